This is an optimization exercise on Yosys and OpenROAD, whose aim is a short achievable clock period and few clock cycles, not a production implementation. The RTL was checked by simulation tests, not by an equivalence proof against the original design. Order is by start time. A run may have started before the one above it ended, and the first run may already hold edits. The series may have gaps, and a smaller design here may also do less where the tests do not look. In runs 7 to 13 the design's own scripts or RTL, not TritonCTS, make the clock network. The flow treats the clock pin as an ideal source. Dropping or thinning the clock tree relies on that and would not hold on a real chip.

### flow/constraint.sdc
create_clock -name core_clock -period 5.5 [get_ports {clk}]
set_input_delay 1.1000 -clock core_clock [delete_from_list [all_inputs] [get_ports {clk}]]
set_output_delay 1.1000 -clock core_clock [all_outputs]
set_load 0.01 [all_outputs]
### flow/design.v
package lsu_pkg;
  typedef logic [31:0] word_t;
  typedef logic [3:0] byte_en_t;
  typedef enum logic [2:0] {
    OP_LB  = 3'd0,
    OP_LH  = 3'd1,
    OP_LW  = 3'd2,
    OP_LBU = 3'd3,
    OP_LHU = 3'd4,
    OP_SB  = 3'd5,
    OP_SH  = 3'd6,
    OP_SW  = 3'd7
  } mem_op_e;
  localparam int REQ_DEPTH = 4;
  localparam int REQ_PTR_W = 2;
  localparam int RSP_CREDITS = 2;
  localparam int RSP_CNT_W   = 2;
  localparam int DMEM_WORDS = 64;
  localparam int DMEM_AW    = 6;
endpackage
`timescale 1ns/1ps
module lsu_request_queue (
  input  logic            clk,
  input  logic            nrst,
  input  logic            req_valid,
  input  lsu_pkg::mem_op_e req_op,
  input  lsu_pkg::word_t  req_addr,
  input  lsu_pkg::word_t  req_wdata,
  input  logic            pop,
  output logic            head_valid,
  output lsu_pkg::mem_op_e head_op,
  output lsu_pkg::word_t  head_addr,
  output lsu_pkg::word_t  head_wdata,
  output logic            req_credit
);
  lsu_pkg::mem_op_e op_q    [lsu_pkg::REQ_DEPTH];
  lsu_pkg::word_t   addr_q  [lsu_pkg::REQ_DEPTH];
  lsu_pkg::word_t   wdata_q [lsu_pkg::REQ_DEPTH];
  logic [lsu_pkg::REQ_PTR_W-1:0] wr_ptr;
  logic [lsu_pkg::REQ_PTR_W-1:0] rd_ptr;
  logic [lsu_pkg::REQ_PTR_W:0]   count;
  logic                 full;
  logic                 push;
  assign full = count[lsu_pkg::REQ_PTR_W];
  assign push = req_valid && !full;
  always_ff @(posedge clk) begin
    if (push) begin
      op_q[wr_ptr]    <= req_op;
      addr_q[wr_ptr]  <= req_addr;
      wdata_q[wr_ptr] <= req_wdata;
    end
  end
  always_ff @(posedge clk) begin
    if (!nrst) begin
      wr_ptr <= '0;
      rd_ptr <= '0;
      count  <= '0;
    end else begin
      if (push) begin
        wr_ptr <= wr_ptr + 1'b1;
      end
      if (pop) begin
        rd_ptr <= rd_ptr + 1'b1;
      end
      case ({push, pop})
        2'b10:   count <= count + 1'b1;
        2'b01:   count <= count - 1'b1;
        default: count <= count;
      endcase
    end
  end
  assign head_valid = (count != '0);
  assign head_op    = op_q[rd_ptr];
  assign head_addr  = addr_q[rd_ptr];
  assign head_wdata = wdata_q[rd_ptr];
  assign req_credit = pop;
endmodule
`timescale 1ns/1ps
module lsu_mem_stage (
  input  logic             clk,
  input  logic             nrst,
  input  logic             head_valid,
  input  lsu_pkg::mem_op_e head_op,
  input  lsu_pkg::word_t   head_addr,
  input  lsu_pkg::word_t   head_wdata,
  input  logic             load_room,
  output logic             pop,
  output logic             load_issue,
  output logic             load_valid,
  output lsu_pkg::mem_op_e load_op,
  output logic [1:0]       load_lane,
  output lsu_pkg::word_t   load_word
);
  lsu_pkg::word_t dmem [lsu_pkg::DMEM_WORDS];
  logic               is_load;
  logic               store_en;
  logic [lsu_pkg::DMEM_AW-1:0] word_idx;
  lsu_pkg::word_t              store_data;
  lsu_pkg::byte_en_t           store_be;
  always_comb begin
    case (head_op)
      lsu_pkg::OP_LB, lsu_pkg::OP_LH, lsu_pkg::OP_LW, lsu_pkg::OP_LBU, lsu_pkg::OP_LHU: is_load = 1'b1;
      default:                             is_load = 1'b0;
    endcase
  end
  assign pop        = head_valid && (!is_load || load_room);
  assign load_issue = pop && is_load;
  assign store_en   = pop && !is_load;
  assign word_idx = head_addr[lsu_pkg::DMEM_AW+1:2];
  always_comb begin
    case (head_op)
      lsu_pkg::OP_SB: begin
        store_data = {4{head_wdata[7:0]}};
        store_be   = 4'b0001 << head_addr[1:0];
      end
      lsu_pkg::OP_SH: begin
        store_data = {2{head_wdata[15:0]}};
        store_be   = head_addr[1] ? 4'b1100 : 4'b0011;
      end
      lsu_pkg::OP_SW: begin
        store_data = head_wdata;
        store_be   = 4'b1111;
      end
      default: begin
        store_data = head_wdata;
        store_be   = '0;
      end
    endcase
  end
  always_ff @(posedge clk) begin
    if (store_en) begin
      for (int i = 0; i < 4; i++) begin
        if (store_be[i]) begin
          dmem[word_idx][i*8 +: 8] <= store_data[i*8 +: 8];
        end
      end
    end
  end
  always_ff @(posedge clk) begin
    if (load_issue) begin
      load_word <= dmem[word_idx];
      load_op   <= head_op;
      load_lane <= head_addr[1:0];
    end
  end
  always_ff @(posedge clk) begin
    if (!nrst) begin
      load_valid <= 1'b0;
    end else begin
      load_valid <= load_issue;
    end
  end
endmodule
`timescale 1ns/1ps
module lsu_load_return (
  input  logic             clk,
  input  logic             nrst,
  input  logic             load_issue,
  input  logic             load_valid,
  input  lsu_pkg::mem_op_e load_op,
  input  logic [1:0]       load_lane,
  input  lsu_pkg::word_t   load_word,
  input  logic             rsp_credit,
  output logic             load_room,
  output logic             rsp_valid,
  output lsu_pkg::word_t   rsp_data
);
  logic [lsu_pkg::RSP_CNT_W-1:0] credit_cnt;
  logic [7:0]           lane_byte;
  logic [15:0]          lane_half;
  lsu_pkg::word_t                load_ext;
  assign lane_byte = load_word[load_lane*8 +: 8];
  assign lane_half = load_lane[1] ? load_word[31:16] : load_word[15:0];
  always_comb begin
    case (load_op)
      lsu_pkg::OP_LB:   load_ext = {{24{lane_byte[7]}}, lane_byte};
      lsu_pkg::OP_LBU:  load_ext = {24'b0, lane_byte};
      lsu_pkg::OP_LH:   load_ext = {{16{lane_half[15]}}, lane_half};
      lsu_pkg::OP_LHU:  load_ext = {16'b0, lane_half};
      default: load_ext = load_word;
    endcase
  end
  always_ff @(posedge clk) begin
    if (load_valid) begin
      rsp_data <= load_ext;
    end
  end
  always_ff @(posedge clk) begin
    if (!nrst) begin
      rsp_valid <= 1'b0;
    end else begin
      rsp_valid <= load_valid;
    end
  end
  always_ff @(posedge clk) begin
    if (!nrst) begin
      credit_cnt <= lsu_pkg::RSP_CREDITS[lsu_pkg::RSP_CNT_W-1:0];
    end else begin
      case ({load_issue, rsp_credit})
        2'b10:   credit_cnt <= credit_cnt - 1'b1;
        2'b01:   credit_cnt <= credit_cnt + 1'b1;
        default: credit_cnt <= credit_cnt;
      endcase
    end
  end
  assign load_room = (credit_cnt != '0);
endmodule
`timescale 1ns/1ps
module lsu_top (
  input  logic             clk,
  input  logic             nrst,
  input  logic             req_valid,
  input  logic [2:0]       req_op,
  input  logic [31:0]      req_addr,
  input  logic [31:0]      req_wdata,
  input  logic             rsp_credit,
  output logic             req_credit,
  output logic             rsp_valid,
  output logic [31:0]      rsp_data
);
  logic    head_valid;
  lsu_pkg::mem_op_e head_op;
  lsu_pkg::word_t   head_addr;
  lsu_pkg::word_t   head_wdata;
  logic    pop;
  logic       load_room;
  logic       load_issue;
  logic       load_valid;
  lsu_pkg::mem_op_e    load_op;
  logic [1:0] load_lane;
  lsu_pkg::word_t      load_word;
  lsu_request_queue u_request_queue (
    .clk        (clk),
    .nrst       (nrst),
    .req_valid  (req_valid),
    .req_op     (req_op),
    .req_addr   (req_addr),
    .req_wdata  (req_wdata),
    .pop        (pop),
    .head_valid (head_valid),
    .head_op    (head_op),
    .head_addr  (head_addr),
    .head_wdata (head_wdata),
    .req_credit (req_credit)
  );
  lsu_mem_stage u_mem_stage (
    .clk        (clk),
    .nrst       (nrst),
    .head_valid (head_valid),
    .head_op    (head_op),
    .head_addr  (head_addr),
    .head_wdata (head_wdata),
    .load_room  (load_room),
    .pop        (pop),
    .load_issue (load_issue),
    .load_valid (load_valid),
    .load_op    (load_op),
    .load_lane  (load_lane),
    .load_word  (load_word)
  );
  lsu_load_return u_load_return (
    .clk        (clk),
    .nrst       (nrst),
    .load_issue (load_issue),
    .load_valid (load_valid),
    .load_op    (load_op),
    .load_lane  (load_lane),
    .load_word  (load_word),
    .rsp_credit (rsp_credit),
    .load_room  (load_room),
    .rsp_valid  (rsp_valid),
    .rsp_data   (rsp_data)
  );
endmodule
### flow/run.sh
#!/bin/bash
# synth_recipe.tcl (not shown) runs the flow's synth.tcl, then flattens the netlist and writes it again
# the make line also repeats each setting of config.mk as NAME=value (left out here)
make -C /OpenROAD-flow-scripts/flow DESIGN_CONFIG=/design/flow/config.mk WORK_HOME=/design/flow/orfs CLKGATE_MAP_FILE= SYNTH_SCRIPT=/design/flow/synth_recipe.tcl finish
### flow/config.mk
export PLATFORM = sky130hd
export DESIGN_NAME = lsu_top
export DESIGN_NICKNAME = lsu_top
export VERILOG_FILES = /design/flow/design.v
export SDC_FILE = /design/flow/constraint.sdc
export NUM_CORES = 4
export LEC_CHECK = 0
export CAP_MARGIN = 20
export CORE_MARGIN = 2
export CORE_UTILIZATION = 40
export SLEW_MARGIN = 20
==> results of run 1 <==
-- cell usage in the layout, fill, tap and decap left out, types with 142 or more instances in the layout --
master                         n
sky130_fd_sc_hd__nand2_1     448
sky130_fd_sc_hd__a21oi_1     160
sky130_fd_sc_hd__mux2i_1     258
sky130_fd_sc_hd__buf_4       321
sky130_fd_sc_hd__edfxtp_1   2289
sky130_fd_sc_hd__a22o_1      142
sky130_fd_sc_hd__a22oi_1     357
sky130_fd_sc_hd__nor2_1      314
sky130_fd_sc_hd__clkbuf_16   226
sky130_fd_sc_hd__o21ai_0     194
-- metrics by stage --
stage	area (um^2)	setup WS (ns)	utilization
3_3_place_gp	93600	0.968	0.430
4_1_cts	101000	0.154	0.463
5_1_grt	101000	0.158	0.463
6_report	101000	0.431	0.463
2_1_floorplan	87700	0.719	-
3_5_place_dp	93600	0.887	0.430
-- path summary, 6_finish.rpt --
| check | startpoint | to | cells after the start |
|---|---|---|---|
| min reg2reg | u_load_return.credit_cnt[1] | u_load_return.credit_cnt[1] | 2 |
| max | register | req_credit | 9 |
| max reg2reg | register | u_mem_stage.dmem[28][9] | 6 |
| min | u_load_return.credit_cnt[1] | u_load_return.credit_cnt[1] | 2 |
-- critical path, delay by kind of cell (launching register included) --
family / cells / cell delay (ns)
buffers and inverters: 5 / 1.75
AOI/OAI and AO/OA: 2 / 0.45
muxes: 2 / 0.46
DFF: 1 / 0.46
-- kinds of logic (layout without fill, tap and decap cells) --
kind of cell / Yosys count / count (layout) / share of synthesized area
AOI/OAI and AO/OA: 1242 / 1242 / 0.103
xor gates and xnor gates: 8 / 8 / 0.000799
adders and majority gates: 7 / 7 / 0.00108
buffers and inverters: 354 / 859 / 0.0172
DFF: 2302 / 2302 / 0.786
muxes: 351 / 351 / 0.0480
other: 0 / 1 / 0
and+or+nand+nor: 916 / 916 / 0.0438
-- metal layers --
| layer | up-vias | GRT usage | share of wire |
|---|---|---|---|
| met5 | - | 0.00346 | 0.00069 |
| met4 | 14 | 0.0812 | 0.038 |
| li1 | 21400 | - | - |
| met3 | 400 | 0.0514 | 0.10 |
| met2 | 2461 | 0.343 | 0.46 |
| met1 | 25800 | 0.304 | 0.40 |
-- flip-flops by register name, summed over array words and instances, names as in the netlist, named ones only --
signal,flops
u_load_return.credit_cnt,2
u_load_return.rsp_data,32
u_mem_stage.load_op,3
u_mem_stage.dmem,2048
u_mem_stage.load_valid,1
u_request_queue.op_q,12
u_request_queue.wr_ptr,2
u_request_queue.wdata_q,128
u_mem_stage.load_lane,2
u_load_return.rsp_valid,1
u_request_queue.rd_ptr,2
u_request_queue.count,3
u_mem_stage.load_word,32
u_request_queue.addr_q,32
-- area by class of cell --
type / instances / area share
Clock inverter: 152 / 0.0130
Multi-Input combinational cell: 2524 / 0.173
Timing Repair Buffer: 420 / 0.0356
Antenna cell: 1 / 0.0000248
Clock buffer: 269 / 0.0577
Tap cell: 2854 / 0.0354
Inverter: 18 / 0.000670
Sequential cell: 2302 / 0.684
==> key figures, run 1 <==
Clocking
  – Clock Latency Late Sink: 0.88 ns
  – Total setup buffers inserted after CTS: 0
  – CTS Buffer Depth: 3
  – CTS Root Buffer Type: sky130_fd_sc_hd__clkbuf_16
  – Number of H-tree levels: 4
  – Number of gates resized after cts: 0
  – Clock-pin transition on the worst setup and hold timing paths: approximately 0.06 ns
  – Clock tree from TritonCTS: built
  – Cts bufs inserted: 225
  – Clock sinks: 2302
  – Number of buffers inserted by hold repair at cts: 0

Logic synthesis
  – Cell with the most instances after synthesis: sky130_fd_sc_hd__edfxtp_1
  – Yosys reg bits: 2302
  – Share of flip-flops with an asynchronous set or reset after synthesis: 0
  – Number of distinct standard cells referenced by the synthesized netlist: 62
  – Portion of the post-synthesis area used by sequential elements: 0.786
  – Gate count after technology mapping: 5180
  – Leading cell types by total area after synthesis: sky130_fd_sc_hd__edfxtp_1 (78%), sky130_fd_sc_hd__a22oi_1 (3.1%), sky130_fd_sc_hd__mux2i_1 (2.9%), sky130_fd_sc_hd__nand2_1 (1.9%), sky130_fd_sc_hd__a22o_1 (1.4%)
  – Cell area after technology mapping: 87700 um^2
  – Net count after synthesis: 5258
  – Post-synth top cells: sky130_fd_sc_hd__edfxtp_1 (2289), sky130_fd_sc_hd__nand2_1 (450), sky130_fd_sc_hd__a22oi_1 (357)
  – Area share of the largest cell type after synthesis: 0.783
  – Total number of yosys warnings: 3
  – Primary flip-flop cell chosen by synthesis mapping: sky130_fd_sc_hd__edfxtp_1
  – Number of enable-type register cells in the synthesized netlist: 2289
  – Avg Cell Area, Syn: between 15 and 20 um^2
  – Most area-hungry cell type in the Yosys netlist: sky130_fd_sc_hd__edfxtp_1

Critical path
  – Maximum fanout count along the critical path: 25
  – CP Data Arrival Time: a little under 4 ns
  – Required time at the endpoint of the critical path: 4.40 ns
  – Category of the most critical setup path: register to primary output
  – Worst R2R Setup Slack: a little under 0.9 ns
  – Slowest Stage Delay on Critical Path: 0.62 ns
  – Slowest-stage cell, CP: sky130_fd_sc_hd__clkdlybuf4s50_1
  – Most used cell, CP: sky130_fd_sc_hd__buf_4
  – Element type at the critical path start: register
  – Worst path cell trace: buf_4 -> buf_4 -> mux2i_1 -> mux2_2 -> inv_1 -> o21ai_0 -> buf_4 -> a21oi_2 -> clkdlybuf4s50_1
  – Critical Path End Type: primary output

Global route
  – Pin count of the biggest net entering global routing: between 100 and 150
  – All-Layer GR Usage: 0.221
  – First-pass GRT wire length: 355000 um
  – Initial antenna violation count: 13
  – Grt ovf: 0
  – Number of global-route vias before repair: between 40000 and 50000

Detailed routing
  – Number of nets still failing antenna checks after routing: 0
  – Count of vias placed by the detailed router: 50000
  – Number of design rule violations left after detail routing: 0
  – Drt initial violations: ~6000
  – Per-cell routed wire length: 29.5 um
  – Number of detailed-route iterations in the first pass: 6
  – Average vias per placed instance: 5.86
  – Final wirelength: approximately 250000 um

Floorplanning
  – Number of placement rows: 171
  – Core outline area: between 200000 and 250000 um^2
  – Initial core utilization: 0.403
  – Number of primary I/O pins: ~110
  – Vertical extent of the die: 472 um
  – Area enclosed by the die boundary: between 200000 and 250000 um^2
  – Width of the die: around 470 um

Placed design
  – Number of port buffers: 80
  – Placed Cells: 8116
  – Final Wtd Congestion: 0.867
  – HPWL after detailed placement: 155000 um

STA
  – Setup-failing EPs final: 0
  – Share of the clock period used by the worst path: 0.922
  – Final hold vios: 0
  – Count of final max-slew check failures: 0
  – Slew of the pin with the lowest slew margin: 1.15 ns
  – Headroom to the max-slew limit: 0.232
  – Maximum clock skew at final layout: 0.0615 ns
  – RSZ-0062 raised after global routing: false
  – Hold_ws: 0.529 ns
  – Final sum of negative setup slack: 0 ns
  – Min Clock Period, post-route: 5.07 ns
  – Maximum operating frequency: between 150 and 200 MHz

Finish
  – Combined flip-flop and latch cell area: 69000 um^2
  – Layout overhead on the synthesized area: 14.9%
  – Post-layout nets: 5569
  – Final Instance Count excl. Fillers: 8540
  – Fraction of layout cells with a size suffix above 1: 0.144
  – # fillers: 18400
  – Area taken by multi-input logic gates: between 15000 and 20000 um^2

Job
  – Max-cap check violation count: 0

Run status
  – Run status: timing/DRC/antenna clean

Hold path
  – Type of the tightest min-delay check: register to register
Testbench counts, summed over its fixed seeds: cycles 8,799.
Power of run 1 is not shown: the default activity estimate is doubtful for this run.
==> inputs of run 2 (changes only) <==
==> flow/design.v (replaced) <==
package lsu_pkg;
  typedef logic [31:0] word_t;
  typedef logic [3:0] byte_en_t;
  typedef enum logic [2:0] {
    OP_LB  = 3'd0,
    OP_LH  = 3'd1,
    OP_LW  = 3'd2,
    OP_LBU = 3'd3,
    OP_LHU = 3'd4,
    OP_SB  = 3'd5,
    OP_SH  = 3'd6,
    OP_SW  = 3'd7
  } mem_op_e;
  localparam int REQ_DEPTH = 4;
  localparam int RSP_CREDITS = 2;
  localparam int LD_LIMIT = 8;
  localparam int RSP_DEPTH = LD_LIMIT + REQ_DEPTH;
  localparam int DMEM_WORDS = 64;
  localparam int DMEM_AW    = 6;
endpackage
`timescale 1ns/1ps
module lsu_request_queue (
  input  logic        clk,
  input  logic        nrst,
  input  logic        req_valid,
  input  logic [2:0]  req_op,
  input  logic [31:0] req_addr,
  input  logic [31:0] req_wdata,
  input  logic        rsp_sent,
  output logic        in_valid,
  output logic [2:0]  in_op,
  output logic [7:0]  in_addr,
  output logic [31:0] in_wdata,
  output logic        req_credit
);
  logic [lsu_pkg::REQ_DEPTH-1:0] pq_ld;
  logic [2:0]                    pq_cnt;
  logic [3:0]                    cul;
  logic in_ld;
  logic head_v;
  logic head_ld;
  logic give;
  logic give_ld;
  always_ff @(posedge clk) begin
    in_op    <= req_op;
    in_addr  <= req_addr[7:0];
    in_wdata <= req_wdata;
  end
  always_ff @(posedge clk) begin
    if (!nrst) in_valid <= 1'b0;
    else       in_valid <= req_valid;
  end
  assign in_ld   = (in_op <= 3'd4);
  assign head_v  = (pq_cnt != 3'd0) || in_valid;
  assign head_ld = (pq_cnt != 3'd0) ? pq_ld[0] : in_ld;
  assign give    = head_v && (!head_ld || (cul < lsu_pkg::LD_LIMIT));
  assign give_ld = give && head_ld;
  always_ff @(posedge clk) begin
    if (!nrst) begin
      req_credit <= 1'b0;
      pq_cnt     <= 3'd0;
      cul        <= 4'd0;
    end else begin
      req_credit <= give;
      pq_cnt     <= pq_cnt + {2'b0, in_valid} - {2'b0, give};
      case ({give_ld, rsp_sent})
        2'b10:   cul <= cul + 1'b1;
        2'b01:   cul <= cul - 1'b1;
        default: cul <= cul;
      endcase
    end
  end
  always_ff @(posedge clk) begin
    for (int i = 0; i < lsu_pkg::REQ_DEPTH; i++) begin
      if (in_valid && ({1'b0, pq_cnt} - {3'b0, give}) == i[3:0]) begin
        pq_ld[i] <= in_ld;
      end else if (give) begin
        pq_ld[i] <= (i + 1 < lsu_pkg::REQ_DEPTH) ? pq_ld[(i + 1) % lsu_pkg::REQ_DEPTH] : 1'b0;
      end
    end
  end
endmodule
`timescale 1ns/1ps
module lsu_mem_stage (
  input  logic        clk,
  input  logic        nrst,
  input  logic        in_valid,
  input  logic [2:0]  in_op,
  input  logic [7:0]  in_addr,
  input  logic [31:0] in_wdata,
  output logic        ld_valid,
  output logic [31:0] ld_data
);
  logic [lsu_pkg::DMEM_WORDS-1:0][31:0] dmem;
  logic [lsu_pkg::DMEM_WORDS*4-1:0] s1_we;
  logic [31:0] s1_wdata;
  logic        s1_ld;
  logic [5:0]  s1_widx;
  logic [1:0]  s1_lane;
  logic        s1_w, s1_h, s1_sx;
  logic [3:0][31:0] s2_grp;
  logic        s2_ld;
  logic [1:0]  s2_wsel;
  logic [1:0]  s2_lane;
  logic        s2_w, s2_h, s2_sx;
  logic [31:0] s3_word;
  logic        s3_ld;
  logic [1:0]  s3_lane;
  logic        s3_w, s3_h, s3_sx;
  logic        is_store;
  logic [3:0]  be;
  logic [31:0] wdata_al;
  assign is_store = (in_op >= 3'd5);
  always_comb begin
    case (in_op)
      lsu_pkg::OP_SB: begin
        wdata_al = {4{in_wdata[7:0]}};
        be       = 4'b0001 << in_addr[1:0];
      end
      lsu_pkg::OP_SH: begin
        wdata_al = {2{in_wdata[15:0]}};
        be       = in_addr[1] ? 4'b1100 : 4'b0011;
      end
      default: begin
        wdata_al = in_wdata;
        be       = 4'b1111;
      end
    endcase
  end
  always_ff @(posedge clk) begin
    for (int w = 0; w < lsu_pkg::DMEM_WORDS; w++) begin
      for (int b = 0; b < 4; b++) begin
        s1_we[w*4+b] <= in_valid && is_store && (in_addr[7:2] == w[5:0]) && be[b];
      end
    end
    s1_wdata <= wdata_al;
    s1_widx  <= in_addr[7:2];
    s1_lane  <= in_addr[1:0];
    s1_w     <= (in_op == lsu_pkg::OP_LW);
    s1_h     <= (in_op == lsu_pkg::OP_LH) || (in_op == lsu_pkg::OP_LHU);
    s1_sx    <= (in_op == lsu_pkg::OP_LB) || (in_op == lsu_pkg::OP_LH);
  end
  always_ff @(posedge clk) begin
    if (!nrst) s1_ld <= 1'b0;
    else       s1_ld <= in_valid && !is_store;
  end
  always_ff @(posedge clk) begin
    for (int w = 0; w < lsu_pkg::DMEM_WORDS; w++) begin
      for (int b = 0; b < 4; b++) begin
        if (s1_we[w*4+b]) dmem[w][b*8 +: 8] <= s1_wdata[b*8 +: 8];
      end
    end
  end
  always_ff @(posedge clk) begin
    for (int g = 0; g < 4; g++) begin
      s2_grp[g] <= dmem[{g[1:0], s1_widx[3:0]}];
    end
    s2_wsel <= s1_widx[5:4];
    s2_lane <= s1_lane;
    s2_w    <= s1_w;
    s2_h    <= s1_h;
    s2_sx   <= s1_sx;
  end
  always_ff @(posedge clk) begin
    s3_word <= s2_grp[s2_wsel];
    s3_lane <= s2_lane;
    s3_w    <= s2_w;
    s3_h    <= s2_h;
    s3_sx   <= s2_sx;
  end
  always_ff @(posedge clk) begin
    if (!nrst) begin
      s2_ld    <= 1'b0;
      s3_ld    <= 1'b0;
      ld_valid <= 1'b0;
    end else begin
      s2_ld    <= s1_ld;
      s3_ld    <= s2_ld;
      ld_valid <= s3_ld;
    end
  end
  logic [7:0]  lane_byte;
  logic [15:0] lane_half;
  logic        sign;
  assign lane_byte = s3_word[s3_lane*8 +: 8];
  assign lane_half = s3_lane[1] ? s3_word[31:16] : s3_word[15:0];
  assign sign      = s3_sx && (s3_h ? lane_half[15] : lane_byte[7]);
  always_ff @(posedge clk) begin
    if (s3_w) begin
      ld_data <= s3_word;
    end else if (s3_h) begin
      ld_data <= {{16{sign}}, lane_half};
    end else begin
      ld_data <= {{24{sign}}, lane_byte};
    end
  end
endmodule
`timescale 1ns/1ps
module lsu_load_return (
  input  logic        clk,
  input  logic        nrst,
  input  logic        ld_valid,
  input  logic [31:0] ld_data,
  input  logic        rsp_credit,
  output logic        rsp_valid,
  output logic [31:0] rsp_data
);
  localparam int D = lsu_pkg::RSP_DEPTH;
  logic [D-1:0][31:0] slot;
  logic [D:0]         fpos;
  logic [1:0]         rcred;
  logic [1:0]         rcred_nx;
  logic               push;
  logic               pop;
  logic               any_nx;
  assign push = ld_valid;
  assign pop  = rsp_valid;
  assign rsp_data = slot[0];
  always_ff @(posedge clk) begin
    for (int i = 0; i < D; i++) begin
      if (push && (pop ? fpos[i+1] : fpos[i])) begin
        slot[i] <= ld_data;
      end else if (pop) begin
        slot[i] <= (i + 1 < D) ? slot[(i + 1) % D] : slot[i];
      end
    end
  end
  assign rcred_nx = rcred - {1'b0, pop} + {1'b0, rsp_credit};
  assign any_nx   = push || !(fpos[0] || (fpos[1] && pop));
  always_ff @(posedge clk) begin
    if (!nrst) begin
      fpos      <= {{D{1'b0}}, 1'b1};
      rcred     <= lsu_pkg::RSP_CREDITS[1:0];
      rsp_valid <= 1'b0;
    end else begin
      case ({push, pop})
        2'b10:   fpos <= {fpos[D-1:0], 1'b0};
        2'b01:   fpos <= {1'b0, fpos[D:1]};
        default: fpos <= fpos;
      endcase
      rcred     <= rcred_nx;
      rsp_valid <= any_nx && (rcred_nx != 2'd0);
    end
  end
endmodule
`timescale 1ns/1ps
module lsu_top (
  input  logic             clk,
  input  logic             nrst,
  input  logic             req_valid,
  input  logic [2:0]       req_op,
  input  logic [31:0]      req_addr,
  input  logic [31:0]      req_wdata,
  input  logic             rsp_credit,
  output logic             req_credit,
  output logic             rsp_valid,
  output logic [31:0]      rsp_data
);
  logic        in_valid;
  logic [2:0]  in_op;
  logic [7:0]  in_addr;
  logic [31:0] in_wdata;
  logic        ld_valid;
  logic [31:0] ld_data;
  lsu_request_queue u_request_queue (
    .clk        (clk),
    .nrst       (nrst),
    .req_valid  (req_valid),
    .req_op     (req_op),
    .req_addr   (req_addr),
    .req_wdata  (req_wdata),
    .rsp_sent   (rsp_valid),
    .in_valid   (in_valid),
    .in_op      (in_op),
    .in_addr    (in_addr),
    .in_wdata   (in_wdata),
    .req_credit (req_credit)
  );
  lsu_mem_stage u_mem_stage (
    .clk        (clk),
    .nrst       (nrst),
    .in_valid   (in_valid),
    .in_op      (in_op),
    .in_addr    (in_addr),
    .in_wdata   (in_wdata),
    .ld_valid   (ld_valid),
    .ld_data    (ld_data)
  );
  lsu_load_return u_load_return (
    .clk        (clk),
    .nrst       (nrst),
    .ld_valid   (ld_valid),
    .ld_data    (ld_data),
    .rsp_credit (rsp_credit),
    .rsp_valid  (rsp_valid),
    .rsp_data   (rsp_data)
  );
endmodule
==> run 2 against run 1 <==
Still clean on timing, DRC and antenna. Register-to-register slack better by 0.87 ns. Final area increased by 22%. Worst setup slack better by 1.3 ns. Synthesized area increased by 24%. Highest routed layer unchanged.
==> key figures, run 2 <==
Logic synthesis
  – Leading cell types by total area after synthesis: sky130_fd_sc_hd__edfxtp_1 (67%), sky130_fd_sc_hd__mux4_2 (11%), sky130_fd_sc_hd__dfxtp_1 (11%), sky130_fd_sc_hd__mux2_2 (4.0%), sky130_fd_sc_hd__a22oi_1 (1.7%)
  – Portion of the post-synthesis area used by sequential elements: 0.780 (-0.00694)
  – Total number of yosys warnings: 3 (unchanged)
  – Most area-hungry cell type in the Yosys netlist: sky130_fd_sc_hd__edfxtp_1
  – Post-synth top cells: sky130_fd_sc_hd__edfxtp_1 (2436), sky130_fd_sc_hd__dfxtp_1 (575), sky130_fd_sc_hd__mux4_2 (544)
  – Gate count after technology mapping: 5314 (+2.6%)
  – Avg Cell Area, Syn: 20.4 um^2 (+21%)
  – Number of enable-type register cells in the synthesized netlist: 2436 (+6.4%)
  – Share of flip-flops with an asynchronous set or reset after synthesis: 0 (unchanged)
  – Net count after synthesis: 5397 (+2.6%)
  – Yosys reg bits: 3011 (+31%)
  – Area share of the largest cell type after synthesis: 0.674 (-0.110)
  – Cell with the most instances after synthesis: sky130_fd_sc_hd__edfxtp_1
  – Primary flip-flop cell chosen by synthesis mapping: sky130_fd_sc_hd__edfxtp_1
  – Number of distinct standard cells referenced by the synthesized netlist: 51 (-18%)
  – Cell area after technology mapping: 109000 um^2 (+24%)

Detailed routing
  – DRT met1 WL: 101000 um (+0.31%)
  – Number of nets still failing antenna checks after routing: 0 (unchanged)
  – Average vias per placed instance: 5.39 (-8.0%)
  – Per-cell routed wire length: 26.5 um (-10%)
  – Max layer used: met5
  – Detailed-routed wire length on met3: 19800 um (-23%)
  – Wire length on met2: 117000 um (+0.99%)
  – Number of detailed-route iterations in the first pass: 10 (+4)
  – Number of design rule violations left after detail routing: 0 (unchanged)
  – Count of vias placed by the detailed router: 49900 (-0.36%)
  – Final wirelength: 246000 um (-2.5%)
  – Drt initial violations: 5916 (-2.0%)

Clocking
  – Clock-pin transition on the worst setup and hold timing paths: 0.06 ns (about the same)
  – CTS Root Buffer Type: sky130_fd_sc_hd__clkbuf_16
  – Cts bufs inserted: 310 (+38%)
  – Number of gates resized after cts: 0 (unchanged)
  – Total setup buffers inserted after CTS: 0 (unchanged)
  – Clock tree from TritonCTS: built
  – Number of H-tree levels: 5 (+1)
  – Clock sinks: 3011 (+31%)
  – Clock Latency Late Sink: 0.95 ns (+0.07 ns)
  – CTS Buffer Depth: 4 (+1)
  – Number of buffers inserted by hold repair at cts: 0 (unchanged)

Finish
  – Number of flip-flops under the largest register name: 2048 (unchanged)
  – Post-layout nets: 5521 (-0.86%)
  – Most frequent cells in the layout: sky130_fd_sc_hd__edfxtp_1 (2436), sky130_fd_sc_hd__mux4_2 (544), sky130_fd_sc_hd__dfxtp_1 (539)
  – Registers with the highest flip-flop counts: u_mem_stage.dmem (2048), u_load_return.slot (384), u_mem_stage.s1_we (256)
  – Fraction of layout cells with a size suffix above 1: 0.265 (+0.122)
  – Register name with the most flops: u_mem_stage.dmem
  – Layout overhead on the synthesized area: 13.0%
  – Commonest non-fill, non-tap cell in the layout: sky130_fd_sc_hd__edfxtp_1

STA
  – Min Clock Period, post-route: 3.76 ns (-1.31 ns)
  – Maximum clock skew at final layout: 0.101 ns (+0.0400 ns)
  – Hold_ws: 0.325 ns (-0.204 ns)
  – Count of final max-slew check failures: 0 (unchanged)
  – Final sum of negative setup slack: 0 ns (unchanged)
  – Slew of the pin with the lowest slew margin: 1.20 ns (+0.0431 ns)
  – Share of the clock period used by the worst path: 0.684 (-0.237)
  – Headroom to the max-slew limit: 0.203 (-0.0288)
  – Maximum operating frequency: 266 MHz (+35%)
  – RSZ-0062 raised after global routing: false
  – Final hold vios: 0 (unchanged)
  – Setup-failing EPs final: 0 (unchanged)

Hold path
  – Type of the tightest min-delay check: register to register
  – Hold path startpoint: u_mem_stage.s2_w

Placed design
  – Final Wtd Congestion: 0.811 (-6.5%)
  – Number of port buffers: 80 (unchanged)
  – HPWL after detailed placement: 146000 um (-5.7%)

Critical path
  – Worst setup path startpoint: u_request_queue.in_op[1]
  – Slowest-stage cell, CP: sky130_fd_sc_hd__o21ai_1
  – CP delay by family, top: compound AO/OA/AOI/OAI gates
  – Worst r2r src: u_request_queue.in_op[1]
  – Required time at the endpoint of the critical path: 6.10 ns (+1.70 ns)
  – CP Data Arrival Time: 4.36 ns (+0.39 ns)
  – Maximum fanout count along the critical path: 10 (-60%)
  – Worst path cell trace: o21ai_1 -> mux2_2 -> o2bb2ai_1 -> inv_2 -> ha_1 -> ha_1 -> xnor2_1 -> nand3_1 -> or3_1 -> mux2_2
  – Slowest Stage Delay on Critical Path: 0.88 ns (+0.26 ns)
  – Critical Path End Type: register
  – Combined buffer and inverter count along the critical path: 1 (-4)
  – Category of the most critical setup path: register to register
  – Element type at the critical path start: register

Global route
  – Pin count of the biggest net entering global routing: 101 (-16%)
  – Grt ovf: 0 (unchanged)
  – Initial antenna violation count: 20 (+7)
  – Number of global-route vias before repair: 50600 (+4.4%)
  – All-Layer GR Usage: 0.176 (-0.0453)
  – First-pass GRT wire length: 355000 um (about the same)

Floorplanning
  – Core outline area: 271000 um^2 (+24%)
  – Number of placement rows: 191 (+12%)
  – Width of the die: 525 um (+11%)
  – Initial core utilization: 0.401 (-0.00172)
  – Number of primary I/O pins: 105 (unchanged)
  – Vertical extent of the die: 525 um (+11%)
  – Area enclosed by the die boundary: 276000 um^2 (+24%)

Job
  – Max-cap check violation count: 0 (unchanged)

Run status
  – Run status: timing/DRC/antenna clean
## run 2: per-stage QoR
step / cells / instance area [um^2] / setup WS [ns] / util
after global routing: 9247 / 123000 / 1.48 / 0.454
after CTS: 9243 / 123000 / 1.73 / 0.454
after detailed placement: 8695 / 113000 / 1.78 / 0.417
after floorplan: 5314 / 109000 / 2.73 / -
final: 9254 / 123000 / 1.74 / 0.454
after global placement: 8695 / 113000 / 1.80 / 0.417
## run 2: path summary, 6_finish.rpt
kind,endpoint,slack [ns],cells after the start
setup / recovery,u_request_queue.pq_ld[1],1.74,10
hold / removal,u_mem_stage.s3_w,0.33,0
setup reg to reg,u_request_queue.pq_ld[1],1.74,10
hold reg to reg,u_mem_stage.s3_w,0.33,0
## run 2: cell type report
cell class	instances	area (um^2)
multi-input cells	1945	22100
inverters	15	56.3
flip-flops and latches	3011	84700
clock inverters	106	897
diodes	10	25.0
clock buffers	442	8900
fillers	22600	148000
repair buffers	155	1570
well taps	3570	4470
## run 2: per-layer routing
layer | global-route usage | vias to the layer above
li1 | - | 21500
met2 | 0.281 | 1817
met4 | 0.0536 | 20
met3 | 0.0411 | 467
met5 | 0 | -
met1 | 0.240 | 26100
## run 2: cells by family (layout without fill, tap and decap cells)
logic type | count (synthesis) | count (layout) | synth area share
DFF | 3011 | 3011 | 0.780
muxes | 950 | 950 | 0.155
buffers and inverters | 358 | 718 | 0.0175
AOI/OAI and AO/OA | 333 | 333 | 0.0218
xor gates and xnor gates | 8 | 8 | 0.000645
and+or+nand+nor | 642 | 642 | 0.0244
other | 0 | 10 | 0
adders and majority gates | 12 | 12 | 0.00145
Testbench counts for the RTL of run 2, summed over its fixed seeds: cycles 6,456.
Power of run 2 is not shown: the default activity estimate is doubtful for this run.
==> inputs of run 3 (changes only) <==
--- a/flow/design.v
+++ b/flow/design.v
@@ -27,55 +27,109 @@
   input  logic [31:0] req_addr,
   input  logic [31:0] req_wdata,
   input  logic        rsp_sent,
-  output logic        in_valid,
+  output logic        in_ld,
+  output logic        in_st,
   output logic [2:0]  in_op,
   output logic [7:0]  in_addr,
+  output logic [7:0]  in_whi,
+  output logic [7:0]  in_wlo,
+  output logic [3:0]  in_be,
   output logic [31:0] in_wdata,
   output logic        req_credit
 );
-  logic [lsu_pkg::REQ_DEPTH-1:0] pq_ld;
-  logic [2:0]                    pq_cnt;
-  logic [3:0]                    cul;
-  logic in_ld;
+  localparam int QD = lsu_pkg::REQ_DEPTH;
+  localparam int LL = lsu_pkg::LD_LIMIT;
+  logic [QD-1:0] pq_ld;
+  logic [QD:0]   pq_fill;
+  logic [LL:0]   cul;
+  logic          room;
+  logic in_valid;
   logic head_v;
   logic head_ld;
   logic give;
   logic give_ld;
+  logic req_ld;
+  logic [3:0] be;
+  logic [31:0] wdata_al;
+  always_comb begin
+    case (req_op)
+      lsu_pkg::OP_SB: begin
+        wdata_al = {4{req_wdata[7:0]}};
+        be       = 4'b0001 << req_addr[1:0];
+      end
+      lsu_pkg::OP_SH: begin
+        wdata_al = {2{req_wdata[15:0]}};
+        be       = req_addr[1] ? 4'b1100 : 4'b0011;
+      end
+      default: begin
+        wdata_al = req_wdata;
+        be       = 4'b1111;
+      end
+    endcase
+  end
+  assign req_ld = (req_op <= 3'd4);
   always_ff @(posedge clk) begin
     in_op    <= req_op;
     in_addr  <= req_addr[7:0];
-    in_wdata <= req_wdata;
+    in_wdata <= wdata_al;
+    in_be    <= be;
+    for (int i = 0; i < 8; i++) begin
+      in_wlo[i] <= (req_addr[4:2] == i[2:0]);
+    end
   end
   always_ff @(posedge clk) begin
-    if (!nrst) in_valid <= 1'b0;
-    else       in_valid <= req_valid;
+    if (!nrst) begin
+      in_ld  <= 1'b0;
+      in_st  <= 1'b0;
+      in_whi <= '0;
+    end else begin
+      in_ld  <= req_valid && req_ld;
+      in_st  <= req_valid && !req_ld;
+      for (int i = 0; i < 8; i++) begin
+        in_whi[i] <= req_valid && !req_ld && (req_addr[7:5] == i[2:0]);
+      end
+    end
   end
-  assign in_ld   = (in_op <= 3'd4);
-  assign head_v  = (pq_cnt != 3'd0) || in_valid;
-  assign head_ld = (pq_cnt != 3'd0) ? pq_ld[0] : in_ld;
-  assign give    = head_v && (!head_ld || (cul < lsu_pkg::LD_LIMIT));
-  assign give_ld = give && head_ld;
+  assign in_valid = in_ld || in_st;
+  assign head_v   = !pq_fill[0] || in_valid;
+  assign head_ld  = pq_fill[0] ? in_ld : pq_ld[0];
+  assign give     = head_v && (!head_ld || room);
+  assign give_ld  = give && head_ld;
   always_ff @(posedge clk) begin
     if (!nrst) begin
       req_credit <= 1'b0;
-      pq_cnt     <= 3'd0;
-      cul        <= 4'd0;
+      pq_fill    <= {{QD{1'b0}}, 1'b1};
+      cul        <= {{LL{1'b0}}, 1'b1};
+      room       <= 1'b1;
     end else begin
       req_credit <= give;
-      pq_cnt     <= pq_cnt + {2'b0, in_valid} - {2'b0, give};
+      case ({in_valid, give})
+        2'b10:   pq_fill <= {pq_fill[QD-1:0], 1'b0};
+        2'b01:   pq_fill <= {1'b0, pq_fill[QD:1]};
+        default: pq_fill <= pq_fill;
+      endcase
       case ({give_ld, rsp_sent})
-        2'b10:   cul <= cul + 1'b1;
-        2'b01:   cul <= cul - 1'b1;
-        default: cul <= cul;
+        2'b10: begin
+          cul  <= {cul[LL-1:0], 1'b0};
+          room <= !cul[LL-1];
+        end
+        2'b01: begin
+          cul  <= {1'b0, cul[LL:1]};
+          room <= 1'b1;
+        end
+        default: begin
+          cul  <= cul;
+          room <= room;
+        end
       endcase
     end
   end
   always_ff @(posedge clk) begin
-    for (int i = 0; i < lsu_pkg::REQ_DEPTH; i++) begin
-      if (in_valid && ({1'b0, pq_cnt} - {3'b0, give}) == i[3:0]) begin
+    for (int i = 0; i < QD; i++) begin
+      if (in_valid && (give ? pq_fill[i+1] : pq_fill[i])) begin
         pq_ld[i] <= in_ld;
       end else if (give) begin
-        pq_ld[i] <= (i + 1 < lsu_pkg::REQ_DEPTH) ? pq_ld[(i + 1) % lsu_pkg::REQ_DEPTH] : 1'b0;
+        pq_ld[i] <= (i + 1 < QD) ? pq_ld[(i + 1) % QD] : 1'b0;
       end
     end
   end
@@ -84,9 +138,12 @@
 module lsu_mem_stage (
   input  logic        clk,
   input  logic        nrst,
-  input  logic        in_valid,
+  input  logic        in_ld,
   input  logic [2:0]  in_op,
   input  logic [7:0]  in_addr,
+  input  logic [7:0]  in_whi,
+  input  logic [7:0]  in_wlo,
+  input  logic [3:0]  in_be,
   input  logic [31:0] in_wdata,
   output logic        ld_valid,
   output logic [31:0] ld_data
@@ -107,33 +164,13 @@
   logic        s3_ld;
   logic [1:0]  s3_lane;
   logic        s3_w, s3_h, s3_sx;
-  logic        is_store;
-  logic [3:0]  be;
-  logic [31:0] wdata_al;
-  assign is_store = (in_op >= 3'd5);
-  always_comb begin
-    case (in_op)
-      lsu_pkg::OP_SB: begin
-        wdata_al = {4{in_wdata[7:0]}};
-        be       = 4'b0001 << in_addr[1:0];
-      end
-      lsu_pkg::OP_SH: begin
-        wdata_al = {2{in_wdata[15:0]}};
-        be       = in_addr[1] ? 4'b1100 : 4'b0011;
-      end
-      default: begin
-        wdata_al = in_wdata;
-        be       = 4'b1111;
-      end
-    endcase
-  end
   always_ff @(posedge clk) begin
     for (int w = 0; w < lsu_pkg::DMEM_WORDS; w++) begin
       for (int b = 0; b < 4; b++) begin
-        s1_we[w*4+b] <= in_valid && is_store && (in_addr[7:2] == w[5:0]) && be[b];
+        s1_we[w*4+b] <= in_whi[w/8] && in_wlo[w%8] && in_be[b];
       end
     end
-    s1_wdata <= wdata_al;
+    s1_wdata <= in_wdata;
     s1_widx  <= in_addr[7:2];
     s1_lane  <= in_addr[1:0];
     s1_w     <= (in_op == lsu_pkg::OP_LW);
@@ -142,7 +179,7 @@
   end
   always_ff @(posedge clk) begin
     if (!nrst) s1_ld <= 1'b0;
-    else       s1_ld <= in_valid && !is_store;
+    else       s1_ld <= in_ld;
   end
   always_ff @(posedge clk) begin
     for (int w = 0; w < lsu_pkg::DMEM_WORDS; w++) begin
@@ -256,9 +293,13 @@
   output logic             rsp_valid,
   output logic [31:0]      rsp_data
 );
-  logic        in_valid;
+  logic        in_ld;
+  logic        in_st;
   logic [2:0]  in_op;
   logic [7:0]  in_addr;
+  logic [7:0]  in_whi;
+  logic [7:0]  in_wlo;
+  logic [3:0]  in_be;
   logic [31:0] in_wdata;
   logic        ld_valid;
   logic [31:0] ld_data;
@@ -270,18 +311,25 @@
     .req_addr   (req_addr),
     .req_wdata  (req_wdata),
     .rsp_sent   (rsp_valid),
-    .in_valid   (in_valid),
+    .in_ld      (in_ld),
+    .in_st      (in_st),
     .in_op      (in_op),
     .in_addr    (in_addr),
+    .in_whi     (in_whi),
+    .in_wlo     (in_wlo),
+    .in_be      (in_be),
     .in_wdata   (in_wdata),
     .req_credit (req_credit)
   );
   lsu_mem_stage u_mem_stage (
     .clk        (clk),
     .nrst       (nrst),
-    .in_valid   (in_valid),
+    .in_ld      (in_ld),
     .in_op      (in_op),
     .in_addr    (in_addr),
+    .in_whi     (in_whi),
+    .in_wlo     (in_wlo),
+    .in_be      (in_be),
     .in_wdata   (in_wdata),
     .ld_valid   (ld_valid),
     .ld_data    (ld_data)
--- a/flow/config.mk
+++ b/flow/config.mk
@@ -5,7 +5,9 @@
 export SDC_FILE = /design/flow/constraint.sdc
 export NUM_CORES = 4
 export LEC_CHECK = 0
+export ABC_CLOCK_PERIOD_IN_PS = 2500
 export CAP_MARGIN = 20
 export CORE_MARGIN = 2
 export CORE_UTILIZATION = 40
+export SETUP_SLACK_MARGIN = 3.0
 export SLEW_MARGIN = 20
==> run 3 against run 2 <==
Still clean on timing, DRC and antenna. Maximum frequency rose by 50%. Non-clock buffer count grew 42. Routed wire length is 1.8% higher. Sequential cell count rose by 29. First-iteration DRC count decreased by 10%. Final cell count rose by 0.69%. Synthesized cell count is 0.43% higher. Worst setup slack improved by 1.3 ns. Final area grew 1.6%. Highest routed layer unchanged.
==> key figures, run 3 <==
STA
  – RSZ-0062 raised after global routing: true
  – Slew of the pin with the lowest slew margin: 0.992 ns (-0.204 ns)
  – Maximum clock skew at final layout: 0.0737 ns (-0.0277 ns)
  – Min Clock Period, post-route: 2.51 ns (-1.26 ns)
  – Maximum operating frequency: 399 MHz (+50%)
  – Final hold vios: 0 (unchanged)
  – Setup-failing EPs final: 0 (unchanged)
  – Headroom to the max-slew limit: 0.339 (+0.136)
  – Count of final max-slew check failures: 0 (unchanged)
  – Final sum of negative setup slack: 0 ns (unchanged)
  – Share of the clock period used by the worst path: 0.455 (-0.229)

Global route
  – Grt ovf: 0 (unchanged)
  – Number of global-route vias before repair: 51800 (+2.4%)
  – All-Layer GR Usage: 0.178 (+0.00188)
  – First-pass GRT wire length: 363000 um (+2.5%)
  – Initial antenna violation count: 18 (-10%)
  – Pin count of the biggest net entering global routing: 120 (+19%)

Logic synthesis
  – Cell area after technology mapping: 110000 um^2 (+1.1%)
  – Gate count after technology mapping: 5337 (+0.43%)
  – Net count after synthesis: 5413 (+0.30%)
  – Portion of the post-synthesis area used by sequential elements: 0.776 (-0.00308)
  – Area share of the largest cell type after synthesis: 0.666 (-0.00723)
  – Leading cell types by total area after synthesis: sky130_fd_sc_hd__edfxtp_1 (67%), sky130_fd_sc_hd__mux4_2 (11%), sky130_fd_sc_hd__dfxtp_1 (11%), sky130_fd_sc_hd__mux2_2 (4.0%), sky130_fd_sc_hd__and3_1 (1.5%)
  – Number of distinct standard cells referenced by the synthesized netlist: 42 (-18%)
  – Most area-hungry cell type in the Yosys netlist: sky130_fd_sc_hd__edfxtp_1
  – Number of enable-type register cells in the synthesized netlist: 2436 (unchanged)
  – Post-synth top cells: sky130_fd_sc_hd__edfxtp_1 (2436), sky130_fd_sc_hd__dfxtp_1 (604), sky130_fd_sc_hd__mux4_2 (544)
  – Cell with the most instances after synthesis: sky130_fd_sc_hd__edfxtp_1
  – Total number of yosys warnings: 3 (unchanged)
  – Yosys reg bits: 3040 (+0.96%)
  – Primary flip-flop cell chosen by synthesis mapping: sky130_fd_sc_hd__edfxtp_1
  – Avg Cell Area, Syn: 20.6 um^2 (+0.65%)
  – Share of flip-flops with an asynchronous set or reset after synthesis: 0 (unchanged)

Finish
  – Number of flip-flops under the largest register name: 2048 (unchanged)
  – Commonest non-fill, non-tap cell in the layout: sky130_fd_sc_hd__edfxtp_1
  – Register name with the most flops: u_mem_stage.dmem
  – # fillers: 22600 (+0.35%)
  – Post-layout nets: 5542 (+0.38%)
  – Utilization after layout: 0.456 (+0.00243)
  – Registers with the highest flip-flop counts: u_mem_stage.dmem (2048), u_load_return.slot (384), u_mem_stage.s1_we (256)
  – Most frequent cells in the layout: sky130_fd_sc_hd__edfxtp_1 (2436), sky130_fd_sc_hd__dfxtp_1 (553), sky130_fd_sc_hd__mux4_2 (544)
  – Fraction of layout cells with a size suffix above 1: 0.288 (+0.0221)
  – Layout overhead on the synthesized area: 13.6%

Run status
  – Run status: timing/DRC/antenna clean

Critical path
  – CP delay by family, top: flip-flops
  – Slowest-stage cell, CP: sky130_fd_sc_hd__edfxtp_1
  – Worst path cell trace: buf_2
  – Element type at the critical path start: register
  – Combined buffer and inverter count along the critical path: 1 (unchanged)
  – Slowest Stage Delay on Critical Path: 0.41 ns (-0.47 ns)
  – Worst R2R Setup Slack: 3.01 ns (+1.27 ns)
  – CP Data Arrival Time: 1.41 ns (-2.95 ns)
  – Category of the most critical setup path: register to primary output
  – Critical Path End Type: primary output
  – Maximum fanout count along the critical path: 1 (-9)
  – Required time at the endpoint of the critical path: 4.40 ns (-1.70 ns)

Placed design
  – Final Wtd Congestion: 0.781 (-3.7%)
  – HPWL after detailed placement: 145000 um (-1.0%)
  – Number of port buffers: 80 (unchanged)

Clocking
  – Clock sinks: 3040 (+0.96%)
  – Clock tree from TritonCTS: built
  – Number of buffers inserted by hold repair at cts: 0 (unchanged)
  – Clock Latency Late Sink: 0.89 ns (-0.06 ns)
  – Cts bufs inserted: 308 (-0.65%)
  – CTS Buffer Depth: 4 (unchanged)
  – Clock-pin transition on the worst setup and hold timing paths: 0.06 ns (about the same)
  – Number of H-tree levels: 5 (unchanged)
  – CTS Root Buffer Type: sky130_fd_sc_hd__clkbuf_16

Detailed routing
  – Final wirelength: 250000 um (+1.8%)
  – Average vias per placed instance: 5.46 (+1.3%)
  – Number of detailed-route iterations in the first pass: 5 (-5)
  – Per-cell routed wire length: 26.8 um (+1.1%)
  – Number of nets still failing antenna checks after routing: 0 (unchanged)
  – Count of vias placed by the detailed router: 50800 (+2.0%)
  – Number of design rule violations left after detail routing: 0 (unchanged)
  – Drt initial violations: 5307 (-10%)

Job
  – Max-cap check violation count: 0 (unchanged)

Floorplanning
  – Vertical extent of the die: 528 um (+0.54%)
  – Number of placement rows: 192 (+0.52%)
  – Number of primary I/O pins: 105 (unchanged)
  – Initial core utilization: 0.402 (about the same)
  – Core outline area: 273000 um^2 (+1.1%)
  – Area enclosed by the die boundary: 279000 um^2 (+1.1%)
  – Width of the die: 528 um (+0.54%)

Hold path
  – Type of the tightest min-delay check: register to register
run 3: logic make-up (layout without fill, tap and decap cells):
family                     count (synthesis)  in the layout  share of synthesized area
buffers and inverters                    389            767                     0.0182
muxes                                    982            982                      0.156
AOI/OAI and AO/OA                        350            350                     0.0217
xor gates and xnor gates                   3              3                   0.000239
adders and majority gates                  5              5                   0.000570
and+or+nand+nor                          568            570                     0.0268
other                                      0             12                          0
DFF                                     3040           3040                      0.776
run 3: area by class of cell:
class	count	area, um^2	area share
Sequential cell	3040	85400	0.684
Clock inverter	139	1480	0.0119
Clock buffer	422	8750	0.0701
Timing Repair Buffer	197	1900	0.0152
Antenna cell	12	30.0	0.000241
Tap cell	3589	4490	0.0360
Multi-Input combinational cell	1910	22700	0.182
Inverter	9	37.5	0.000301
run 3: timing repair:
action,CTS,global route
pin swaps,1,0
setup endpoints to repair,357,121
setup buffers,13,1
resized for setup,155,10
gates cloned,6,0
run 3: routing by layer:
metal  routed length (um)  share of wire  GRT usage
met5                   27        0.00011          0
met2               124000           0.50      0.297
met4                 4670          0.019     0.0405
met3                15900          0.063     0.0293
met1               106000           0.42      0.244
run 3: path summary, 6_finish.rpt:
kind                                 from  depth (start not counted)                        to
min reg2reg  u_request_queue.in_wdata[16]                          0  u_mem_stage.s1_wdata[16]
max reg2reg        u_mem_stage.s1_widx[2]                          3    u_mem_stage.s2_grp[93]
max                u_load_return.slot[31]                          1              rsp_data[31]
min          u_request_queue.in_wdata[16]                          0  u_mem_stage.s1_wdata[16]
run 3: per-stage QoR:
step           instances  hold WS, ns  area, um^2  worst slack (ns)
3_3_place_gp        8725        0.310      114000              1.86
4_1_cts             9305        0.312      125000              2.89
3_5_place_dp        8725        0.312      114000              1.86
5_1_grt             9306        0.322      125000              2.92
6_report            9318        0.306      125000              2.99
2_1_floorplan       5337        0.310      110000              3.04
Testbench counts for the RTL of run 3, summed over its fixed seeds: cycles 6,456.
Power of run 3 is not shown: the default activity estimate is doubtful for this run.
==> inputs of run 4 (changes only) <==
--- a/flow/design.v
+++ b/flow/design.v
@@ -146,89 +146,51 @@
   input  logic [3:0]  in_be,
   input  logic [31:0] in_wdata,
   output logic        ld_valid,
-  output logic [31:0] ld_data
+  output logic [31:0] ld_word,
+  output logic [1:0]  ld_lane,
+  output logic        ld_w,
+  output logic        ld_h,
+  output logic        ld_sx
 );
   logic [lsu_pkg::DMEM_WORDS-1:0][31:0] dmem;
-  logic [lsu_pkg::DMEM_WORDS*4-1:0] s1_we;
-  logic [31:0] s1_wdata;
+  logic [15:0][31:0] s1_grp;
   logic        s1_ld;
-  logic [5:0]  s1_widx;
+  logic [3:0]  s1_gsel;
   logic [1:0]  s1_lane;
   logic        s1_w, s1_h, s1_sx;
-  logic [3:0][31:0] s2_grp;
-  logic        s2_ld;
-  logic [1:0]  s2_wsel;
-  logic [1:0]  s2_lane;
-  logic        s2_w, s2_h, s2_sx;
-  logic [31:0] s3_word;
-  logic        s3_ld;
-  logic [1:0]  s3_lane;
-  logic        s3_w, s3_h, s3_sx;
   always_ff @(posedge clk) begin
     for (int w = 0; w < lsu_pkg::DMEM_WORDS; w++) begin
       for (int b = 0; b < 4; b++) begin
-        s1_we[w*4+b] <= in_whi[w/8] && in_wlo[w%8] && in_be[b];
+        if (in_whi[w/8] && in_wlo[w%8] && in_be[b]) begin
+          dmem[w][b*8 +: 8] <= in_wdata[b*8 +: 8];
+        end
       end
     end
-    s1_wdata <= in_wdata;
-    s1_widx  <= in_addr[7:2];
-    s1_lane  <= in_addr[1:0];
-    s1_w     <= (in_op == lsu_pkg::OP_LW);
-    s1_h     <= (in_op == lsu_pkg::OP_LH) || (in_op == lsu_pkg::OP_LHU);
-    s1_sx    <= (in_op == lsu_pkg::OP_LB) || (in_op == lsu_pkg::OP_LH);
   end
   always_ff @(posedge clk) begin
-    if (!nrst) s1_ld <= 1'b0;
-    else       s1_ld <= in_ld;
-  end
-  always_ff @(posedge clk) begin
-    for (int w = 0; w < lsu_pkg::DMEM_WORDS; w++) begin
-      for (int b = 0; b < 4; b++) begin
-        if (s1_we[w*4+b]) dmem[w][b*8 +: 8] <= s1_wdata[b*8 +: 8];
-      end
-    end
-  end
-  always_ff @(posedge clk) begin
-    for (int g = 0; g < 4; g++) begin
-      s2_grp[g] <= dmem[{g[1:0], s1_widx[3:0]}];
+    for (int g = 0; g < 16; g++) begin
+      s1_grp[g] <= dmem[{g[3:0], in_addr[3:2]}];
     end
-    s2_wsel <= s1_widx[5:4];
-    s2_lane <= s1_lane;
-    s2_w    <= s1_w;
-    s2_h    <= s1_h;
-    s2_sx   <= s1_sx;
+    s1_gsel <= in_addr[7:4];
+    s1_lane <= in_addr[1:0];
+    s1_w    <= (in_op == lsu_pkg::OP_LW);
+    s1_h    <= (in_op == lsu_pkg::OP_LH) || (in_op == lsu_pkg::OP_LHU);
+    s1_sx   <= (in_op == lsu_pkg::OP_LB) || (in_op == lsu_pkg::OP_LH);
   end
   always_ff @(posedge clk) begin
-    s3_word <= s2_grp[s2_wsel];
-    s3_lane <= s2_lane;
-    s3_w    <= s2_w;
-    s3_h    <= s2_h;
-    s3_sx   <= s2_sx;
+    ld_word <= s1_grp[s1_gsel];
+    ld_lane <= s1_lane;
+    ld_w    <= s1_w;
+    ld_h    <= s1_h;
+    ld_sx   <= s1_sx;
   end
   always_ff @(posedge clk) begin
     if (!nrst) begin
-      s2_ld    <= 1'b0;
-      s3_ld    <= 1'b0;
+      s1_ld    <= 1'b0;
       ld_valid <= 1'b0;
     end else begin
-      s2_ld    <= s1_ld;
-      s3_ld    <= s2_ld;
-      ld_valid <= s3_ld;
-    end
-  end
-  logic [7:0]  lane_byte;
-  logic [15:0] lane_half;
-  logic        sign;
-  assign lane_byte = s3_word[s3_lane*8 +: 8];
-  assign lane_half = s3_lane[1] ? s3_word[31:16] : s3_word[15:0];
-  assign sign      = s3_sx && (s3_h ? lane_half[15] : lane_byte[7]);
-  always_ff @(posedge clk) begin
-    if (s3_w) begin
-      ld_data <= s3_word;
-    end else if (s3_h) begin
-      ld_data <= {{16{sign}}, lane_half};
-    end else begin
-      ld_data <= {{24{sign}}, lane_byte};
+      s1_ld    <= in_ld;
+      ld_valid <= s1_ld;
     end
   end
 endmodule
@@ -237,31 +199,57 @@
   input  logic        clk,
   input  logic        nrst,
   input  logic        ld_valid,
-  input  logic [31:0] ld_data,
+  input  logic [31:0] ld_word,
+  input  logic [1:0]  ld_lane,
+  input  logic        ld_w,
+  input  logic        ld_h,
+  input  logic        ld_sx,
   input  logic        rsp_credit,
   output logic        rsp_valid,
   output logic [31:0] rsp_data
 );
   localparam int D = lsu_pkg::RSP_DEPTH;
   logic [D-1:0][31:0] slot;
+  logic [D-1:0][31:0] slot_nx;
   logic [D:0]         fpos;
   logic [1:0]         rcred;
   logic [1:0]         rcred_nx;
   logic               push;
   logic               pop;
   logic               any_nx;
+  logic [7:0]  lane_byte;
+  logic [15:0] lane_half;
+  logic        sign;
+  logic [31:0] ld_ext;
+  assign lane_byte = ld_word[ld_lane*8 +: 8];
+  assign lane_half = ld_lane[1] ? ld_word[31:16] : ld_word[15:0];
+  assign sign      = ld_sx && (ld_h ? lane_half[15] : lane_byte[7]);
+  always_comb begin
+    if (ld_w) begin
+      ld_ext = ld_word;
+    end else if (ld_h) begin
+      ld_ext = {{16{sign}}, lane_half};
+    end else begin
+      ld_ext = {{24{sign}}, lane_byte};
+    end
+  end
   assign push = ld_valid;
   assign pop  = rsp_valid;
-  assign rsp_data = slot[0];
-  always_ff @(posedge clk) begin
+  always_comb begin
     for (int i = 0; i < D; i++) begin
       if (push && (pop ? fpos[i+1] : fpos[i])) begin
-        slot[i] <= ld_data;
+        slot_nx[i] = ld_ext;
       end else if (pop) begin
-        slot[i] <= (i + 1 < D) ? slot[(i + 1) % D] : slot[i];
+        slot_nx[i] = (i + 1 < D) ? slot[(i + 1) % D] : slot[i];
+      end else begin
+        slot_nx[i] = slot[i];
       end
     end
   end
+  always_ff @(posedge clk) begin
+    slot     <= slot_nx;
+    rsp_data <= slot_nx[0];
+  end
   assign rcred_nx = rcred - {1'b0, pop} + {1'b0, rsp_credit};
   assign any_nx   = push || !(fpos[0] || (fpos[1] && pop));
   always_ff @(posedge clk) begin
@@ -302,7 +290,11 @@
   logic [3:0]  in_be;
   logic [31:0] in_wdata;
   logic        ld_valid;
-  logic [31:0] ld_data;
+  logic [31:0] ld_word;
+  logic [1:0]  ld_lane;
+  logic        ld_w;
+  logic        ld_h;
+  logic        ld_sx;
   lsu_request_queue u_request_queue (
     .clk        (clk),
     .nrst       (nrst),
@@ -332,13 +324,21 @@
     .in_be      (in_be),
     .in_wdata   (in_wdata),
     .ld_valid   (ld_valid),
-    .ld_data    (ld_data)
+    .ld_word    (ld_word),
+    .ld_lane    (ld_lane),
+    .ld_w       (ld_w),
+    .ld_h       (ld_h),
+    .ld_sx      (ld_sx)
   );
   lsu_load_return u_load_return (
     .clk        (clk),
     .nrst       (nrst),
     .ld_valid   (ld_valid),
-    .ld_data    (ld_data),
+    .ld_word    (ld_word),
+    .ld_lane    (ld_lane),
+    .ld_w       (ld_w),
+    .ld_h       (ld_h),
+    .ld_sx      (ld_sx),
     .rsp_credit (rsp_credit),
     .rsp_valid  (rsp_valid),
     .rsp_data   (rsp_data)
==> run 4 against run 3 <==
Still clean on timing, DRC and antenna. Synthesized area increased by 1.3%. Clock skew about the same. Final area increased by 1.4%. Sequential share of layout area decreased by 0.10 points. Global-route usage decreased by 0.56 points. Via count increased by 2.3%. Maximum frequency decreased by 1.4%. Synthesized cell count increased by 5.2%. Critical endpoint is now rsp_valid. Largest cell class unchanged. Highest routed layer unchanged.
==> key figures, run 4 <==
Logic synthesis
  – Share of flip-flops with an asynchronous set or reset after synthesis: 0 (unchanged)
  – Number of distinct standard cells referenced by the synthesized netlist: 47 (+12%)
  – Parity-gate share of the synthesized area counting xor and xnor cells: 0.000236 (-0.00000296)
  – Fraction of the mapped netlist area in compound gates: 0.0322 (+0.0104)
  – Most area-hungry cell type in the Yosys netlist: sky130_fd_sc_hd__edfxtp_1
  – Portion of the post-synthesis area used by sequential elements: 0.776 (about the same)
  – Cell with the most instances after synthesis: sky130_fd_sc_hd__edfxtp_1
  – Post-synth top cells: sky130_fd_sc_hd__edfxtp_1 (2436), sky130_fd_sc_hd__dfxtp_1 (657), sky130_fd_sc_hd__mux4_2 (640)
  – Multiplexer fraction of the synthesized cell area: 0.136 (-0.0199)
  – Avg Cell Area, Syn: 19.8 um^2 (-3.8%)
  – Total number of yosys warnings: 3 (unchanged)
  – Gate count after technology mapping: 5617 (+5.2%)
  – Primary flip-flop cell chosen by synthesis mapping: sky130_fd_sc_hd__edfxtp_1
  – Leading cell types by total area after synthesis: sky130_fd_sc_hd__edfxtp_1 (66%), sky130_fd_sc_hd__mux4_2 (13%), sky130_fd_sc_hd__dfxtp_1 (12%), sky130_fd_sc_hd__and3_1 (1.5%), sky130_fd_sc_hd__nand2_1 (1.1%)
  – Area share of the largest cell type after synthesis: 0.658 (-0.00825)
  – Area share of and/or/nand/nor cells after synthesis: 0.0355 (+0.00865)
  – Number of enable-type register cells in the synthesized netlist: 2436 (unchanged)
  – Yosys reg bits: 3093 (+1.7%)
  – Main combinational cell family by area after synthesis: multiplexers
  – Net count after synthesis: 5693 (+5.2%)
  – Cell area after technology mapping: 111000 um^2 (+1.3%)
  – Adder-cell area share of the yosys netlist: 0.000563 (-0.00000706)

Critical path
  – Element type at the critical path start: register
  – Cell count of the worst reg-to-reg path: 4 (+1)
  – Category of the most critical setup path: register to primary output
  – Worst r2r src: u_mem_stage.s1_gsel[1]
  – CP Data Arrival Time: 1.44 ns (+0.03 ns)
  – FF-to-FF End: u_mem_stage.ld_word[3]
  – Critical Path End Type: primary output
  – Required time at the endpoint of the critical path: 4.40 ns (about the same)
  – Worst R2R Setup Slack: 3.01 ns (about the same)
  – Maximum fanout count along the critical path: 2 (+1)

Placed design
  – Placed standard-cell area: 116000 um^2 (+1.2%)
  – HPWL after detailed placement: 140000 um (-3.4%)
  – Number of port buffers: 80 (unchanged)
  – Final Wtd Congestion: 0.793 (+1.5%)

Finish
  – Number of flip-flops under the largest register name: 2048 (unchanged)
  – Registers with the highest flip-flop counts: u_mem_stage.dmem (2048), u_mem_stage.s1_grp (512), u_load_return.slot (353)
  – Most frequent cells in the layout: sky130_fd_sc_hd__edfxtp_1 (2436), sky130_fd_sc_hd__mux4_2 (640), sky130_fd_sc_hd__dfxtp_1 (605)
  – Layout overhead on the synthesized area: 13.7%
  – Design Area, Final: 126000 um^2 (+1.4%)
  – Commonest non-fill, non-tap cell in the layout: sky130_fd_sc_hd__edfxtp_1
  – # fillers: 22900 (+0.95%)
  – Register name with the most flops: u_mem_stage.dmem
  – Post-layout nets: 5819 (+5.0%)
  – Fraction of layout cells with a size suffix above 1: 0.251 (-0.0369)

Floorplanning
  – Area enclosed by the die boundary: 282000 um^2 (+1.2%)
  – Number of primary I/O pins: 105 (unchanged)
  – Core outline area: 276000 um^2 (+1.1%)
  – Number of placement rows: 193 (+0.52%)
  – Initial core utilization: 0.402 (+0.000455)
  – Width of the die: 531 um (+0.62%)
  – Vertical extent of the die: 531 um (+0.62%)

STA
  – Slew of the pin with the lowest slew margin: 1.09 ns (+0.0948 ns)
  – Headroom to the max-slew limit: 0.275 (-0.0632)
  – Final sum of negative setup slack: 0 ns (unchanged)
  – Final hold vios: 0 (unchanged)
  – Setup-failing EPs final: 0 (unchanged)
  – Min Clock Period, post-route: 2.54 ns (+0.0358 ns)
  – RSZ-0062 raised after global routing: true
  – Count of final max-slew check failures: 0 (unchanged)
  – Share of the clock period used by the worst path: 0.462 (+0.00651)
  – Maximum operating frequency: 394 MHz (-1.4%)
  – Maximum clock skew at final layout: 0.0735 ns (-0.000188 ns)

Global route
  – Pin count of the biggest net entering global routing: 145 (+21%)
  – All-Layer GR Usage: 0.172 (-0.00560)
  – Initial antenna violation count: 30 (+12)
  – First-pass GRT wire length: 358000 um (-1.6%)
  – Grt ovf: 0 (unchanged)
  – Number of global-route vias before repair: 52300 (+0.91%)

Clocking
  – Clock-pin transition on the worst setup and hold timing paths: 0.06 ns (about the same)
  – Cts bufs inserted: 323 (+4.9%)
  – Number of H-tree levels: 5 (unchanged)
  – Clock tree from TritonCTS: built
  – Clock Latency Late Sink: 0.94 ns (+0.05 ns)
  – CTS Root Buffer Type: sky130_fd_sc_hd__clkbuf_16
  – Clock sinks: 3093 (+1.7%)
  – Number of buffers inserted by hold repair at cts: 0 (unchanged)
  – CTS Buffer Depth: 4 (unchanged)

Detailed routing
  – Final wirelength: 243000 um (-2.7%)
  – Number of design rule violations left after detail routing: 0 (unchanged)
  – Count of vias placed by the detailed router: 52000 (+2.3%)
  – Number of detailed-route iterations in the first pass: 5 (unchanged)
  – Number of nets still failing antenna checks after routing: 0 (unchanged)
  – Drt initial violations: 5543 (+4.4%)
  – Average vias per placed instance: 5.36 (-1.8%)
  – Per-cell routed wire length: 25.1 um (-6.6%)

Hold path
  – End point of the most critical hold path: u_mem_stage.ld_lane[1]
  – Type of the tightest min-delay check: register to register
  – Min-Delay Path Depth: 0 (unchanged)
  – Hold path startpoint: u_mem_stage.s1_lane[1]

Job
  – Max-cap check violation count: 0 (unchanged)

Run status
  – Run status: timing/DRC/antenna clean
run 4: repair_timing:
action / in CTS / in global routing
setup buffers: 12 / 36
gates cloned: 1 / 0
setup endpoints to repair: 406 / 236
resized for setup: 164 / 11
pin swaps: 0 / 15
run 4: logic make-up (layout without fill, tap and decap cells):
kind of cell	after synthesis	in the layout
flops	3093	3093
simple gates	824	824
mux	703	703
compound gates	534	534
buf+inv	455	831
fa+ha+maj	5	5
xor+xnor	3	3
other cells	0	10
run 4: stage by stage:
stage          utilization  setup slack, ns  std cells  hold slack [ns]
3_3_place_gp         0.418             1.21       9074            0.312
4_1_cts              0.455             2.87       9662            0.320
6_report             0.457             2.96       9708            0.317
2_1_floorplan            -             3.18       5617            0.310
5_1_grt              0.457             2.87       9702            0.323
3_5_place_dp         0.418             1.20       9074            0.314
run 4: metal layers:
layer | track usage | share of wire | vias up | wire [um]
met1 | 0.241 | 0.42 | 27300 | 103000
met2 | 0.271 | 0.48 | 1631 | 116000
met5 | 0 | 0.00014 | - | 35
li1 | - | - | 22600 | -
met4 | 0.0632 | 0.034 | 6 | 8340
met3 | 0.0295 | 0.066 | 412 | 16100
run 4: how the worst max path moves through the flow:
stage,from,slack (ns),end
2_1_floorplan,u_load_return.rsp_valid,3.18,u_load_return.slot[32]
3_3_place_gp,req_op[2],1.21,u_request_queue.in_wdata[19]
3_5_place_dp,req_op[2],1.20,u_request_queue.in_wdata[19]
4_1_cts,u_load_return.rsp_valid,2.87,rsp_valid
5_1_grt,u_load_return.rsp_data[25],2.87,rsp_data[25]
6_report,u_load_return.rsp_valid,2.96,rsp_valid
run 4: layout make-up:
class | count | area [um^2] | share of cell area
sequential | 3093 | 86400 | 0.683
multi-input combinational | 2069 | 22900 | 0.181
tap | 3705 | 4640 | 0.0367
timing repair buffer | 222 | 2180 | 0.0172
inverter | 34 | 131 | 0.00104
clock inverter | 121 | 1040 | 0.00820
antenna | 10 | 25.0 | 0.000198
clock buffer | 454 | 9130 | 0.0722
run 4: worst max-delay path: stages, from the launching register on:
cell,delay (ns)
sky130_fd_sc_hd__dfxtp_4,0.35
sky130_fd_sc_hd__buf_12,0.12
sky130_fd_sc_hd__buf_6,0.11
Testbench counts for the RTL of run 4, summed over its fixed seeds: cycles 6,440.
Power of run 4 is not shown: the default activity estimate is doubtful for this run.
==> inputs of run 5 (changes only) <==
--- a/flow/design.v
+++ b/flow/design.v
@@ -247,8 +247,16 @@
     end
   end
   always_ff @(posedge clk) begin
-    slot     <= slot_nx;
-    rsp_data <= slot_nx[0];
+    slot <= slot_nx;
+  end
+  always_ff @(posedge clk) begin
+    if (fpos[0] || (push && (pop ? fpos[1] : fpos[0]))) begin
+      rsp_data <= ld_ext;
+    end else if (pop) begin
+      rsp_data <= slot[1];
+    end else begin
+      rsp_data <= slot[0];
+    end
   end
   assign rcred_nx = rcred - {1'b0, pop} + {1'b0, rsp_credit};
   assign any_nx   = push || !(fpos[0] || (fpos[1] && pop));
==> flow/config.mk (replaced) <==
export PLATFORM = sky130hd
export DESIGN_NAME = lsu_top
export DESIGN_NICKNAME = lsu_top
export VERILOG_FILES = /design/flow/design.v
export SDC_FILE = /design/flow/constraint.sdc
export NUM_CORES = 4
export LEC_CHECK = 0
export ABC_CLOCK_PERIOD_IN_PS = 2200
export CAP_MARGIN = 20
export CORE_MARGIN = 2
export CORE_UTILIZATION = 40
export CTS_CLUSTER_DIAMETER = 100
export CTS_CLUSTER_SIZE = 30
export SETUP_SLACK_MARGIN = 3.3
export SLEW_MARGIN = 20
==> run 5 against run 4 <==
Maximum frequency is 0.64% higher. Clock skew is 0.017 ns lower. Synthesized area grew 0.37%. Worst setup slack improved by 0.016 ns. Largest cell class unchanged. Critical path depth unchanged. Via count down 0.84%. Sequential cell count up 32. Final cell count down 2.5%. Critical endpoint unchanged. Sequential share of layout area increased by 3.1 points.
==> key figures, run 5 <==
Detailed routing
  – Number of nets still failing antenna checks after routing: 0 (unchanged)
  – Number of design rule violations left after detail routing: 0 (unchanged)
  – Average vias per placed instance: 5.45 (+1.7%)
  – Number of detailed-route iterations in the first pass: 6 (+1)
  – Count of vias placed by the detailed router: 51600 (-0.84%)
  – Drt initial violations: 5640 (+1.7%)
  – Per-cell routed wire length: 25.9 um (+3.1%)
  – Final wirelength: 245000 um (+0.61%)

Critical path
  – Worst path cell trace: buf_12 -> buf_6
  – Worst r2r src: u_load_return.rsp_valid
  – CP Data Arrival Time: 1.42 ns (-0.02 ns)
  – Slowest Stage Delay on Critical Path: 0.37 ns (+0.02 ns)
  – Worst setup path startpoint: u_load_return.rsp_valid
  – Required time at the endpoint of the critical path: 4.40 ns (about the same)
  – Critical Path End Type: primary output
  – Maximum fanout count along the critical path: 2 (unchanged)
  – Category of the most critical setup path: register to primary output
  – Slowest-stage cell, CP: sky130_fd_sc_hd__dfxtp_4
  – Element type at the critical path start: register

Clocking
  – CTS Buffer Depth: 3 (-1)
  – Clock Latency Late Sink: 0.84 ns (-0.10 ns)
  – Clock-pin transition on the worst setup and hold timing paths: 0.11 ns (+0.05 ns)
  – CTS Root Buffer Type: sky130_fd_sc_hd__clkbuf_16
  – Cts bufs inserted: 116 (-64%)
  – Clock sinks: 3125 (+1.0%)
  – Number of buffers inserted by hold repair at cts: 0 (unchanged)
  – Clock tree from TritonCTS: built
  – Number of H-tree levels: 3 (-2)

Placed design
  – HPWL after detailed placement: 141000 um (+0.49%)
  – Final Wtd Congestion: 0.786 (-0.91%)
  – Number of port buffers: 80 (unchanged)

Logic synthesis
  – Leading cell types by total area after synthesis: sky130_fd_sc_hd__edfxtp_1 (65%), sky130_fd_sc_hd__dfxtp_1 (13%), sky130_fd_sc_hd__mux4_2 (13%), sky130_fd_sc_hd__and3_1 (1.4%), sky130_fd_sc_hd__nand2_1 (1.1%)
  – Number of enable-type register cells in the synthesized netlist: 2404 (-1.3%)
  – Area share of the largest cell type after synthesis: 0.647 (-0.0110)
  – Post-synth top cells: sky130_fd_sc_hd__edfxtp_1 (2404), sky130_fd_sc_hd__dfxtp_1 (721), sky130_fd_sc_hd__mux4_2 (640)
  – Primary flip-flop cell chosen by synthesis mapping: sky130_fd_sc_hd__edfxtp_1
  – Cell with the most instances after synthesis: sky130_fd_sc_hd__edfxtp_1
  – Gate count after technology mapping: 5669 (+0.93%)
  – Yosys reg bits: 3125 (+1.0%)
  – Total number of yosys warnings: 3 (unchanged)
  – Share of flip-flops with an asynchronous set or reset after synthesis: 0 (unchanged)
  – Most area-hungry cell type in the Yosys netlist: sky130_fd_sc_hd__edfxtp_1
  – Cell area after technology mapping: 112000 um^2 (+0.37%)
  – Net count after synthesis: 5745 (+0.91%)
  – Avg Cell Area, Syn: 19.7 um^2 (-0.55%)
  – Number of distinct standard cells referenced by the synthesized netlist: 52 (+11%)
  – Portion of the post-synthesis area used by sequential elements: 0.776 (about the same)

Floorplanning
  – Area enclosed by the die boundary: 283000 um^2 (+0.37%)
  – Width of the die: 532 um (+0.18%)
  – Number of placement rows: 193 (unchanged)
  – Vertical extent of the die: 532 um (+0.18%)
  – Core outline area: 277000 um^2 (+0.17%)
  – Initial core utilization: 0.403 (+0.000785)
  – Number of primary I/O pins: 105 (unchanged)

Global route
  – First-pass GRT wire length: 354000 um (-0.97%)
  – Number of global-route vias before repair: 50600 (-3.2%)
  – All-Layer GR Usage: 0.169 (-0.00358)
  – Grt ovf: 0 (unchanged)
  – Initial antenna violation count: 18 (-40%)
  – Pin count of the biggest net entering global routing: 122 (-16%)

STA
  – Maximum clock skew at final layout: 0.0565 ns (-0.0170 ns)
  – Share of the clock period used by the worst path: 0.459 (-0.00296)
  – Final hold vios: 0 (unchanged)
  – Final sum of negative setup slack: 0 ns (unchanged)
  – Min Clock Period, post-route: 2.52 ns (-0.0163 ns)
  – Headroom to the max-slew limit: 0.294 (+0.0184)
  – Setup-failing EPs final: 0 (unchanged)
  – Count of final max-slew check failures: 0 (unchanged)
  – Slew of the pin with the lowest slew margin: 1.06 ns (-0.0276 ns)
  – RSZ-0062 raised after global routing: true
  – Maximum operating frequency: 396 MHz (+0.64%)

Finish
  – Fraction of layout cells with a size suffix above 1: 0.207 (-0.0439)
  – Post-layout nets: 5730 (-1.5%)
  – Number of flip-flops under the largest register name: 2048 (unchanged)
  – Register name with the most flops: u_mem_stage.dmem
  – # fillers: 23600 (+3.1%)
  – Layout overhead on the synthesized area: 8.85%
  – Commonest non-fill, non-tap cell in the layout: sky130_fd_sc_hd__edfxtp_1
  – Most frequent cells in the layout: sky130_fd_sc_hd__edfxtp_1 (2404), sky130_fd_sc_hd__dfxtp_1 (645), sky130_fd_sc_hd__mux4_2 (640)
  – Registers with the highest flip-flop counts: u_mem_stage.dmem (2048), u_mem_stage.s1_grp (512), u_load_return.slot (384)

Hold path
  – Hold path startpoint: u_request_queue.in_addr[5]
  – Type of the tightest min-delay check: register to register

Job
  – Max-cap check violation count: 0 (unchanged)

Run status
  – Run status: timing/DRC/antenna clean
run 5: path summary, 6_finish.rpt:
check                                                   to  slack, ns  depth (start not counted)
worst max-delay path                             rsp_valid       2.98                          2
worst min-delay path                u_mem_stage.s1_gsel[1]       0.33                          0
worst max register to register  u_load_return.rsp_data[31]       3.13                          7
worst min register to register      u_mem_stage.s1_gsel[1]       0.33                          0
run 5: cells by family after synthesis:
| kind of cell | count (synthesis) | share of synthesized area |
|---|---|---|
| fa+ha+maj | 5 | 0.000561 |
| flops | 3125 | 0.776 |
| compound gates | 513 | 0.0285 |
| simple gates | 819 | 0.0350 |
| mux | 783 | 0.143 |
| xor+xnor | 3 | 0.000236 |
| buf+inv | 421 | 0.0166 |
run 5: metrics by stage:
step,cell area (um^2),utilization,instances,hold slack [ns],worst slack (ns)
floorplan,112000,-,5669,0.310,3.33
global placement,116000,0.420,9157,0.311,1.63
detailed placement,116000,0.420,9157,0.315,1.57
CTS,121000,0.437,9445,0.336,2.90
global route,121000,0.438,9463,0.338,2.92
finish,121000,0.438,9469,0.335,2.98
run 5: final cells by class:
type                       count  area (um^2)  share of cell area
timing repair buffer         244         2720              0.0224
sequential                  3125        86800               0.714
tap                         3705         4640              0.0382
inverter                      32          121            0.000999
clock inverter                16          277             0.00228
multi-input combinational   2135        23700               0.195
antenna                        8         20.0            0.000165
clock buffer                 204         3260              0.0269
run 5: per-layer routing:
metal  global-route usage  vias to the layer above  part of all wire
met5                    0                        -           0.00018
met4               0.0346                        8             0.019
met3               0.0211                      216             0.059
met2                0.272                     1509              0.48
met1                0.246                    27500              0.44
li1                     -                    22300                 -
run 5: what timing repair did:
action / CTS / global route
setup buffers: 55 / 13
resized for setup: 273 / 33
pin swaps: 13 / 7
gates cloned: 13 / 3
setup endpoints to repair: 2374 / 678
run 5: worst max-delay path, delay by kind of cell, from the launching register on:
family	cells	cell delay, ns
buffers and inverters	2	0.23
flip-flops	1	0.37
Testbench counts for the RTL of run 5, summed over its fixed seeds: cycles 6,440.
Power of run 5 is not shown: the default activity estimate is doubtful for this run.
==> inputs of run 6 (changes only) <==
--- a/flow/design.v
+++ b/flow/design.v
@@ -24,21 +24,13 @@
   input  logic        nrst,
   input  logic        req_valid,
   input  logic [2:0]  req_op,
-  input  logic [31:0] req_addr,
-  input  logic [31:0] req_wdata,
   input  logic        rsp_sent,
-  output logic        in_ld,
-  output logic        in_st,
-  output logic [2:0]  in_op,
-  output logic [7:0]  in_addr,
-  output logic [7:0]  in_whi,
-  output logic [7:0]  in_wlo,
-  output logic [3:0]  in_be,
-  output logic [31:0] in_wdata,
   output logic        req_credit
 );
   localparam int QD = lsu_pkg::REQ_DEPTH;
   localparam int LL = lsu_pkg::LD_LIMIT;
+  logic          in_ld;
+  logic          in_st;
   logic [QD-1:0] pq_ld;
   logic [QD:0]   pq_fill;
   logic [LL:0]   cul;
@@ -49,45 +41,14 @@
   logic give;
   logic give_ld;
   logic req_ld;
-  logic [3:0] be;
-  logic [31:0] wdata_al;
-  always_comb begin
-    case (req_op)
-      lsu_pkg::OP_SB: begin
-        wdata_al = {4{req_wdata[7:0]}};
-        be       = 4'b0001 << req_addr[1:0];
-      end
-      lsu_pkg::OP_SH: begin
-        wdata_al = {2{req_wdata[15:0]}};
-        be       = req_addr[1] ? 4'b1100 : 4'b0011;
-      end
-      default: begin
-        wdata_al = req_wdata;
-        be       = 4'b1111;
-      end
-    endcase
-  end
   assign req_ld = (req_op <= 3'd4);
   always_ff @(posedge clk) begin
-    in_op    <= req_op;
-    in_addr  <= req_addr[7:0];
-    in_wdata <= wdata_al;
-    in_be    <= be;
-    for (int i = 0; i < 8; i++) begin
-      in_wlo[i] <= (req_addr[4:2] == i[2:0]);
-    end
-  end
-  always_ff @(posedge clk) begin
     if (!nrst) begin
-      in_ld  <= 1'b0;
-      in_st  <= 1'b0;
-      in_whi <= '0;
+      in_ld <= 1'b0;
+      in_st <= 1'b0;
     end else begin
-      in_ld  <= req_valid && req_ld;
-      in_st  <= req_valid && !req_ld;
-      for (int i = 0; i < 8; i++) begin
-        in_whi[i] <= req_valid && !req_ld && (req_addr[7:5] == i[2:0]);
-      end
+      in_ld <= req_valid && req_ld;
+      in_st <= req_valid && !req_ld;
     end
   end
   assign in_valid = in_ld || in_st;
@@ -138,13 +99,10 @@
 module lsu_mem_stage (
   input  logic        clk,
   input  logic        nrst,
-  input  logic        in_ld,
-  input  logic [2:0]  in_op,
-  input  logic [7:0]  in_addr,
-  input  logic [7:0]  in_whi,
-  input  logic [7:0]  in_wlo,
-  input  logic [3:0]  in_be,
-  input  logic [31:0] in_wdata,
+  input  logic        req_valid,
+  input  logic [2:0]  req_op,
+  input  logic [31:0] req_addr,
+  input  logic [31:0] req_wdata,
   output logic        ld_valid,
   output logic [31:0] ld_word,
   output logic [1:0]  ld_lane,
@@ -153,29 +111,57 @@
   output logic        ld_sx
 );
   logic [lsu_pkg::DMEM_WORDS-1:0][31:0] dmem;
+  logic        is_store;
+  logic [3:0]  be;
+  logic [31:0] wdata_al;
+  logic [7:0]  whi;
+  logic [7:0]  wlo;
   logic [15:0][31:0] s1_grp;
   logic        s1_ld;
   logic [3:0]  s1_gsel;
   logic [1:0]  s1_lane;
   logic        s1_w, s1_h, s1_sx;
+  assign is_store = (req_op >= 3'd5);
+  always_comb begin
+    case (req_op)
+      lsu_pkg::OP_SB: begin
+        wdata_al = {4{req_wdata[7:0]}};
+        be       = 4'b0001 << req_addr[1:0];
+      end
+      lsu_pkg::OP_SH: begin
+        wdata_al = {2{req_wdata[15:0]}};
+        be       = req_addr[1] ? 4'b1100 : 4'b0011;
+      end
+      default: begin
+        wdata_al = req_wdata;
+        be       = 4'b1111;
+      end
+    endcase
+  end
+  always_comb begin
+    for (int i = 0; i < 8; i++) begin
+      whi[i] = req_valid && is_store && (req_addr[7:5] == i[2:0]);
+      wlo[i] = (req_addr[4:2] == i[2:0]);
+    end
+  end
   always_ff @(posedge clk) begin
     for (int w = 0; w < lsu_pkg::DMEM_WORDS; w++) begin
       for (int b = 0; b < 4; b++) begin
-        if (in_whi[w/8] && in_wlo[w%8] && in_be[b]) begin
-          dmem[w][b*8 +: 8] <= in_wdata[b*8 +: 8];
+        if (whi[w/8] && wlo[w%8] && be[b]) begin
+          dmem[w][b*8 +: 8] <= wdata_al[b*8 +: 8];
         end
       end
     end
   end
   always_ff @(posedge clk) begin
     for (int g = 0; g < 16; g++) begin
-      s1_grp[g] <= dmem[{g[3:0], in_addr[3:2]}];
+      s1_grp[g] <= dmem[{g[3:0], req_addr[3:2]}];
     end
-    s1_gsel <= in_addr[7:4];
-    s1_lane <= in_addr[1:0];
-    s1_w    <= (in_op == lsu_pkg::OP_LW);
-    s1_h    <= (in_op == lsu_pkg::OP_LH) || (in_op == lsu_pkg::OP_LHU);
-    s1_sx   <= (in_op == lsu_pkg::OP_LB) || (in_op == lsu_pkg::OP_LH);
+    s1_gsel <= req_addr[7:4];
+    s1_lane <= req_addr[1:0];
+    s1_w    <= (req_op == lsu_pkg::OP_LW);
+    s1_h    <= (req_op == lsu_pkg::OP_LH) || (req_op == lsu_pkg::OP_LHU);
+    s1_sx   <= (req_op == lsu_pkg::OP_LB) || (req_op == lsu_pkg::OP_LH);
   end
   always_ff @(posedge clk) begin
     ld_word <= s1_grp[s1_gsel];
@@ -189,7 +175,7 @@
       s1_ld    <= 1'b0;
       ld_valid <= 1'b0;
     end else begin
-      s1_ld    <= in_ld;
+      s1_ld    <= req_valid && !is_store;
       ld_valid <= s1_ld;
     end
   end
@@ -205,6 +191,7 @@
   input  logic        ld_h,
   input  logic        ld_sx,
   input  logic        rsp_credit,
+  output logic        rsp_sent,
   output logic        rsp_valid,
   output logic [31:0] rsp_data
 );
@@ -217,6 +204,9 @@
   logic               push;
   logic               pop;
   logic               any_nx;
+  logic               cred_nx;
+  logic               any_q;
+  logic               cred_q;
   logic [7:0]  lane_byte;
   logic [15:0] lane_half;
   logic        sign;
@@ -234,7 +224,8 @@
     end
   end
   assign push = ld_valid;
-  assign pop  = rsp_valid;
+  assign pop      = any_q && cred_q;
+  assign rsp_sent = pop;
   always_comb begin
     for (int i = 0; i < D; i++) begin
       if (push && (pop ? fpos[i+1] : fpos[i])) begin
@@ -260,11 +251,14 @@
   end
   assign rcred_nx = rcred - {1'b0, pop} + {1'b0, rsp_credit};
   assign any_nx   = push || !(fpos[0] || (fpos[1] && pop));
+  assign cred_nx  = (rcred_nx != 2'd0);
   always_ff @(posedge clk) begin
     if (!nrst) begin
       fpos      <= {{D{1'b0}}, 1'b1};
       rcred     <= lsu_pkg::RSP_CREDITS[1:0];
       rsp_valid <= 1'b0;
+      any_q     <= 1'b0;
+      cred_q    <= 1'b1;
     end else begin
       case ({push, pop})
         2'b10:   fpos <= {fpos[D-1:0], 1'b0};
@@ -272,7 +266,9 @@
         default: fpos <= fpos;
       endcase
       rcred     <= rcred_nx;
-      rsp_valid <= any_nx && (rcred_nx != 2'd0);
+      rsp_valid <= any_nx && cred_nx;
+      any_q     <= any_nx;
+      cred_q    <= cred_nx;
     end
   end
 endmodule
@@ -289,48 +285,28 @@
   output logic             rsp_valid,
   output logic [31:0]      rsp_data
 );
-  logic        in_ld;
-  logic        in_st;
-  logic [2:0]  in_op;
-  logic [7:0]  in_addr;
-  logic [7:0]  in_whi;
-  logic [7:0]  in_wlo;
-  logic [3:0]  in_be;
-  logic [31:0] in_wdata;
   logic        ld_valid;
   logic [31:0] ld_word;
   logic [1:0]  ld_lane;
   logic        ld_w;
   logic        ld_h;
   logic        ld_sx;
+  logic        rsp_sent;
   lsu_request_queue u_request_queue (
     .clk        (clk),
     .nrst       (nrst),
     .req_valid  (req_valid),
     .req_op     (req_op),
-    .req_addr   (req_addr),
-    .req_wdata  (req_wdata),
-    .rsp_sent   (rsp_valid),
-    .in_ld      (in_ld),
-    .in_st      (in_st),
-    .in_op      (in_op),
-    .in_addr    (in_addr),
-    .in_whi     (in_whi),
-    .in_wlo     (in_wlo),
-    .in_be      (in_be),
-    .in_wdata   (in_wdata),
+    .rsp_sent   (rsp_sent),
     .req_credit (req_credit)
   );
   lsu_mem_stage u_mem_stage (
     .clk        (clk),
     .nrst       (nrst),
-    .in_ld      (in_ld),
-    .in_op      (in_op),
-    .in_addr    (in_addr),
-    .in_whi     (in_whi),
-    .in_wlo     (in_wlo),
-    .in_be      (in_be),
-    .in_wdata   (in_wdata),
+    .req_valid  (req_valid),
+    .req_op     (req_op),
+    .req_addr   (req_addr),
+    .req_wdata  (req_wdata),
     .ld_valid   (ld_valid),
     .ld_word    (ld_word),
     .ld_lane    (ld_lane),
@@ -348,6 +324,7 @@
     .ld_h       (ld_h),
     .ld_sx      (ld_sx),
     .rsp_credit (rsp_credit),
+    .rsp_sent   (rsp_sent),
     .rsp_valid  (rsp_valid),
     .rsp_data   (rsp_data)
   );
--- a/flow/config.mk
+++ b/flow/config.mk
@@ -9,7 +9,7 @@
 export CAP_MARGIN = 20
 export CORE_MARGIN = 2
 export CORE_UTILIZATION = 40
-export CTS_CLUSTER_DIAMETER = 100
-export CTS_CLUSTER_SIZE = 30
+export CTS_CLUSTER_DIAMETER = 80
+export CTS_CLUSTER_SIZE = 24
 export SETUP_SLACK_MARGIN = 3.3
 export SLEW_MARGIN = 20
==> run 6 against run 5 <==
Synthesized area down 1.2%. Still clean on timing, DRC and antenna. Worst setup slack better by 0.13 ns. Core utilization up 3.0 points. Global-route usage up 1.3 points.
==> key figures, run 6 <==
Run status
  – Run status: timing/DRC/antenna clean

STA
  – Maximum operating frequency: 418 MHz (+5.6%)
  – Final sum of negative setup slack: 0 ns (unchanged)
  – Count of final max-slew check failures: 0 (unchanged)
  – RSZ-0062 raised after global routing: true
  – Min Clock Period, post-route: 2.39 ns (-0.134 ns)
  – Slew of the pin with the lowest slew margin: 1.25 ns (+0.186 ns)
  – Share of the clock period used by the worst path: 0.435 (-0.0244)
  – Final hold vios: 0 (unchanged)
  – Headroom to the max-slew limit: 0.170 (-0.124)
  – Setup-failing EPs final: 0 (unchanged)
  – Maximum clock skew at final layout: 0.0449 ns (-0.0116 ns)

Detailed routing
  – Wire length on met2: 127000 um (+8.5%)
  – Number of design rule violations left after detail routing: 0 (unchanged)
  – Average vias per placed instance: 5.44 (-0.11%)
  – DRT met1 WL: 109000 um (+0.30%)
  – Drt initial violations: 5478 (-2.9%)
  – Final wirelength: 258000 um (+5.3%)
  – Count of vias placed by the detailed router: 52600 (+1.9%)
  – Max layer used: met4
  – Detailed-routed wire length on met3: 14000 um (-3.7%)
  – Number of nets still failing antenna checks after routing: 0 (unchanged)
  – Number of detailed-route iterations in the first pass: 6 (unchanged)
  – Per-cell routed wire length: 26.7 um (+3.2%)

Clocking
  – Cts bufs inserted: 151 (+30%)
  – CTS Buffer Depth: 3 (unchanged)
  – CTS Root Buffer Type: sky130_fd_sc_hd__clkbuf_16
  – Number of buffers inserted by hold repair at cts: 0 (unchanged)
  – Clock sinks: 3064 (-2.0%)
  – Clock Latency Late Sink: 0.85 ns (about the same)
  – Clock-pin transition on the worst setup and hold timing paths: 0.09 ns (-0.02 ns)
  – Clock tree from TritonCTS: built
  – Number of H-tree levels: 4 (+1)

Logic synthesis
  – Avg Cell Area, Syn: 19.6 um^2 (-0.46%)
  – Portion of the post-synthesis area used by sequential elements: 0.775 (-0.00164)
  – Post-synth top cells: sky130_fd_sc_hd__edfxtp_1 (2404), sky130_fd_sc_hd__dfxtp_1 (660), sky130_fd_sc_hd__mux4_2 (640)
  – Primary flip-flop cell chosen by synthesis mapping: sky130_fd_sc_hd__edfxtp_1
  – Number of distinct standard cells referenced by the synthesized netlist: 57 (+9.6%)
  – Share of flip-flops with an asynchronous set or reset after synthesis: 0 (unchanged)
  – Gate count after technology mapping: 5627 (-0.74%)
  – Most area-hungry cell type in the Yosys netlist: sky130_fd_sc_hd__edfxtp_1
  – Cell with the most instances after synthesis: sky130_fd_sc_hd__edfxtp_1
  – Cell area after technology mapping: 110000 um^2 (-1.2%)
  – Net count after synthesis: 5701 (-0.77%)
  – Area share of the largest cell type after synthesis: 0.655 (+0.00787)
  – Yosys reg bits: 3064 (-2.0%)
  – Total number of yosys warnings: 3 (unchanged)
  – Leading cell types by total area after synthesis: sky130_fd_sc_hd__edfxtp_1 (65%), sky130_fd_sc_hd__mux4_2 (13%), sky130_fd_sc_hd__dfxtp_1 (12%), sky130_fd_sc_hd__nand2_1 (1.2%), sky130_fd_sc_hd__nor2_1 (1.0%)
  – Number of enable-type register cells in the synthesized netlist: 2404 (unchanged)

Critical path
  – FF-to-FF End: u_mem_stage.ld_word[12]
  – Critical Path End Type: primary output
  – Slowest-stage cell, CP: sky130_fd_sc_hd__dfxtp_2
  – Slowest Stage Delay on Critical Path: 0.36 ns (about the same)
  – CP delay by family, top: flip-flops
  – Cell count of the worst reg-to-reg path: 8 (+1)
  – Worst r2r src: u_mem_stage.s1_gsel[0]
  – Combined buffer and inverter count along the critical path: 1 (-1)
  – Maximum fanout count along the critical path: 1 (-1)
  – CP Data Arrival Time: 1.29 ns (-0.13 ns)
  – Required time at the endpoint of the critical path: 4.40 ns (about the same)
  – Worst R2R Setup Slack: 3.27 ns (+0.14 ns)
  – Category of the most critical setup path: register to primary output
  – Worst path cell trace: buf_6
  – Element type at the critical path start: register

Hold path
  – End point of the most critical hold path: u_mem_stage.ld_h
  – Min-Delay Path Depth: 0 (unchanged)
  – Hold path startpoint: u_mem_stage.s1_h
  – Type of the tightest min-delay check: register to register

Finish
  – Post-layout nets: 6014 (+5.0%)
  – Register name with the most flops: u_mem_stage.dmem
  – Layout overhead on the synthesized area: 16.4%
  – Most frequent cells in the layout: sky130_fd_sc_hd__edfxtp_1 (2404), sky130_fd_sc_hd__mux4_2 (640), sky130_fd_sc_hd__dfxtp_1 (636)
  – Area taken by multi-input logic gates: 26800 um^2 (+13%)
  – Combined flip-flop and latch cell area: 85400 um^2 (-1.5%)
  – Fraction of layout cells with a size suffix above 1: 0.312 (+0.105)
  – Commonest non-fill, non-tap cell in the layout: sky130_fd_sc_hd__edfxtp_1
  – Number of flip-flops under the largest register name: 2048 (unchanged)
  – Final Instance Count excl. Fillers: 9662 (+2.0%)
  – Registers with the highest flip-flop counts: u_mem_stage.dmem (2048), u_mem_stage.s1_grp (512), u_load_return.slot (384)
  – # fillers: 22400 (-4.8%)

Floorplanning
  – Width of the die: 529 um (-0.60%)
  – Number of placement rows: 192 (-0.52%)
  – Core outline area: 274000 um^2 (-1.1%)
  – Number of primary I/O pins: 105 (unchanged)
  – Area enclosed by the die boundary: 280000 um^2 (-1.2%)
  – Vertical extent of the die: 529 um (-0.60%)
  – Initial core utilization: 0.403 (about the same)

Placed design
  – Number of port buffers: 80 (unchanged)
  – HPWL after detailed placement: 153000 um (+9.1%)
  – Final Wtd Congestion: 0.807 (+2.8%)
  – Placed Cells: 9044 (-1.2%)

Global route
  – Pin count of the biggest net entering global routing: 152 (+25%)
  – Initial antenna violation count: 3 (-15)
  – First-pass GRT wire length: 370000 um (+4.5%)
  – All-Layer GR Usage: 0.182 (+0.0135)
  – Grt ovf: 0 (unchanged)
  – Number of global-route vias before repair: 52000 (+2.8%)

Job
  – Max-cap check violation count: 0 (unchanged)
run 6: worst max-delay path by stage:
| stage | start | slack [ns] | cells after the start | endpoint |
|---|---|---|---|---|
| 4_1_cts | u_load_return.rsp_data[18] | 3.01 | 1 | rsp_data[18] |
| 3_5_place_dp | req_op[1] | 0.71 | 5 | u_mem_stage.dmem[1423] |
| 3_3_place_gp | req_op[1] | 0.83 | 5 | u_mem_stage.dmem[1419] |
| 6_report | u_load_return.rsp_data[15] | 3.11 | 1 | rsp_data[15] |
| 2_1_floorplan | req_op[0] | 2.61 | 6 | u_mem_stage.dmem[536] |
| 5_1_grt | u_load_return.rsp_data[15] | 3.02 | 1 | rsp_data[15] |
run 6: routing by layer:
layer  global-route usage  vias up
li1                     -    22900
met2                0.303     1478
met4               0.0534        0
met3               0.0250      275
met1                0.250    27900
met5                    0        -
run 6: kinds of logic after synthesis:
group,count (synthesis),share of synthesized area
AOI/OAI and AO/OA,564,0.0342
xor gates and xnor gates,3,0.000238
adders and majority gates,3,0.000341
buffers and inverters,393,0.0165
DFF,3064,0.775
muxes,758,0.142
and+or+nand+nor,842,0.0319
run 6: through the flow:
step / utilization / hold WS, ns / setup slack (ns) / instance area (um^2)
final: 0.468 / 0.328 / 3.11 / 128000
after global routing: 0.468 / 0.335 / 3.02 / 128000
after CTS: 0.466 / 0.331 / 3.01 / 128000
after detailed placement: 0.428 / 0.313 / 0.709 / 117000
after global placement: 0.428 / 0.314 / 0.833 / 117000
after floorplan: - / 0.310 / 2.61 / 114000
run 6: cell type report:
| type | instances | share of cell area |
|---|---|---|
| Timing Repair Buffer | 512 | 0.0526 |
| Inverter | 32 | 0.000985 |
| Multi-Input combinational cell | 2178 | 0.209 |
| Timing Repair inverter | 1 | 0.0000585 |
| Tap cell | 3589 | 0.0350 |
| Clock buffer | 248 | 0.0331 |
| Clock inverter | 34 | 0.00316 |
| Antenna cell | 4 | 0.0000780 |
| Sequential cell | 3064 | 0.666 |
run 6: repair_timing:
action | in CTS | in global routing
setup buffers | 284 | 27
cloned | 18 | 3
pin swaps | 183 | 24
setup endpoints to repair | 4714 | 2296
gates resized for setup | 482 | 82
hold endpoints to repair | 0 | 0
run 6: worst register-to-register path: cells and delay by family, from the launching register on:
family          cells  cell delay (ns)
flops               1             0.38
simple gates        1             0.17
mux                 1             0.52
compound gates      1             0.29
buf+inv             5             0.71
Testbench counts for the RTL of run 6, summed over its fixed seeds: cycles 6,432.
Power of run 6 is not shown: the default activity estimate is doubtful for this run.
==> inputs of run 7 (changes only) <==
==> flow/flow/run.sh (new file) <==
#!/bin/bash
# Standard layout, except the clock tree: flow/mytree.tcl replaces
# clock_tree_synthesis with a shallow balanced tree (clock port -> 4 root
# buffers -> mid buffers -> leaf buffers -> clusters of ~24 flip-flops).
set -euo pipefail
WORK=$(pwd)
export PRE_CTS_TCL=$WORK/flow/mytree.tcl
export CTSX_LEAF_N=24
export CTSX_MID_N=8
export CTSX_ROOT_BUF=sky130_fd_sc_hd__buf_16
bash standard.sh finish > "$WORK/standard_flow.log" 2>&1
==> flow/flow/mytree.tcl (new file) <==
# Two-level clock tree: the clock port feeds a few root buffers, each root
# feeds leaf buffers, each leaf feeds a cluster of nearby flip-flops.
# Sourced as PRE_CTS_TCL; replaces clock_tree_synthesis.

proc ctsx_bisect {pts maxn} {
  if {[llength $pts] <= $maxn} { return [list $pts] }
  set xs {}; set ys {}
  foreach p $pts { lappend xs [lindex $p 0]; lappend ys [lindex $p 1] }
  set xs [lsort -integer $xs]; set ys [lsort -integer $ys]
  set dx [expr {[lindex $xs end] - [lindex $xs 0]}]
  set dy [expr {[lindex $ys end] - [lindex $ys 0]}]
  set k [expr {$dx >= $dy ? 0 : 1}]
  set s [lsort -integer -index $k $pts]
  set h [expr {[llength $s] / 2}]
  return [concat [ctsx_bisect [lrange $s 0 [expr {$h - 1}]] $maxn] \
                 [ctsx_bisect [lrange $s $h end] $maxn]]
}

proc ctsx_centroid {pts} {
  set sx 0; set sy 0
  foreach p $pts { set sx [expr {$sx + [lindex $p 0]}]; set sy [expr {$sy + [lindex $p 1]}] }
  set n [llength $pts]
  return [list [expr {$sx / $n}] [expr {$sy / $n}]]
}

proc ctsx_place {inst xy} {
  set m [$inst getMaster]
  set x [expr {[lindex $xy 0] - [$m getWidth] / 2}]
  set y [expr {[lindex $xy 1] - [$m getHeight] / 2}]
  $inst setLocation $x $y
  $inst setPlacementStatus PLACED
}

proc ctsx_build {} {
  set db [ord::get_db]
  set block [ord::get_db_block]
  set leafn [expr {[info exists ::env(CTSX_LEAF_N)] ? $::env(CTSX_LEAF_N) : 24}]
  set nroot [expr {[info exists ::env(CTSX_NROOT)] ? $::env(CTSX_NROOT) : 4}]
  set leafm [$db findMaster [expr {[info exists ::env(CTSX_LEAF_BUF)] ? $::env(CTSX_LEAF_BUF) : "sky130_fd_sc_hd__clkbuf_16"}]]
  set rootm [$db findMaster [expr {[info exists ::env(CTSX_ROOT_BUF)] ? $::env(CTSX_ROOT_BUF) : "sky130_fd_sc_hd__clkbuf_16"}]]
  set clk [$block findNet clk]
  set sinks {}
  foreach it [$clk getITerms] {
    set bb [[$it getInst] getBBox]
    lappend sinks [list [expr {([$bb xMin] + [$bb xMax]) / 2}] [expr {([$bb yMin] + [$bb yMax]) / 2}] $it]
  }
  puts "ctsx: [llength $sinks] sinks"
  set clusters [ctsx_bisect $sinks $leafn]
  set leaves {}
  set i 0
  foreach c $clusters {
    set inst [odb::dbInst_create $block $leafm "ctsx_leaf_$i"]
    set net [odb::dbNet_create $block "ctsx_leafnet_$i"]
    $net setSigType CLOCK
    [$inst findITerm X] connect $net
    foreach p $c {
      set it [lindex $p 2]
      $it disconnect
      $it connect $net
    }
    set xy [ctsx_centroid $c]
    ctsx_place $inst $xy
    lappend leaves [list [lindex $xy 0] [lindex $xy 1] [$inst findITerm A]]
    incr i
  }
  puts "ctsx: $i leaf buffers"
  set midn [expr {[info exists ::env(CTSX_MID_N)] ? $::env(CTSX_MID_N) : 0}]
  if {$midn > 0} {
    set midm [$db findMaster [expr {[info exists ::env(CTSX_MID_BUF)] ? $::env(CTSX_MID_BUF) : "sky130_fd_sc_hd__clkbuf_16"}]]
    set mgroups [ctsx_bisect $leaves $midn]
    set mids {}
    set k 0
    foreach g $mgroups {
      set inst [odb::dbInst_create $block $midm "ctsx_mid_$k"]
      set net [odb::dbNet_create $block "ctsx_midnet_$k"]
      $net setSigType CLOCK
      [$inst findITerm X] connect $net
      foreach p $g { [lindex $p 2] connect $net }
      set xy [ctsx_centroid $g]
      ctsx_place $inst $xy
      lappend mids [list [lindex $xy 0] [lindex $xy 1] [$inst findITerm A]]
      incr k
    }
    puts "ctsx: $k mid buffers"
    set leaves $mids
  }
  set per [expr {int(ceil(double([llength $leaves]) / $nroot))}]
  set groups [ctsx_bisect $leaves $per]
  set j 0
  foreach g $groups {
    set inst [odb::dbInst_create $block $rootm "ctsx_root_$j"]
    set net [odb::dbNet_create $block "ctsx_rootnet_$j"]
    $net setSigType CLOCK
    [$inst findITerm X] connect $net
    foreach p $g { [lindex $p 2] connect $net }
    ctsx_place $inst [ctsx_centroid $g]
    [$inst findITerm A] connect $clk
    incr j
  }
  $clk setSigType CLOCK
  puts "ctsx: $j root buffers"
}

ctsx_build
set_propagated_clock [all_clocks]
proc clock_tree_synthesis {args} { puts "ctsx: clock_tree_synthesis skipped" }
==> flow/standard.sh (new file) <==
#!/bin/bash
# synth_recipe.tcl (not shown) runs the flow's synth.tcl, then flattens the netlist and writes it again
# the make line also repeats each setting of config.mk as NAME=value (left out here)
make -C /OpenROAD-flow-scripts/flow DESIGN_CONFIG=/design/flow/config.mk WORK_HOME=/design/flow/orfs CLKGATE_MAP_FILE= SYNTH_SCRIPT=/design/flow/synth_recipe.tcl "${@:-finish}"
==> flow/config.mk (replaced) <==
export PLATFORM = sky130hd
export DESIGN_NAME = lsu_top
export DESIGN_NICKNAME = lsu_top
export VERILOG_FILES = /design/flow/design.v
export SDC_FILE = /design/flow/constraint.sdc
export NUM_CORES = 4
export LEC_CHECK = 0
export ABC_CLOCK_PERIOD_IN_PS = 2100
export CAP_MARGIN = 20
export CORE_MARGIN = 2
export CORE_UTILIZATION = 40
export SETUP_SLACK_MARGIN = 3.4
export SLEW_MARGIN = 20
removed: flow/run.sh
==> run 7 against run 6 <==
Still clean. Synthesized cell count stayed put. Via count increased by 12%. Die area is the same. Clock skew grew 0.00057 ns. Sequential cell count unchanged. Synthesized area stayed put. Maximum frequency decreased by 2.9%. First-iteration DRC count up 38%. Routed wire length is 24% higher. Critical endpoint is now u_mem_stage.dmem[839]. Highest routed layer is now met5.
==> key figures, run 7 <==
Logic synthesis
  – Cell area after technology mapping: 110000 um^2 (unchanged)
  – Avg Cell Area, Syn: 19.6 um^2 (unchanged)
  – Area share of the largest cell type after synthesis: 0.655 (unchanged)
  – Net count after synthesis: 5701 (unchanged)
  – Most area-hungry cell type in the Yosys netlist: sky130_fd_sc_hd__edfxtp_1
  – Primary flip-flop cell chosen by synthesis mapping: sky130_fd_sc_hd__edfxtp_1
  – Leading cell types by total area after synthesis: sky130_fd_sc_hd__edfxtp_1 (65%), sky130_fd_sc_hd__mux4_2 (13%), sky130_fd_sc_hd__dfxtp_1 (12%), sky130_fd_sc_hd__nand2_1 (1.2%), sky130_fd_sc_hd__nor2_1 (1.0%)
  – Cell with the most instances after synthesis: sky130_fd_sc_hd__edfxtp_1
  – Share of flip-flops with an asynchronous set or reset after synthesis: 0 (unchanged)
  – Number of enable-type register cells in the synthesized netlist: 2404 (unchanged)
  – Number of distinct standard cells referenced by the synthesized netlist: 57 (unchanged)
  – Post-synth top cells: sky130_fd_sc_hd__edfxtp_1 (2404), sky130_fd_sc_hd__dfxtp_1 (660), sky130_fd_sc_hd__mux4_2 (640)
  – Yosys reg bits: 3064 (unchanged)
  – Gate count after technology mapping: 5627 (unchanged)
  – Portion of the post-synthesis area used by sequential elements: 0.775 (unchanged)
  – Total number of yosys warnings: 3 (unchanged)

Clocking
  – Number of buffers inserted by hold repair at cts: 0 (unchanged)
  – Clock-pin transition on the worst setup and hold timing paths: 0.10 ns (about the same)
  – Clock Latency Late Sink: 0.59 ns (-0.26 ns)

Floorplanning
  – Vertical extent of the die: 529 um (unchanged)
  – Width of the die: 529 um (unchanged)
  – Core outline area: 274000 um^2 (unchanged)
  – Number of placement rows: 192 (unchanged)
  – Initial core utilization: 0.403 (unchanged)
  – Number of primary I/O pins: 105 (unchanged)
  – Area enclosed by the die boundary: 280000 um^2 (unchanged)

Run status
  – Run status: timing/DRC/antenna clean

Critical path
  – CP Data Arrival Time: 2.74 ns (+1.45 ns)
  – Category of the most critical setup path: primary input to register
  – Maximum fanout count along the critical path: 8 (+7)
  – Element type at the critical path start: primary input
  – Required time at the endpoint of the critical path: 5.78 ns (+1.38 ns)
  – Critical Path End Type: register

Detailed routing
  – Number of detailed-route iterations in the first pass: 5 (-1)
  – Average vias per placed instance: 5.85 (+7.5%)
  – Number of nets still failing antenna checks after routing: 0 (unchanged)
  – Count of vias placed by the detailed router: 58700 (+12%)
  – Final wirelength: 321000 um (+24%)
  – Number of design rule violations left after detail routing: 0 (unchanged)
  – Per-cell routed wire length: 32.0 um (+20%)
  – Drt initial violations: 7551 (+38%)

Placed design
  – Final Wtd Congestion: 0.798 (-1.1%)
  – HPWL after detailed placement: 156000 um (+1.9%)
  – Number of port buffers: 80 (unchanged)
  – Placed standard-cell area: 118000 um^2 (+0.17%)

STA
  – Setup-failing EPs final: 0 (unchanged)
  – Final sum of negative setup slack: 0 ns (unchanged)
  – Maximum operating frequency: 406 MHz (-2.9%)
  – Slew of the pin with the lowest slew margin: 1.40 ns (+0.159 ns)
  – Headroom to the max-slew limit: 0.0636 (-0.106)
  – Min Clock Period, post-route: 2.46 ns (+0.0709 ns)
  – Count of final max-slew check failures: 0 (unchanged)
  – Maximum clock skew at final layout: 0.0454 ns (+0.000572 ns)
  – Final hold vios: 0 (unchanged)
  – RSZ-0062 raised after global routing: true
  – Share of the clock period used by the worst path: 0.448 (+0.0129)

Global route
  – All-Layer GR Usage: 0.212 (+0.0303)
  – Pin count of the biggest net entering global routing: 129 (-15%)
  – First-pass GRT wire length: 426000 um (+15%)
  – Initial antenna violation count: 16 (+13)
  – Grt ovf: 0 (unchanged)
  – Number of global-route vias before repair: 56400 (+8.4%)

Finish
  – Commonest non-fill, non-tap cell in the layout: sky130_fd_sc_hd__edfxtp_1
  – Design Area, Final: 137000 um^2 (+7.2%)
  – Layout overhead on the synthesized area: 24.7%
  – Registers with the highest flip-flop counts: u_mem_stage.dmem (2048), u_mem_stage.s1_grp (512), u_load_return.slot (384)
  – Most frequent cells in the layout: sky130_fd_sc_hd__edfxtp_1 (2404), sky130_fd_sc_hd__mux4_2 (640), sky130_fd_sc_hd__dfxtp_1 (633)
  – Number of flip-flops under the largest register name: 2048 (unchanged)
  – Register name with the most flops: u_mem_stage.dmem
  – # fillers: 21300 (-5.2%)
  – Utilization after layout: 0.502 (+0.0335)
  – Fraction of layout cells with a size suffix above 1: 0.370 (+0.0576)
  – Post-layout nets: 6508 (+8.2%)

Job
  – Max-cap check violation count: 0 (unchanged)

Hold path
  – Type of the tightest min-delay check: register to register
## run 7: metal layers
metal  part of all wire  up-vias  GRT usage
met3              0.098      625     0.0317
met4              0.051       10     0.0777
met1               0.39    30900      0.294
li1                   -    24000          -
met5            0.00023        -          0
met2               0.47     3106      0.342
## run 7: area by class of cell
cell class	count	area [um^2]	share of cell area
Sequential cell	3064	85500	0.622
Timing Repair inverter	1	7.51	0.0000546
Inverter	32	129	0.000937
Tap cell	3589	4490	0.0327
Buffer	148	3710	0.0270
Antenna cell	7	17.5	0.000127
Multi-Input combinational cell	2273	29000	0.211
Timing Repair Buffer	914	14600	0.107
## run 7: logic make-up after synthesis
family | share of synthesized area
xor+xnor | 0.000238
fa+ha+maj | 0.000341
compound gates | 0.0342
mux | 0.142
simple gates | 0.0319
buf+inv | 0.0165
flops | 0.775
## run 7: path summary, 6_finish.rpt
kind,startpoint,to,slack (ns),depth (start not counted)
worst max-delay path,req_op[0],u_mem_stage.dmem[839],3.04,10
worst min-delay path,u_mem_stage.s1_h,u_mem_stage.ld_h,0.34,0
worst min register to register,u_mem_stage.s1_h,u_mem_stage.ld_h,0.34,0
worst max register to register,u_mem_stage.s1_gsel[2],u_mem_stage.ld_word[31],3.34,4
## run 7: timing repair
| item | in CTS | in global routing |
|---|---|---|
| endpoints found under the setup margin | 5059 | 4380 |
| gates resized for setup | 990 | 249 |
| setup buffers | 508 | 73 |
| hold endpoints to repair | 0 | 0 |
| cloned | 138 | 82 |
| pin swaps | 272 | 173 |
## run 7: worst max-delay path: stages
cell and delay [ns]:
sky130_fd_sc_hd__buf_12 0.12, sky130_fd_sc_hd__o211a_4 0.20, sky130_fd_sc_hd__and2b_4 0.20, sky130_fd_sc_hd__buf_12 0.11, sky130_fd_sc_hd__buf_8 0.09, sky130_fd_sc_hd__nand3_4 0.11, sky130_fd_sc_hd__buf_12 0.17, sky130_fd_sc_hd__buf_16 0.15
sky130_fd_sc_hd__nor3_4 0.26, sky130_fd_sc_hd__buf_4 0.18
## run 7: metrics by stage
| step | hold slack [ns] | std cells | setup slack (ns) |
|---|---|---|---|
| after floorplan | 0.310 | 5627 | 2.61 |
| after global placement | 0.319 | 9071 | 1.01 |
| after detailed placement | 0.333 | 9072 | 0.950 |
| after CTS | 0.341 | 9866 | 3.12 |
| after global routing | 0.350 | 10000 | 3.04 |
| final | 0.337 | 10000 | 3.04 |
Power of run 7 is not shown: the default activity estimate is doubtful for this run.
==> inputs of run 8 (changes only) <==
--- a/flow/design.v
+++ b/flow/design.v
@@ -24,13 +24,21 @@
   input  logic        nrst,
   input  logic        req_valid,
   input  logic [2:0]  req_op,
+  input  logic [31:0] req_addr,
+  input  logic [31:0] req_wdata,
   input  logic        rsp_sent,
+  output logic        in_ld,
+  output logic        in_st,
+  output logic [2:0]  in_op,
+  output logic [7:0]  in_addr,
+  output logic [7:0]  in_whi,
+  output logic [7:0]  in_wlo,
+  output logic [3:0]  in_be,
+  output logic [31:0] in_wdata,
   output logic        req_credit
 );
   localparam int QD = lsu_pkg::REQ_DEPTH;
   localparam int LL = lsu_pkg::LD_LIMIT;
-  logic          in_ld;
-  logic          in_st;
   logic [QD-1:0] pq_ld;
   logic [QD:0]   pq_fill;
   logic [LL:0]   cul;
@@ -41,14 +49,45 @@
   logic give;
   logic give_ld;
   logic req_ld;
+  logic [3:0] be;
+  logic [31:0] wdata_al;
+  always_comb begin
+    case (req_op)
+      lsu_pkg::OP_SB: begin
+        wdata_al = {4{req_wdata[7:0]}};
+        be       = 4'b0001 << req_addr[1:0];
+      end
+      lsu_pkg::OP_SH: begin
+        wdata_al = {2{req_wdata[15:0]}};
+        be       = req_addr[1] ? 4'b1100 : 4'b0011;
+      end
+      default: begin
+        wdata_al = req_wdata;
+        be       = 4'b1111;
+      end
+    endcase
+  end
   assign req_ld = (req_op <= 3'd4);
   always_ff @(posedge clk) begin
+    in_op    <= req_op;
+    in_addr  <= req_addr[7:0];
+    in_wdata <= wdata_al;
+    in_be    <= be;
+    for (int i = 0; i < 8; i++) begin
+      in_wlo[i] <= (req_addr[4:2] == i[2:0]);
+    end
+  end
+  always_ff @(posedge clk) begin
     if (!nrst) begin
-      in_ld <= 1'b0;
-      in_st <= 1'b0;
+      in_ld  <= 1'b0;
+      in_st  <= 1'b0;
+      in_whi <= '0;
     end else begin
-      in_ld <= req_valid && req_ld;
-      in_st <= req_valid && !req_ld;
+      in_ld  <= req_valid && req_ld;
+      in_st  <= req_valid && !req_ld;
+      for (int i = 0; i < 8; i++) begin
+        in_whi[i] <= req_valid && !req_ld && (req_addr[7:5] == i[2:0]);
+      end
     end
   end
   assign in_valid = in_ld || in_st;
@@ -99,10 +138,13 @@
 module lsu_mem_stage (
   input  logic        clk,
   input  logic        nrst,
-  input  logic        req_valid,
-  input  logic [2:0]  req_op,
-  input  logic [31:0] req_addr,
-  input  logic [31:0] req_wdata,
+  input  logic        in_ld,
+  input  logic [2:0]  in_op,
+  input  logic [7:0]  in_addr,
+  input  logic [7:0]  in_whi,
+  input  logic [7:0]  in_wlo,
+  input  logic [3:0]  in_be,
+  input  logic [31:0] in_wdata,
   output logic        ld_valid,
   output logic [31:0] ld_word,
   output logic [1:0]  ld_lane,
@@ -111,57 +153,29 @@
   output logic        ld_sx
 );
   logic [lsu_pkg::DMEM_WORDS-1:0][31:0] dmem;
-  logic        is_store;
-  logic [3:0]  be;
-  logic [31:0] wdata_al;
-  logic [7:0]  whi;
-  logic [7:0]  wlo;
   logic [15:0][31:0] s1_grp;
   logic        s1_ld;
   logic [3:0]  s1_gsel;
   logic [1:0]  s1_lane;
   logic        s1_w, s1_h, s1_sx;
-  assign is_store = (req_op >= 3'd5);
-  always_comb begin
-    case (req_op)
-      lsu_pkg::OP_SB: begin
-        wdata_al = {4{req_wdata[7:0]}};
-        be       = 4'b0001 << req_addr[1:0];
-      end
-      lsu_pkg::OP_SH: begin
-        wdata_al = {2{req_wdata[15:0]}};
-        be       = req_addr[1] ? 4'b1100 : 4'b0011;
-      end
-      default: begin
-        wdata_al = req_wdata;
-        be       = 4'b1111;
-      end
-    endcase
-  end
-  always_comb begin
-    for (int i = 0; i < 8; i++) begin
-      whi[i] = req_valid && is_store && (req_addr[7:5] == i[2:0]);
-      wlo[i] = (req_addr[4:2] == i[2:0]);
-    end
-  end
   always_ff @(posedge clk) begin
     for (int w = 0; w < lsu_pkg::DMEM_WORDS; w++) begin
       for (int b = 0; b < 4; b++) begin
-        if (whi[w/8] && wlo[w%8] && be[b]) begin
-          dmem[w][b*8 +: 8] <= wdata_al[b*8 +: 8];
+        if (in_whi[w/8] && in_wlo[w%8] && in_be[b]) begin
+          dmem[w][b*8 +: 8] <= in_wdata[b*8 +: 8];
         end
       end
     end
   end
   always_ff @(posedge clk) begin
     for (int g = 0; g < 16; g++) begin
-      s1_grp[g] <= dmem[{g[3:0], req_addr[3:2]}];
+      s1_grp[g] <= dmem[{g[3:0], in_addr[3:2]}];
     end
-    s1_gsel <= req_addr[7:4];
-    s1_lane <= req_addr[1:0];
-    s1_w    <= (req_op == lsu_pkg::OP_LW);
-    s1_h    <= (req_op == lsu_pkg::OP_LH) || (req_op == lsu_pkg::OP_LHU);
-    s1_sx   <= (req_op == lsu_pkg::OP_LB) || (req_op == lsu_pkg::OP_LH);
+    s1_gsel <= in_addr[7:4];
+    s1_lane <= in_addr[1:0];
+    s1_w    <= (in_op == lsu_pkg::OP_LW);
+    s1_h    <= (in_op == lsu_pkg::OP_LH) || (in_op == lsu_pkg::OP_LHU);
+    s1_sx   <= (in_op == lsu_pkg::OP_LB) || (in_op == lsu_pkg::OP_LH);
   end
   always_ff @(posedge clk) begin
     ld_word <= s1_grp[s1_gsel];
@@ -175,7 +189,7 @@
       s1_ld    <= 1'b0;
       ld_valid <= 1'b0;
     end else begin
-      s1_ld    <= req_valid && !is_store;
+      s1_ld    <= in_ld;
       ld_valid <= s1_ld;
     end
   end
@@ -285,6 +299,14 @@
   output logic             rsp_valid,
   output logic [31:0]      rsp_data
 );
+  logic        in_ld;
+  logic        in_st;
+  logic [2:0]  in_op;
+  logic [7:0]  in_addr;
+  logic [7:0]  in_whi;
+  logic [7:0]  in_wlo;
+  logic [3:0]  in_be;
+  logic [31:0] in_wdata;
   logic        ld_valid;
   logic [31:0] ld_word;
   logic [1:0]  ld_lane;
@@ -297,16 +319,29 @@
     .nrst       (nrst),
     .req_valid  (req_valid),
     .req_op     (req_op),
+    .req_addr   (req_addr),
+    .req_wdata  (req_wdata),
     .rsp_sent   (rsp_sent),
+    .in_ld      (in_ld),
+    .in_st      (in_st),
+    .in_op      (in_op),
+    .in_addr    (in_addr),
+    .in_whi     (in_whi),
+    .in_wlo     (in_wlo),
+    .in_be      (in_be),
+    .in_wdata   (in_wdata),
     .req_credit (req_credit)
   );
   lsu_mem_stage u_mem_stage (
     .clk        (clk),
     .nrst       (nrst),
-    .req_valid  (req_valid),
-    .req_op     (req_op),
-    .req_addr   (req_addr),
-    .req_wdata  (req_wdata),
+    .in_ld      (in_ld),
+    .in_op      (in_op),
+    .in_addr    (in_addr),
+    .in_whi     (in_whi),
+    .in_wlo     (in_wlo),
+    .in_be      (in_be),
+    .in_wdata   (in_wdata),
     .ld_valid   (ld_valid),
     .ld_word    (ld_word),
     .ld_lane    (ld_lane),
==> run 8 against run 7 <==
Highest routed layer is now met4. Final area down 10%. Still clean. Maximum frequency up 15%. Sequential share of layout area grew 8.0 points. First-iteration DRC count is 38% lower. Synthesized cell count is 0.69% higher. Hold slack worse by 0.0050 ns. Via count shrank 12%. Clock skew up 0.039 ns. Final cell count down 5.5%. Sequential cell count is 63 higher.
==> key figures, run 8 <==
Hold path
  – Hold path startpoint: u_mem_stage.s1_sx
  – Type of the tightest min-delay check: register to register

Floorplanning
  – Number of placement rows: 193 (+0.52%)
  – Initial core utilization: 0.403 (about the same)
  – Vertical extent of the die: 532 um (+0.58%)
  – Width of the die: 532 um (+0.58%)
  – Core outline area: 277000 um^2 (+1.1%)
  – Area enclosed by the die boundary: 283000 um^2 (+1.2%)
  – Number of primary I/O pins: 105 (unchanged)

Logic synthesis
  – Number of distinct standard cells referenced by the synthesized netlist: 51 (-11%)
  – Leading cell types by total area after synthesis: sky130_fd_sc_hd__edfxtp_1 (65%), sky130_fd_sc_hd__dfxtp_1 (13%), sky130_fd_sc_hd__mux4_2 (13%), sky130_fd_sc_hd__and3_1 (1.5%), sky130_fd_sc_hd__nand2_1 (1.1%)
  – Fraction of the mapped netlist area in compound gates: 0.0314 (-0.00289)
  – Yosys reg bits: 3127 (+2.1%)
  – Total number of yosys warnings: 3 (unchanged)
  – Area share of and/or/nand/nor cells after synthesis: 0.0343 (+0.00241)
  – Most area-hungry cell type in the Yosys netlist: sky130_fd_sc_hd__edfxtp_1
  – Avg Cell Area, Syn: 19.7 um^2 (+0.48%)
  – Adder-cell area share of the yosys netlist: 0.000337 (-0.00000396)
  – Main combinational cell family by area after synthesis: multiplexers
  – Net count after synthesis: 5740 (+0.68%)
  – Parity-gate share of the synthesized area counting xor and xnor cells: 0.000236 (-0.00000277)
  – Area share of the largest cell type after synthesis: 0.647 (-0.00761)
  – Cell area after technology mapping: 112000 um^2 (+1.2%)
  – Primary flip-flop cell chosen by synthesis mapping: sky130_fd_sc_hd__edfxtp_1
  – Number of enable-type register cells in the synthesized netlist: 2404 (unchanged)
  – Gate count after technology mapping: 5666 (+0.69%)
  – Multiplexer fraction of the synthesized cell area: 0.140 (-0.00165)
  – Post-synth top cells: sky130_fd_sc_hd__edfxtp_1 (2404), sky130_fd_sc_hd__dfxtp_1 (723), sky130_fd_sc_hd__mux4_2 (640)
  – Share of flip-flops with an asynchronous set or reset after synthesis: 0 (unchanged)
  – Portion of the post-synthesis area used by sequential elements: 0.777 (+0.00230)
  – Cell with the most instances after synthesis: sky130_fd_sc_hd__edfxtp_1

Detailed routing
  – Number of nets still failing antenna checks after routing: 0 (unchanged)
  – Drt initial violations: 4667 (-38%)
  – Number of design rule violations left after detail routing: 0 (unchanged)
  – Final wirelength: 245000 um (-23%)
  – Per-cell routed wire length: 25.9 um (-19%)
  – Average vias per placed instance: 5.47 (-6.4%)
  – Count of vias placed by the detailed router: 51900 (-12%)
  – Number of detailed-route iterations in the first pass: 5 (unchanged)

Critical path
  – Worst setup path startpoint: u_load_return.rsp_data[5]
  – CP Data Arrival Time: 1.04 ns (-1.70 ns)
  – Category of the most critical setup path: register to primary output
  – Element type at the critical path start: register
  – Worst path cell trace: buf_6
  – Required time at the endpoint of the critical path: 4.40 ns (-1.38 ns)
  – Worst r2r src: u_request_queue.in_wlo[2]
  – CP delay by family, top: flip-flops
  – Slowest Stage Delay on Critical Path: 0.33 ns (+0.07 ns)
  – Critical Path End Type: primary output
  – Maximum fanout count along the critical path: 1 (-7)
  – Slowest-stage cell, CP: sky130_fd_sc_hd__dfxtp_2
  – Combined buffer and inverter count along the critical path: 1 (-5)

Finish
  – Register name with the most flops: u_mem_stage.dmem
  – Most frequent cells in the layout: sky130_fd_sc_hd__edfxtp_1 (2404), sky130_fd_sc_hd__dfxtp_1 (645), sky130_fd_sc_hd__mux4_2 (640)
  – Fraction of layout cells with a size suffix above 1: 0.223 (-0.147)
  – Registers with the highest flip-flop counts: u_mem_stage.dmem (2048), u_mem_stage.s1_grp (512), u_load_return.slot (384)
  – Utilization after layout: 0.446 (-0.0555)
  – Combined flip-flop and latch cell area: 86800 um^2 (+1.6%)
  – Number of flip-flops under the largest register name: 2048 (unchanged)
  – Layout overhead on the synthesized area: 10.9%
  – Commonest non-fill, non-tap cell in the layout: sky130_fd_sc_hd__edfxtp_1
  – Area taken by multi-input logic gates: 23700 um^2 (-18%)
  – Final Instance Count excl. Fillers: 9477 (-5.5%)
  – # fillers: 23200 (+9.3%)
  – Post-layout nets: 5847 (-10%)

Run status
  – Run status: timing/DRC/antenna clean

Job
  – Max-cap check violation count: 0 (unchanged)

STA
  – Maximum operating frequency: 466 MHz (+15%)
  – Count of final max-slew check failures: 0 (unchanged)
  – RSZ-0062 raised after global routing: true
  – Share of the clock period used by the worst path: 0.390 (-0.0577)
  – Final sum of negative setup slack: 0 ns (unchanged)
  – Min Clock Period, post-route: 2.14 ns (-0.317 ns)
  – Headroom to the max-slew limit: 0.334 (+0.270)
  – Setup-failing EPs final: 0 (unchanged)
  – Maximum clock skew at final layout: 0.0842 ns (+0.0388 ns)
  – Final hold vios: 0 (unchanged)
  – Slew of the pin with the lowest slew margin: 0.999 ns (-0.406 ns)

Global route
  – First-pass GRT wire length: 358000 um (-16%)
  – All-Layer GR Usage: 0.168 (-0.0445)
  – Number of global-route vias before repair: 52600 (-6.8%)
  – Pin count of the biggest net entering global routing: 110 (-15%)
  – Grt ovf: 0 (unchanged)
  – Initial antenna violation count: 16 (unchanged)

Clocking
  – Clock Latency Late Sink: 0.62 ns (+0.03 ns)
  – Number of buffers inserted by hold repair at cts: 0 (unchanged)
  – Clock-pin transition on the worst setup and hold timing paths: 0.09 ns (about the same)

Placed design
  – Final Wtd Congestion: 0.761 (-4.6%)
  – Number of port buffers: 80 (unchanged)
  – Placed Cells: 9184 (+1.2%)
  – HPWL after detailed placement: 141000 um (-9.7%)
==> run 8: changes by cell type after synthesis, moves of 14 or more <==
cell and delta:
sky130_fd_sc_hd__nor2_1 -136, sky130_fd_sc_hd__dfxtp_1 +63, sky130_fd_sc_hd__buf_2 -37, sky130_fd_sc_hd__and3_1 +254
sky130_fd_sc_hd__nand2_1 -32, sky130_fd_sc_hd__nor3_1 -115, sky130_fd_sc_hd__clkbuf_1 +50, sky130_fd_sc_hd__o21ai_0 +51
sky130_fd_sc_hd__o21ai_1 +14, sky130_fd_sc_hd__o21ai_2 -63
==> run 8: final timing paths <==
kind                       endpoint  slack [ns]  cells after the start
min reg2reg       u_mem_stage.ld_sx        0.33                      0
min               u_mem_stage.ld_sx        0.33                      0
max                     rsp_data[5]        3.36                      1
max reg2reg  u_mem_stage.dmem[1088]        3.43                      2
==> run 8: final cells by class <==
cell class	instances	share of cell area
Timing Repair Buffer	260	0.0238
Tap cell	3705	0.0375
Timing Repair inverter	1	0.0000607
Sequential cell	3127	0.702
Buffer	219	0.0444
Multi-Input combinational cell	2131	0.191
Inverter	33	0.00105
Antenna cell	1	0.0000202
==> run 8: routing by layer <==
metal / vias up / track usage / wire length [um]
met4: 0 / 0.0325 / 5430
met1: 27600 / 0.238 / 106000
li1: 22500 / - / -
met5: - / 0 / 0
met3: 319 / 0.0201 / 13600
met2: 1429 / 0.281 / 120000
==> run 8: what timing repair did <==
item,4_1_cts,5_1_grt
gates cloned,8,2
setup endpoints to repair,1989,511
setup buffers,52,11
resized for setup,276,68
pin swaps,21,4
==> run 8: cells by family after synthesis <==
kind of cell,count (synthesis)
DFF,3127
and+or+nand+nor,803
muxes,758
AOI/OAI and AO/OA,560
buffers and inverters,412
xor gates and xnor gates,3
adders and majority gates,3
==> run 8: per-stage QoR <==
stage                     cell area (um^2)  setup slack [ns]  hold WS (ns)
after floorplan                     112000              3.25         0.310
after global placement              116000              2.04         0.313
after detailed placement            116000              2.01         0.316
after CTS                           123000              3.30         0.331
after global routing                124000              3.28         0.329
final                               124000              3.36         0.332
Testbench counts for the RTL of run 8, summed over its fixed seeds: cycles 6,440.
Power of run 8 is not shown: the default activity estimate is doubtful for this run.
==> inputs of run 9 (changes only) <==
--- a/flow/config.mk
+++ b/flow/config.mk
@@ -8,6 +8,6 @@
 export ABC_CLOCK_PERIOD_IN_PS = 2100
 export CAP_MARGIN = 20
 export CORE_MARGIN = 2
-export CORE_UTILIZATION = 40
+export CORE_UTILIZATION = 60
 export SETUP_SLACK_MARGIN = 3.4
 export SLEW_MARGIN = 20
==> run 9 against run 8 <==
Still clean on timing, DRC and antenna. Final area decreased by 1.1%. Synthesized cell count stayed put. Die area is 33% lower. Critical path depth rose by 5. Sequential share of layout area is 0.80 points higher.
==> key figures, run 9 <==
Run status
  – Run status: timing/DRC/antenna clean

Critical path
  – FF-to-FF End: u_load_return.slot[129]
  – Cell count of the worst reg-to-reg path: 6 (+4)
  – Critical Path End Type: register
  – Slowest-stage cell, CP: sky130_fd_sc_hd__nand2_1
  – Required time at the endpoint of the critical path: 5.92 ns (+1.52 ns)
  – Category of the most critical setup path: register to register
  – Worst path cell trace: buf_6 -> clkinvlp_4 -> buf_4 -> o21ai_2 -> nand2_1 -> a31oi_1
  – CP Data Arrival Time: 2.54 ns (+1.50 ns)
  – Maximum fanout count along the critical path: 19 (+18)
  – Worst r2r src: u_mem_stage.ld_w
  – CP delay by family, top: buffers and inverters
  – Combined buffer and inverter count along the critical path: 3 (+2)
  – Slowest Stage Delay on Critical Path: 0.45 ns (+0.12 ns)
  – Element type at the critical path start: register
  – Worst R2R Setup Slack: 3.38 ns (-0.05 ns)

Finish
  – Final Instance Count excl. Fillers: 8272 (-13%)
  – Utilization after layout: 0.661 (+0.214)
  – Most frequent cells in the layout: sky130_fd_sc_hd__edfxtp_1 (2404), sky130_fd_sc_hd__dfxtp_1 (645), sky130_fd_sc_hd__mux4_2 (640)
  – Register name with the most flops: u_mem_stage.dmem
  – Commonest non-fill, non-tap cell in the layout: sky130_fd_sc_hd__edfxtp_1
  – Number of flip-flops under the largest register name: 2048 (unchanged)
  – Fraction of layout cells with a size suffix above 1: 0.225 (+0.00180)
  – Post-layout nets: 5863 (+0.27%)
  – Registers with the highest flip-flop counts: u_mem_stage.dmem (2048), u_mem_stage.s1_grp (512), u_load_return.slot (384)
  – Layout overhead on the synthesized area: 9.63%

Hold path
  – Min-Delay Path Depth: 0 (unchanged)
  – Type of the tightest min-delay check: register to register
  – End point of the most critical hold path: u_mem_stage.ld_lane[1]
  – Hold path startpoint: u_mem_stage.s1_lane[1]

Floorplanning
  – Number of placement rows: 158 (-18%)
  – Area enclosed by the die boundary: 189000 um^2 (-33%)
  – Number of primary I/O pins: 105 (unchanged)
  – Vertical extent of the die: 435 um (-18%)
  – Core outline area: 185000 um^2 (-33%)
  – Width of the die: 435 um (-18%)
  – Initial core utilization: 0.603 (+0.200)

Logic synthesis
  – Cell with the most instances after synthesis: sky130_fd_sc_hd__edfxtp_1
  – Gate count after technology mapping: 5666 (unchanged)
  – Post-synth top cells: sky130_fd_sc_hd__edfxtp_1 (2404), sky130_fd_sc_hd__dfxtp_1 (723), sky130_fd_sc_hd__mux4_2 (640)
  – Yosys reg bits: 3127 (unchanged)
  – Number of distinct standard cells referenced by the synthesized netlist: 51 (unchanged)
  – Share of flip-flops with an asynchronous set or reset after synthesis: 0 (unchanged)
  – Net count after synthesis: 5740 (unchanged)
  – Primary flip-flop cell chosen by synthesis mapping: sky130_fd_sc_hd__edfxtp_1
  – Number of enable-type register cells in the synthesized netlist: 2404 (unchanged)
  – Cell area after technology mapping: 112000 um^2 (unchanged)
  – Area share of the largest cell type after synthesis: 0.647 (unchanged)
  – Leading cell types by total area after synthesis: sky130_fd_sc_hd__edfxtp_1 (65%), sky130_fd_sc_hd__dfxtp_1 (13%), sky130_fd_sc_hd__mux4_2 (13%), sky130_fd_sc_hd__and3_1 (1.5%), sky130_fd_sc_hd__nand2_1 (1.1%)
  – Total number of yosys warnings: 3 (unchanged)
  – Most area-hungry cell type in the Yosys netlist: sky130_fd_sc_hd__edfxtp_1
  – Avg Cell Area, Syn: 19.7 um^2 (unchanged)
  – Portion of the post-synthesis area used by sequential elements: 0.777 (unchanged)

STA
  – Share of the clock period used by the worst path: 0.386 (-0.00354)
  – RSZ-0062 raised after global routing: true
  – Maximum operating frequency: 471 MHz (+0.92%)
  – Maximum clock skew at final layout: 0.0639 ns (-0.0203 ns)
  – Setup-failing EPs final: 0 (unchanged)
  – Headroom to the max-slew limit: 0.265 (-0.0696)
  – Min Clock Period, post-route: 2.12 ns (-0.0195 ns)
  – Final hold vios: 0 (unchanged)
  – Slew of the pin with the lowest slew margin: 1.10 ns (+0.104 ns)
  – Min setup slack post-route: 3.38 ns (+0.0195 ns)
  – Count of final max-slew check failures: 0 (unchanged)
  – Final sum of negative setup slack: 0 ns (unchanged)

Placed design
  – Placed Cells: 7945 (-13%)
  – HPWL after detailed placement: 138000 um (-2.1%)
  – Number of port buffers: 80 (unchanged)
  – Setup WS pre-CTS: 2.13 ns (+0.115 ns)
  – Final Wtd Congestion: 0.777 (+2.1%)

Global route
  – Grt ovf: 0 (unchanged)
  – First-pass GRT wire length: 352000 um (-1.6%)
  – Number of global-route vias before repair: 51500 (-2.0%)
  – All-Layer GR Usage: 0.252 (+0.0843)
  – Initial antenna violation count: 9 (-7)
  – Pin count of the biggest net entering global routing: 113 (+2.7%)

Detailed routing
  – Drt initial violations: 4726 (+1.3%)
  – Number of design rule violations left after detail routing: 0 (unchanged)
  – Average vias per placed instance: 6.26 (+14%)
  – Count of vias placed by the detailed router: 51700 (-0.27%)
  – Number of detailed-route iterations in the first pass: 5 (unchanged)
  – Per-cell routed wire length: 29.1 um (+12%)
  – Final wirelength: 241000 um (-1.8%)
  – Number of nets still failing antenna checks after routing: 0 (unchanged)

Clocking
  – Clock-pin transition on the worst setup and hold timing paths: 0.09 ns (about the same)
  – Clock Latency Late Sink: 0.60 ns (-0.02 ns)

Job
  – Max-cap check violation count: 0 (unchanged)
run 9: cell counts after synthesis:
No cell type changed its count.
run 9: metrics by stage:
step	hold slack, ns	area, um^2
floorplan	0.310	112000
detailed placement	0.315	115000
CTS	0.332	122000
finish	0.334	122000
global placement	0.314	115000
global route	0.342	122000
run 9: how the worst max path moves through the flow:
| stage | startpoint | end | cells after the start |
|---|---|---|---|
| 5_1_grt | u_mem_stage.ld_w | u_load_return.slot[194] | 6 |
| 6_report | u_mem_stage.ld_w | u_load_return.slot[129] | 6 |
| 2_1_floorplan | u_load_return.any_q | u_load_return.slot[100] | 5 |
| 3_3_place_gp | req_op[2] | u_request_queue.in_wdata[21] | 4 |
| 3_5_place_dp | req_op[2] | u_request_queue.in_wdata[22] | 4 |
| 4_1_cts | u_load_return.rsp_data[0] | rsp_data[0] | 1 |
run 9: routing by layer:
| layer | vias up | share of wire | global-route usage |
|---|---|---|---|
| li1 | 22600 | - | - |
| met1 | 27400 | 0.42 | 0.371 |
| met2 | 1526 | 0.50 | 0.425 |
| met3 | 287 | 0.054 | 0.0210 |
| met4 | 0 | 0.021 | 0.0467 |
| met5 | - | 0 | 0 |
run 9: repair_timing:
item                                    4_1_cts  5_1_grt
cloned                                       10        2
pin swaps                                    24        5
gates resized for setup                     267       49
setup buffers                                73       18
hold buffers                                  0        0
endpoints found under the setup margin     1901      607
run 9: layout make-up:
class,instances,area [um^2]
Timing Repair Buffer,275,3080
Antenna cell,5,12.5
Sequential cell,3127,86800
Fill cell,12200,62800
Tap cell,2480,3100
Multi-Input combinational cell,2132,23700
Inverter,33,129
Timing Repair inverter,1,7.51
Buffer,219,5490
run 9: kinds of logic after synthesis:
family | Yosys count | share of synthesized area
xor+xnor | 3 | 0.000236
fa+ha+maj | 3 | 0.000337
mux | 758 | 0.140
compound gates | 560 | 0.0314
flops | 3127 | 0.777
simple gates | 803 | 0.0343
buf+inv | 412 | 0.0163
Power of run 9 is not shown: the default activity estimate is doubtful for this run.
==> inputs of run 10 (changes only) <==
--- a/flow/design.v
+++ b/flow/design.v
@@ -35,6 +35,8 @@
   output logic [7:0]  in_wlo,
   output logic [3:0]  in_be,
   output logic [31:0] in_wdata,
+  output logic        in_sb,
+  output logic        in_sh,
   output logic        req_credit
 );
   localparam int QD = lsu_pkg::REQ_DEPTH;
@@ -50,28 +52,20 @@
   logic give_ld;
   logic req_ld;
   logic [3:0] be;
-  logic [31:0] wdata_al;
   always_comb begin
     case (req_op)
-      lsu_pkg::OP_SB: begin
-        wdata_al = {4{req_wdata[7:0]}};
-        be       = 4'b0001 << req_addr[1:0];
-      end
-      lsu_pkg::OP_SH: begin
-        wdata_al = {2{req_wdata[15:0]}};
-        be       = req_addr[1] ? 4'b1100 : 4'b0011;
-      end
-      default: begin
-        wdata_al = req_wdata;
-        be       = 4'b1111;
-      end
+      lsu_pkg::OP_SB: be = 4'b0001 << req_addr[1:0];
+      lsu_pkg::OP_SH: be = req_addr[1] ? 4'b1100 : 4'b0011;
+      default:        be = 4'b1111;
     endcase
   end
   assign req_ld = (req_op <= 3'd4);
   always_ff @(posedge clk) begin
     in_op    <= req_op;
     in_addr  <= req_addr[7:0];
-    in_wdata <= wdata_al;
+    in_wdata <= req_wdata;
+    in_sb    <= (req_op == lsu_pkg::OP_SB);
+    in_sh    <= (req_op == lsu_pkg::OP_SH);
     in_be    <= be;
     for (int i = 0; i < 8; i++) begin
       in_wlo[i] <= (req_addr[4:2] == i[2:0]);
@@ -145,6 +139,8 @@
   input  logic [7:0]  in_wlo,
   input  logic [3:0]  in_be,
   input  logic [31:0] in_wdata,
+  input  logic        in_sb,
+  input  logic        in_sh,
   output logic        ld_valid,
   output logic [31:0] ld_word,
   output logic [1:0]  ld_lane,
@@ -158,11 +154,21 @@
   logic [3:0]  s1_gsel;
   logic [1:0]  s1_lane;
   logic        s1_w, s1_h, s1_sx;
+  logic [31:0] wdata_al;
+  always_comb begin
+    if (in_sb) begin
+      wdata_al = {4{in_wdata[7:0]}};
+    end else if (in_sh) begin
+      wdata_al = {2{in_wdata[15:0]}};
+    end else begin
+      wdata_al = in_wdata;
+    end
+  end
   always_ff @(posedge clk) begin
     for (int w = 0; w < lsu_pkg::DMEM_WORDS; w++) begin
       for (int b = 0; b < 4; b++) begin
         if (in_whi[w/8] && in_wlo[w%8] && in_be[b]) begin
-          dmem[w][b*8 +: 8] <= in_wdata[b*8 +: 8];
+          dmem[w][b*8 +: 8] <= wdata_al[b*8 +: 8];
         end
       end
     end
@@ -307,6 +313,8 @@
   logic [7:0]  in_wlo;
   logic [3:0]  in_be;
   logic [31:0] in_wdata;
+  logic        in_sb;
+  logic        in_sh;
   logic        ld_valid;
   logic [31:0] ld_word;
   logic [1:0]  ld_lane;
@@ -330,6 +338,8 @@
     .in_wlo     (in_wlo),
     .in_be      (in_be),
     .in_wdata   (in_wdata),
+    .in_sb      (in_sb),
+    .in_sh      (in_sh),
     .req_credit (req_credit)
   );
   lsu_mem_stage u_mem_stage (
@@ -342,6 +352,8 @@
     .in_wlo     (in_wlo),
     .in_be      (in_be),
     .in_wdata   (in_wdata),
+    .in_sb      (in_sb),
+    .in_sh      (in_sh),
     .ld_valid   (ld_valid),
     .ld_word    (ld_word),
     .ld_lane    (ld_lane),
==> flow/flow/run.sh (replaced) <==
#!/bin/bash
# Standard layout, except the clock tree: flow/mytree.tcl replaces
# clock_tree_synthesis with a shallow balanced tree (clock port -> 4 root
# inverters -> mid inverters -> leaf buffers -> clusters of ~24 flip-flops;
# two inversions, so every flip-flop sees the clock's own rising edge).
set -euo pipefail
WORK=$(pwd)
export PRE_CTS_TCL=$WORK/flow/mytree.tcl
export CTSX_LEAF_N=24
export CTSX_MID_N=8
export CTSX_ROOT_BUF=sky130_fd_sc_hd__clkinv_16
export CTSX_MID_BUF=sky130_fd_sc_hd__clkinv_8
export CTSX_LEAF_BUF=sky130_fd_sc_hd__clkbuf_16
bash standard.sh finish > "$WORK/standard_flow.log" 2>&1
--- a/flow/flow/mytree.tcl
+++ b/flow/flow/mytree.tcl
@@ -31,6 +31,13 @@
   $inst setPlacementStatus PLACED
 }
 
+proc ctsx_out {inst} {
+  foreach it [$inst getITerms] {
+    if {[$it isOutputSignal]} { return $it }
+  }
+  error "no output on [$inst getName]"
+}
+
 proc ctsx_build {} {
   set db [ord::get_db]
   set block [ord::get_db_block]
@@ -52,7 +59,7 @@
     set inst [odb::dbInst_create $block $leafm "ctsx_leaf_$i"]
     set net [odb::dbNet_create $block "ctsx_leafnet_$i"]
     $net setSigType CLOCK
-    [$inst findITerm X] connect $net
+    [ctsx_out $inst] connect $net
     foreach p $c {
       set it [lindex $p 2]
       $it disconnect
@@ -74,7 +81,7 @@
       set inst [odb::dbInst_create $block $midm "ctsx_mid_$k"]
       set net [odb::dbNet_create $block "ctsx_midnet_$k"]
       $net setSigType CLOCK
-      [$inst findITerm X] connect $net
+      [ctsx_out $inst] connect $net
       foreach p $g { [lindex $p 2] connect $net }
       set xy [ctsx_centroid $g]
       ctsx_place $inst $xy
@@ -91,7 +98,7 @@
     set inst [odb::dbInst_create $block $rootm "ctsx_root_$j"]
     set net [odb::dbNet_create $block "ctsx_rootnet_$j"]
     $net setSigType CLOCK
-    [$inst findITerm X] connect $net
+    [ctsx_out $inst] connect $net
     foreach p $g { [lindex $p 2] connect $net }
     ctsx_place $inst [ctsx_centroid $g]
     [$inst findITerm A] connect $clk
@@ -104,3 +111,4 @@
 ctsx_build
 set_propagated_clock [all_clocks]
 proc clock_tree_synthesis {args} { puts "ctsx: clock_tree_synthesis skipped" }
+proc repair_clock_inverters {args} { puts "ctsx: repair_clock_inverters skipped" }
==> flow/config.mk (replaced) <==
export PLATFORM = sky130hd
export DESIGN_NAME = lsu_top
export DESIGN_NICKNAME = lsu_top
export VERILOG_FILES = /design/flow/design.v
export SDC_FILE = /design/flow/constraint.sdc
export NUM_CORES = 4
export LEC_CHECK = 0
export ABC_CLOCK_PERIOD_IN_PS = 1950
export CAP_MARGIN = 20
export CORE_MARGIN = 2
export CORE_UTILIZATION = 40
export SETUP_SLACK_MARGIN = 3.55
export SLEW_MARGIN = 20
==> run 10 against run 9 <==
The layout now fails its checks (antenna rules). Clock skew rose by 0.0067 ns. Final area is 2.5% higher. Critical path depth decreased by 5. Sequential share of layout area down 1.7 points. Final cell count is 16% higher. Hold slack worse by 0.026 ns.
==> key figures, run 10 <==
Run status
  – Run status: failed layout checks
  – Set of violated layout checks: antenna rules

STA
  – Slew of the pin with the lowest slew margin: 0.799 ns (-0.304 ns)
  – Maximum clock skew at final layout: 0.0706 ns (+0.00671 ns)
  – Count of final max-slew check failures: 0 (unchanged)
  – Setup-failing EPs final: 0 (unchanged)
  – Min Clock Period, post-route: 2.04 ns (-0.0799 ns)
  – Headroom to the max-slew limit: 0.467 (+0.203)
  – Maximum operating frequency: 489 MHz (+3.9%)
  – Final hold vios: 0 (unchanged)
  – Share of the clock period used by the worst path: 0.372 (-0.0145)
  – RSZ-0062 raised after global routing: true
  – Final sum of negative setup slack: 0 ns (unchanged)

Placed design
  – Number of port buffers: 80 (unchanged)
  – HPWL after detailed placement: 139000 um (+0.61%)
  – Final Wtd Congestion: 0.769 (-1.1%)

Global route
  – Pin count of the biggest net entering global routing: 94 (-17%)
  – Initial antenna violation count: 17 (+8)
  – All-Layer GR Usage: 0.169 (-0.0826)
  – Grt ovf: 0 (unchanged)
  – First-pass GRT wire length: 360000 um (+2.2%)
  – Number of global-route vias before repair: 51900 (+0.59%)

Logic synthesis
  – Yosys reg bits: 3129 (+0.064%)
  – Number of enable-type register cells in the synthesized netlist: 2404 (unchanged)
  – Total number of yosys warnings: 3 (unchanged)
  – Number of distinct standard cells referenced by the synthesized netlist: 51 (unchanged)
  – Avg Cell Area, Syn: 19.7 um^2 (-0.10%)
  – Fraction of the mapped netlist area in compound gates: 0.0311 (-0.000220)
  – Portion of the post-synthesis area used by sequential elements: 0.777 (about the same)
  – Cell with the most instances after synthesis: sky130_fd_sc_hd__edfxtp_1
  – Gate count after technology mapping: 5673 (+0.12%)
  – Net count after synthesis: 5747 (+0.12%)
  – Leading cell types by total area after synthesis: sky130_fd_sc_hd__edfxtp_1 (65%), sky130_fd_sc_hd__dfxtp_1 (13%), sky130_fd_sc_hd__mux4_2 (13%), sky130_fd_sc_hd__and3_1 (1.5%), sky130_fd_sc_hd__o21ai_0 (1.1%)
  – Multiplexer fraction of the synthesized cell area: 0.140 (about the same)
  – Post-synth top cells: sky130_fd_sc_hd__edfxtp_1 (2404), sky130_fd_sc_hd__dfxtp_1 (725), sky130_fd_sc_hd__mux4_2 (640)
  – Parity-gate share of the synthesized area counting xor and xnor cells: 0.000236 (about the same)
  – Adder-cell area share of the yosys netlist: 0.000336 (about the same)
  – Main combinational cell family by area after synthesis: multiplexers
  – Most area-hungry cell type in the Yosys netlist: sky130_fd_sc_hd__edfxtp_1
  – Primary flip-flop cell chosen by synthesis mapping: sky130_fd_sc_hd__edfxtp_1
  – Area share of and/or/nand/nor cells after synthesis: 0.0342 (-0.000131)
  – Share of flip-flops with an asynchronous set or reset after synthesis: 0 (unchanged)
  – Cell area after technology mapping: 112000 um^2 (about the same)
  – Area share of the largest cell type after synthesis: 0.647 (about the same)

Finish
  – Most frequent cells in the layout: sky130_fd_sc_hd__edfxtp_1 (2404), sky130_fd_sc_hd__dfxtp_1 (677), sky130_fd_sc_hd__mux4_2 (640)
  – Number of flip-flops under the largest register name: 2048 (unchanged)
  – Fraction of layout cells with a size suffix above 1: 0.241 (+0.0163)
  – Post-layout nets: 5929 (+1.1%)
  – Commonest non-fill, non-tap cell in the layout: sky130_fd_sc_hd__edfxtp_1
  – Layout overhead on the synthesized area: 12.3%
  – Register name with the most flops: u_mem_stage.dmem
  – Registers with the highest flip-flop counts: u_mem_stage.dmem (2048), u_mem_stage.s1_grp (512), u_load_return.slot (384)

Floorplanning
  – Number of placement rows: 193 (+22%)
  – Area enclosed by the die boundary: 283000 um^2 (+50%)
  – Vertical extent of the die: 532 um (+22%)
  – Number of primary I/O pins: 105 (unchanged)
  – Initial core utilization: 0.403 (-0.200)
  – Core outline area: 277000 um^2 (+50%)
  – Width of the die: 532 um (+22%)

Detailed routing
  – Number of nets still failing antenna checks after routing: 1 (+1)
  – Drt initial violations: 5627 (+19%)
  – Count of vias placed by the detailed router: 52200 (+0.86%)
  – Per-cell routed wire length: 26.2 um (-9.9%)
  – Final wirelength: 251000 um (+4.2%)
  – Number of detailed-route iterations in the first pass: 7 (+2)
  – Number of design rule violations left after detail routing: 0 (unchanged)
  – Average vias per placed instance: 5.45 (-13%)

Critical path
  – Critical Path End Type: primary output
  – Element type at the critical path start: register
  – Required time at the endpoint of the critical path: 4.40 ns (-1.52 ns)
  – Path length in cells of the critical path: 1 (-5)
  – Worst path cell trace: buf_6
  – Slowest Stage Delay on Critical Path: 0.34 ns (-0.11 ns)
  – CP delay by family, top: flip-flops
  – CP Data Arrival Time: 0.94 ns (-1.60 ns)
  – Combined buffer and inverter count along the critical path: 1 (-2)
  – Category of the most critical setup path: register to primary output
  – Slowest-stage cell, CP: sky130_fd_sc_hd__dfxtp_2
  – Maximum fanout count along the critical path: 1 (-18)
  – Cell count of the worst reg-to-reg path: 5 (-1)

Clocking
  – Clock Latency Late Sink: 0.50 ns (-0.10 ns)
  – Clock-pin transition on the worst setup and hold timing paths: 0.09 ns (about the same)

Job
  – Max-cap check violation count: 0 (unchanged)

Hold path
  – Min-Delay Path Depth: 0 (unchanged)
  – Type of the tightest min-delay check: register to register
-- run 10: changes by cell type after synthesis, moves of 2 or more --
| cell | delta |
|---|---|
| sky130_fd_sc_hd__inv_1 | +9 |
| sky130_fd_sc_hd__buf_1 | -4 |
| sky130_fd_sc_hd__nand2b_1 | -2 |
| sky130_fd_sc_hd__nor2_1 | -9 |
| sky130_fd_sc_hd__mux2i_1 | +8 |
| sky130_fd_sc_hd__a21oi_1 | -10 |
| sky130_fd_sc_hd__clkbuf_1 | +6 |
| sky130_fd_sc_hd__o21ai_0 | +17 |
| sky130_fd_sc_hd__o22ai_1 | -8 |
| sky130_fd_sc_hd__buf_2 | -2 |
| sky130_fd_sc_hd__nand2_1 | +9 |
| sky130_fd_sc_hd__mux2_2 | -8 |
| sky130_fd_sc_hd__dfxtp_1 | +2 |
-- run 10: worst paths after layout --
check | startpoint | endpoint | slack [ns]
setup / recovery | u_load_return.rsp_valid | rsp_valid | 3.46
hold / removal | u_request_queue.in_addr[0] | u_mem_stage.s1_lane[0] | 0.31
setup reg to reg | u_mem_stage.s1_gsel[0] | u_mem_stage.ld_word[3] | 3.47
hold reg to reg | u_request_queue.in_addr[0] | u_mem_stage.s1_lane[0] | 0.31
-- run 10: kinds of logic after synthesis --
| logic type | after synthesis |
|---|---|
| flops | 3129 |
| compound gates | 558 |
| simple gates | 801 |
| mux | 758 |
| fa+ha+maj | 3 |
| buf+inv | 421 |
| xor+xnor | 3 |
-- run 10: stage by stage --
| stage | setup WS [ns] | instances | utilization | cell area, um^2 | hold slack (ns) |
|---|---|---|---|---|---|
| 6_report | 3.46 | 9568 | 0.452 | 125000 | 0.308 |
| 5_1_grt | 3.40 | 9558 | 0.452 | 125000 | 0.318 |
| 4_1_cts | 3.41 | 9495 | 0.448 | 124000 | 0.306 |
| 3_5_place_dp | 2.29 | 9188 | 0.421 | 117000 | 0.312 |
| 3_3_place_gp | 2.42 | 9187 | 0.421 | 117000 | 0.311 |
| 2_1_floorplan | 3.29 | 5673 | - | 112000 | 0.310 |
-- run 10: cell type report --
type | instances | area (um^2)
fillers | 23100 | 152000
flip-flops and latches | 3129 | 86800
multi-input cells | 2137 | 24300
well taps | 3705 | 4640
plain buffers | 185 | 4630
repair buffers | 323 | 4020
inverters | 78 | 813
diodes | 10 | 25.0
repair inverters | 1 | 7.51
-- run 10: per-layer routing --
layer	vias up	track usage	routed length (um)
met1	27600	0.240	107000
met2	1551	0.285	124000
met4	0	0.0347	5960
met5	-	0	0
li1	22700	-	-
met3	328	0.0188	14600
-- run 10: timing repair --
action,in CTS,in global routing
cloned,15,19
resized for setup,390,103
pin swaps,43,24
setup buffers,71,44
hold buffers,0,0
endpoints found under the setup margin,4926,1141
Testbench counts for the RTL of run 10, summed over its fixed seeds: cycles 6,440.
Power of run 10 is not shown: the default activity estimate is doubtful for this run.
==> inputs of run 11 (changes only) <==
==> flow/flow/run.sh (replaced) <==
#!/bin/bash
# Standard layout, except the clock tree: flow/mytree.tcl replaces
# clock_tree_synthesis with a shallow balanced tree (clock port -> 4 root
# buffers -> mid buffers -> leaf buffers -> clusters of ~24 flip-flops).
set -euo pipefail
WORK=$(pwd)
export PRE_CTS_TCL=$WORK/flow/mytree.tcl
export CTSX_LEAF_N=24
export CTSX_MID_N=8
export CTSX_ROOT_BUF=sky130_fd_sc_hd__buf_16
bash standard.sh finish > "$WORK/standard_flow.log" 2>&1
--- a/flow/flow/mytree.tcl
+++ b/flow/flow/mytree.tcl
@@ -1,5 +1,5 @@
-# Two-level clock tree: the clock port feeds a few root buffers, each root
-# feeds leaf buffers, each leaf feeds a cluster of nearby flip-flops.
+# Balanced clock tree: the clock port feeds 4 root buffers, each root feeds
+# mid buffers, each mid feeds leaf buffers, each leaf a cluster of flip-flops.
 # Sourced as PRE_CTS_TCL; replaces clock_tree_synthesis.
 
 proc ctsx_bisect {pts maxn} {
@@ -31,13 +31,6 @@
   $inst setPlacementStatus PLACED
 }
 
-proc ctsx_out {inst} {
-  foreach it [$inst getITerms] {
-    if {[$it isOutputSignal]} { return $it }
-  }
-  error "no output on [$inst getName]"
-}
-
 proc ctsx_build {} {
   set db [ord::get_db]
   set block [ord::get_db_block]
@@ -59,7 +52,7 @@
     set inst [odb::dbInst_create $block $leafm "ctsx_leaf_$i"]
     set net [odb::dbNet_create $block "ctsx_leafnet_$i"]
     $net setSigType CLOCK
-    [ctsx_out $inst] connect $net
+    [$inst findITerm X] connect $net
     foreach p $c {
       set it [lindex $p 2]
       $it disconnect
@@ -81,7 +74,7 @@
       set inst [odb::dbInst_create $block $midm "ctsx_mid_$k"]
       set net [odb::dbNet_create $block "ctsx_midnet_$k"]
       $net setSigType CLOCK
-      [ctsx_out $inst] connect $net
+      [$inst findITerm X] connect $net
       foreach p $g { [lindex $p 2] connect $net }
       set xy [ctsx_centroid $g]
       ctsx_place $inst $xy
@@ -98,7 +91,7 @@
     set inst [odb::dbInst_create $block $rootm "ctsx_root_$j"]
     set net [odb::dbNet_create $block "ctsx_rootnet_$j"]
     $net setSigType CLOCK
-    [ctsx_out $inst] connect $net
+    [$inst findITerm X] connect $net
     foreach p $g { [lindex $p 2] connect $net }
     ctsx_place $inst [ctsx_centroid $g]
     [$inst findITerm A] connect $clk
@@ -111,4 +104,3 @@
 ctsx_build
 set_propagated_clock [all_clocks]
 proc clock_tree_synthesis {args} { puts "ctsx: clock_tree_synthesis skipped" }
-proc repair_clock_inverters {args} { puts "ctsx: repair_clock_inverters skipped" }
==> run 11 against run 10 <==
The run now finishes clean. Clock skew shrank 0.0045 ns. Routed wire length is essentially flat. Core utilization grew 0.12 points. First-iteration DRC count shrank 1.7%. Maximum frequency shrank 5.0%. Hold slack lost 0.0017 ns.
==> key figures, run 11 <==
STA
  – Maximum clock skew at final layout: 0.0661 ns (-0.00449 ns)
  – Share of the clock period used by the worst path: 0.391 (+0.0194)
  – Setup-failing EPs final: 0 (unchanged)
  – Final sum of negative setup slack: 0 ns (unchanged)
  – Count of final max-slew check failures: 0 (unchanged)
  – Min Clock Period, post-route: 2.15 ns (+0.107 ns)
  – Maximum operating frequency: 465 MHz (-5.0%)
  – RSZ-0062 raised after global routing: true
  – Final hold vios: 0 (unchanged)
  – Headroom to the max-slew limit: 0.460 (-0.00734)
  – Slew of the pin with the lowest slew margin: 0.810 ns (+0.0110 ns)

Critical path
  – Slowest Stage Delay on Critical Path: 0.34 ns (about the same)
  – Maximum fanout count along the critical path: 1 (unchanged)
  – Element type at the critical path start: register
  – Category of the most critical setup path: register to primary output
  – CP Data Arrival Time: 1.05 ns (+0.11 ns)
  – Worst R2R Setup Slack: 3.46 ns (about the same)
  – Slowest-stage cell, CP: sky130_fd_sc_hd__dfxtp_2
  – Worst path cell trace: buf_6
  – CP delay by family, top: flip-flops
  – Required time at the endpoint of the critical path: 4.40 ns (about the same)
  – Combined buffer and inverter count along the critical path: 1 (unchanged)
  – Critical Path End Type: primary output

Logic synthesis
  – Cell with the most instances after synthesis: sky130_fd_sc_hd__edfxtp_1
  – Primary flip-flop cell chosen by synthesis mapping: sky130_fd_sc_hd__edfxtp_1
  – Yosys reg bits: 3129 (unchanged)
  – Parity-gate share of the synthesized area counting xor and xnor cells: 0.000236 (unchanged)
  – Most area-hungry cell type in the Yosys netlist: sky130_fd_sc_hd__edfxtp_1
  – Post-synth top cells: sky130_fd_sc_hd__edfxtp_1 (2404), sky130_fd_sc_hd__dfxtp_1 (725), sky130_fd_sc_hd__mux4_2 (640)
  – Total number of yosys warnings: 3 (unchanged)
  – Portion of the post-synthesis area used by sequential elements: 0.777 (unchanged)
  – Main combinational cell family by area after synthesis: multiplexers
  – Cell area after technology mapping: 112000 um^2 (unchanged)
  – Leading cell types by total area after synthesis: sky130_fd_sc_hd__edfxtp_1 (65%), sky130_fd_sc_hd__dfxtp_1 (13%), sky130_fd_sc_hd__mux4_2 (13%), sky130_fd_sc_hd__and3_1 (1.5%), sky130_fd_sc_hd__o21ai_0 (1.1%)
  – Fraction of the mapped netlist area in compound gates: 0.0311 (unchanged)
  – Avg Cell Area, Syn: 19.7 um^2 (unchanged)
  – Gate count after technology mapping: 5673 (unchanged)
  – Adder-cell area share of the yosys netlist: 0.000336 (unchanged)
  – Share of flip-flops with an asynchronous set or reset after synthesis: 0 (unchanged)
  – Area share of the largest cell type after synthesis: 0.647 (unchanged)
  – Area share of and/or/nand/nor cells after synthesis: 0.0342 (unchanged)
  – Number of distinct standard cells referenced by the synthesized netlist: 51 (unchanged)
  – Multiplexer fraction of the synthesized cell area: 0.140 (unchanged)
  – Number of enable-type register cells in the synthesized netlist: 2404 (unchanged)
  – Net count after synthesis: 5747 (unchanged)

Placed design
  – Placed standard-cell area: 117000 um^2 (unchanged)
  – Number of port buffers: 80 (unchanged)
  – Placed Cells: 9188 (unchanged)
  – Final Wtd Congestion: 0.769 (unchanged)
  – HPWL after detailed placement: 139000 um (unchanged)

Finish
  – # fillers: 23000 (-0.095%)
  – Fraction of layout cells with a size suffix above 1: 0.243 (+0.00162)
  – Post-layout nets: 5923 (-0.10%)
  – Combined flip-flop and latch cell area: 86800 um^2 (unchanged)
  – Commonest non-fill, non-tap cell in the layout: sky130_fd_sc_hd__edfxtp_1
  – Utilization after layout: 0.454 (+0.00123)
  – Most frequent cells in the layout: sky130_fd_sc_hd__edfxtp_1 (2404), sky130_fd_sc_hd__dfxtp_1 (677), sky130_fd_sc_hd__mux4_2 (640)
  – Number of flip-flops under the largest register name: 2048 (unchanged)
  – Layout overhead on the synthesized area: 12.6%
  – Register name with the most flops: u_mem_stage.dmem
  – Final Instance Count excl. Fillers: 9557 (-0.11%)
  – Design Area, Final: 126000 um^2 (+0.27%)
  – Area taken by multi-input logic gates: 24400 um^2 (+0.27%)
  – Registers with the highest flip-flop counts: u_mem_stage.dmem (2048), u_mem_stage.s1_grp (512), u_load_return.slot (384)

Floorplanning
  – Vertical extent of the die: 532 um (unchanged)
  – Width of the die: 532 um (unchanged)
  – Initial core utilization: 0.403 (unchanged)
  – Area enclosed by the die boundary: 283000 um^2 (unchanged)
  – Number of primary I/O pins: 105 (unchanged)
  – Core outline area: 277000 um^2 (unchanged)
  – Number of placement rows: 193 (unchanged)

Hold path
  – Type of the tightest min-delay check: register to register

Detailed routing
  – Number of detailed-route iterations in the first pass: 5 (-2)
  – Per-cell routed wire length: 26.3 um (+0.14%)
  – Final wirelength: 251000 um (about the same)
  – Drt initial violations: 5529 (-1.7%)
  – Average vias per placed instance: 5.47 (+0.31%)
  – Number of nets still failing antenna checks after routing: 0 (-1)
  – Count of vias placed by the detailed router: 52300 (+0.20%)
  – Number of design rule violations left after detail routing: 0 (unchanged)

Global route
  – Grt ovf: 0 (unchanged)
  – First-pass GRT wire length: 359000 um (about the same)
  – Number of global-route vias before repair: 51800 (-0.015%)
  – Initial antenna violation count: 16 (-1)
  – Pin count of the biggest net entering global routing: 94 (unchanged)
  – All-Layer GR Usage: 0.169 (-0.000334)

Clocking
  – Number of buffers inserted by hold repair at cts: 0 (unchanged)
  – Clock-pin transition on the worst setup and hold timing paths: 0.10 ns (about the same)
  – Clock Latency Late Sink: 0.60 ns (+0.10 ns)

Run status
  – Run status: timing/DRC/antenna clean

Job
  – Max-cap check violation count: 0 (unchanged)
-- run 11: cell counts after synthesis --
No cell type changed its count.
-- run 11: final timing paths --
| kind | from | endpoint | cells past startpoint |
|---|---|---|---|
| hold / removal | u_request_queue.in_addr[0] | u_mem_stage.s1_lane[0] | 0 |
| hold reg to reg | u_request_queue.in_addr[0] | u_mem_stage.s1_lane[0] | 0 |
| setup / recovery | u_load_return.rsp_valid | rsp_valid | 1 |
| setup reg to reg | u_mem_stage.s1_gsel[0] | u_mem_stage.ld_word[22] | 5 |
-- run 11: per-stage QoR --
step,hold slack [ns],setup slack (ns)
after floorplan,0.310,3.29
after global placement,0.311,2.42
after detailed placement,0.312,2.29
after CTS,0.307,3.30
after global routing,0.316,3.29
final,0.307,3.35
-- run 11: final cells by class --
type,count,share of cell area
antenna,5,0.0000996
sequential,3129,0.691
buffer,221,0.0441
tap,3705,0.0369
timing repair buffer,318,0.0322
timing repair inverter,1,0.0000598
inverter,42,0.00135
multi-input combinational,2136,0.194
-- run 11: routing by layer --
metal,GRT usage,up-vias,share of wire
met3,0.0193,328,0.058
met1,0.239,27700,0.43
met4,0.0349,0,0.023
li1,-,22700,-
met2,0.283,1525,0.49
met5,0,-,0
-- run 11: cell families after synthesis --
logic type,Yosys count
multiplexers,758
XOR/XNOR,3
flip-flops,3129
AND/OR/NAND/NOR,801
AO/OA/AOI/OAI,558
buffers and inverters,421
adder cells (fa/ha/maj),3
-- run 11: what timing repair did --
action | 4_1_cts | 5_1_grt
setup endpoints to repair | 4913 | 1382
setup buffers | 69 | 41
resized for setup | 359 | 173
cloned | 15 | 18
pin swaps | 32 | 56
Power of run 11 is not shown: the default activity estimate is doubtful for this run.
==> inputs of run 12 (changes only) <==
==> flow/flow/run.sh (replaced) <==
#!/bin/bash
# Standard layout, except the clock tree: flow/mytree.tcl replaces
# clock_tree_synthesis with a shallow balanced tree (clock port -> 4 root
# inverters -> mid inverters -> leaf buffers -> clusters of ~24 flip-flops;
# two inversions, so every flip-flop sees the clock's own rising edge).
set -euo pipefail
WORK=$(pwd)
export PRE_CTS_TCL=$WORK/flow/mytree.tcl
export CTSX_LEAF_N=24
export CTSX_MID_N=8
export CTSX_ROOT_BUF=sky130_fd_sc_hd__clkinv_16
export CTSX_MID_BUF=sky130_fd_sc_hd__clkinv_8
export CTSX_LEAF_BUF=sky130_fd_sc_hd__clkbuf_16
export MAX_REPAIR_ANTENNAS_ITER_DRT=12
bash standard.sh finish > "$WORK/standard_flow.log" 2>&1
--- a/flow/flow/mytree.tcl
+++ b/flow/flow/mytree.tcl
@@ -1,5 +1,5 @@
-# Balanced clock tree: the clock port feeds 4 root buffers, each root feeds
-# mid buffers, each mid feeds leaf buffers, each leaf a cluster of flip-flops.
+# Balanced clock tree: the clock port feeds 4 root cells, each root feeds mid
+# cells, each mid feeds leaf cells, each leaf a cluster of flip-flops.
 # Sourced as PRE_CTS_TCL; replaces clock_tree_synthesis.
 
 proc ctsx_bisect {pts maxn} {
@@ -31,6 +31,13 @@
   $inst setPlacementStatus PLACED
 }
 
+proc ctsx_out {inst} {
+  foreach it [$inst getITerms] {
+    if {[$it isOutputSignal]} { return $it }
+  }
+  error "no output on [$inst getName]"
+}
+
 proc ctsx_build {} {
   set db [ord::get_db]
   set block [ord::get_db_block]
@@ -52,7 +59,7 @@
     set inst [odb::dbInst_create $block $leafm "ctsx_leaf_$i"]
     set net [odb::dbNet_create $block "ctsx_leafnet_$i"]
     $net setSigType CLOCK
-    [$inst findITerm X] connect $net
+    [ctsx_out $inst] connect $net
     foreach p $c {
       set it [lindex $p 2]
       $it disconnect
@@ -74,7 +81,7 @@
       set inst [odb::dbInst_create $block $midm "ctsx_mid_$k"]
       set net [odb::dbNet_create $block "ctsx_midnet_$k"]
       $net setSigType CLOCK
-      [$inst findITerm X] connect $net
+      [ctsx_out $inst] connect $net
       foreach p $g { [lindex $p 2] connect $net }
       set xy [ctsx_centroid $g]
       ctsx_place $inst $xy
@@ -91,7 +98,7 @@
     set inst [odb::dbInst_create $block $rootm "ctsx_root_$j"]
     set net [odb::dbNet_create $block "ctsx_rootnet_$j"]
     $net setSigType CLOCK
-    [$inst findITerm X] connect $net
+    [ctsx_out $inst] connect $net
     foreach p $g { [lindex $p 2] connect $net }
     ctsx_place $inst [ctsx_centroid $g]
     [$inst findITerm A] connect $clk
@@ -104,3 +111,4 @@
 ctsx_build
 set_propagated_clock [all_clocks]
 proc clock_tree_synthesis {args} { puts "ctsx: clock_tree_synthesis skipped" }
+proc repair_clock_inverters {args} { puts "ctsx: repair_clock_inverters skipped" }
==> run 12 against run 11 <==
Still clean on timing, DRC and antenna. Critical path depth is the same. Maximum frequency grew 5.2%. Die area is the same. First-iteration DRC count grew 1.8%. Routed wire length is essentially flat. Global-route usage is essentially flat. Sequential cell count is the same. Synthesized cell count is the same. Synthesized area is the same. Clock skew grew 0.0045 ns. Register-to-register slack is essentially flat. Final cell count grew 0.13%.
==> key figures, run 12 <==
STA
  – Headroom to the max-slew limit: 0.467 (+0.00722)
  – RSZ-0062 raised after global routing: true
  – Count of final max-slew check failures: 0 (unchanged)
  – Final sum of negative setup slack: 0 ns (unchanged)
  – Setup-failing EPs final: 0 (unchanged)
  – Slew of the pin with the lowest slew margin: 0.799 ns (-0.0108 ns)
  – Final hold vios: 0 (unchanged)
  – Maximum clock skew at final layout: 0.0705 ns (+0.00445 ns)
  – Min Clock Period, post-route: 2.04 ns (-0.107 ns)
  – Maximum operating frequency: 489 MHz (+5.2%)
  – Share of the clock period used by the worst path: 0.372 (-0.0195)

Floorplanning
  – Number of placement rows: 193 (unchanged)
  – Width of the die: 532 um (unchanged)
  – Core outline area: 277000 um^2 (unchanged)
  – Initial core utilization: 0.403 (unchanged)
  – Area enclosed by the die boundary: 283000 um^2 (unchanged)
  – Number of primary I/O pins: 105 (unchanged)
  – Vertical extent of the die: 532 um (unchanged)

Logic synthesis
  – Cell with the most instances after synthesis: sky130_fd_sc_hd__edfxtp_1
  – Total number of yosys warnings: 3 (unchanged)
  – Primary flip-flop cell chosen by synthesis mapping: sky130_fd_sc_hd__edfxtp_1
  – Most area-hungry cell type in the Yosys netlist: sky130_fd_sc_hd__edfxtp_1
  – Post-synth top cells: sky130_fd_sc_hd__edfxtp_1 (2404), sky130_fd_sc_hd__dfxtp_1 (725), sky130_fd_sc_hd__mux4_2 (640)
  – Multiplexer fraction of the synthesized cell area: 0.140 (unchanged)
  – Number of distinct standard cells referenced by the synthesized netlist: 51 (unchanged)
  – Fraction of the mapped netlist area in compound gates: 0.0311 (unchanged)
  – Area share of and/or/nand/nor cells after synthesis: 0.0342 (unchanged)
  – Number of enable-type register cells in the synthesized netlist: 2404 (unchanged)
  – Share of flip-flops with an asynchronous set or reset after synthesis: 0 (unchanged)
  – Yosys reg bits: 3129 (unchanged)
  – Avg Cell Area, Syn: 19.7 um^2 (unchanged)
  – Adder-cell area share of the yosys netlist: 0.000336 (unchanged)
  – Main combinational cell family by area after synthesis: multiplexers
  – Area share of the largest cell type after synthesis: 0.647 (unchanged)
  – Gate count after technology mapping: 5673 (unchanged)
  – Net count after synthesis: 5747 (unchanged)
  – Parity-gate share of the synthesized area counting xor and xnor cells: 0.000236 (unchanged)
  – Portion of the post-synthesis area used by sequential elements: 0.777 (unchanged)
  – Leading cell types by total area after synthesis: sky130_fd_sc_hd__edfxtp_1 (65%), sky130_fd_sc_hd__dfxtp_1 (13%), sky130_fd_sc_hd__mux4_2 (13%), sky130_fd_sc_hd__and3_1 (1.5%), sky130_fd_sc_hd__o21ai_0 (1.1%)
  – Cell area after technology mapping: 112000 um^2 (unchanged)

Critical path
  – Combined buffer and inverter count along the critical path: 1 (unchanged)
  – Critical Path End Type: primary output
  – CP delay by family, top: flip-flops
  – Path length in cells of the critical path: 1 (unchanged)
  – Slowest-stage cell, CP: sky130_fd_sc_hd__dfxtp_2
  – CP Data Arrival Time: 0.94 ns (-0.11 ns)
  – Category of the most critical setup path: register to primary output
  – Worst path cell trace: buf_6
  – Required time at the endpoint of the critical path: 4.40 ns (about the same)
  – Element type at the critical path start: register
  – Cell count of the worst reg-to-reg path: 5 (unchanged)
  – Slowest Stage Delay on Critical Path: 0.34 ns (about the same)
  – Maximum fanout count along the critical path: 1 (unchanged)

Finish
  – Post-layout nets: 5929 (+0.10%)
  – # fillers: 23100 (+0.091%)
  – Fraction of layout cells with a size suffix above 1: 0.241 (-0.00162)
  – Design Area, Final: 125000 um^2 (-0.27%)
  – Layout overhead on the synthesized area: 12.3%
  – Commonest non-fill, non-tap cell in the layout: sky130_fd_sc_hd__edfxtp_1
  – Registers with the highest flip-flop counts: u_mem_stage.dmem (2048), u_mem_stage.s1_grp (512), u_load_return.slot (384)
  – Area taken by multi-input logic gates: 24300 um^2 (-0.27%)
  – Register name with the most flops: u_mem_stage.dmem
  – Most frequent cells in the layout: sky130_fd_sc_hd__edfxtp_1 (2404), sky130_fd_sc_hd__dfxtp_1 (677), sky130_fd_sc_hd__mux4_2 (640)
  – Combined flip-flop and latch cell area: 86800 um^2 (unchanged)
  – Number of flip-flops under the largest register name: 2048 (unchanged)

Global route
  – All-Layer GR Usage: 0.169 (+0.000334)
  – Pin count of the biggest net entering global routing: 94 (unchanged)
  – Number of global-route vias before repair: 51900 (+0.015%)
  – Initial antenna violation count: 17 (+1)
  – First-pass GRT wire length: 360000 um (about the same)
  – Grt ovf: 0 (unchanged)

Detailed routing
  – Average vias per placed instance: 5.45 (-0.31%)
  – Number of detailed-route iterations in the first pass: 7 (+2)
  – Count of vias placed by the detailed router: 52200 (-0.19%)
  – Final wirelength: 251000 um (about the same)
  – Number of design rule violations left after detail routing: 0 (unchanged)
  – Number of nets still failing antenna checks after routing: 0 (unchanged)
  – Drt initial violations: 5627 (+1.8%)
  – Per-cell routed wire length: 26.2 um (-0.14%)

Placed design
  – Placed standard-cell area: 117000 um^2 (unchanged)
  – Final Wtd Congestion: 0.769 (unchanged)
  – Number of port buffers: 80 (unchanged)
  – HPWL after detailed placement: 139000 um (unchanged)

Run status
  – Run status: timing/DRC/antenna clean

Job
  – Max-cap check violation count: 0 (unchanged)

Clocking
  – Clock-pin transition on the worst setup and hold timing paths: 0.09 ns (about the same)
  – Number of buffers inserted by hold repair at cts: 0 (unchanged)
  – Clock Latency Late Sink: 0.50 ns (-0.10 ns)

Hold path
  – Min-Delay Path Depth: 0 (unchanged)
  – Type of the tightest min-delay check: register to register
-- run 12: cell count changes in the layout (fill, tap and decap cells not counted), moves of 4 or more --
cell / before / now
sky130_fd_sc_hd__clkinv_8: 0 / 32
sky130_fd_sc_hd__clkbuf_16: 226 / 195
sky130_fd_sc_hd__o21ai_0: 217 / 229
sky130_fd_sc_hd__buf_16: 29 / 22
sky130_fd_sc_hd__o21ai_2: 13 / 6
sky130_fd_sc_hd__buf_4: 95 / 101
sky130_fd_sc_hd__buf_6: 53 / 59
sky130_fd_sc_hd__diode_2: 5 / 11
sky130_fd_sc_hd__clkinv_16: 0 / 4
sky130_fd_sc_hd__o21ai_1: 21 / 17
-- run 12: repair_timing --
action                     in CTS  in global routing
setup buffers                  71                 44
resized for setup             390                103
pin swaps                      43                 24
setup endpoints to repair    4926               1141
cloned                         15                 19
-- run 12: final cells by class --
type | instances | share of cell area
antenna | 11 | 0.000220
timing repair buffer | 323 | 0.0321
sequential | 3129 | 0.693
timing repair inverter | 1 | 0.0000599
tap | 3705 | 0.0370
inverter | 78 | 0.00649
multi-input combinational | 2137 | 0.194
buffer | 185 | 0.0370
-- run 12: worst paths after layout --
check                                                 from                      to  slack, ns
worst max-delay path               u_load_return.rsp_valid               rsp_valid       3.46
worst min-delay path            u_request_queue.in_addr[0]  u_mem_stage.s1_lane[0]       0.31
worst max register to register      u_mem_stage.s1_gsel[0]  u_mem_stage.ld_word[3]       3.47
worst min register to register  u_request_queue.in_addr[0]  u_mem_stage.s1_lane[0]       0.31
-- run 12: cells by family after synthesis --
| logic type | count (synthesis) |
|---|---|
| mux | 758 |
| compound gates | 558 |
| fa+ha+maj | 3 |
| xor+xnor | 3 |
| simple gates | 801 |
| buf+inv | 421 |
| flops | 3129 |
-- run 12: per-stage QoR --
| stage | utilization | worst slack, ns | hold slack, ns | cells |
|---|---|---|---|---|
| after floorplan | - | 3.29 | 0.310 | 5673 |
| after global placement | 0.421 | 2.42 | 0.311 | 9187 |
| after detailed placement | 0.421 | 2.29 | 0.312 | 9188 |
| after CTS | 0.448 | 3.41 | 0.306 | 9495 |
| after global routing | 0.452 | 3.40 | 0.318 | 9558 |
| final | 0.452 | 3.46 | 0.308 | 9569 |
-- run 12: per-layer routing --
metal / GRT usage / routed length (um)
met1: 0.240 / 107000
met2: 0.285 / 124000
met3: 0.0188 / 14600
met4: 0.0347 / 5960
met5: 0 / 0
Power of run 12 is not shown: the default activity estimate is doubtful for this run.
==> inputs of run 13 (changes only) <==
--- a/flow/flow/run.sh
+++ b/flow/flow/run.sh
@@ -9,7 +9,7 @@
 export CTSX_LEAF_N=24
 export CTSX_MID_N=8
 export CTSX_ROOT_BUF=sky130_fd_sc_hd__clkinv_16
-export CTSX_MID_BUF=sky130_fd_sc_hd__clkinv_8
+export CTSX_MID_BUF=sky130_fd_sc_hd__clkinv_4
 export CTSX_LEAF_BUF=sky130_fd_sc_hd__clkbuf_16
 export MAX_REPAIR_ANTENNAS_ITER_DRT=12
 bash standard.sh finish > "$WORK/standard_flow.log" 2>&1
==> run 13 against run 12 <==
Synthesized cell count is the same. Via count is essentially flat. Critical path depth is the same. Largest cell class unchanged. Sequential cell count is the same. Final area shrank 0.46%. Final cell count shrank 0.21%. Hold slack lost 0.0016 ns. Core utilization shrank 0.21 points. Worst setup slack lost 0.0096 ns. Synthesized area is the same. Routed wire length shrank 0.53%.
==> key figures, run 13 <==
STA
  – Final sum of negative setup slack: 0 ns (unchanged)
  – Setup-failing EPs final: 0 (unchanged)
  – Slew of the pin with the lowest slew margin: 0.822 ns (+0.0232 ns)
  – Count of final max-slew check failures: 0 (unchanged)
  – Maximum clock skew at final layout: 0.0740 ns (+0.00347 ns)
  – Share of the clock period used by the worst path: 0.374 (+0.00174)
  – Final hold vios: 0 (unchanged)
  – RSZ-0062 raised after global routing: true
  – Min Clock Period, post-route: 2.05 ns (+0.00957 ns)
  – Headroom to the max-slew limit: 0.452 (-0.0155)
  – Maximum operating frequency: 487 MHz (-0.47%)

Logic synthesis
  – Number of distinct standard cells referenced by the synthesized netlist: 51 (unchanged)
  – Primary flip-flop cell chosen by synthesis mapping: sky130_fd_sc_hd__edfxtp_1
  – Leading cell types by total area after synthesis: sky130_fd_sc_hd__edfxtp_1 (65%), sky130_fd_sc_hd__dfxtp_1 (13%), sky130_fd_sc_hd__mux4_2 (13%), sky130_fd_sc_hd__and3_1 (1.5%), sky130_fd_sc_hd__o21ai_0 (1.1%)
  – Area share of and/or/nand/nor cells after synthesis: 0.0342 (unchanged)
  – Avg Cell Area, Syn: 19.7 um^2 (unchanged)
  – Yosys reg bits: 3129 (unchanged)
  – Share of flip-flops with an asynchronous set or reset after synthesis: 0 (unchanged)
  – Cell area after technology mapping: 112000 um^2 (unchanged)
  – Fraction of the mapped netlist area in compound gates: 0.0311 (unchanged)
  – Net count after synthesis: 5747 (unchanged)
  – Multiplexer fraction of the synthesized cell area: 0.140 (unchanged)
  – Number of enable-type register cells in the synthesized netlist: 2404 (unchanged)
  – Portion of the post-synthesis area used by sequential elements: 0.777 (unchanged)
  – Post-synth top cells: sky130_fd_sc_hd__edfxtp_1 (2404), sky130_fd_sc_hd__dfxtp_1 (725), sky130_fd_sc_hd__mux4_2 (640)
  – Main combinational cell family by area after synthesis: multiplexers
  – Adder-cell area share of the yosys netlist: 0.000336 (unchanged)
  – Gate count after technology mapping: 5673 (unchanged)
  – Area share of the largest cell type after synthesis: 0.647 (unchanged)
  – Cell with the most instances after synthesis: sky130_fd_sc_hd__edfxtp_1
  – Most area-hungry cell type in the Yosys netlist: sky130_fd_sc_hd__edfxtp_1
  – Total number of yosys warnings: 3 (unchanged)
  – Parity-gate share of the synthesized area counting xor and xnor cells: 0.000236 (unchanged)

Finish
  – Most frequent cells in the layout: sky130_fd_sc_hd__edfxtp_1 (2404), sky130_fd_sc_hd__dfxtp_1 (677), sky130_fd_sc_hd__mux4_2 (640)
  – Post-layout nets: 5916 (-0.22%)
  – Commonest non-fill, non-tap cell in the layout: sky130_fd_sc_hd__edfxtp_1
  – Registers with the highest flip-flop counts: u_mem_stage.dmem (2048), u_mem_stage.s1_grp (512), u_load_return.slot (384)
  – Register name with the most flops: u_mem_stage.dmem
  – Utilization after layout: 0.450 (-0.00210)
  – Number of flip-flops under the largest register name: 2048 (unchanged)
  – Fraction of layout cells with a size suffix above 1: 0.237 (-0.00409)
  – Layout overhead on the synthesized area: 11.8%

Run status
  – Run status: timing/DRC/antenna clean

Detailed routing
  – Per-cell routed wire length: 26.2 um (-0.32%)
  – Final wirelength: 250000 um (-0.53%)
  – Number of detailed-route iterations in the first pass: 5 (-2)
  – Number of nets still failing antenna checks after routing: 0 (unchanged)
  – Count of vias placed by the detailed router: 52200 (+0.0019%)
  – Average vias per placed instance: 5.47 (+0.21%)
  – Drt initial violations: 5478 (-2.6%)
  – Number of design rule violations left after detail routing: 0 (unchanged)

Placed design
  – Final Wtd Congestion: 0.769 (unchanged)
  – Number of port buffers: 80 (unchanged)
  – HPWL after detailed placement: 139000 um (unchanged)

Global route
  – Grt ovf: 0 (unchanged)
  – Number of global-route vias before repair: 51800 (-0.073%)
  – First-pass GRT wire length: 359000 um (-0.20%)
  – Initial antenna violation count: 18 (+1)
  – All-Layer GR Usage: 0.169 (-0.000486)
  – Pin count of the biggest net entering global routing: 94 (unchanged)

Critical path
  – Worst R2R Setup Slack: 3.47 ns (about the same)
  – CP delay by family, top: flip-flops
  – Slowest Stage Delay on Critical Path: 0.34 ns (about the same)
  – Element type at the critical path start: register
  – Critical Path End Type: primary output
  – CP Data Arrival Time: 0.95 ns (about the same)
  – Combined buffer and inverter count along the critical path: 1 (unchanged)
  – Category of the most critical setup path: register to primary output
  – Maximum fanout count along the critical path: 1 (unchanged)
  – Slowest-stage cell, CP: sky130_fd_sc_hd__dfxtp_2
  – Worst path cell trace: buf_6
  – Required time at the endpoint of the critical path: 4.40 ns (about the same)

Clocking
  – Number of buffers inserted by hold repair at cts: 0 (unchanged)
  – Clock Latency Late Sink: 0.49 ns (about the same)
  – Clock-pin transition on the worst setup and hold timing paths: 0.09 ns (about the same)

Floorplanning
  – Number of placement rows: 193 (unchanged)
  – Core outline area: 277000 um^2 (unchanged)
  – Number of primary I/O pins: 105 (unchanged)
  – Initial core utilization: 0.403 (unchanged)
  – Area enclosed by the die boundary: 283000 um^2 (unchanged)
  – Vertical extent of the die: 532 um (unchanged)
  – Width of the die: 532 um (unchanged)

Hold path
  – Type of the tightest min-delay check: register to register

Job
  – Max-cap check violation count: 0 (unchanged)
==> run 13: path summary, 6_finish.rpt <==
check / cells past startpoint / to / start
max: 1 / rsp_valid / u_load_return.rsp_valid
max reg2reg: 5 / u_mem_stage.ld_word[22] / u_mem_stage.s1_gsel[0]
min reg2reg: 0 / u_mem_stage.s1_lane[0] / u_request_queue.in_addr[0]
min: 0 / u_mem_stage.s1_lane[0] / u_request_queue.in_addr[0]
==> run 13: routing by layer <==
layer / vias to the layer above / GRT usage / routed length [um]
li1: 22600 / - / -
met1: 27600 / 0.239 / 105000
met2: 1618 / 0.283 / 123000
met3: 326 / 0.0183 / 15300
met4: 0 / 0.0354 / 5550
met5: - / 0 / 0
==> run 13: layout make-up <==
| class | count | area, um^2 |
|---|---|---|
| antenna | 4 | 10.0 |
| buffer | 185 | 4630 |
| fill | 23100 | 152000 |
| inverter | 78 | 573 |
| multi-input combinational | 2134 | 24200 |
| sequential | 3129 | 86800 |
| tap | 3705 | 4640 |
| timing repair buffer | 313 | 3830 |
| timing repair inverter | 1 | 7.51 |
==> run 13: cell families after synthesis <==
group,Yosys count
xor+xnor,3
compound gates,558
mux,758
buf+inv,421
simple gates,801
flops,3129
fa+ha+maj,3
==> run 13: what timing repair did <==
item	CTS	global route
setup endpoints to repair	4925	1138
gates cloned	13	15
pin swaps	25	34
resized for setup	371	90
setup buffers	54	54
==> run 13: through the flow <==
step | hold slack [ns] | setup WS (ns) | cells | area, um^2
finish | 0.307 | 3.45 | 9549 | 125000
global route | 0.315 | 3.39 | 9545 | 125000
global placement | 0.311 | 2.42 | 9187 | 117000
detailed placement | 0.312 | 2.29 | 9188 | 117000
CTS | 0.300 | 3.40 | 9476 | 123000
floorplan | 0.310 | 3.29 | 5673 | 112000
Power of run 13 is not shown: the default activity estimate is doubtful for this run.

==> static timing again, ports no longer ideal <==
No port has a modelled driver above. Below, the same layouts with a new extraction and two added sets of constraints.
Step 1, drivers: a clkbuf_16 drives clk and a buf_2 each remaining input, both assumed.
Step 2 times the ports against the registers' clock, not the clock port: input delays grow and output delays shrink by t, the midpoint of the rising clock arrivals with the driver on.
Slacks: ideal ports / drivers / drivers and shift; pairs: ideal ports / drivers.
run | t (ns) | slack for setup (ns) | worst hold slack (ns) | latest minus earliest clock arrival (ns) | slew at the worst register clock pin (ns)
run 1 | 0.935 | 0.431 / 0.342 / 0.869 | 0.529 / 0.529 / 0.529 | 0.063 / 0.062 | 0.07 / 0.07
run 2 | 0.998 | 1.737 / 1.737 / 1.737 | 0.325 / 0.325 / 0.325 | 0.113 / 0.112 | 0.07 / 0.07
run 3 | 0.949 | 2.995 / 2.893 / 2.159 | 0.306 / 0.306 / 0.306 | 0.079 / 0.080 | 0.07 / 0.07
run 4 | 0.989 | 2.959 / 2.872 / 2.045 | 0.317 / 0.317 / 0.317 | 0.077 / 0.078 | 0.07 / 0.07
run 5 | 0.906 | 2.975 / 2.887 / 2.587 | 0.335 / 0.335 / 0.335 | 0.062 / 0.062 | 0.12 / 0.12
run 6 | 0.921 | 3.110 / 3.017 / 2.289 | 0.328 / 0.328 / 0.328 | 0.049 / 0.049 | 0.10 / 0.10
run 7 | 0.791 | 3.039 / 3.162 / 2.379 | 0.337 / 0.337 / 0.337 | 0.052 / 0.051 | 0.10 / 0.10
run 8 | 0.782 | 3.356 / 3.149 / 2.701 | 0.332 / 0.332 / 0.332 | 0.086 / 0.086 | 0.10 / 0.10
run 9 | 0.764 | 3.375 / 3.177 / 2.937 | 0.334 / 0.334 / 0.334 | 0.083 / 0.083 | 0.10 / 0.10
run 10 | 0.778 | 3.455 / 3.136 / 2.992 | 0.308 / 0.308 / 0.308 | 0.080 / 0.080 | 0.10 / 0.10
run 11 | 0.757 | 3.348 / 3.156 / 2.984 | 0.307 / 0.307 / 0.307 | 0.079 / 0.078 | 0.10 / 0.10
run 12 | 0.778 | 3.455 / 3.136 / 2.992 | 0.308 / 0.308 / 0.308 | 0.080 / 0.080 | 0.10 / 0.10
run 13 | 0.780 | 3.446 / 3.127 / 3.026 | 0.307 / 0.307 / 0.307 | 0.094 / 0.094 | 0.10 / 0.10
For run 4, which loses most, drivers alone change the setup slack by -0.087 ns; drivers and shift together by -0.914 ns.
